What follows belongs to an exercise in optimizing a design on an open flow for small area; a production flow would make more cautious choices.
In this exercise RTL edits were held to simulation tests only and were not proved equivalent to the original.
Runs are listed by start time; runs that overlapped did not see each other's results, and the first one shown may already differ from the original design.
The series may have gaps, and a smaller design here may also do less where the tests do not look.
Power is estimated from default activity; no workload was simulated.

## design/flow/config.mk

```make
export PLATFORM = sky130hd
export DESIGN_NAME = cpu_core
export DESIGN_NICKNAME = cpu_core
export VERILOG_FILES = /design/flow/design.v
export SDC_FILE = /design/flow/constraint.sdc
export NUM_CORES = 4
export LEC_CHECK = 0
export CAP_MARGIN = 20
export CORE_MARGIN = 2
export CORE_UTILIZATION = 40
export SLEW_MARGIN = 20
```

## design/flow/constraint.sdc

```tcl
create_clock -name core_clock -period 6.0 [get_ports {clk}]
set_input_delay 1.2000 -clock core_clock [delete_from_list [all_inputs] [get_ports {clk}]]
set_output_delay 1.2000 -clock core_clock [all_outputs]
set_load 0.01 [all_outputs]
```

## design/flow/design.v

```verilog
`default_nettype none
package core_pkg;
	typedef enum logic [3:0] {
		ALU_ADD,
		ALU_SUB,
		ALU_AND,
		ALU_OR,
		ALU_XOR,
		ALU_SLT,
		ALU_SLL,
		ALU_LUI
	} alu_op_t;
	typedef struct packed {
		logic                  valid;
		logic [32-1:0] pc;
		logic [32-1:0] inst;
	} fetch_pkt_t;
	typedef struct packed {
		logic                     valid;
		logic [32-1:0]    pc;
		alu_op_t                  alu_op;
		logic [32-1:0]    op_a;
		logic [32-1:0]    op_b;
		logic                     wen;
		logic [5-1:0] rd;
	} exec_pkt_t;
	typedef struct packed {
		logic                     valid;
		logic [32-1:0]    pc;
		logic                     wen;
		logic [5-1:0] rd;
		logic [32-1:0]    result;
	} wb_pkt_t;
endpackage
`default_nettype wire
`timescale 1ns/1ps
`default_nettype none
module inst_fetch (
	input  wire logic                  clk,
	input  wire logic                  resetn,
	output logic                       inst_req,
	output logic [32-1:0]      inst_addr,
	input  wire logic                  inst_addr_ok,
	input  wire logic                  inst_data_ok,
	input  wire logic [32-1:0] inst_rdata,
	output core_pkg::fetch_pkt_t       fetch
);
	logic [32-1:0] pc;
	logic [32-1:0] req_pc;
	logic                  started;
	logic                  outstanding;
	logic                  accepted;
	assign inst_req  = started && !outstanding;
	assign inst_addr = pc;
	assign accepted  = inst_req && inst_addr_ok;
	always_ff @(posedge clk)
	begin
		if (!resetn)
		begin
			pc          <= 32'hbfc00000;
			started     <= 1'b0;
			outstanding <= 1'b0;
		end
		else
		begin
			started <= 1'b1;
			if (accepted)
			begin
				pc          <= pc + 32'(4);
				outstanding <= 1'b1;
			end
			else if (inst_data_ok)
				outstanding <= 1'b0;
		end
	end
	always_ff @(posedge clk)
	begin
		if (accepted)
			req_pc <= pc;
	end
	always_ff @(posedge clk)
	begin
		if (inst_data_ok)
		begin
			fetch.pc   <= req_pc;
			fetch.inst <= inst_rdata;
		end
		fetch.valid <= inst_data_ok;
		if (!resetn)
			fetch.valid <= 1'b0;
	end
endmodule
`default_nettype wire
`timescale 1ns/1ps
`default_nettype none
module inst_decode (
	input  wire logic                     clk,
	input  wire logic                     resetn,
	input  wire core_pkg::fetch_pkt_t     fetch,
	output logic [5-1:0]      rs_addr,
	output logic [5-1:0]      rt_addr,
	input  wire logic [32-1:0]    rs_data,
	input  wire logic [32-1:0]    rt_data,
	input  wire logic                     ex_fwd_en,
	input  wire logic [5-1:0] ex_fwd_addr,
	input  wire logic [32-1:0]    ex_fwd_data,
	input  wire core_pkg::wb_pkt_t        wb,
	output core_pkg::exec_pkt_t           exec
);
	localparam logic [5:0] OP_SPECIAL = 6'h00;
	localparam logic [5:0] OP_ADDIU   = 6'h09;
	localparam logic [5:0] OP_ORI     = 6'h0d;
	localparam logic [5:0] OP_LUI     = 6'h0f;
	logic [5:0]               opcode;
	logic [5:0]               funct;
	logic [4:0]               shamt;
	logic [15:0]              imm;
	logic [5-1:0] rd;
	logic [32-1:0]    rs_val;
	logic [32-1:0]    rt_val;
	core_pkg::exec_pkt_t                nxt;
	assign opcode  = fetch.inst[31:26];
	assign rs_addr = fetch.inst[25:21];
	assign rt_addr = fetch.inst[20:16];
	assign rd      = fetch.inst[15:11];
	assign shamt   = fetch.inst[10:6];
	assign funct   = fetch.inst[5:0];
	assign imm     = fetch.inst[15:0];
	function automatic logic [32-1:0] operand(
		input logic [5-1:0] addr,
		input logic [32-1:0]    rf_data
	);
		if (ex_fwd_en && ex_fwd_addr == addr && addr != '0)
			operand = ex_fwd_data;
		else if (wb.valid && wb.wen && wb.rd == addr && addr != '0)
			operand = wb.result;
		else
			operand = rf_data;
	endfunction
	always_comb
	begin
		rs_val = operand(rs_addr, rs_data);
		rt_val = operand(rt_addr, rt_data);
	end
	always_comb
	begin
		nxt.valid  = fetch.valid;
		nxt.pc     = fetch.pc;
		nxt.alu_op = core_pkg::ALU_ADD;
		nxt.op_a   = rs_val;
		nxt.op_b   = rt_val;
		nxt.wen    = 1'b0;
		nxt.rd     = rd;
		case (opcode)
			OP_SPECIAL:
			begin
				nxt.wen = 1'b1;
				case (funct)
					6'h21: nxt.alu_op = core_pkg::ALU_ADD;
					6'h23: nxt.alu_op = core_pkg::ALU_SUB;
					6'h24: nxt.alu_op = core_pkg::ALU_AND;
					6'h25: nxt.alu_op = core_pkg::ALU_OR;
					6'h26: nxt.alu_op = core_pkg::ALU_XOR;
					6'h2a: nxt.alu_op = core_pkg::ALU_SLT;
					6'h00:
					begin
						nxt.alu_op = core_pkg::ALU_SLL;
						nxt.op_a   = {{(32-5){1'b0}}, shamt};
					end
					default: nxt.wen = 1'b0;
				endcase
			end
			OP_ADDIU:
			begin
				nxt.op_b = {{(32-16){imm[15]}}, imm};
				nxt.wen  = 1'b1;
				nxt.rd   = rt_addr;
			end
			OP_ORI, OP_LUI:
			begin
				nxt.alu_op = (opcode == OP_LUI) ? core_pkg::ALU_LUI : core_pkg::ALU_OR;
				nxt.op_b   = {{(32-16){1'b0}}, imm};
				nxt.wen    = 1'b1;
				nxt.rd     = rt_addr;
			end
			default: nxt.wen = 1'b0;
		endcase
	end
	always_ff @(posedge clk)
	begin
		exec <= nxt;
		if (!resetn)
			exec.valid <= 1'b0;
	end
endmodule
`default_nettype wire
`timescale 1ns/1ps
`default_nettype none
module alu_execute (
	input  wire logic                 clk,
	input  wire logic                 resetn,
	input  wire core_pkg::exec_pkt_t  exec,
	output logic                      fwd_en,
	output logic [5-1:0]  fwd_addr,
	output logic [32-1:0]     fwd_data,
	output core_pkg::wb_pkt_t         wb
);
	logic [32-1:0] result;
	always_comb
	begin
		case (exec.alu_op)
			core_pkg::ALU_ADD: result = exec.op_a + exec.op_b;
			core_pkg::ALU_SUB: result = exec.op_a - exec.op_b;
			core_pkg::ALU_AND: result = exec.op_a & exec.op_b;
			core_pkg::ALU_OR:  result = exec.op_a | exec.op_b;
			core_pkg::ALU_XOR: result = exec.op_a ^ exec.op_b;
			core_pkg::ALU_SLT: result = {{(32-1){1'b0}}, $signed(exec.op_a) < $signed(exec.op_b)};
			core_pkg::ALU_SLL: result = exec.op_b << exec.op_a[4:0];
			core_pkg::ALU_LUI: result = {exec.op_b[15:0], 16'h0000};
			default: result = '0;
		endcase
	end
	assign fwd_en   = exec.valid && exec.wen;
	assign fwd_addr = exec.rd;
	assign fwd_data = result;
	always_ff @(posedge clk)
	begin
		wb.valid  <= exec.valid;
		wb.pc     <= exec.pc;
		wb.wen    <= exec.wen;
		wb.rd     <= exec.rd;
		wb.result <= result;
		if (!resetn)
			wb.valid <= 1'b0;
	end
endmodule
`default_nettype wire
`timescale 1ns/1ps
`default_nettype none
module reg_file (
	input  wire logic                     clk,
	input  wire logic                     resetn,
	input  wire logic [5-1:0] raddr1,
	input  wire logic [5-1:0] raddr2,
	output logic [32-1:0]         rdata1,
	output logic [32-1:0]         rdata2,
	input  wire core_pkg::wb_pkt_t        wb
);
	logic [32-1:0] regs [32];
	logic                  wr_en;
	assign wr_en = wb.valid && wb.wen && wb.rd != '0;
	always_ff @(posedge clk)
	begin
		if (!resetn)
		begin
			for (int i = 0; i < 32; i++)
				regs[i] <= '0;
		end
		else if (wr_en)
			regs[wb.rd] <= wb.result;
	end
	assign rdata1 = (raddr1 == '0) ? '0 : regs[raddr1];
	assign rdata2 = (raddr2 == '0) ? '0 : regs[raddr2];
endmodule
`default_nettype wire
`timescale 1ns/1ps
`default_nettype none
module cpu_core (
	input  wire logic                  clk,
	input  wire logic                  resetn,
	output logic                       inst_req,
	output logic                       inst_wr,
	output logic [1:0]                 inst_size,
	output logic [32-1:0]      inst_addr,
	output logic [32-1:0]      inst_wdata,
	input  wire logic                  inst_addr_ok,
	input  wire logic                  inst_data_ok,
	input  wire logic [32-1:0] inst_rdata,
	output logic [32-1:0]      debug_wb_pc,
	output logic [3:0]                 debug_wb_rf_wen,
	output logic [4:0]                 debug_wb_rf_wnum,
	output logic [32-1:0]      debug_wb_rf_wdata
);
	core_pkg::fetch_pkt_t               fetch_pkt;
	core_pkg::exec_pkt_t                exec_pkt;
	core_pkg::wb_pkt_t                  wb_pkt;
	logic [5-1:0] rs_addr;
	logic [5-1:0] rt_addr;
	logic [32-1:0]    rs_data;
	logic [32-1:0]    rt_data;
	logic                     ex_fwd_en;
	logic [5-1:0] ex_fwd_addr;
	logic [32-1:0]    ex_fwd_data;
	assign inst_wr    = 1'b0;
	assign inst_size  = 2'd2;
	assign inst_wdata = '0;
	inst_fetch u_fetch (
		.clk          (clk         ),
		.resetn       (resetn      ),
		.inst_req     (inst_req    ),
		.inst_addr    (inst_addr   ),
		.inst_addr_ok (inst_addr_ok),
		.inst_data_ok (inst_data_ok),
		.inst_rdata   (inst_rdata  ),
		.fetch        (fetch_pkt   )
	);
	inst_decode u_decode (
		.clk         (clk        ),
		.resetn      (resetn     ),
		.fetch       (fetch_pkt  ),
		.rs_addr     (rs_addr    ),
		.rt_addr     (rt_addr    ),
		.rs_data     (rs_data    ),
		.rt_data     (rt_data    ),
		.ex_fwd_en   (ex_fwd_en  ),
		.ex_fwd_addr (ex_fwd_addr),
		.ex_fwd_data (ex_fwd_data),
		.wb          (wb_pkt     ),
		.exec        (exec_pkt   )
	);
	alu_execute u_execute (
		.clk      (clk        ),
		.resetn   (resetn     ),
		.exec     (exec_pkt   ),
		.fwd_en   (ex_fwd_en  ),
		.fwd_addr (ex_fwd_addr),
		.fwd_data (ex_fwd_data),
		.wb       (wb_pkt     )
	);
	reg_file u_regs (
		.clk    (clk    ),
		.resetn (resetn ),
		.raddr1 (rs_addr),
		.raddr2 (rt_addr),
		.rdata1 (rs_data),
		.rdata2 (rt_data),
		.wb     (wb_pkt )
	);
	assign debug_wb_pc       = wb_pkt.pc;
	assign debug_wb_rf_wen   = {4{wb_pkt.valid && wb_pkt.wen && wb_pkt.rd != '0}};
	assign debug_wb_rf_wnum  = wb_pkt.rd;
	assign debug_wb_rf_wdata = wb_pkt.result;
endmodule
`default_nettype wire
```

## design/flow/run.sh

```bash
#!/bin/bash
# synth_recipe.tcl (not shown) runs the flow's synth.tcl, then flattens the netlist and writes it again
# the make line also repeats each setting of config.mk as NAME=value (left out here)
make -C /OpenROAD-flow-scripts/flow DESIGN_CONFIG=/design/flow/config.mk WORK_HOME=/design/flow/orfs CLKGATE_MAP_FILE= SYNTH_SCRIPT=/design/flow/synth_recipe.tcl finish
```

==> results of run 1 <==
[routing by layer]
layer | vias to the layer above | GRT usage, % | part of all wire (%)
met2 | 2563 | 43.2 | 48
met1 | 24400 | 35.1 | 39
met3 | 460 | 5.27 | 9.0
met5 | - | 0 | 0.0053
met4 | 2 | 9.73 | 3.8
li1 | 19300 | - | -
[kinds of logic (layout without fill, tap and decap cells)]
family	Yosys count	in the layout	share of synthesized area, %
and+or+nand+nor	1591	1591	12.5
DFF	1332	1332	52.6
adders and majority gates	116	116	2.04
muxes	772	772	22.3
xor gates and xnor gates	67	67	0.816
AOI/OAI and AO/OA	607	607	5.46
buffers and inverters	695	691	4.27
other	2	75	0.0104
[worst paths after layout]
path                           from  depth (start not counted)           endpoint  slack (ns)
setup / recovery  u_decode.exec[38]                         13  u_decode.exec[22]        0.80
hold / removal    u_decode.exec[89]                          0   u_execute.wb[53]        0.32
setup reg to reg  u_decode.exec[38]                         13  u_decode.exec[22]        0.80
hold reg to reg   u_decode.exec[89]                          0   u_execute.wb[53]        0.32
[synth_stat cells, types with 66 or more instances]
cell type,number,share of area (%)
and2_1,1005,8.7
nor2_1,222,1.2
dfxtp_1,216,6.0
edfxtp_1,1116,47
inv_1,113,0.59
mux2i_1,70,0.97
o21ai_0,173,1.2
nand2_1,168,0.88
ha_1,114,2.0
mux4_2,659,21
clkbuf_1,376,2.0
a21oi_1,141,0.98
buf_1,66,0.34
buf_4,110,1.1
[sequential cells by signal (all words and copies together), names as in the netlist, named ones only]
signal / cells
u_regs.regs: 1024
u_decode.exec: 104
u_execute.wb: 69
u_fetch.fetch: 63
u_fetch.pc: 30
u_fetch.req_pc: 30
u_fetch.outstanding: 1
u_fetch.started: 1
[report_power, final]
part / switching [mW] / leakage, nW / internal (mW) / total, mW
combinational: 5.00 / 13.4 / 2.68 / 7.68
sequential: 0.626 / 13.2 / 10.6 / 11.2
clock: 3.97 / 2.29 / 4.85 / 8.83
[final cells by class]
class / count / area (um^2) / share of cell area [%]
Clock buffer: 187 / 3900 / 4.82
Multi-Input combinational cell: 3224 / 31900 / 39.4
Sequential cell: 1332 / 37900 / 46.8
Antenna cell: 4 / 10.0 / 0.0124
Clock inverter: 72 / 791 / 0.976
Timing Repair Buffer: 316 / 3140 / 3.87
Inverter: 116 / 437 / 0.539
Tap cell: 2355 / 2950 / 3.64
[critical path, delay by kind of cell, from the launching register on]
family,cells,cell delay [ns]
AOI/OAI and AO/OA,8,1.89
xor gates and xnor gates,1,0.17
adders and majority gates,2,0.80
buffers and inverters,1,0.30
DFF,1,1.00
and+or+nand+nor,1,0.83
[metrics by stage]
stage / hold slack [ns] / instances / setup WS [ns] / power, mW
after floorplan: 0.310 / 5251 / 1.31 / 15.8
final: 0.324 / 7606 / 0.802 / 27.7
after CTS: 0.320 / 7600 / 0.966 / 27.6
after global placement: 0.310 / 7331 / 1.02 / 18.9
after global routing: 0.325 / 7603 / 0.529 / 28.5
after detailed placement: 0.313 / 7341 / 1.01 / 18.9
==> reports/qor.txt, run 1 <==
status: timing/DRC/antenna clean
net count of the finished layout: 5,286
final-report hold violation count: 0
Root Buffer: clkbuf_16
Wirelength per Cell: 32.3 um
hold_buf cts: 0
Vias/cell: 6.15
slowest CP cell: dfxtp_2
CTS buffer count: 144
Layout Skew: 0.0463 ns
initial core utilization: 40.3%
first-pass GRT wire length: 349 mm
Post-Place Cell Area: 76,200 um^2
post-route ant nets: 0
synthesized area: 71,900 um^2
worst vdd ir: 247 uV
Clock Path Buffers: 3
DR vias: 46,800
Max Slew Vio Count: 0
number of global-route vias before repair: 46,100
die width: 428 um
Finished Cell Area: 81,000 um^2
Power Density: 342 nW/um^2
Syn. warnings: 4
syn avg cell area: 13.9 um^2
DR iter-0 viols: 6,533
commonest non-fill, non-tap cell in the layout: edfxtp_1
fin crit share: 86.6%
Core Util, Final: 45.4%
asr flop ratio synth: 0%
worst relative slew slack: 20.6%
Syn Inst Count: 5,182
first-pass iteration count of the detailed router: 8
worst skew pair latency: 0.83 ns
RSZ-0062 raised after global routing: no
top_reg_cell synth: edfxtp_1
crit path kind: register to register
ratio of cells with drive above 1 in the final layout: 23.1%
crit end category: register
total track usage: 26.5%
CP cell instances: inv_1, ha_1, fa_1, o21bai_1, a211oi_1, nor3b_1, o21ai_0, o41ai_1, a211o_1, a31oi_1, xnor2_1, a21oi_1, o221ai_1
hold crit path type: register to register
CP Launch Type: register
die area: 183,000 um^2
Reg clk slew, reported paths: 0.06 ns
port bufs: 137
initial antenna violation count: 15
fillcell total: 15,600
Leakage: 28.8 nW
Layout area overhead: 12.6%
DP Wirelength: 164 mm
DRC viols: 0
flops & latches, synth: 1,332
post-synth cell types: 83
MaxCap Viol Count: 0
Top-Level Pins: 177
Setup TNS Final: 0 ns
Die Y: 428 um
gpl congestion: 0.993
CP arrival: 5.84 ns
GRT overflow: 0
Core Footprint: 178,000 um^2
std cell rows: 155
Worst Max-Slew Pin Slew: 1.18 ns
post-layout min period: 5.20 ns
part of the Yosys area used for sequential elements: 52.6%
setup bufs post-CTS: 0
number of synthesized flops with an enable pin: 1,116
largest net degree at the start of global routing: 74
CTS Sinks: 1,332
CP Data Required Time: 6.65 ns
Max FO, Critical Path: 42
highest clock rate: 0.192 GHz
commonest non-fill, non-tap cells in the layout: edfxtp_1, and2_1, mux4_2, dfxtp_1, nor2_1
post_cts resized: 0
depth of the CTS H-tree: 4
routed wire length: 245 mm
worst stage delay on the critical path: 1.00 ns
CTS tree: done
Setup-failing EPs final: 0
==> run 2: changes to the inputs <==
==> design/flow/design.v (replaced) <==
`default_nettype none
package core_pkg;
	typedef enum logic [3:0] {
		ALU_ADD,
		ALU_SUB,
		ALU_AND,
		ALU_OR,
		ALU_XOR,
		ALU_SLT,
		ALU_SLL,
		ALU_LUI
	} alu_op_t;
	typedef struct packed {
		logic                  valid;
		logic [32-1:0] pc;
		logic [32-1:0] inst;
	} fetch_pkt_t;
	typedef struct packed {
		logic                     valid;
		logic [32-1:0]    pc;
		alu_op_t                  alu_op;
		logic [32-1:0]    op_a;
		logic [32-1:0]    op_b;
		logic                     wen;
		logic [5-1:0] rd;
	} exec_pkt_t;
	typedef struct packed {
		logic                     valid;
		logic [32-1:0]    pc;
		logic                     wen;
		logic [5-1:0] rd;
		logic [32-1:0]    result;
	} wb_pkt_t;
endpackage
`default_nettype wire
`timescale 1ns/1ps
`default_nettype none
module inst_fetch (
	input  wire logic                  clk,
	input  wire logic                  resetn,
	output logic                       inst_req,
	output logic [32-1:0]      inst_addr,
	input  wire logic                  inst_addr_ok,
	input  wire logic                  inst_data_ok,
	input  wire logic [32-1:0] inst_rdata,
	output logic [1:0]                 phase,
	output logic                       clear,     
	output logic                       run,       
	output logic [25:0]                ir,
	output logic [1:0]                 itype,
	output logic                       iwr,
	output logic [32-1:0]      pc         
);
	localparam logic [29:0] RESET_WPC = 30'(32'hbfc00000 >> 2);
	logic [29:0] wpc;
	logic [29:0] next_wpc;
	logic        outstanding;
	logic        ir_valid;
	logic        done;
	logic [1:0]  d_itype;
	logic        d_wr;
	assign inst_req  = !outstanding && (!ir_valid || (run && phase[1]));
	assign next_wpc  = wpc + {29'd0, ir_valid};
	assign inst_addr = {next_wpc, 2'b00};
	assign pc        = {wpc, 2'b00};
	assign done      = run && phase == 2'd3;
	always_ff @(posedge clk)
	begin
		if (!resetn)
		begin
			phase       <= 2'd0;
			clear       <= 1'b1;
			wpc         <= RESET_WPC;
			outstanding <= 1'b0;
			ir_valid    <= 1'b0;
			run         <= 1'b0;
		end
		else
		begin
			phase <= phase + 2'd1;
			if (phase == 2'd3)
			begin
				clear <= 1'b0;
				run   <= inst_data_ok || (ir_valid && !run);
			end
			if (done)
				wpc <= next_wpc;
			if (inst_req && inst_addr_ok)
				outstanding <= 1'b1;
			else if (inst_data_ok)
				outstanding <= 1'b0;
			if (inst_data_ok)
				ir_valid <= 1'b1;
			else if (done)
				ir_valid <= 1'b0;
		end
	end
	inst_decode u_decode (
		.inst  (inst_rdata),
		.itype (d_itype   ),
		.wr    (d_wr      )
	);
	always_ff @(posedge clk)
	begin
		if (inst_data_ok)
		begin
			ir    <= inst_rdata[25:0];
			itype <= d_itype;
			iwr   <= d_wr;
		end
	end
endmodule
`default_nettype wire
`timescale 1ns/1ps
`default_nettype none
module inst_decode (
	input  wire logic [32-1:0] inst,
	output logic [1:0]                 itype,   
	output logic                       wr
);
	logic [5:0] opcode;
	logic [5:0] funct;
	logic       valid;
	logic [4:0] dst;
	assign opcode = inst[31:26];
	assign funct  = inst[5:0];
	always_comb
	begin
		itype = 2'd0;
		valid = 1'b0;
		case (opcode)
			6'h00: valid = funct == 6'h21 || funct == 6'h23 || funct == 6'h24 || funct == 6'h25 ||
				funct == 6'h26 || funct == 6'h2a || funct == 6'h00;
			6'h09: begin itype = 2'd1; valid = 1'b1; end
			6'h0d: begin itype = 2'd2; valid = 1'b1; end
			6'h0f: begin itype = 2'd3; valid = 1'b1; end
			default: valid = 1'b0;
		endcase
		dst = (opcode == 6'h00) ? inst[15:11] : inst[20:16];
		wr  = valid && dst != 5'd0;
	end
endmodule
`default_nettype wire
`timescale 1ns/1ps
`default_nettype none
module alu_execute (
	input  wire logic        clk,
	input  wire logic [1:0]  phase,
	input  wire logic [1:0]  itype,
	input  wire logic [15:0] imm,       
	input  wire logic [7:0]  rs_byte,
	input  wire logic [7:0]  rt_byte,
	output logic [7:0]       result,
	output logic             is_slt,
	output logic             slt        
);
	logic [5:0] funct;
	logic [4:0] sa;
	logic       special;
	logic       lui;
	logic       sub;
	logic [1:0] iph;
	logic [7:0] imm_byte;
	logic [7:0] a;
	logic [7:0] b;
	logic [7:0] sum;
	logic       cin;
	logic       cout;
	logic       carry;
	assign funct   = imm[5:0];
	assign sa      = imm[10:6];
	assign special = itype == 2'd0;
	assign lui     = itype == 2'd3;
	assign is_slt  = special && funct[3];
	assign sub     = special && funct[1] && !funct[2];
	assign iph = phase ^ {lui, 1'b0};
	always_comb
	begin
		case (iph)
			2'd0: imm_byte = imm[7:0];
			2'd1: imm_byte = imm[15:8];
			default: imm_byte = (itype == 2'd1) ? {8{imm[15]}} : 8'h00;
		endcase
	end
	assign a = lui ? 8'h00 : rs_byte;
	assign b = special ? rt_byte : imm_byte;
	assign cin = (phase == 2'd0) ? sub : carry;
	assign {cout, sum} = {1'b0, a} + {1'b0, b ^ {8{sub}}} + {8'h00, cin};
	always_ff @(posedge clk)
		carry <= cout;
	assign slt = (a[7] && !b[7]) || (!(a[7] ^ b[7]) && sum[7]);
	logic [7:0]  h1, h2, h3;
	logic [1:0]  q;
	logic [2:0]  r;
	logic [7:0]  x, y;
	logic [15:0] sh;
	always_ff @(posedge clk)
	begin
		h1 <= rt_byte;
		h2 <= h1;
		h3 <= h2;
	end
	assign q = sa[4:3];
	assign r = sa[2:0];
	always_comb
	begin
		case (q)
			2'd0: begin x = rt_byte; y = h1;    end
			2'd1: begin x = h1;      y = h2;    end
			2'd2: begin x = h2;      y = h3;    end
			default: begin x = h3;   y = 8'h00; end
		endcase
		if (q > phase)
			x = 8'h00;
		if (q >= phase)
			y = 8'h00;
		sh = {x, y} << r;
	end
	always_comb
	begin
		if (!special)
			result = (itype == 2'd1) ? sum : (a | b);
		else if (!funct[5])
			result = sh[15:8];
		else if (funct[3])
			result = 8'h00;
		else if (!funct[2])
			result = sum;
		else
			case (funct[1:0])
				2'd0: result = a & b;
				2'd1: result = a | b;
				default: result = a ^ b;
			endcase
	end
endmodule
`default_nettype wire
`timescale 1ns/1ps
`default_nettype none
module reg_file (
	input  wire logic                     clk,
	input  wire logic [5-1:0] raddr1,
	input  wire logic [5-1:0] raddr2,
	output logic [7:0]                    rdata1,
	output logic [7:0]                    rdata2,
	input  wire logic                     wr_all,    
	input  wire logic                     wr_one,    
	input  wire logic [5-1:0] waddr,
	input  wire logic [7:0]               wdata,
	input  wire logic                     set_bit0   
);
	logic [32-1:1][7:0] q0, q1, q2, q3;
	genvar r;
	generate
		for (r = 1; r < 32; r++)
		begin : g_reg
			logic we;
			assign we = wr_all || (wr_one && waddr == r);
			always_ff @(posedge clk)
			begin
				q0[r] <= {q1[r][7:1], q1[r][0] | (we && set_bit0)};
				q1[r] <= q2[r];
				q2[r] <= q3[r];
				q3[r] <= we ? wdata : q0[r];
			end
		end
	endgenerate
	assign rdata1 = (raddr1 == '0) ? 8'h00 : q0[raddr1];
	assign rdata2 = (raddr2 == '0) ? 8'h00 : q0[raddr2];
endmodule
`default_nettype wire
`timescale 1ns/1ps
`default_nettype none
module cpu_core (
	input  wire logic                  clk,
	input  wire logic                  resetn,
	output logic                       inst_req,
	output logic                       inst_wr,
	output logic [1:0]                 inst_size,
	output logic [32-1:0]      inst_addr,
	output logic [32-1:0]      inst_wdata,
	input  wire logic                  inst_addr_ok,
	input  wire logic                  inst_data_ok,
	input  wire logic [32-1:0] inst_rdata,
	output logic [32-1:0]      debug_wb_pc,
	output logic [3:0]                 debug_wb_rf_wen,
	output logic [4:0]                 debug_wb_rf_wnum,
	output logic [32-1:0]      debug_wb_rf_wdata
);
	logic [1:0]            phase;
	logic                  clear;
	logic                  run;
	logic [25:0]           ir;
	logic [1:0]            itype;
	logic                  iwr;
	logic [32-1:0] pc;
	logic [4:0]            dst;
	logic [7:0]            rs_byte;
	logic [7:0]            rt_byte;
	logic [7:0]            result;
	logic                  is_slt;
	logic                  slt;
	logic                  last;
	logic [23:0]           done_bytes;
	assign inst_wr    = 1'b0;
	assign inst_size  = 2'd2;
	assign inst_wdata = '0;
	inst_fetch u_fetch (
		.clk          (clk         ),
		.resetn       (resetn      ),
		.inst_req     (inst_req    ),
		.inst_addr    (inst_addr   ),
		.inst_addr_ok (inst_addr_ok),
		.inst_data_ok (inst_data_ok),
		.inst_rdata   (inst_rdata  ),
		.phase        (phase       ),
		.clear        (clear       ),
		.run          (run         ),
		.ir           (ir          ),
		.itype        (itype       ),
		.iwr          (iwr         ),
		.pc           (pc          )
	);
	assign dst  = (itype == 2'd0) ? ir[15:11] : ir[20:16];
	assign last = phase == 2'd3;
	alu_execute u_execute (
		.clk     (clk       ),
		.phase   (phase     ),
		.itype   (itype     ),
		.imm     (ir[15:0]  ),
		.rs_byte (rs_byte   ),
		.rt_byte (rt_byte   ),
		.result  (result    ),
		.is_slt  (is_slt    ),
		.slt     (slt       )
	);
	reg_file u_regs (
		.clk      (clk                         ),
		.raddr1   (ir[25:21]                   ),
		.raddr2   (ir[20:16]                   ),
		.rdata1   (rs_byte                     ),
		.rdata2   (rt_byte                     ),
		.wr_all   (clear                       ),
		.wr_one   (run && iwr                  ),
		.waddr    (dst                         ),
		.wdata    (clear ? 8'h00 : result      ),
		.set_bit0 (run && last && is_slt && slt)
	);
	always_ff @(posedge clk)
		done_bytes <= {result, done_bytes[23:8]};
	assign debug_wb_pc       = pc;
	assign debug_wb_rf_wen   = {4{run && last && iwr}};
	assign debug_wb_rf_wnum  = dst;
	assign debug_wb_rf_wdata = {result, done_bytes[23:1], done_bytes[0] | (is_slt && slt)};
endmodule
`default_nettype wire
==> reports/qor.txt, run 2 <==
crit path kind: register to primary output
Core Util, Final: 49.6% (+4.2 points)
Syn Inst Count: 3,127 (-40%)
flops & latches, synth: 1,106 (-17%)
Layout area overhead: 22.7%
Setup-failing EPs final: 8 (+8)
RSZ-0062 raised after global routing: yes
commonest non-fill, non-tap cell in the layout: dfxtp_1
Max FO, Critical Path: 7 (-83%)
initial antenna violation count: 0 (-15)
Leakage: 17.3 nW (-40%)
highest clock rate: 0.150 GHz (-22%)
post-layout min period: 6.68 ns (+1.49 ns)
count leader, synth: dfxtp_1
SO Faults: setup timing
Sw Ratio: 24.2% (-10 points)
worst hold start: u_regs.q2[126]
Int Pwr: 12.2 mW (-33%)
multiplexer area fraction after synthesis: 8.53% (-14 points)
CP arrival: 5.48 ns (-0.36 ns)
post-route ant nets: 0 (unchanged)
Synth area leader: dfxtp_1
die width: 306 um (-29%)
Syn. warnings: 5 (+1)
Reg clk slew, reported paths: 0.07 ns (about the same)
R2R Path Start: u_fetch.ir[16]
Layout Skew: 0.0292 ns (-0.0171 ns)
DP Wirelength: 71.9 mm (-56%)
top_reg_cell synth: dfxtp_1
status: finished with violations
CTS buffer count: 104 (-28%)
max layer used: met4
hold_buf cts: 0 (unchanged)
Worst Max-Slew Pin Slew: 1.24 ns (+0.0619 ns)
largest family of logic cells by synthesized area: compound AO/OA/AOI/OAI gates
simple-gate share of the synthesized area: 8.99% (-3.5 points)
sequential power share: 46.7% (+6.3 points)
worst hold stages: 0 (unchanged)
part of the Yosys area used for sequential elements: 61.7% (+9.1 points)
worst relative slew slack: 17.2% (-3.4 points)
Vias/cell: 5.15 (-16%)
complex-gate fraction of the synthesized area: 13.0% (+7.6 points)
CTS tree: done
crit end category: primary output
most frequent cells after synthesis: dfxtp_1, nand2_1, nor2_1
routed wire length: 102 mm (-59%)
first-pass GRT wire length: 151 mm (-57%)
Max Slew Vio Count: 0 (unchanged)
net count of the finished layout: 3,560 (-33%)
syn avg cell area: 11.6 um^2 (-16%)
GRT overflow: 0 (unchanged)
Worst Hold End: u_regs.q1[126]
post-synthesis xor/xnor area fraction: 1.78% (+0.96 points)
worst vdd ir: 330 uV (+34%)
Power Density: 359 nW/um^2 (+5.1%)
CP Data Required Time: 4.80 ns (-1.85 ns)
die area: 93,300 um^2 (-49%)
setup slack, reg-to-reg: 0.45 ns (-0.35 ns)
fin crit share: 111% (+25 points)
RR Endpoint: u_regs.q3[246]
Final Worst Setup Slack: -0.685 ns (-1.49 ns)
DR WL met2: 45.7 mm (-61%)
commonest non-fill, non-tap cells in the layout: dfxtp_1, buf_4, nand2_1, nor2_1, o21ai_0
share of total power in combinational logic: 10.6% (-17 points)
CTS Sinks: 1,106 (-17%)
Die Y: 306 um (-29%)
DP Worst Slack: -0.856 ns (-1.86 ns)
first-pass iteration count of the detailed router: 8 (unchanged)
depth of the CTS H-tree: 3 (-1)
largest cells by area after synthesis: dfxtp_1, mux4_2, o21ai_0
final-report hold violation count: 0 (unchanged)
DRC viols: 0 (unchanged)
std cell rows: 110 (-29%)
Clock Power Share: 42.6% (+11 points)
fillcell total: 8,034 (-48%)
synthesized-area fraction occupied by adder cells: 1.28% (-0.76 points)
hold crit path type: register to register
post-synth cell types: 102 (+23%)
cells on worst reg2reg path: 26 (+13)
number of global-route vias before repair: 23,300 (-49%)
DR iter-0 viols: 2,084 (-68%)
asr flop ratio synth: 0% (unchanged)
number of synthesized flops with an enable pin: 29 (-97%)
total track usage: 21.5% (-5.0 points)
Core Footprint: 90,000 um^2 (-50%)
M1 WL: 45.1 mm (-53%)
ratio of cells with drive above 1 in the final layout: 23.2% (+0.094 points)
initial core utilization: 40.4% (+0.11 points)
met3 routed WL: 7.28 mm (-67%)
synthesized area: 36,400 um^2 (-49%)
MaxCap Viol Count: 0 (unchanged)
largest net degree at the start of global routing: 87 (+18%)
port bufs: 137 (unchanged)
Sw Pwr: 3.89 mW (-59%)
top-area cell type share of the netlist area: 59.3% (+13 points)
gpl congestion: 0.970 (-2.3%)
worst skew pair latency: 0.69 ns (-0.14 ns)
DR vias: 24,500 (-48%)
Top-Level Pins: 177 (unchanged)
Root Buffer: clkbuf_16
Clock Path Buffers: 3 (unchanged)
CP Launch Type: register
ant diodes: 0 (-4)
total power: 16.0 mW (-42%)
Wirelength per Cell: 21.4 um (-34%)
## run 2: routing by layer
| layer | GRT usage (%) | vias to the layer above |
|---|---|---|
| li1 | - | 11600 |
| met1 | 29.3 | 11800 |
| met2 | 33.4 | 884 |
| met3 | 4.93 | 208 |
| met4 | 8.09 | 0 |
| met5 | 0 | - |
## run 2: power groups by stage
stage               Clock (mW)  Sequential (mW)  Combinational (mW)
floorplan                    0             7.64               0.925
global placement             0             7.66                1.58
detailed placement           0             7.66                1.57
CTS                       6.97             7.49                1.68
global route              7.26             7.50                1.80
finish                    6.84             7.50                1.71
## run 2: repair_timing
| action | 4_1_cts | 5_1_grt |
|---|---|---|
| endpoints found under the setup margin | 10 | 9 |
| pin swaps | 49 | 18 |
| cloned | 1 | 0 |
| resized for setup | 105 | 11 |
| setup buffers | 37 | 9 |
## run 2: how the worst max path moves through the flow
stage / startpoint / endpoint / slack, ns / depth (start not counted)
after global placement: u_fetch.ir[16] / debug_wb_rf_wdata[29] / -0.80 / 24
after global routing: u_fetch.ir[16] / debug_wb_rf_wdata[29] / -0.96 / 23
after floorplan: u_fetch.ir[16] / debug_wb_rf_wdata[29] / -0.07 / 24
final: u_fetch.ir[16] / debug_wb_rf_wdata[30] / -0.68 / 22
after detailed placement: u_fetch.ir[16] / debug_wb_rf_wdata[29] / -0.86 / 24
after CTS: u_fetch.ir[16] / debug_wb_rf_wdata[29] / -0.69 / 24
## run 2: kinds of logic (layout without fill, tap and decap cells)
logic type,count (synthesis),in the layout
other,2,39
xor gates and xnor gates,73,73
AOI/OAI and AO/OA,709,709
buffers and inverters,308,720
muxes,167,167
and+or+nand+nor,726,726
adders and majority gates,36,36
DFF,1106,1106
## run 2: per-stage QoR
step / cells / hold slack (ns) / TNS [ns] / area (um^2)
after global placement: 4511 / 0.310 / -3.73 / 40300
after floorplan: 3164 / 0.310 / -0.180 / 36600
after global routing: 4752 / 0.311 / -5.40 / 44600
after detailed placement: 4511 / 0.312 / -4.09 / 40300
after CTS: 4743 / 0.293 / -3.29 / 44500
final: 4752 / 0.301 / -3.53 / 44600
## run 2: final cells by class
| class | count | area, um^2 | share of cell area (%) |
|---|---|---|---|
| multi-input cells | 1750 | 12800 | 28.7 |
| flip-flops and latches | 1106 | 22400 | 50.3 |
| inverters | 58 | 236 | 0.530 |
| repair buffers | 468 | 4050 | 9.06 |
| well taps | 1176 | 1470 | 3.30 |
| clock buffers | 150 | 3060 | 6.85 |
| clock inverters | 44 | 594 | 1.33 |
## run 2: worst max-delay path: stages (launching register included)
cell       delay (ns)
edfxtp_1         0.38
buf_6            0.15
inv_12           0.06
ha_4             0.23
mux2i_2          0.16
mux4_2           0.49
or4b_1           0.47
nand4b_1         0.19
o21bai_4         0.18
o21ai_2          0.10
xnor2_1          0.15
buf_4            0.15
fa_2             0.38
a21o_1           0.17
a21oi_2          0.15
o21ai_1          0.09
a21oi_2          0.24
xor2_2           0.19
o21ai_1          0.08
a21oi_1          0.16
o2111ai_2        0.14
o31a_1           0.34
buf_2            0.17
==> run 3: changes to the inputs <==
--- a/design/flow/design.v
+++ b/design/flow/design.v
@@ -50,5 +50,6 @@
 	output logic [1:0]                 itype,
 	output logic                       iwr,
-	output logic [32-1:0]      pc         
+	output logic [32-1:0]      pc,        
+	output logic                       traced     
 );
 	localparam logic [29:0] RESET_WPC = 30'(32'hbfc00000 >> 2);
@@ -58,8 +59,14 @@
 	logic        ir_valid;
 	logic        done;
+	logic [29:0] carry;
 	logic [1:0]  d_itype;
 	logic        d_wr;
 	assign inst_req  = !outstanding && (!ir_valid || (run && phase[1]));
-	assign next_wpc  = wpc + {29'd0, ir_valid};
+	always_comb
+	begin
+		for (int i = 0; i < 30; i++)
+			carry[i] = (ir_valid || traced) && &(wpc | (30'h3fffffff << i));
+	end
+	assign next_wpc  = wpc ^ carry;
 	assign inst_addr = {next_wpc, 2'b00};
 	assign pc        = {wpc, 2'b00};
@@ -75,4 +82,5 @@
 			ir_valid    <= 1'b0;
 			run         <= 1'b0;
+			traced      <= 1'b0;
 		end
 		else
@@ -84,5 +92,6 @@
 				run   <= inst_data_ok || (ir_valid && !run);
 			end
-			if (done)
+			traced <= done;
+			if (traced)
 				wpc <= next_wpc;
 			if (inst_req && inst_addr_ok)
@@ -147,5 +156,5 @@
 	input  wire logic        clk,
 	input  wire logic [1:0]  phase,
-	input  wire logic [1:0]  itype,
+	input  wire logic [1:0]  itype,     
 	input  wire logic [15:0] imm,       
 	input  wire logic [7:0]  rs_byte,
@@ -156,22 +165,36 @@
 );
 	logic [5:0] funct;
-	logic [4:0] sa;
 	logic       special;
 	logic       lui;
 	logic       sub;
+	logic       use_sum;
+	logic       use_and;
+	logic       use_xor;
+	logic       use_or;
+	logic       use_b;
+	logic       use_sll;
 	logic [1:0] iph;
 	logic [7:0] imm_byte;
 	logic [7:0] a;
 	logic [7:0] b;
+	logic [7:0] bx;
+	logic [7:0] g;
+	logic [7:0] p;
 	logic [7:0] sum;
 	logic       cin;
 	logic       cout;
 	logic       carry;
+	logic [7:0] sll;
 	assign funct   = imm[5:0];
-	assign sa      = imm[10:6];
 	assign special = itype == 2'd0;
 	assign lui     = itype == 2'd3;
 	assign is_slt  = special && funct[3];
 	assign sub     = special && funct[1] && !funct[2];
+	assign use_sll = special && !funct[5];
+	assign use_sum = (special && funct[5] && !funct[3] && !funct[2]) || itype == 2'd1;
+	assign use_and = special && funct[5] && funct[2] && funct[1:0] == 2'd0;
+	assign use_or  = (special && funct[5] && funct[2] && funct[1:0] == 2'd1) || itype == 2'd2;
+	assign use_xor = special && funct[5] && funct[2] && funct[1];
+	assign use_b   = lui;
 	assign iph = phase ^ {lui, 1'b0};
 	always_comb
@@ -180,58 +203,47 @@
 			2'd0: imm_byte = imm[7:0];
 			2'd1: imm_byte = imm[15:8];
-			default: imm_byte = (itype == 2'd1) ? {8{imm[15]}} : 8'h00;
+			default: imm_byte = {8{itype == 2'd1 && imm[15]}};
 		endcase
 	end
-	assign a = lui ? 8'h00 : rs_byte;
-	assign b = special ? rt_byte : imm_byte;
+	assign a  = rs_byte;
+	assign b  = special ? rt_byte : imm_byte;
+	assign bx = b ^ {8{sub}};
+	assign g  = a & bx;
+	assign p  = a ^ bx;
 	assign cin = (phase == 2'd0) ? sub : carry;
-	assign {cout, sum} = {1'b0, a} + {1'b0, b ^ {8{sub}}} + {8'h00, cin};
+	assign {cout, sum} = {1'b0, a} + {1'b0, bx} + {8'h00, cin};
 	always_ff @(posedge clk)
 		carry <= cout;
 	assign slt = (a[7] && !b[7]) || (!(a[7] ^ b[7]) && sum[7]);
-	logic [7:0]  h1, h2, h3;
+	logic [7:0]  prev_rt;
+	logic [15:0] funnel;
+	logic [7:0]  t, t1, t2, t3;
 	logic [1:0]  q;
-	logic [2:0]  r;
-	logic [7:0]  x, y;
-	logic [15:0] sh;
+	assign q = imm[10:9];
+	always_comb
+	begin
+		funnel = {rt_byte, (phase == 2'd0) ? 8'h00 : prev_rt} << imm[8:6];
+		t = funnel[15:8];
+	end
 	always_ff @(posedge clk)
 	begin
-		h1 <= rt_byte;
-		h2 <= h1;
-		h3 <= h2;
+		prev_rt <= rt_byte;
+		t1      <= t;
+		t2      <= t1;
+		t3      <= t2;
 	end
-	assign q = sa[4:3];
-	assign r = sa[2:0];
 	always_comb
 	begin
 		case (q)
-			2'd0: begin x = rt_byte; y = h1;    end
-			2'd1: begin x = h1;      y = h2;    end
-			2'd2: begin x = h2;      y = h3;    end
-			default: begin x = h3;   y = 8'h00; end
+			2'd0: sll = t;
+			2'd1: sll = t1;
+			2'd2: sll = t2;
+			default: sll = t3;
 		endcase
 		if (q > phase)
-			x = 8'h00;
-		if (q >= phase)
-			y = 8'h00;
-		sh = {x, y} << r;
-	end
-	always_comb
-	begin
-		if (!special)
-			result = (itype == 2'd1) ? sum : (a | b);
-		else if (!funct[5])
-			result = sh[15:8];
-		else if (funct[3])
-			result = 8'h00;
-		else if (!funct[2])
-			result = sum;
-		else
-			case (funct[1:0])
-				2'd0: result = a & b;
-				2'd1: result = a | b;
-				default: result = a ^ b;
-			endcase
+			sll = 8'h00;
 	end
+	assign result = ({8{use_sum}} & sum) | ({8{use_and}} & g) | ({8{use_xor}} & p) |
+		({8{use_or}} & (g | p)) | ({8{use_b}} & b) | ({8{use_sll}} & sll);
 endmodule
 `default_nettype wire
@@ -261,11 +273,19 @@
 				q0[r] <= {q1[r][7:1], q1[r][0] | (we && set_bit0)};
 				q1[r] <= q2[r];
-				q2[r] <= q3[r];
-				q3[r] <= we ? wdata : q0[r];
+				q2[r] <= we ? wdata : q3[r];
+				q3[r] <= q0[r];
 			end
 		end
 	endgenerate
-	assign rdata1 = (raddr1 == '0) ? 8'h00 : q0[raddr1];
-	assign rdata2 = (raddr2 == '0) ? 8'h00 : q0[raddr2];
+	function automatic logic [7:0] read_port(
+		input logic [32-1:1][7:0] q,
+		input logic [5-1:0]    addr
+	);
+		read_port = 8'h00;
+		for (int i = 1; i < 32; i++)
+			read_port = read_port | (q[i] & {8{addr == i}});
+	endfunction
+	assign rdata1 = read_port(q0, raddr1);
+	assign rdata2 = read_port(q0, raddr2);
 endmodule
 `default_nettype wire
@@ -302,5 +322,9 @@
 	logic                  slt;
 	logic                  last;
-	logic [23:0]           done_bytes;
+	logic [31:0]           done_bytes;
+	logic                  traced;
+	logic                  wr_en;
+	logic                  wr_all;
+	logic [4:0]            wr_dst;
 	assign inst_wr    = 1'b0;
 	assign inst_size  = 2'd2;
@@ -320,5 +344,6 @@
 		.itype        (itype       ),
 		.iwr          (iwr         ),
-		.pc           (pc          )
+		.pc           (pc          ),
+		.traced       (traced      )
 	);
 	assign dst  = (itype == 2'd0) ? ir[15:11] : ir[20:16];
@@ -335,4 +360,11 @@
 		.slt     (slt       )
 	);
+	always_ff @(posedge clk)
+	begin
+		done_bytes <= {result & {8{!clear}}, done_bytes[31:9], done_bytes[8] | (last && is_slt && slt)};
+		wr_dst     <= dst;
+		wr_en      <= resetn && run && iwr;
+		wr_all     <= clear;
+	end
 	reg_file u_regs (
 		.clk      (clk                         ),
@@ -341,16 +373,14 @@
 		.rdata1   (rs_byte                     ),
 		.rdata2   (rt_byte                     ),
-		.wr_all   (clear                       ),
-		.wr_one   (run && iwr                  ),
-		.waddr    (dst                         ),
-		.wdata    (clear ? 8'h00 : result      ),
+		.wr_all   (wr_all                      ),
+		.wr_one   (wr_en                       ),
+		.waddr    (wr_dst                      ),
+		.wdata    (done_bytes[31:24]           ),
 		.set_bit0 (run && last && is_slt && slt)
 	);
-	always_ff @(posedge clk)
-		done_bytes <= {result, done_bytes[23:8]};
 	assign debug_wb_pc       = pc;
-	assign debug_wb_rf_wen   = {4{run && last && iwr}};
-	assign debug_wb_rf_wnum  = dst;
-	assign debug_wb_rf_wdata = {result, done_bytes[23:1], done_bytes[0] | (is_slt && slt)};
+	assign debug_wb_rf_wen   = {4{wr_en && phase == 2'd0}};
+	assign debug_wb_rf_wnum  = wr_dst;
+	assign debug_wb_rf_wdata = done_bytes;
 endmodule
 `default_nettype wire
--- a/design/flow/config.mk
+++ b/design/flow/config.mk
@@ -6,6 +6,12 @@
 export NUM_CORES = 4
 export LEC_CHECK = 0
-export CAP_MARGIN = 20
+export CAP_MARGIN = 10
 export CORE_MARGIN = 2
-export CORE_UTILIZATION = 40
-export SLEW_MARGIN = 20
+export CORE_UTILIZATION = 65
+export CTS_BUF_LIST = sky130_fd_sc_hd__clkbuf_8
+export CTS_CLUSTER_DIAMETER = 50
+export CTS_CLUSTER_SIZE = 16
+export PLACE_DENSITY = 0.75
+export SETUP_SLACK_MARGIN = 0.1
+export SLEW_MARGIN = 10
+export SYNTH_HIERARCHICAL = 1
==> reports/qor.txt, run 3 <==
highest clock rate: 0.176 GHz (+17%)
DP Worst Slack: 0.502 ns (+1.36 ns)
status: timing/DRC/antenna clean
Final Worst Setup Slack: 0.303 ns (+0.988 ns)
worst vdd ir: 329 uV (-0.30%)
slowest CP cell: nor2b_2
final-report hold violation count: 0 (unchanged)
Leakage: 14.9 nW (-14%)
largest cells by area after synthesis: dfxtp_1, mux2_2, edfxtp_1
CP Buf/Inv Count: 3 (-1)
Power Density: 333 nW/um^2 (-7.3%)
number of synthesized flops with an enable pin: 29 (unchanged)
Top-Level Pins: 177 (unchanged)
DR iter-0 viols: 3,397 (+63%)
die width: 234 um (-23%)
fin crit share: 94.9% (-16 points)
worst stage delay on the critical path: 0.97 ns (+0.48 ns)
commonest non-fill, non-tap cells in the layout: dfxtp_1, mux2_2, clkdlybuf4s50_1, nand3_1, clkbuf_8
most frequent CP cell: nand4_1
Setup-failing EPs final: 0 (-8)
DRC viols: 0 (unchanged)
CTS tree: done
total track usage: 45.1% (+24 points)
first-pass iteration count of the detailed router: 8 (unchanged)
Layout area overhead: 10.4%
port bufs: 137 (unchanged)
post-route ant nets: 0 (unchanged)
flops & latches, synth: 1,129 (+2.1%)
CP cell instances: nor2b_2, buf_4, and2_1, a22oi_1, nand4_1, or4_1, a22oi_1, xnor2_1, fa_1, a21o_1, nand4_1, a31oi_1, o21a_1, o31ai_1, nand4_1, nor2_1, inv_1, buf_4, o21bai_1
crit end category: register
post-layout min period: 5.70 ns (-0.988 ns)
RSZ-0062 raised after global routing: no
Syn. warnings: 11 (+6)
Min Hold Slack: 0.308 ns (+0.00781 ns)
worst relative slew slack: 8.06% (-9.1 points)
CP Launch Type: register
top-area cell type share of the netlist area: 64.2% (+4.9 points)
hold crit path type: register to register
initial antenna violation count: 19 (+19)
Vias/cell: 6.68 (+30%)
Layout Skew: 0.0565 ns (+0.0273 ns)
asr flop ratio synth: 0% (unchanged)
post-synth cell types: 88 (-14%)
number of global-route vias before repair: 23,200 (-0.58%)
CTS buffer count: 87 (-16%)
Syn Inst Count: 2,675 (-14%)
commonest non-fill, non-tap cell in the layout: dfxtp_1
largest net degree at the start of global routing: 34 (-61%)
fillcell total: 3,127 (-61%)
CTS Sinks: 1,129 (+2.1%)
Worst Max-Slew Pin Slew: 1.38 ns (+0.138 ns)
CP Data Required Time: 6.63 ns (+1.83 ns)
most frequent cells after synthesis: dfxtp_1, mux2_2, clkbuf_1
Setup TNS Final: 0 ns (+3.53 ns)
routed wire length: 124 mm (+22%)
Max Slew Vio Count: 0 (unchanged)
synthesized area: 34,300 um^2 (-5.7%)
Clock Path Buffers: 3 (unchanged)
depth of the CTS H-tree: 3 (unchanged)
ratio of cells with drive above 1 in the final layout: 17.6% (-5.5 points)
crit-path leading delay family: simple AND/OR/NAND/NOR gates
DP Wirelength: 88.8 mm (+24%)
gpl congestion: 1.11 (+15%)
R2R Path Start: u_fetch.ir[20]
Die Y: 234 um (-23%)
count leader, synth: dfxtp_1
top_reg_cell synth: dfxtp_1
syn avg cell area: 12.8 um^2 (+10%)
first-pass GRT wire length: 171 mm (+13%)
Core Footprint: 52,300 um^2 (-42%)
Reg clk slew, reported paths: 0.10 ns (+0.03 ns)
part of the Yosys area used for sequential elements: 66.7% (+5.0 points)
Wirelength per Cell: 35.0 um (+64%)
worst hold start: u_regs.q1[114]
Max FO, Critical Path: 31 (+24)
net count of the finished layout: 2,884 (-19%)
worst skew pair latency: 0.77 ns (+0.08 ns)
std cell rows: 84 (-24%)
Critical path origin: u_fetch.ir[20]
crit path kind: register to register
GRT overflow: 0 (unchanged)
Synth area leader: dfxtp_1
CP arrival: 6.33 ns (+0.85 ns)
Multi-input gate area: 10,600 um^2 (-17%)
die area: 54,600 um^2 (-41%)
initial core utilization: 65.5% (+25 points)
DR vias: 23,700 (-3.2%)
Root Buffer: clkbuf_8
MaxCap Viol Count: 0 (unchanged)
Reg area: 22,900 um^2 (+2.1%)
==> run 3: metal layers <==
layer	up-vias	routed length [um]	GRT usage, %
met5	-	189	1.70
met4	8	10300	30.5
met3	531	13500	14.1
met2	1715	53300	66.9
met1	11700	47000	56.5
li1	9800	-	-
==> run 3: layout make-up <==
type                            instances  area share (%)
Sequential cell                      1129            60.4
Timing Repair Buffer                  212            5.09
Clock buffer                           89            3.23
Multi-Input combinational cell       1368            27.9
Antenna cell                            8          0.0528
Clock inverter                         29           0.753
Tap cell                              688            2.27
Inverter                               27           0.268
==> run 3: worst reg2reg max path, delay by kind of cell (launching register included) <==
family / cells / cell delay (ns)
xor gates and xnor gates: 1 / 0.21
DFF: 1 / 0.71
adders and majority gates: 1 / 0.45
buffers and inverters: 3 / 0.64
AOI/OAI and AO/OA: 7 / 1.45
and+or+nand+nor: 7 / 2.14
==> run 3: final timing paths <==
check | endpoint | slack (ns) | cells past startpoint
min | u_regs.q0[114] | 0.31 | 0
max reg2reg | u_regs.q0[184] | 0.30 | 19
min reg2reg | u_regs.q0[114] | 0.31 | 0
max | u_regs.q0[184] | 0.30 | 19
==> run 3: per-module statistics from Yosys (local to each module, per instance) <==
module	cells inside	cell area [um^2]	copies in the design	flops+latches
alu_execute	294	2610	1	32
cpu_core	99	1220	1	39
inst_decode	21	133	1	0
inst_fetch	303	3100	1	66
reg_file	1958	27200	1	992
==> run 3: stage by stage <==
| step | instance area (um^2) | util [%] | total power [mW] | std cells |
|---|---|---|---|---|
| 5_1_grt | 37900 | 72.3 | 12.9 | 3542 |
| 3_3_place_gp | 36300 | 69.3 | 8.75 | 3415 |
| 4_1_cts | 37800 | 72.2 | 12.6 | 3533 |
| 6_report | 37900 | 72.4 | 12.6 | 3550 |
| 3_5_place_dp | 36300 | 69.3 | 8.79 | 3415 |
| 2_1_floorplan | 34400 | - | 8.43 | 2711 |
==> run 3: cell families after synthesis <==
family | synth area share [%]
AOI/OAI and AO/OA | 8.55
xor gates and xnor gates | 1.56
adders and majority gates | 0.883
buffers and inverters | 3.03
DFF | 66.7
muxes | 10.6
other | 0.0328
and+or+nand+nor | 8.64
==> run 3: report_power, final <==
group | total, mW | switching, mW | internal (mW)
clock | 3.94 | 2.47 | 1.47
combinational | 0.713 | 0.449 | 0.264
sequential | 7.97 | 0.226 | 7.75
total | 12.6 | 3.15 | 9.48
==> run 3: what timing repair did <==
action	CTS	global route
resized for setup	0	4
setup endpoints to repair	0	31
hold buffers	0	0
setup buffers	0	8
==> run 4: changes to the inputs <==
--- a/design/flow/design.v
+++ b/design/flow/design.v
@@ -263,29 +263,64 @@
 );
 	logic [32-1:1][7:0] q0, q1, q2, q3;
+	logic [32-1:1] we, nwe;
+	reg_write_select u_wsel (
+		.addr (waddr ),
+		.one  (wr_one),
+		.all  (wr_all),
+		.we   (we    ),
+		.nwe  (nwe   )
+	);
 	genvar r;
 	generate
 		for (r = 1; r < 32; r++)
 		begin : g_reg
-			logic we;
-			assign we = wr_all || (wr_one && waddr == r);
 			always_ff @(posedge clk)
 			begin
-				q0[r] <= {q1[r][7:1], q1[r][0] | (we && set_bit0)};
+				q0[r] <= q1[r];
 				q1[r] <= q2[r];
-				q2[r] <= we ? wdata : q3[r];
-				q3[r] <= q0[r];
+				q2[r] <= (wdata & {8{we[r]}}) | (q3[r] & {8{nwe[r]}});
+				q3[r] <= {q0[r][7:1], q0[r][0] | (we[r] && set_bit0)};
 			end
 		end
 	endgenerate
-	function automatic logic [7:0] read_port(
-		input logic [32-1:1][7:0] q,
-		input logic [5-1:0]    addr
-	);
-		read_port = 8'h00;
+	logic [32-1:1] sel1, sel2;
+	reg_select u_sel1 (.addr (raddr1), .sel (sel1));
+	reg_select u_sel2 (.addr (raddr2), .sel (sel2));
+	reg_read   u_read1 (.sel (sel1), .q (q0), .data (rdata1));
+	reg_read   u_read2 (.sel (sel2), .q (q0), .data (rdata2));
+endmodule
+module reg_write_select (
+	input  wire logic [5-1:0] addr,
+	input  wire logic                     one,
+	input  wire logic                     all,
+	output logic [32-1:1]        we,
+	output logic [32-1:1]        nwe
+);
+	always_comb
 		for (int i = 1; i < 32; i++)
-			read_port = read_port | (q[i] & {8{addr == i}});
-	endfunction
-	assign rdata1 = read_port(q0, raddr1);
-	assign rdata2 = read_port(q0, raddr2);
+		begin
+			we[i]  = all || (one && addr == i);
+			nwe[i] = !we[i];
+		end
+endmodule
+module reg_select (
+	input  wire logic [5-1:0] addr,
+	output logic [32-1:1]        sel
+);
+	always_comb
+		for (int i = 1; i < 32; i++)
+			sel[i] = addr == i;
+endmodule
+module reg_read (
+	input  wire logic [32-1:1]      sel,
+	input  wire logic [32-1:1][7:0] q,
+	output logic [7:0]                       data
+);
+	always_comb
+	begin
+		data = 8'h00;
+		for (int i = 1; i < 32; i++)
+			data = data | (q[i] & {8{sel[i]}});
+	end
 endmodule
 `default_nettype wire
@@ -326,4 +361,7 @@
 	logic                  wr_en;
 	logic                  wr_all;
+	logic                  slt_set;
+	logic [7:0]            rs_read;
+	logic [7:0]            rt_read;
 	logic [4:0]            wr_dst;
 	assign inst_wr    = 1'b0;
@@ -366,4 +404,5 @@
 		wr_en      <= resetn && run && iwr;
 		wr_all     <= clear;
+		slt_set    <= run && last && iwr && is_slt && slt;
 	end
 	reg_file u_regs (
@@ -371,12 +410,14 @@
 		.raddr1   (ir[25:21]                   ),
 		.raddr2   (ir[20:16]                   ),
-		.rdata1   (rs_byte                     ),
-		.rdata2   (rt_byte                     ),
+		.rdata1   (rs_read                     ),
+		.rdata2   (rt_read                     ),
 		.wr_all   (wr_all                      ),
 		.wr_one   (wr_en                       ),
 		.waddr    (wr_dst                      ),
 		.wdata    (done_bytes[31:24]           ),
-		.set_bit0 (run && last && is_slt && slt)
+		.set_bit0 (slt_set                     )
 	);
+	assign rs_byte = rs_read | {7'd0, slt_set && ir[25:21] == wr_dst};
+	assign rt_byte = rt_read | {7'd0, slt_set && ir[20:16] == wr_dst};
 	assign debug_wb_pc       = pc;
 	assign debug_wb_rf_wen   = {4{wr_en && phase == 2'd0}};
==> reports/qor.txt, run 4 <==
total track usage: 35.9% (-9.2 points)
Setup-failing EPs final: 0 (unchanged)
hold crit path type: register to register
post-layout min period: 5.16 ns (-0.533 ns)
Layout Skew: 0.0414 ns (-0.0151 ns)
largest cells by area after synthesis: dfxtp_1, a22o_1, a22oi_1
final-report hold violation count: 0 (unchanged)
MaxCap Viol Count: 0 (unchanged)
Synth area leader: dfxtp_1
RSZ-0062 raised after global routing: no
count leader, synth: dfxtp_1
gpl congestion: 1.05 (-5.1%)
Layout Cells excl Fill: 3,398 (-4.3%)
CP arrival: 5.82 ns (-0.51 ns)
Die Y: 232 um (-0.65%)
Post-Place Cell Area: 34,900 um^2 (-3.9%)
depth of the CTS H-tree: 3 (unchanged)
Syn Inst Count: 2,669 (-0.22%)
highest clock rate: 0.194 GHz (+10%)
port bufs: 137 (unchanged)
DRC viols: 0 (unchanged)
Setup TNS Final: 0 ns (unchanged)
hold_buf cts: 0 (unchanged)
ratio of cells with drive above 1 in the final layout: 7.95% (-9.7 points)
die area: 53,900 um^2 (-1.3%)
worst vdd ir: 314 uV (-4.4%)
GRT overflow: 0 (unchanged)
Finished Cell Area: 36,400 um^2 (-3.9%)
DR vias: 21,800 (-8.2%)
first-pass GRT wire length: 141 mm (-18%)
die width: 232 um (-0.65%)
top_reg_cell synth: dfxtp_1
synthesized area: 33,900 um^2 (-1.3%)
Core Footprint: 51,400 um^2 (-1.8%)
net count of the finished layout: 2,748 (-4.7%)
Max Slew Vio Count: 0 (unchanged)
Layout area overhead: 7.54%
post_cts resized: 0 (unchanged)
flops & latches, synth: 1,130 (+0.089%)
CTS Sinks: 1,130 (+0.089%)
post-synth cell types: 83 (-5.7%)
fin crit share: 86.1% (-8.9 points)
top-area cell type share of the netlist area: 65.1% (+0.92 points)
Top-Level Pins: 177 (unchanged)
Leakage: 14.2 nW (-5.2%)
Root Buffer: clkbuf_8
DR iter-0 viols: 2,559 (-25%)
part of the Yosys area used for sequential elements: 67.7% (+0.96 points)
Syn. warnings: 14 (+3)
number of synthesized flops with an enable pin: 29 (unchanged)
std cell rows: 83 (-1.2%)
Reg clk slew, reported paths: 0.10 ns (about the same)
CTS tree: done
crit path kind: register to register
number of global-route vias before repair: 21,000 (-9.2%)
commonest non-fill, non-tap cell in the layout: dfxtp_1
setup slack, reg-to-reg: 0.84 ns (+0.53 ns)
DP Wirelength: 67.0 mm (-25%)
routed wire length: 97.5 mm (-22%)
first-pass iteration count of the detailed router: 11 (+3)
Clock Path Buffers: 3 (unchanged)
commonest non-fill, non-tap cells in the layout: dfxtp_1, a22o_1, a22oi_1, clkdlybuf4s50_1, nor2_1
status: timing/DRC/antenna clean
Power Density: 343 nW/um^2 (+2.8%)
worst relative slew slack: 18.1% (+10 points)
Core Util, Final: 70.8% (-1.6 points)
Min Hold Slack: 0.310 ns (+0.00120 ns)
most frequent cells after synthesis: dfxtp_1, a22o_1, a22oi_1
CP Launch Type: register
initial core utilization: 65.9% (+0.31 points)
Wirelength per Cell: 28.7 um (-18%)
CP Data Required Time: 6.65 ns (+0.02 ns)
Max FO, Critical Path: 10 (-68%)
asr flop ratio synth: 0% (unchanged)
setup bufs post-CTS: 0 (unchanged)
Vias/cell: 6.41 (-4.1%)
crit end category: register
worst skew pair latency: 0.76 ns (about the same)
Worst Max-Slew Pin Slew: 1.23 ns (-0.150 ns)
CTS buffer count: 88 (+1.1%)
syn avg cell area: 12.7 um^2 (-1.1%)
placed insts: 3,279 (-4.0%)
initial antenna violation count: 9 (-10)
post-route ant nets: 0 (unchanged)
largest net degree at the start of global routing: 63 (+85%)
## run 4: cell type report
| class | count | area [um^2] |
|---|---|---|
| Antenna cell | 2 | 5.00 |
| Clock buffer | 89 | 1220 |
| Clock inverter | 28 | 304 |
| Fill cell | 3424 | 15000 |
| Inverter | 25 | 93.8 |
| Multi-Input combinational cell | 1288 | 9490 |
| Sequential cell | 1130 | 22900 |
| Tap cell | 680 | 851 |
| Timing Repair Buffer | 156 | 1510 |
## run 4: logic make-up after synthesis
group,Yosys count,synth area share [%]
AOI/OAI and AO/OA,704,16.6
and+or+nand+nor,408,6.67
other,3,0.0333
buffers and inverters,287,4.71
xor gates and xnor gates,71,1.84
DFF,1130,67.7
muxes,43,1.54
adders and majority gates,23,0.894
## run 4: final timing paths
path	startpoint	to	cells past startpoint
worst max-delay path	u_fetch.ir[16]	done_bytes[30]	18
worst min register to register	u_regs.q1[170]	u_regs.q0[170]	0
worst min-delay path	u_regs.q1[170]	u_regs.q0[170]	0
worst max register to register	u_fetch.ir[16]	done_bytes[30]	18
## run 4: per-module statistics from Yosys (local to each module, per instance)
module / cells inside / flops+latches
reg_file: 1360 / 992
inst_fetch: 303 / 66
alu_execute: 301 / 32
reg_read: 190 / 0
cpu_core: 114 / 40
reg_write_select: 98 / 0
reg_select: 46 / 0
inst_decode: 21 / 0
## run 4: power by group
group,total (mW),switching [mW],leakage (nW),internal (mW)
Clock,3.94,2.43,0.784,1.51
Combinational,0.603,0.386,4.19,0.218
Sequential,7.94,0.182,9.18,7.75
## run 4: worst max-delay path: stages (launching register included)
cell and delay [ns]:
edfxtp_1 0.55, nand3b_1 0.34, nor2_1 0.24, a222oi_1 0.44
nand3_1 0.23, or4_1 0.63, a31o_1 0.31, nand2_1 0.09
o21ai_1 0.12, xor2_1 0.26, fa_1 0.26, inv_1 0.06
fa_1 0.41, nor2b_1 0.18, o211ai_1 0.10, a21boi_0 0.33
nor3_1 0.07, o311ai_0 0.27, nor2b_1 0.18
## run 4: metrics by stage
step / power [mW] / worst slack [ns]
5_1_grt: 12.8 / 0.623
2_1_floorplan: 8.44 / 1.86
4_1_cts: 12.5 / 0.986
3_3_place_gp: 8.65 / 1.16
6_report: 12.5 / 0.836
3_5_place_dp: 8.68 / 1.07
## run 4: per-layer routing
metal / up-vias / wire [um] / track usage, %
li1: 9554 / - / -
met5: - / 30 / 0
met1: 10800 / 42000 / 50.9
met2: 1187 / 42000 / 52.8
met4: 4 / 4170 / 14.8
met3: 222 / 9310 / 8.41
==> run 5: changes to the inputs <==
==> design/flow/flow/run.sh (new file) <==
#!/bin/bash
# The standard layout (standard.sh, with the standard synthesis
# unchanged), with two changes to how the layout is made:
#  - clock tree: clkbuf_8 buffers, leaf clusters of at most 16 sinks within
#    50 um, and no dummy loads
#  - port buffers: buf_1 (every input and output port still gets one)
# make's full output goes to standard_flow.log in this folder; each ORFS
# step also keeps its own log under orfs/logs/.
set -euo pipefail
here=$(pwd)
export CTS_ARGS="-sink_clustering_enable -repair_clock_nets -dont_use_dummy_load -buf_list sky130_fd_sc_hd__clkbuf_8 -sink_clustering_size 16 -sink_clustering_max_diameter 50"
export BUFFER_PORTS_ARGS="-buffer_cell sky130_fd_sc_hd__buf_1"
bash standard.sh > "$here/standard_flow.log" 2>&1
==> design/flow/standard.sh (new file) <==
#!/bin/bash
# synth_recipe.tcl (not shown) runs the flow's synth.tcl, then flattens the netlist and writes it again
# the make line also repeats each setting of config.mk as NAME=value (left out here)
make -C /OpenROAD-flow-scripts/flow DESIGN_CONFIG=/design/flow/config.mk WORK_HOME=/design/flow/orfs CLKGATE_MAP_FILE= SYNTH_SCRIPT=/design/flow/synth_recipe.tcl "${@:-finish}"
--- a/design/flow/config.mk
+++ b/design/flow/config.mk
@@ -9,7 +9,4 @@
 export CORE_MARGIN = 2
 export CORE_UTILIZATION = 65
-export CTS_BUF_LIST = sky130_fd_sc_hd__clkbuf_8
-export CTS_CLUSTER_DIAMETER = 50
-export CTS_CLUSTER_SIZE = 16
 export PLACE_DENSITY = 0.75
 export SETUP_SLACK_MARGIN = 0.1
removed: design/flow/run.sh
==> reports/qor.txt, run 5 <==
status: timing/DRC/antenna clean
Clock Path Buffers: 3 (unchanged)
part of the Yosys area used for sequential elements: 67.7% (unchanged)
net count of the finished layout: 2,745 (-0.11%)
ratio of cells with drive above 1 in the final layout: 7.00% (-0.95 points)
highest clock rate: 0.202 GHz (+4.5%)
Reg clk slew, reported paths: 0.10 ns (about the same)
synthesized-area fraction occupied by adder cells: 0.894% (unchanged)
std cell rows: 83 (unchanged)
final-report hold violation count: 0 (unchanged)
Core Footprint: 51,400 um^2 (unchanged)
Die Y: 232 um (unchanged)
port bufs: 137 (unchanged)
RSZ-0062 raised after global routing: no
Top-Level Pins: 177 (unchanged)
Multi-input gate area: 9490 um^2 (unchanged)
Wirelength per Cell: 27.9 um (-2.9%)
crit end category: register
DR vias: 21,500 (-1.1%)
DRC viols: 0 (unchanged)
Max FO, Critical Path: 8 (-2)
top-area cell type share of the netlist area: 65.1% (unchanged)
Vias/cell: 6.40 (-0.21%)
die width: 232 um (unchanged)
Setup TNS Final: 0 ns (unchanged)
fin crit share: 82.4% (-3.7 points)
MaxCap Viol Count: 0 (unchanged)
number of global-route vias before repair: 20,600 (-1.9%)
CP Data Required Time: 6.61 ns (-0.04 ns)
post-synthesis xor/xnor area fraction: 1.84% (unchanged)
Layout Skew: 0.0806 ns (+0.0393 ns)
complex-gate fraction of the synthesized area: 16.6% (unchanged)
placed insts: 3,278 (-0.030%)
worst relative slew slack: 15.7% (-2.4 points)
Syn. warnings: 14 (unchanged)
Max Slew Vio Count: 0 (unchanged)
crit path kind: register to register
most frequent cells after synthesis: dfxtp_1, a22o_1, a22oi_1
Layout area overhead: 3.99%
post-synth cell types: 83 (unchanged)
largest net degree at the start of global routing: 63 (unchanged)
initial antenna violation count: 5 (-4)
CTS tree: done
first-pass iteration count of the detailed router: 7 (-4)
hold crit path type: register to register
syn avg cell area: 12.7 um^2 (unchanged)
hold_buf cts: 0 (unchanged)
commonest non-fill, non-tap cells in the layout: dfxtp_1, a22o_1, a22oi_1, buf_1, nor2_1
setup bufs post-CTS: 0 (unchanged)
worst skew pair latency: 0.72 ns (-0.04 ns)
Leakage: 13.6 nW (-3.6%)
asr flop ratio synth: 0% (unchanged)
worst vdd ir: 258 uV (-18%)
count leader, synth: dfxtp_1
fillcell total: 3,600 (+5.1%)
Worst Max-Slew Pin Slew: 1.26 ns (+0.0362 ns)
initial core utilization: 65.9% (unchanged)
largest family of logic cells by synthesized area: compound AO/OA/AOI/OAI gates
Synth area leader: dfxtp_1
DP Wirelength: 65.5 mm (-2.3%)
CP Launch Type: register
CTS buffer count: 86 (-2.3%)
Final Worst Setup Slack: 1.06 ns (+0.222 ns)
total track usage: 34.5% (-1.3 points)
number of synthesized flops with an enable pin: 29 (unchanged)
commonest non-fill, non-tap cell in the layout: dfxtp_1
simple-gate share of the synthesized area: 6.68% (unchanged)
CP arrival: 5.55 ns (-0.27 ns)
Root Buffer: clkbuf_8
multiplexer area fraction after synthesis: 1.54% (unchanged)
synthesized area: 33,900 um^2 (unchanged)
GRT overflow: 0 (unchanged)
gpl congestion: 1.00 (-4.7%)
die area: 53,900 um^2 (unchanged)
slowest CP cell: or4_1
Syn Inst Count: 2,669 (unchanged)
worst stage delay on the critical path: 0.58 ns (-0.05 ns)
flops & latches, synth: 1,130 (unchanged)
first-pass GRT wire length: 136 mm (-3.3%)
Power Density: 340 nW/um^2 (-0.90%)
DP Worst Slack: 1.20 ns (+0.122 ns)
CTS Sinks: 1,130 (unchanged)
largest cells by area after synthesis: dfxtp_1, a22o_1, a22oi_1
post-route ant nets: 0 (unchanged)
depth of the CTS H-tree: 3 (unchanged)
CP cell instances: nand2b_1, nor2_1, a222oi_1, nand3_1, or4_1, a31o_1, nand2_1, o21ai_1, xor2_1, fa_1, inv_1, fa_1, nor2b_1, o211ai_1, a21boi_0, nor3_1, o311ai_0, nor2b_1
Setup-failing EPs final: 0 (unchanged)
post_cts resized: 0 (unchanged)
Layout Cells excl Fill: 3,368 (-0.88%)
Reg area: 22,900 um^2 (about the same)
routed wire length: 93.8 mm (-3.8%)
top_reg_cell synth: dfxtp_1
post-layout min period: 4.94 ns (-0.222 ns)
DR iter-0 viols: 2,698 (+5.4%)
==> run 5: cell counts after synthesis <==
Identical to the previous run, type by type.
==> run 5: cells by family (layout without fill, tap and decap cells) <==
family / after synthesis / after routing
compound gates: 704 / 704
xor+xnor: 71 / 71
fa+ha+maj: 23 / 23
buf+inv: 287 / 266
flops: 1130 / 1130
mux: 43 / 43
other cells: 3 / 43
simple gates: 408 / 408
==> run 5: report_power, final <==
group / total [mW] / switching (mW) / leakage (nW) / internal (mW)
Clock: 3.46 / 2.17 / 0.618 / 1.28
Sequential: 7.95 / 0.192 / 9.18 / 7.75
Combinational: 0.552 / 0.364 / 3.85 / 0.187
==> run 5: routing by layer <==
layer / up-vias / share of wire, % / GRT usage [%] / wire length [um]
met1: 10800 / 45 / 50.3 / 41800
met3: 202 / 7.8 / 5.35 / 7360
li1: 9529 / - / - / -
met2: 1055 / 44 / 52.0 / 41000
met5: - / 0.014 / 0 / 13
met4: 2 / 3.9 / 13.1 / 3630
==> run 5: path summary, 6_finish.rpt <==
path | startpoint | slack [ns] | endpoint | cells past startpoint
worst min-delay path | u_regs.q1[243] | 0.26 | u_regs.q0[243] | 0
worst min register to register | u_regs.q1[243] | 0.26 | u_regs.q0[243] | 0
worst max-delay path | u_fetch.ir[20] | 1.06 | done_bytes[30] | 18
worst max register to register | u_fetch.ir[20] | 1.06 | done_bytes[30] | 18
==> run 5: modules after synthesis, one instance, submodules excluded <==
module / cells / area [um^2] / flops+latches
reg_file: 1360 / 22800 / 992
reg_write_select: 98 / 653 / 0
cpu_core: 114 / 1360 / 40
inst_decode: 21 / 133 / 0
inst_fetch: 303 / 3100 / 66
reg_read: 190 / 1360 / 0
alu_execute: 301 / 2620 / 32
reg_select: 46 / 218 / 0
==> run 5: cell type report <==
cell class,instances,share of cell area (%)
well taps,680,2.42
repair buffers,155,1.85
diodes,4,0.0284
multi-input cells,1288,27.0
clock buffers,86,3.36
flip-flops and latches,1130,65.1
inverters,25,0.267
==> run 5: metrics by stage <==
step / hold WS [ns] / utilization (%) / power [mW] / instance area, um^2
after global routing: 0.278 / 68.5 / 12.3 / 35200
final: 0.257 / 68.5 / 12.0 / 35200
after detailed placement: 0.312 / 66.2 / 8.65 / 34000
after floorplan: 0.310 / - / 8.44 / 34000
after CTS: 0.253 / 68.5 / 12.0 / 35200
after global placement: 0.309 / 66.2 / 8.62 / 34000
==> run 5: critical path: cells and delay by family, from the launching register on <==
kind | cells | cell delay (ns)
adders and majority gates | 2 | 0.65
xor gates and xnor gates | 1 | 0.25
buffers and inverters | 1 | 0.06
DFF | 1 | 0.46
and+or+nand+nor | 8 | 1.91
AOI/OAI and AO/OA | 6 | 1.52
==> run 6: changes to the inputs <==
--- a/design/flow/design.v
+++ b/design/flow/design.v
@@ -218,5 +218,5 @@
 	logic [7:0]  prev_rt;
 	logic [15:0] funnel;
-	logic [7:0]  t, t1, t2, t3;
+	logic [7:0]  t, t1, t2;
 	logic [1:0]  q;
 	assign q = imm[10:9];
@@ -230,6 +230,6 @@
 		prev_rt <= rt_byte;
 		t1      <= t;
-		t2      <= t1;
-		t3      <= t2;
+		if (q != 2'd3 || phase == 2'd1)
+			t2 <= t1;
 	end
 	always_comb
@@ -238,6 +238,5 @@
 			2'd0: sll = t;
 			2'd1: sll = t1;
-			2'd2: sll = t2;
-			default: sll = t3;
+			default: sll = t2;
 		endcase
 		if (q > phase)
==> reports/qor.txt, run 6 <==
CP Data Required Time: 6.53 ns (-0.08 ns)
MaxCap Viol Count: 0 (unchanged)
Worst Hold End: u_regs.q0[243]
fillcell total: 3,683 (+2.3%)
total track usage: 33.8% (-0.70 points)
setup bufs post-CTS: 0 (unchanged)
setup slack, reg-to-reg: 0.77 ns (-0.29 ns)
DR vias: 21,100 (-2.1%)
Setup-failing EPs final: 0 (unchanged)
cells on worst reg2reg path: 18 (unchanged)
gpl congestion: 0.956 (-4.8%)
highest clock rate: 0.191 GHz (-5.5%)
crit end category: register
fin crit share: 87.2% (+4.8 points)
first-pass GRT wire length: 132 mm (-3.0%)
Max Slew Vio Count: 0 (unchanged)
Top-Level Pins: 177 (unchanged)
Layout Skew: 0.0830 ns (+0.00232 ns)
Die Y: 232 um (-0.25%)
worst hold start: u_regs.q1[243]
worst skew pair latency: 0.70 ns (-0.02 ns)
Worst Max-Slew Pin Slew: 1.22 ns (-0.0439 ns)
post-layout min period: 5.23 ns (+0.290 ns)
net count of the finished layout: 2,722 (-0.84%)
Syn Inst Count: 2,642 (-1.0%)
Clock Path Buffers: 3 (unchanged)
DRC viols: 0 (unchanged)
Post-Place Cell Area: 33,800 um^2 (-0.49%)
routed wire length: 91.2 mm (-2.7%)
DR iter-0 viols: 2,202 (-18%)
depth of the CTS H-tree: 3 (unchanged)
worst relative slew slack: 18.6% (+2.9 points)
crit path kind: register to register
worst vdd ir: 220 uV (-15%)
total power: 11.9 mW (-0.56%)
initial core utilization: 65.6% (-0.21 points)
Setup TNS Final: 0 ns (unchanged)
std cell rows: 83 (unchanged)
hold_buf cts: 0 (unchanged)
die area: 53,700 um^2 (-0.50%)
CP arrival: 5.76 ns (+0.21 ns)
CTS tree: done
synthesized area: 33,700 um^2 (-0.51%)
worst stage delay on the critical path: 0.57 ns (about the same)
RSZ-0062 raised after global routing: no
Vias/cell: 6.31 (-1.4%)
Finished Cell Area: 35,000 um^2 (-0.49%)
worst hold stages: 0 (unchanged)
die width: 232 um (-0.25%)
placed insts: 3,255 (-0.70%)
CP Launch Type: register
post_cts resized: 0 (unchanged)
asr flop ratio synth: 0% (unchanged)
DP Wirelength: 63.5 mm (-3.1%)
Leakage: 13.6 nW (-0.29%)
CP cell instances: nand2b_1, nor2_1, a222oi_1, nand3_1, or4_1, a31o_1, nand2_1, o21ai_0, xor2_1, fa_1, inv_1, fa_1, nor2b_1, a221oi_1, o21ai_0, xor2_1, a221o_1, nor2b_1
status: timing/DRC/antenna clean
most frequent cells after synthesis: dfxtp_1, a22o_1, a22oi_1
Reg clk slew, reported paths: 0.10 ns (about the same)
number of global-route vias before repair: 20,500 (-0.80%)
Synth area leader: dfxtp_1
Power Density: 339 nW/um^2 (about the same)
commonest non-fill, non-tap cell in the layout: dfxtp_1
syn avg cell area: 12.7 um^2 (+0.50%)
largest cells by area after synthesis: dfxtp_1, a22o_1, a22oi_1
top_reg_cell synth: dfxtp_1
GRT overflow: 0 (unchanged)
CTS Sinks: 1,122 (-0.71%)
RR Endpoint: done_bytes[30]
number of synthesized flops with an enable pin: 37 (+28%)
slowest CP cell: or4_1
hold crit path type: register to register
ratio of cells with drive above 1 in the final layout: 6.91% (-0.090 points)
flops & latches, synth: 1,122 (-0.71%)
Layout Cells excl Fill: 3,343 (-0.74%)
largest net degree at the start of global routing: 63 (unchanged)
port bufs: 137 (unchanged)
post-route ant nets: 0 (unchanged)
crit-path leading delay family: compound AO/OA/AOI/OAI gates
Wirelength per Cell: 27.3 um (-2.0%)
top-area cell type share of the netlist area: 64.5% (-0.61 points)
part of the Yosys area used for sequential elements: 67.8% (+0.11 points)
final-report hold violation count: 0 (unchanged)
Core Util, Final: 68.3% (-0.20 points)
commonest non-fill, non-tap cells in the layout: dfxtp_1, a22o_1, a22oi_1, buf_1, nor2_1
Max FO, Critical Path: 8 (unchanged)
initial antenna violation count: 5 (unchanged)
Layout area overhead: 4.02% (about the same)
Root Buffer: clkbuf_8
count leader, synth: dfxtp_1
CP Buf/Inv Count: 1 (unchanged)
first-pass iteration count of the detailed router: 6 (-1)
Syn. warnings: 14 (unchanged)
CTS buffer count: 86 (unchanged)
post-synth cell types: 79 (-4.8%)
Core Footprint: 51,300 um^2 (-0.20%)
R2R Path Start: u_fetch.ir[20]
-- run 6: cell types whose count changed after synthesis, moves of 4 or more --
cell / before / now
mux2_2: 21 / 16
and2_1: 7 / 3
mux2i_1: 16 / 12
o221ai_1: 1 / 5
nor2_1: 113 / 104
dfxtp_1: 1101 / 1085
a21o_1: 56 / 60
a21oi_1: 54 / 46
edfxtp_1: 29 / 37
nor2b_1: 17 / 23
a22oi_1: 192 / 196
o22a_1: 4 / 0
o21ai_0: 14 / 19
o21ai_1: 11 / 5
-- run 6: worst max path at each step --
| stage | slack (ns) | cells after the start | endpoint | startpoint |
|---|---|---|---|---|
| floorplan | 1.56 | 20 | done_bytes[30] | u_fetch.ir[19] |
| global placement | 0.97 | 18 | done_bytes[30] | u_fetch.ir[20] |
| detailed placement | 0.88 | 18 | done_bytes[30] | u_fetch.ir[20] |
| CTS | 0.85 | 18 | done_bytes[30] | u_fetch.ir[20] |
| global route | 0.47 | 18 | done_bytes[30] | u_fetch.ir[20] |
| finish | 0.77 | 18 | done_bytes[30] | u_fetch.ir[20] |
-- run 6: area by class of cell --
| cell class | instances | area, um^2 | share of cell area (%) |
|---|---|---|---|
| diodes | 2 | 5.00 | 0.0143 |
| clock buffers | 86 | 1180 | 3.38 |
| inverters | 24 | 90.1 | 0.257 |
| multi-input cells | 1272 | 9390 | 26.8 |
| flip-flops and latches | 1122 | 22800 | 65.2 |
| well taps | 680 | 851 | 2.43 |
| repair buffers | 157 | 666 | 1.90 |
-- run 6: report_power, final --
part / internal [mW] / switching [mW]
clock network: 1.28 / 2.15
registers: 7.71 / 0.165
logic: 0.186 / 0.386
total: 9.19 / 2.70
-- run 6: metrics by stage --
step | setup slack, ns | hold WS (ns)
after floorplan | 1.56 | 0.310
after global placement | 0.966 | 0.310
after detailed placement | 0.882 | 0.312
after CTS | 0.847 | 0.273
after global routing | 0.472 | 0.283
final | 0.767 | 0.271
-- run 6: modules after synthesis (local to each module, per instance) --
module,flops+latches,area [um^2],copies in the design,cells
alu_execute,24,2440,1,274
cpu_core,40,1360,1,114
inst_decode,0,133,1,21
inst_fetch,66,3100,1,303
reg_file,992,22800,1,1360
reg_read,0,1360,2,190
reg_select,0,218,2,46
reg_write_select,0,653,1,98
-- run 6: cells by family (layout without fill, tap and decap cells) --
| logic type | count (synthesis) | count (layout) | synth area share, % |
|---|---|---|---|
| DFF | 1122 | 1122 | 67.8 |
| AOI/OAI and AO/OA | 702 | 702 | 16.7 |
| and+or+nand+nor | 402 | 402 | 6.68 |
| buffers and inverters | 284 | 267 | 4.71 |
| xor gates and xnor gates | 72 | 72 | 1.87 |
| muxes | 34 | 34 | 1.26 |
| adders and majority gates | 23 | 23 | 0.899 |
| other | 3 | 41 | 0.0334 |
-- run 6: routing by layer --
layer	global-route usage (%)	vias to the layer above	routed length [um]	part of all wire [%]
met5	0	-	29	0.032
met4	14.9	4	3870	4.2
met3	7.78	212	7800	8.6
met2	52.2	1022	40600	45
met1	45.8	10400	38900	43
li1	-	9462	-	-
-- run 6: worst reg2reg max path, delay by kind of cell, from the launching register on --
kind,cells,cell delay [ns]
AO/OA/AOI/OAI,6,1.82
buffers and inverters,1,0.08
flip-flops,1,0.49
XOR/XNOR,2,0.39
AND/OR/NAND/NOR,7,1.63
adder cells (fa/ha/maj),2,0.65
==> run 7: changes to the inputs <==
--- a/design/flow/design.v
+++ b/design/flow/design.v
@@ -62,4 +62,6 @@
 	logic [1:0]  d_itype;
 	logic        d_wr;
+	logic        load;
+	logic        hold;
 	assign inst_req  = !outstanding && (!ir_valid || (run && phase[1]));
 	always_comb
@@ -93,6 +95,5 @@
 			end
 			traced <= done;
-			if (traced)
-				wpc <= next_wpc;
+			wpc <= wpc ^ (carry & {30{traced}});
 			if (inst_req && inst_addr_ok)
 				outstanding <= 1'b1;
@@ -107,15 +108,15 @@
 	inst_decode u_decode (
 		.inst  (inst_rdata),
+		.valid (inst_data_ok),
 		.itype (d_itype   ),
-		.wr    (d_wr      )
+		.wr    (d_wr      ),
+		.load  (load      ),
+		.hold  (hold      )
 	);
 	always_ff @(posedge clk)
 	begin
-		if (inst_data_ok)
-		begin
-			ir    <= inst_rdata[25:0];
-			itype <= d_itype;
-			iwr   <= d_wr;
-		end
+		ir    <= (inst_rdata[25:0] & {26{load}}) | (ir & {26{hold}});
+		itype <= (d_itype & {2{load}}) | (itype & {2{hold}});
+		iwr   <= (d_wr && load) || (iwr && hold);
 	end
 endmodule
@@ -125,10 +126,15 @@
 module inst_decode (
 	input  wire logic [32-1:0] inst,
+	input  wire logic                  valid,   
 	output logic [1:0]                 itype,   
-	output logic                       wr
+	output logic                       wr,
+	output logic                       load,    
+	output logic                       hold     
 );
+	assign load = valid;
+	assign hold = !valid;
 	logic [5:0] opcode;
 	logic [5:0] funct;
-	logic       valid;
+	logic       known;
 	logic [4:0] dst;
 	assign opcode = inst[31:26];
@@ -137,15 +143,15 @@
 	begin
 		itype = 2'd0;
-		valid = 1'b0;
+		known = 1'b0;
 		case (opcode)
-			6'h00: valid = funct == 6'h21 || funct == 6'h23 || funct == 6'h24 || funct == 6'h25 ||
+			6'h00: known = funct == 6'h21 || funct == 6'h23 || funct == 6'h24 || funct == 6'h25 ||
 				funct == 6'h26 || funct == 6'h2a || funct == 6'h00;
-			6'h09: begin itype = 2'd1; valid = 1'b1; end
-			6'h0d: begin itype = 2'd2; valid = 1'b1; end
-			6'h0f: begin itype = 2'd3; valid = 1'b1; end
-			default: valid = 1'b0;
+			6'h09: begin itype = 2'd1; known = 1'b1; end
+			6'h0d: begin itype = 2'd2; known = 1'b1; end
+			6'h0f: begin itype = 2'd3; known = 1'b1; end
+			default: known = 1'b0;
 		endcase
 		dst = (opcode == 6'h00) ? inst[15:11] : inst[20:16];
-		wr  = valid && dst != 5'd0;
+		wr  = known && dst != 5'd0;
 	end
 endmodule
==> design/flow/flow/run.sh (replaced) <==
#!/bin/bash
# The standard layout (standard.sh, with the standard synthesis
# unchanged), with two changes to how the layout is made:
#  - clock tree: clkbuf_4 buffers, leaf clusters of at most 10 sinks within
#    40 um, and no dummy loads
#  - port buffers: buf_1 (every input and output port still gets one)
# make's full output goes to standard_flow.log in this folder; each ORFS
# step also keeps its own log under orfs/logs/.
set -euo pipefail
here=$(pwd)
export CTS_ARGS="-sink_clustering_enable -repair_clock_nets -dont_use_dummy_load -buf_list sky130_fd_sc_hd__clkbuf_4 -sink_clustering_size 10 -sink_clustering_max_diameter 40"
export BUFFER_PORTS_ARGS="-buffer_cell sky130_fd_sc_hd__buf_1"
bash standard.sh > "$here/standard_flow.log" 2>&1
==> reports/qor.txt, run 7 <==
crit path kind: register to register
part of the Yosys area used for sequential elements: 67.1% (-0.69 points)
multiplexer area fraction after synthesis: 1.13% (-0.13 points)
hold_buf cts: 0 (unchanged)
worst vdd ir: 282 uV (+28%)
most frequent cells after synthesis: dfxtp_1, a22o_1, a22oi_1
syn avg cell area: 12.6 um^2 (-0.86%)
complex-gate fraction of the synthesized area: 17.2% (+0.50 points)
number of synthesized flops with an enable pin: 8 (-78%)
synthesized-area fraction occupied by adder cells: 0.939% (+0.040 points)
Syn. warnings: 14 (unchanged)
crit end category: register
GRT overflow: 0 (unchanged)
post-synth cell types: 75 (-5.1%)
simple-gate share of the synthesized area: 6.75% (+0.069 points)
Core Util, Final: 68.1% (-0.23 points)
count leader, synth: dfxtp_1
Worst Max-Slew Pin Slew: 1.14 ns (-0.0825 ns)
commonest non-fill, non-tap cell in the layout: dfxtp_1
largest family of logic cells by synthesized area: compound AO/OA/AOI/OAI gates
crit-path leading delay family: compound AO/OA/AOI/OAI gates
Layout Skew: 0.121 ns (+0.0383 ns)
cells on worst reg2reg path: 18 (unchanged)
post-synthesis xor/xnor area fraction: 2.16% (+0.29 points)
synthesized area: 33,600 um^2 (-0.26%)
flops & latches, synth: 1,122 (unchanged)
first-pass iteration count of the detailed router: 8 (+2)
CTS buffer count: 137 (+59%)
R2R Path Start: u_fetch.ir[20]
Die Y: 231 um (-0.13%)
Synth area leader: dfxtp_1
DR vias: 21,800 (+3.5%)
MaxCap Viol Count: 0 (unchanged)
largest cells by area after synthesis: dfxtp_1, a22o_1, a22oi_1
post-route ant nets: 0 (unchanged)
met3 routed WL: 8.77 mm (+12%)
net count of the finished layout: 2,796 (+2.7%)
CP cell instances: nand2b_1, nor2_1, a222oi_1, nand3_1, or4_1, a31o_1, nand2_1, o21ai_0, xor2_1, fa_1, inv_1, fa_1, nor2b_1, a221oi_1, o21ai_0, xor2_1, a221o_1, nor2b_1
CTS Sinks: 1,122 (unchanged)
commonest non-fill, non-tap cells in the layout: dfxtp_1, a22o_1, a22oi_1, clkbuf_4, buf_1
M1 WL: 42.2 mm (+8.4%)
fin crit share: 91.9% (+4.7 points)
status: timing/DRC/antenna clean
Leakage: 13.8 nW (+1.6%)
top_reg_cell synth: dfxtp_1
worst skew pair latency: 1.01 ns (+0.31 ns)
worst hold stages: 0 (unchanged)
Clock Path Buffers: 3 (unchanged)
initial core utilization: 65.6% (about the same)
CP arrival: 6.27 ns (+0.51 ns)
RR Endpoint: done_bytes[30]
DR iter-0 viols: 2,556 (+16%)
Vias/cell: 6.38 (+1.2%)
top-area cell type share of the netlist area: 66.4% (+1.9 points)
total track usage: 35.3% (+1.5 points)
Reg clk slew, reported paths: 0.10 ns (about the same)
Max Slew Vio Count: 0 (unchanged)
Syn Inst Count: 2,658 (+0.61%)
CTS tree: done
RSZ-0062 raised after global routing: no
Power Density: 330 nW/um^2 (-2.7%)
max layer used: met4
post_cts resized: 0 (unchanged)
Wirelength per Cell: 27.6 um (+1.3%)
Worst Hold End: u_regs.q0[178]
routed wire length: 94.5 mm (+3.6%)
asr flop ratio synth: 0% (unchanged)
CP Data Required Time: 6.75 ns (+0.22 ns)
final-report hold violation count: 0 (unchanged)
Core Footprint: 51,200 um^2 (-0.20%)
highest clock rate: 0.181 GHz (-5.1%)
initial antenna violation count: 7 (+2)
largest net degree at the start of global routing: 45 (-29%)
depth of the CTS H-tree: 4 (+1)
DRC viols: 0 (unchanged)
Setup TNS Final: 0 ns (unchanged)
die area: 53,500 um^2 (-0.25%)
worst relative slew slack: 24.1% (+5.5 points)
hold crit path type: register to register
slowest CP cell: or4_1
post-layout min period: 5.51 ns (+0.280 ns)
gpl congestion: 1.07 (+12%)
ratio of cells with drive above 1 in the final layout: 8.74% (+1.8 points)
Root Buffer: clkbuf_4
first-pass GRT wire length: 138 mm (+4.0%)
CP Launch Type: register
std cell rows: 83 (unchanged)
CP Buf/Inv Count: 1 (unchanged)
DR WL met2: 40.7 mm (+0.20%)
number of global-route vias before repair: 20,700 (+1.3%)
Layout area overhead: 3.72%
Max FO, Critical Path: 8 (unchanged)
setup bufs post-CTS: 0 (unchanged)
worst stage delay on the critical path: 0.58 ns (about the same)
Setup-failing EPs final: 0 (unchanged)
setup slack, reg-to-reg: 0.49 ns (-0.28 ns)
worst hold start: u_regs.q1[178]
DP Wirelength: 66.1 mm (+4.1%)
port bufs: 137 (unchanged)
Top-Level Pins: 177 (unchanged)
die width: 231 um (-0.13%)
run 7: modules after synthesis (local to each module, per instance):
module	copies in the design	cells	flops+latches
reg_write_select	1	98	0
alu_execute	1	274	24
inst_decode	1	23	0
inst_fetch	1	317	66
cpu_core	1	114	40
reg_select	2	46	0
reg_file	1	1360	992
reg_read	2	190	0
run 7: worst max-delay path by stage:
| stage | startpoint | to | slack (ns) | cells past startpoint |
|---|---|---|---|---|
| 3_5_place_dp | u_fetch.ir[20] | done_bytes[30] | 0.68 | 18 |
| 2_1_floorplan | u_fetch.ir[20] | done_bytes[30] | 1.57 | 20 |
| 6_report | u_fetch.ir[20] | done_bytes[30] | 0.49 | 18 |
| 3_3_place_gp | u_fetch.ir[20] | done_bytes[30] | 0.74 | 18 |
| 4_1_cts | u_fetch.ir[20] | done_bytes[30] | 0.59 | 18 |
| 5_1_grt | u_fetch.ir[20] | done_bytes[30] | 0.21 | 18 |
run 7: logic make-up (layout without fill, tap and decap cells):
kind of cell	count (synthesis)	in the layout
AND/OR/NAND/NOR	402	402
flip-flops	1122	1122
XOR/XNOR	83	83
adder cells (fa/ha/maj)	24	24
AO/OA/AOI/OAI	715	715
buffers and inverters	279	319
other	3	43
multiplexers	30	30
run 7: worst register-to-register path, cell delays in order (launching register included):
cell and delay, ns:
dfxtp_1 0.49, nand2b_1 0.45, nor2_1 0.25, a222oi_1 0.48
nand3_1 0.22, or4_1 0.58, a31o_1 0.27, nand2_1 0.07
o21ai_0 0.16, xor2_1 0.22, fa_1 0.45, inv_1 0.09
fa_1 0.22, nor2b_1 0.07, a221oi_1 0.45, o21ai_0 0.24
xor2_1 0.18, a221o_1 0.32, nor2b_1 0.12
run 7: per-layer routing:
metal	vias up	track usage (%)
li1	9636	-
met1	10800	52.1
met2	1251	51.1
met3	156	7.30
met4	0	13.4
met5	-	0
run 7: area by class of cell:
type / count / area [um^2]
multi-input cells: 1293 / 9630
fillers: 3612 / 16400
well taps: 680 / 851
repair buffers: 160 / 687
inverters: 22 / 82.6
flip-flops and latches: 1122 / 22600
diodes: 4 / 10.0
clock buffers: 137 / 1030
run 7: through the flow:
step | total power [mW] | instances | setup slack [ns] | hold slack, ns | instance area (um^2)
after floorplan | 8.25 | 2694 | 1.57 | 0.310 | 33700
after CTS | 11.5 | 3414 | 0.585 | 0.269 | 34800
after global placement | 8.41 | 3277 | 0.740 | 0.310 | 33800
after detailed placement | 8.43 | 3277 | 0.676 | 0.312 | 33800
after global routing | 11.9 | 3416 | 0.210 | 0.280 | 34800
final | 11.5 | 3418 | 0.487 | 0.279 | 34800
run 7: power by group:
part / internal [mW] / switching, mW / leakage [nW] / total (mW)
Combinational: 0.172 / 0.359 / 4.10 / 0.531
Sequential: 7.61 / 0.140 / 9.09 / 7.75
Clock: 1.05 / 2.16 / 0.630 / 3.22
Total: 8.84 / 2.66 / 13.8 / 11.5
==> run 8: changes to the inputs <==
==> design/flow/flow/run.sh (replaced) <==
#!/bin/bash
# The standard layout (standard.sh, with the standard synthesis
# unchanged), with two changes to how the layout is made:
#  - clock tree: clkbuf_4 buffers, leaf clusters of at most 11 sinks within
#    40 um, and no dummy loads
#  - port buffers: buf_1 (every input and output port still gets one)
# make's full output goes to standard_flow.log in this folder; each ORFS
# step also keeps its own log under orfs/logs/.
set -euo pipefail
here=$(pwd)
export CTS_ARGS="-sink_clustering_enable -repair_clock_nets -dont_use_dummy_load -buf_list sky130_fd_sc_hd__clkbuf_4 -sink_clustering_size 11 -sink_clustering_max_diameter 40"
export BUFFER_PORTS_ARGS="-buffer_cell sky130_fd_sc_hd__buf_1"
bash standard.sh > "$here/standard_flow.log" 2>&1
==> reports/qor.txt, run 8 <==
Setup TNS Final: 0 ns (unchanged)
multiplexer area fraction after synthesis: 1.13% (unchanged)
Syn Inst Count: 2,658 (unchanged)
largest net degree at the start of global routing: 45 (unchanged)
simple-gate share of the synthesized area: 6.75% (unchanged)
CTS tree: done
Layout area overhead: 3.36%
worst skew pair latency: 0.92 ns (-0.09 ns)
fin crit share: 91.9% (about the same)
depth of the CTS H-tree: 3 (-1)
post-route ant nets: 0 (unchanged)
crit path kind: register to register
port bufs: 137 (unchanged)
Clock Power Share: 26.8% (-1.2 points)
CP cell instances: nand2b_1, nor2_1, a222oi_1, nand3_1, or4_1, a31o_1, nand2_1, o21ai_0, xor2_1, fa_1, inv_1, fa_1, nor2b_1, a221oi_1, o21ai_0, xor2_1, a221o_1, nor2b_1
die width: 231 um (unchanged)
top-area cell type share of the netlist area: 66.4% (unchanged)
slowest CP cell: or4_1
Synth area leader: dfxtp_1
net count of the finished layout: 2,780 (-0.57%)
Wirelength per Cell: 27.7 um (+0.15%)
ratio of cells with drive above 1 in the final layout: 8.20% (-0.54 points)
Top-Level Pins: 177 (unchanged)
number of synthesized flops with an enable pin: 8 (unchanged)
Max FO, Critical Path: 8 (unchanged)
syn avg cell area: 12.6 um^2 (unchanged)
Min Hold Slack: 0.282 ns (+0.00283 ns)
worst vdd ir: 249 uV (-12%)
hold_buf cts: 0 (unchanged)
most frequent cells after synthesis: dfxtp_1, a22o_1, a22oi_1
worst stage delay on the critical path: 0.60 ns (+0.02 ns)
std cell rows: 83 (unchanged)
Syn. warnings: 14 (unchanged)
Root Buffer: clkbuf_4
CTS buffer count: 121 (-12%)
complex-gate fraction of the synthesized area: 17.2% (unchanged)
post-synthesis xor/xnor area fraction: 2.16% (unchanged)
first-pass GRT wire length: 137 mm (-0.53%)
Leakage: 13.7 nW (-0.53%)
Clock Path Buffers: 3 (unchanged)
crit-path leading delay family: compound AO/OA/AOI/OAI gates
die area: 53,500 um^2 (unchanged)
DR iter-0 viols: 2,462 (-3.7%)
DRC viols: 0 (unchanged)
sequential power share: 68.5% (+1.1 points)
Worst Max-Slew Pin Slew: 1.24 ns (+0.109 ns)
RSZ-0062 raised after global routing: no
DR vias: 21,600 (-0.88%)
synthesized area: 33,600 um^2 (unchanged)
post-synth cell types: 75 (unchanged)
Reg clk slew, reported paths: 0.11 ns (about the same)
CP arrival: 6.19 ns (-0.08 ns)
Layout Skew: 0.133 ns (+0.0117 ns)
GRT overflow: 0 (unchanged)
Core Util, Final: 67.8% (-0.24 points)
Die Y: 231 um (unchanged)
top_reg_cell synth: dfxtp_1
worst relative slew slack: 16.8% (-7.3 points)
commonest non-fill, non-tap cell in the layout: dfxtp_1
Int Pwr: 8.71 mW (-1.5%)
synthesized-area fraction occupied by adder cells: 0.939% (unchanged)
largest family of logic cells by synthesized area: compound AO/OA/AOI/OAI gates
commonest non-fill, non-tap cells in the layout: dfxtp_1, a22o_1, a22oi_1, buf_1, clkbuf_4
initial antenna violation count: 3 (-4)
setup bufs post-CTS: 0 (unchanged)
CP Buf/Inv Count: 1 (unchanged)
total track usage: 34.9% (-0.44 points)
DP Wirelength: 66.1 mm (unchanged)
part of the Yosys area used for sequential elements: 67.1% (unchanged)
CTS Sinks: 1,122 (unchanged)
Core Footprint: 51,200 um^2 (unchanged)
post_cts resized: 0 (unchanged)
Power Density: 326 nW/um^2 (-1.2%)
Sw Ratio: 23.1% (-0.050 points)
flops & latches, synth: 1,122 (unchanged)
Sw Pwr: 2.62 mW (-1.8%)
routed wire length: 94.2 mm (-0.34%)
hold crit path type: register to register
count leader, synth: dfxtp_1
share of total power in combinational logic: 4.7% (about the same)
MaxCap Viol Count: 0 (unchanged)
initial core utilization: 65.6% (unchanged)
asr flop ratio synth: 0% (unchanged)
CP Data Required Time: 6.68 ns (-0.07 ns)
CP Launch Type: register
final-report hold violation count: 0 (unchanged)
number of global-route vias before repair: 20,600 (-0.66%)
highest clock rate: 0.181 GHz (about the same)
first-pass iteration count of the detailed router: 7 (-1)
crit end category: register
Vias/cell: 6.36 (-0.38%)
setup slack, reg-to-reg: 0.49 ns (about the same)
status: timing/DRC/antenna clean
largest cells by area after synthesis: dfxtp_1, a22o_1, a22oi_1
Setup-failing EPs final: 0 (unchanged)
gpl congestion: 1.07 (unchanged)
Max Slew Vio Count: 0 (unchanged)
post-layout min period: 5.51 ns (+0.00116 ns)
total power: 11.3 mW (-1.6%)
==> run 8: cell counts after synthesis <==
Identical to the previous run, type by type.
==> run 8: cells by family (layout without fill, tap and decap cells) <==
logic type | after synthesis | in the layout
fa+ha+maj | 24 | 24
simple gates | 402 | 402
flops | 1122 | 1122
xor+xnor | 83 | 83
compound gates | 715 | 715
buf+inv | 279 | 303
other cells | 3 | 42
mux | 30 | 30
==> run 8: Yosys stat by module (local to each module, per instance) <==
| module | copies in the design | flip-flops and latches |
|---|---|---|
| reg_file | 1 | 992 |
| reg_write_select | 1 | 0 |
| reg_read | 2 | 0 |
| alu_execute | 1 | 24 |
| inst_decode | 1 | 0 |
| cpu_core | 1 | 40 |
| inst_fetch | 1 | 66 |
| reg_select | 2 | 0 |
==> run 8: area by class of cell <==
class | count | area [um^2]
Multi-Input combinational cell | 1293 | 9630
Antenna cell | 3 | 7.51
Timing Repair Buffer | 160 | 687
Tap cell | 680 | 851
Fill cell | 3617 | 16500
Clock buffer | 121 | 908
Sequential cell | 1122 | 22600
Inverter | 22 | 82.6
==> run 8: power by group through the flow <==
stage          Combinational, mW  Sequential [mW]  Clock [mW]
3_3_place_gp               0.504             7.91           0
3_5_place_dp               0.514             7.92           0
5_1_grt                    0.561             7.77        3.39
2_1_floorplan              0.401             7.85           0
6_report                   0.531             7.75        3.04
4_1_cts                    0.517             7.75        3.09
==> run 8: worst paths after layout <==
path / from / to / cells after the start
setup / recovery: u_fetch.ir[20] / done_bytes[30] / 18
setup reg to reg: u_fetch.ir[20] / done_bytes[30] / 18
hold / removal: u_regs.q1[210] / u_regs.q0[210] / 0
hold reg to reg: u_regs.q1[210] / u_regs.q0[210] / 0
==> run 8: stage by stage <==
step / instance area, um^2 / instances / worst slack, ns
after floorplan: 33700 / 2694 / 1.57
after global placement: 33800 / 3277 / 0.740
after detailed placement: 33800 / 3277 / 0.676
after CTS: 34700 / 3398 / 0.599
after global routing: 34700 / 3399 / 0.207
final: 34700 / 3401 / 0.486
==> run 8: metal layers <==
metal  global-route usage [%]  part of all wire (%)
met5                        0                     0
met4                     12.7                   3.3
met3                     6.35                   8.8
met2                     50.7                    43
met1                     52.0                    45
==> run 8: worst reg2reg max path: stages (launching register included) <==
cell and delay (ns):
dfxtp_1 0.49, nand2b_1 0.43, nor2_1 0.24, a222oi_1 0.48, nand3_1 0.22, or4_1 0.60
a31o_1 0.28, nand2_1 0.07, o21ai_0 0.16, xor2_1 0.22, fa_1 0.45, inv_1 0.09
fa_1 0.22, nor2b_1 0.07, a221oi_1 0.46, o21ai_0 0.24, xor2_1 0.18, a221o_1 0.31
nor2b_1 0.12
==> run 9: changes to the inputs <==
==> design/flow/flow/run.sh (replaced) <==
#!/bin/bash
# The standard layout (standard.sh, with the standard synthesis
# unchanged), with two changes to how the layout is made:
#  - clock tree: clkbuf_4 buffers, leaf clusters of at most 11 sinks within
#    45 um, and no dummy loads
#  - port buffers: buf_1 (every input and output port still gets one)
# make's full output goes to standard_flow.log in this folder; each ORFS
# step also keeps its own log under orfs/logs/.
set -euo pipefail
here=$(pwd)
export CTS_ARGS="-sink_clustering_enable -repair_clock_nets -dont_use_dummy_load -buf_list sky130_fd_sc_hd__clkbuf_4 -sink_clustering_size 11 -sink_clustering_max_diameter 45"
export BUFFER_PORTS_ARGS="-buffer_cell sky130_fd_sc_hd__buf_1"
bash standard.sh > "$here/standard_flow.log" 2>&1
==> reports/qor.txt, run 9 <==
Clock Power Share: 26.6% (-0.2 points)
net count of the finished layout: 2,776 (-0.14%)
CTS Sinks: 1,122 (unchanged)
worst relative slew slack: 22.7% (+5.9 points)
post-route ant nets: 0 (unchanged)
syn avg cell area: 12.6 um^2 (unchanged)
Clock Path Buffers: 3 (unchanged)
GRT overflow: 0 (unchanged)
Synth area leader: dfxtp_1
slowest CP cell: or4_1
DR vias: 21,600 (-0.12%)
crit-path leading delay family: compound AO/OA/AOI/OAI gates
part of the Yosys area used for sequential elements: 67.1% (unchanged)
die width: 231 um (unchanged)
top_reg_cell synth: dfxtp_1
fin crit share: 90.4% (-1.5 points)
status: timing/DRC/antenna clean
post-synth cell types: 75 (unchanged)
CTS tree: done
cells on worst reg2reg path: 18 (unchanged)
Leakage: 13.7 nW (-0.13%)
worst hold stages: 0 (unchanged)
RSZ-0062 raised after global routing: no
first-pass GRT wire length: 137 mm (+0.14%)
Reg clk slew, reported paths: 0.12 ns (about the same)
Setup TNS Final: 0 ns (unchanged)
Syn. warnings: 14 (unchanged)
Post-Place Cell Area: 33,800 um^2 (unchanged)
post_cts resized: 0 (unchanged)
highest clock rate: 0.184 GHz (+1.7%)
Worst Hold End: u_regs.q0[190]
Layout Skew: 0.128 ns (-0.00497 ns)
DP Wirelength: 66.1 mm (unchanged)
number of synthesized flops with an enable pin: 8 (unchanged)
R2R Path Start: u_fetch.ir[20]
routed wire length: 94.0 mm (-0.20%)
post-layout min period: 5.42 ns (-0.0898 ns)
share of total power in combinational logic: 4.7% (about the same)
CTS buffer count: 117 (-3.3%)
crit path kind: register to register
Max FO, Critical Path: 8 (unchanged)
Die Y: 231 um (unchanged)
Worst Max-Slew Pin Slew: 1.16 ns (-0.0880 ns)
Syn Inst Count: 2,658 (unchanged)
Top-Level Pins: 177 (unchanged)
Sw Pwr: 2.61 mW (-0.31%)
number of global-route vias before repair: 20,500 (-0.32%)
port bufs: 137 (unchanged)
hold_buf cts: 0 (unchanged)
Finished Cell Area: 34,700 um^2 (about the same)
initial antenna violation count: 7 (+4)
Max Slew Vio Count: 0 (unchanged)
setup slack, reg-to-reg: 0.58 ns (+0.09 ns)
CP arrival: 6.18 ns (about the same)
worst vdd ir: 249 uV (-0.17%)
worst stage delay on the critical path: 0.58 ns (-0.02 ns)
DR iter-0 viols: 2,540 (+3.2%)
CP Launch Type: register
Wirelength per Cell: 27.6 um (-0.20%)
flops & latches, synth: 1,122 (unchanged)
total track usage: 34.9% (+0.039 points)
Vias/cell: 6.35 (-0.12%)
hold crit path type: register to register
Setup-failing EPs final: 0 (unchanged)
most frequent cells after synthesis: dfxtp_1, a22o_1, a22oi_1
initial core utilization: 65.6% (unchanged)
worst hold start: u_regs.q1[190]
std cell rows: 83 (unchanged)
Root Buffer: clkbuf_4
top-area cell type share of the netlist area: 66.4% (unchanged)
depth of the CTS H-tree: 3 (unchanged)
MaxCap Viol Count: 0 (unchanged)
Sw Ratio: 23.1% (about the same)
ratio of cells with drive above 1 in the final layout: 8.07% (-0.14 points)
gpl congestion: 1.07 (unchanged)
DRC viols: 0 (unchanged)
final-report hold violation count: 0 (unchanged)
largest cells by area after synthesis: dfxtp_1, a22o_1, a22oi_1
CP cell instances: nand2b_1, nor2_1, a222oi_1, nand3_1, or4_1, a31o_1, nand2_1, o21ai_0, xor2_1, fa_1, inv_1, fa_1, nor2b_1, a221oi_1, o21ai_0, xor2_1, a221o_1, nor2b_1
sequential power share: 68.7% (+0.2 points)
RR Endpoint: done_bytes[30]
Core Footprint: 51,200 um^2 (unchanged)
commonest non-fill, non-tap cell in the layout: dfxtp_1
CP Data Required Time: 6.76 ns (+0.08 ns)
worst skew pair latency: 0.93 ns (about the same)
die area: 53,500 um^2 (unchanged)
Power Density: 325 nW/um^2 (-0.27%)
CP Buf/Inv Count: 1 (unchanged)
commonest non-fill, non-tap cells in the layout: dfxtp_1, a22o_1, a22oi_1, buf_1, clkbuf_4
count leader, synth: dfxtp_1
setup bufs post-CTS: 0 (unchanged)
asr flop ratio synth: 0% (unchanged)
synthesized area: 33,600 um^2 (unchanged)
crit end category: register
first-pass iteration count of the detailed router: 8 (+1)
Layout area overhead: 3.30% (about the same)
Int Pwr: 8.68 mW (-0.33%)
largest net degree at the start of global routing: 45 (unchanged)
[run 9: cell counts after synthesis]
No cell type changed its count.
[run 9: cell families (layout without fill, tap and decap cells)]
kind of cell | count (synthesis) | in the layout | share of synthesized area (%)
buf+inv | 279 | 299 | 4.63
fa+ha+maj | 24 | 24 | 0.939
compound gates | 715 | 715 | 17.2
flops | 1122 | 1122 | 67.1
other cells | 3 | 46 | 0.0335
mux | 30 | 30 | 1.13
xor+xnor | 83 | 83 | 2.16
simple gates | 402 | 402 | 6.75
[run 9: worst max-delay path by stage]
stage / start / end / cells after the start
3_5_place_dp: u_fetch.ir[20] / done_bytes[30] / 18
3_3_place_gp: u_fetch.ir[20] / done_bytes[30] / 18
2_1_floorplan: u_fetch.ir[20] / done_bytes[30] / 20
4_1_cts: u_fetch.ir[20] / done_bytes[30] / 18
5_1_grt: u_fetch.ir[20] / done_bytes[30] / 18
6_report: u_fetch.ir[20] / done_bytes[30] / 18
[run 9: stage by stage]
stage / util (%) / cells / hold slack [ns] / setup WS (ns) / total power [mW]
after global placement: 66.0 / 3277 / 0.310 / 0.740 / 8.41
after global routing: 67.8 / 3398 / 0.291 / 0.306 / 11.7
final: 67.8 / 3401 / 0.270 / 0.576 / 11.3
after detailed placement: 66.0 / 3277 / 0.312 / 0.676 / 8.43
after CTS: 67.7 / 3394 / 0.276 / 0.683 / 11.3
after floorplan: - / 2694 / 0.310 / 1.57 / 8.25
[run 9: power groups by stage]
| stage | Clock, mW | Sequential (mW) | Combinational (mW) |
|---|---|---|---|
| after global routing | 3.36 | 7.77 | 0.562 |
| after global placement | 0 | 7.91 | 0.504 |
| after detailed placement | 0 | 7.92 | 0.514 |
| after CTS | 3.05 | 7.75 | 0.517 |
| final | 3.00 | 7.75 | 0.531 |
| after floorplan | 0 | 7.85 | 0.401 |
[run 9: worst register-to-register path, stage by stage (launching register included)]
cell and delay (ns):
dfxtp_1 0.49, nand2b_1 0.43, nor2_1 0.25, a222oi_1 0.50, nand3_1 0.23, or4_1 0.58
a31o_1 0.27, nand2_1 0.07, o21ai_0 0.16, xor2_1 0.22, fa_1 0.45, inv_1 0.09
fa_1 0.22, nor2b_1 0.07, a221oi_1 0.44, o21ai_0 0.24, xor2_1 0.18, a221o_1 0.31
nor2b_1 0.12
[run 9: cell type report]
class                      instances  area (um^2)
fill                            3626        16500
inverter                          22         82.6
antenna                            7         17.5
clock buffer                     117          878
sequential                      1122        22600
multi-input combinational       1293         9630
tap                              680          851
timing repair buffer             160          687
[run 9: routing by layer]
metal  track usage, %  vias to the layer above  part of all wire, %
li1                 -                     9584                    -
met1             51.8                    10700                   44
met2             51.1                     1195                   43
met3             7.07                      160                  9.5
met4             11.4                        2                  3.0
met5                0                        -               0.0085
[run 9: modules after synthesis (local to each module, per instance)]
| module | cell area (um^2) | copies in the design | cells inside | flops+latches |
|---|---|---|---|---|
| reg_file | 22800 | 1 | 1360 | 992 |
| inst_fetch | 3000 | 1 | 317 | 66 |
| alu_execute | 2440 | 1 | 274 | 24 |
| reg_read | 1360 | 2 | 190 | 0 |
| cpu_core | 1360 | 1 | 114 | 40 |
| reg_write_select | 653 | 1 | 98 | 0 |
| reg_select | 218 | 2 | 46 | 0 |
| inst_decode | 144 | 1 | 23 | 0 |
==> run 10: changes to the inputs <==
--- a/design/flow/design.v
+++ b/design/flow/design.v
@@ -282,8 +282,8 @@
 			always_ff @(posedge clk)
 			begin
-				q0[r] <= q1[r];
+				q0[r] <= {q1[r][7:1], q1[r][0] | (we[r] && set_bit0)};
 				q1[r] <= q2[r];
 				q2[r] <= (wdata & {8{we[r]}}) | (q3[r] & {8{nwe[r]}});
-				q3[r] <= {q0[r][7:1], q0[r][0] | (we[r] && set_bit0)};
+				q3[r] <= q0[r];
 			end
 		end
@@ -366,7 +366,4 @@
 	logic                  wr_en;
 	logic                  wr_all;
-	logic                  slt_set;
-	logic [7:0]            rs_read;
-	logic [7:0]            rt_read;
 	logic [4:0]            wr_dst;
 	assign inst_wr    = 1'b0;
@@ -409,5 +406,4 @@
 		wr_en      <= resetn && run && iwr;
 		wr_all     <= clear;
-		slt_set    <= run && last && iwr && is_slt && slt;
 	end
 	reg_file u_regs (
@@ -415,14 +411,12 @@
 		.raddr1   (ir[25:21]                   ),
 		.raddr2   (ir[20:16]                   ),
-		.rdata1   (rs_read                     ),
-		.rdata2   (rt_read                     ),
+		.rdata1   (rs_byte                     ),
+		.rdata2   (rt_byte                     ),
 		.wr_all   (wr_all                      ),
 		.wr_one   (wr_en                       ),
 		.waddr    (wr_dst                      ),
 		.wdata    (done_bytes[31:24]           ),
-		.set_bit0 (slt_set                     )
+		.set_bit0 (run && last && is_slt && slt)
 	);
-	assign rs_byte = rs_read | {7'd0, slt_set && ir[25:21] == wr_dst};
-	assign rt_byte = rt_read | {7'd0, slt_set && ir[20:16] == wr_dst};
 	assign debug_wb_pc       = pc;
 	assign debug_wb_rf_wen   = {4{wr_en && phase == 2'd0}};
==> reports/qor.txt, run 10 <==
status: timing/DRC/antenna clean
fin crit share: 90.4% (about the same)
Layout Skew: 0.126 ns (-0.00252 ns)
Setup-failing EPs final: 0 (unchanged)
Die Y: 231 um (-0.19%)
MaxCap Viol Count: 0 (unchanged)
setup bufs post-CTS: 0 (unchanged)
synthesized area: 33,500 um^2 (-0.39%)
DR vias: 21,400 (-1.0%)
crit path kind: register to register
std cell rows: 83 (unchanged)
part of the Yosys area used for sequential elements: 67.3% (+0.20 points)
Max Slew Vio Count: 0 (unchanged)
Int Pwr: 8.66 mW (-0.21%)
Clock Power Share: 26.8% (+0.2 points)
number of synthesized flops with an enable pin: 8 (unchanged)
worst skew pair latency: 0.94 ns (about the same)
sequential power share: 68.6% (about the same)
hold crit path type: register to register
Core Util, Final: 67.7% (about the same)
Syn. warnings: 14 (unchanged)
post_cts resized: 0 (unchanged)
CP Buf/Inv Count: 1 (unchanged)
total power: 11.3 mW (about the same)
GRT overflow: 0 (unchanged)
port bufs: 137 (unchanged)
most frequent CP cell: a21o_1
largest cells by area after synthesis: dfxtp_1, a22o_1, a22oi_1
first-pass GRT wire length: 135 mm (-1.3%)
CP cell instances: or3b_4, nor2_1, a22oi_1, nand3_1, or4_1, nand2_1, o21ai_0, xor2_1, fa_1, a21oi_1, o2111ai_1, o211ai_1, xnor2_1, a21o_1, nand4_1, nor2_4, buf_12, a21o_1
Final Worst Setup Slack: 0.574 ns (-0.00161 ns)
Post-Place Cell Area: 33,700 um^2 (-0.26%)
Root Buffer: clkbuf_4
crit end category: register
CP arrival: 6.20 ns (+0.02 ns)
top-area cell type share of the netlist area: 66.6% (+0.20 points)
CTS buffer count: 116 (-0.85%)
RSZ-0062 raised after global routing: no
DR iter-0 viols: 2,402 (-5.4%)
Sw Pwr: 2.63 mW (+0.66%)
commonest non-fill, non-tap cells in the layout: dfxtp_1, a22o_1, a22oi_1, buf_1, clkbuf_4
Multi-input gate area: 9520 um^2 (-1.1%)
commonest non-fill, non-tap cell in the layout: dfxtp_1
count leader, synth: dfxtp_1
top_reg_cell synth: dfxtp_1
Syn Inst Count: 2,643 (-0.56%)
CTS tree: done
worst vdd ir: 283 uV (+14%)
Finished Cell Area: 34,600 um^2 (-0.29%)
routed wire length: 92.2 mm (-1.9%)
post-synth cell types: 76 (+1.3%)
Reg clk slew, reported paths: 0.11 ns (about the same)
Reg area: 22,500 um^2 (about the same)
Setup TNS Final: 0 ns (unchanged)
gpl congestion: 1.06 (-1.2%)
Wirelength per Cell: 27.2 um (-1.5%)
final-report hold violation count: 0 (unchanged)
initial core utilization: 65.5% (-0.12 points)
Leakage: 13.7 nW (-0.31%)
CP Launch Type: register
Synth area leader: dfxtp_1
DP Wirelength: 64.6 mm (-2.3%)
CTS Sinks: 1,121 (-0.089%)
worst relative slew slack: 28.8% (+6.1 points)
post-route ant nets: 0 (unchanged)
DRC viols: 0 (unchanged)
Power Density: 326 nW/um^2 (+0.28%)
placed insts: 3,265 (-0.37%)
Worst Max-Slew Pin Slew: 1.07 ns (-0.0907 ns)
highest clock rate: 0.184 GHz (about the same)
total track usage: 34.3% (-0.56 points)
depth of the CTS H-tree: 3 (unchanged)
post-layout min period: 5.43 ns (+0.00161 ns)
largest net degree at the start of global routing: 63 (+40%)
Clock Path Buffers: 3 (unchanged)
initial antenna violation count: 8 (+1)
Sw Ratio: 23.3% (+0.15 points)
Min Hold Slack: 0.230 ns (-0.0400 ns)
Layout area overhead: 3.40% (about the same)
worst stage delay on the critical path: 0.67 ns (+0.09 ns)
asr flop ratio synth: 0% (unchanged)
die width: 231 um (-0.19%)
most frequent cells after synthesis: dfxtp_1, a22o_1, a22oi_1
Top-Level Pins: 177 (unchanged)
crit-path leading delay family: simple AND/OR/NAND/NOR gates
ratio of cells with drive above 1 in the final layout: 8.22% (+0.15 points)
syn avg cell area: 12.7 um^2 (+0.18%)
net count of the finished layout: 2,763 (-0.47%)
CP Data Required Time: 6.78 ns (+0.02 ns)
die area: 53,300 um^2 (-0.38%)
hold_buf cts: 0 (unchanged)
Core Footprint: 51,100 um^2 (-0.20%)
Max FO, Critical Path: 18 (+10)
slowest CP cell: nor2_1
Vias/cell: 6.31 (-0.59%)
number of global-route vias before repair: 20,600 (+0.35%)
first-pass iteration count of the detailed router: 7 (-1)
flops & latches, synth: 1,121 (-0.089%)
share of total power in combinational logic: 4.6% (about the same)
fillcell total: 3,752 (+3.5%)
DP Worst Slack: 0.761 ns (+0.0852 ns)
Layout Cells excl Fill: 3,386 (-0.44%)
[run 10: cell types whose count changed after synthesis, sizes merged]
cell	delta
a31o	-2
dfxtp	-1
inv	+1
nand2	-1
nor4	-2
xnor2	-2
xor2	-8
[run 10: logic make-up after synthesis]
kind of cell | synth area share, %
flops | 67.3
compound gates | 17.3
simple gates | 6.75
buf+inv | 4.66
xor+xnor | 1.91
mux | 1.14
fa+ha+maj | 0.942
other cells | 0.0337
[run 10: per-layer routing]
metal	up-vias	share of wire, %	routed length [um]	track usage, %
met5	-	0.014	13	0
met1	10500	44	40800	48.9
met2	1125	43	39700	50.9
li1	9542	-	-	-
met4	2	4.2	3880	15.1
met3	224	8.4	7770	6.98
[run 10: cell type report]
cell class / count / share of cell area, %
Sequential cell: 1121 / 65.1
Tap cell: 680 / 2.46
Multi-Input combinational cell: 1278 / 27.5
Timing Repair Buffer: 163 / 2.09
Antenna cell: 5 / 0.0362
Inverter: 23 / 0.250
Clock buffer: 116 / 2.52
[run 10: modules after synthesis (local to each module, per instance)]
module	cell area [um^2]	cells
alu_execute	2440	274
inst_decode	144	23
reg_write_select	653	98
reg_select	218	46
inst_fetch	3000	317
reg_read	1360	190
reg_file	22800	1360
cpu_core	1220	99
[run 10: path summary, 6_finish.rpt]
| path | startpoint | end | slack, ns | depth (start not counted) |
|---|---|---|---|---|
| setup reg to reg | u_fetch.ir[17] | u_regs.q0[80] | 0.57 | 18 |
| hold / removal | u_regs.q2[116] | u_regs.q1[116] | 0.23 | 0 |
| setup / recovery | u_fetch.ir[17] | u_regs.q0[80] | 0.57 | 18 |
| hold reg to reg | u_regs.q2[116] | u_regs.q1[116] | 0.23 | 0 |
[run 10: power groups by stage]
| stage | logic (mW) | registers, mW | clock network [mW] |
|---|---|---|---|
| final | 0.517 | 7.74 | 3.02 |
| after global routing | 0.548 | 7.76 | 3.37 |
| after CTS | 0.503 | 7.74 | 3.07 |
| after detailed placement | 0.500 | 7.91 | 0 |
| after global placement | 0.494 | 7.90 | 0 |
| after floorplan | 0.392 | 7.84 | 0 |
==> run 11: changes to the inputs <==
--- a/design/flow/design.v
+++ b/design/flow/design.v
@@ -64,4 +64,5 @@
 	logic        load;
 	logic        hold;
+	logic        untraced;
 	assign inst_req  = !outstanding && (!ir_valid || (run && phase[1]));
 	always_comb
@@ -95,5 +96,5 @@
 			end
 			traced <= done;
-			wpc <= wpc ^ (carry & {30{traced}});
+			wpc <= (next_wpc & {30{traced}}) | (wpc & {30{untraced}});
 			if (inst_req && inst_addr_ok)
 				outstanding <= 1'b1;
@@ -109,4 +110,6 @@
 		.inst  (inst_rdata),
 		.valid (inst_data_ok),
+		.traced   (traced  ),
+		.untraced (untraced),
 		.itype (d_itype   ),
 		.wr    (d_wr      ),
@@ -127,4 +130,6 @@
 	input  wire logic [32-1:0] inst,
 	input  wire logic                  valid,   
+	input  wire logic                  traced,  
+	output logic                       untraced,
 	output logic [1:0]                 itype,   
 	output logic                       wr,
@@ -132,6 +137,7 @@
 	output logic                       hold     
 );
-	assign load = valid;
-	assign hold = !valid;
+	assign load     = valid;
+	assign hold     = !valid;
+	assign untraced = !traced;
 	logic [5:0] opcode;
 	logic [5:0] funct;
==> reports/qor.txt, run 11 <==
Setup TNS Final: 0 ns (unchanged)
top_reg_cell synth: dfxtp_1
syn avg cell area: 12.8 um^2 (+0.72%)
worst skew pair latency: 0.96 ns (+0.02 ns)
die area: 53,100 um^2 (-0.34%)
routed wire length: 91.8 mm (-0.36%)
fillcell total: 3,696 (-1.5%)
CP cell instances: nand2b_1, nor2_1, a222oi_1, nand3_1, or4_1, nand2_1, o21ai_0, xor2_1, fa_1, a21oi_1, o2111ai_1, o211ai_1, xnor2_1, a21o_1, nand4_1, nor2_4, buf_4, a21o_1
RSZ-0062 raised after global routing: no
Root Buffer: clkbuf_4
commonest non-fill, non-tap cells in the layout: dfxtp_1, a22o_1, a22oi_1, buf_1, clkbuf_4
largest cells by area after synthesis: dfxtp_1, a22o_1, a22oi_1
post-synth cell types: 83 (+9.2%)
Vias/cell: 6.43 (+1.8%)
Clock Path Buffers: 3 (unchanged)
net count of the finished layout: 2,728 (-1.3%)
asr flop ratio synth: 0% (unchanged)
initial antenna violation count: 7 (-1)
flops & latches, synth: 1,121 (unchanged)
most frequent cells after synthesis: dfxtp_1, a22o_1, a22oi_1
Core Util, Final: 67.5% (-0.20 points)
crit end category: register
Reg area: 22,500 um^2 (unchanged)
DP Wirelength: 65.0 mm (+0.75%)
largest net degree at the start of global routing: 63 (unchanged)
commonest non-fill, non-tap cell in the layout: dfxtp_1
Worst Max-Slew Pin Slew: 1.18 ns (+0.112 ns)
ratio of cells with drive above 1 in the final layout: 8.21% (about the same)
final-report hold violation count: 0 (unchanged)
hold crit path type: register to register
Final Worst Setup Slack: 0.795 ns (+0.221 ns)
total track usage: 34.4% (+0.066 points)
Max Slew Vio Count: 0 (unchanged)
Max FO, Critical Path: 31 (+13)
port bufs: 137 (unchanged)
Syn. warnings: 14 (unchanged)
R2R Path Start: u_fetch.ir[20]
Syn Inst Count: 2,615 (-1.1%)
Leakage: 13.6 nW (-0.67%)
Layout Skew: 0.125 ns (-0.000424 ns)
DR vias: 21,500 (+0.79%)
MaxCap Viol Count: 0 (unchanged)
worst relative slew slack: 21.3% (-7.5 points)
worst hold stages: 0 (unchanged)
DP Worst Slack: 0.915 ns (+0.154 ns)
count leader, synth: dfxtp_1
Layout Cells excl Fill: 3,353 (-0.97%)
Multi-input gate area: 9410 um^2 (-1.2%)
number of synthesized flops with an enable pin: 8 (unchanged)
highest clock rate: 0.192 GHz (+4.3%)
total power: 11.3 mW (about the same)
hold_buf cts: 0 (unchanged)
worst hold start: u_regs.q1[166]
std cell rows: 83 (unchanged)
DR iter-0 viols: 2,460 (+2.4%)
worst vdd ir: 274 uV (-3.1%)
CTS buffer count: 118 (+1.7%)
top-area cell type share of the netlist area: 66.8% (+0.23 points)
Synth area leader: dfxtp_1
die width: 231 um (-0.17%)
Top-Level Pins: 177 (unchanged)
Layout area overhead: 3.25%
post_cts resized: 0 (unchanged)
first-pass iteration count of the detailed router: 8 (+1)
gpl congestion: 1.05 (-0.92%)
placed insts: 3,229 (-1.1%)
CP Data Required Time: 6.83 ns (+0.05 ns)
Finished Cell Area: 34,400 um^2 (-0.49%)
setup bufs post-CTS: 0 (unchanged)
cells on worst reg2reg path: 18 (unchanged)
number of global-route vias before repair: 20,500 (-0.33%)
status: timing/DRC/antenna clean
Wirelength per Cell: 27.4 um (+0.62%)
Power Density: 328 nW/um^2 (+0.52%)
CP arrival: 6.03 ns (-0.17 ns)
Die Y: 231 um (-0.17%)
depth of the CTS H-tree: 3 (unchanged)
Reg clk slew, reported paths: 0.11 ns (about the same)
initial core utilization: 65.4% (-0.092 points)
part of the Yosys area used for sequential elements: 67.5% (+0.23 points)
fin crit share: 86.7% (-3.7 points)
most frequent CP cell: a21o_1
Critical path origin: u_fetch.ir[20]
crit path kind: register to register
GRT overflow: 0 (unchanged)
Min Hold Slack: 0.264 ns (+0.0342 ns)
CTS Sinks: 1,121 (unchanged)
post-route ant nets: 0 (unchanged)
CTS tree: done
DRC viols: 0 (unchanged)
Post-Place Cell Area: 33,500 um^2 (-0.56%)
Setup-failing EPs final: 0 (unchanged)
Core Footprint: 51,000 um^2 (-0.20%)
synthesized area: 33,300 um^2 (-0.34%)
post-layout min period: 5.20 ns (-0.221 ns)
first-pass GRT wire length: 135 mm (about the same)
worst stage delay on the critical path: 0.67 ns (about the same)
CP Launch Type: register
slowest CP cell: or4_1
run 11: cell types whose count changed after synthesis, moves of 9 or more:
| cell | delta |
|---|---|
| nand2_1 | -12 |
| and2_1 | -19 |
| xor2_1 | -11 |
| o21ai_0 | +12 |
| a221o_1 | +9 |
| xnor2_1 | -13 |
run 11: area by class of cell:
cell class	instances	area share, %
Sequential cell	1121	65.4
Multi-Input combinational cell	1250	27.3
Clock buffer	118	2.57
Tap cell	680	2.47
Timing Repair Buffer	154	1.86
Inverter	24	0.262
Antenna cell	6	0.0436
run 11: critical path, delay by kind of cell, from the launching register on:
| kind | cells | cell delay, ns |
|---|---|---|
| simple gates | 7 | 1.87 |
| compound gates | 7 | 1.49 |
| fa+ha+maj | 1 | 0.45 |
| flops | 1 | 0.43 |
| xor+xnor | 2 | 0.41 |
| buf+inv | 1 | 0.41 |
run 11: metal layers:
metal  up-vias  wire [um]  GRT usage (%)
li1       9519          -              -
met1     10700      41000           49.7
met2      1134      39900           51.3
met3       231       6810           6.16
met4         4       4020           14.2
met5         -         27              0
run 11: per-module statistics from Yosys, one instance, submodules excluded:
| module | cells inside | copies in the design | cell area [um^2] | flops+latches |
|---|---|---|---|---|
| inst_fetch | 288 | 1 | 2880 | 66 |
| reg_write_select | 98 | 1 | 653 | 0 |
| reg_read | 190 | 2 | 1360 | 0 |
| alu_execute | 274 | 1 | 2440 | 24 |
| reg_file | 1360 | 1 | 22800 | 992 |
| cpu_core | 99 | 1 | 1220 | 39 |
| reg_select | 46 | 2 | 218 | 0 |
| inst_decode | 24 | 1 | 148 | 0 |
run 11: logic make-up after synthesis:
kind of cell	share of synthesized area, %
DFF	67.5
AOI/OAI and AO/OA	18.3
and+or+nand+nor	6.06
buffers and inverters	4.66
xor gates and xnor gates	1.34
muxes	1.20
adders and majority gates	0.908
other	0.0338
run 11: path summary, 6_finish.rpt:
path | slack (ns) | endpoint
setup / recovery | 0.80 | u_regs.q0[40]
hold / removal | 0.26 | u_regs.q0[166]
hold reg to reg | 0.26 | u_regs.q0[166]
setup reg to reg | 0.80 | u_regs.q0[40]
run 11: where the power goes:
group          internal (mW)  total (mW)  switching, mW  leakage [nW]
Combinational          0.163       0.500          0.336          3.97
Sequential              7.61        7.76          0.151          9.08
Clock                  0.900        3.03           2.13         0.543
==> run 12: changes to the inputs <==
==> design/flow/flow/run.sh (replaced) <==
#!/bin/bash
# The standard layout (standard.sh, with the standard synthesis
# unchanged), with three changes to how the layout is made:
#  - clock tree: clkbuf_4 buffers, leaf clusters of at most 11 sinks within
#    45 um, and no dummy loads
#  - port buffers: buf_1 (every input and output port still gets one, except
#    the constant outputs, which the standard flow leaves unbuffered too)
#  - tie cells: each synthesis tie cell is kept as it is, not copied once
#    per load
# make's full output goes to standard_flow.log in this folder; each ORFS
# step also keeps its own log under orfs/logs/.
set -euo pipefail
here=$(pwd)
export CTS_ARGS="-sink_clustering_enable -repair_clock_nets -dont_use_dummy_load -buf_list sky130_fd_sc_hd__clkbuf_4 -sink_clustering_size 11 -sink_clustering_max_diameter 45"
export BUFFER_PORTS_ARGS="-buffer_cell sky130_fd_sc_hd__buf_1"
export SKIP_REPAIR_TIE_FANOUT=1
bash standard.sh > "$here/standard_flow.log" 2>&1
==> reports/qor.txt, run 12 <==
max layer used: met5
total power: 11.3 mW (+0.17%)
Reg clk slew, reported paths: 0.11 ns (about the same)
ratio of cells with drive above 1 in the final layout: 8.43% (+0.22 points)
top-area cell type share of the netlist area: 66.8% (unchanged)
DRC viols: 0 (unchanged)
CTS tree: done
die area: 53,100 um^2 (unchanged)
Max FO, Critical Path: 31 (unchanged)
fillcell total: 3,734 (+1.0%)
post-route ant nets: 0 (unchanged)
largest family of logic cells by synthesized area: compound AO/OA/AOI/OAI gates
Clock Path Buffers: 3 (unchanged)
Power Density: 330 nW/um^2 (+0.54%)
total track usage: 34.8% (+0.41 points)
most frequent CP cell: a21o_1
Wirelength per Cell: 28.0 um (+2.1%)
count leader, synth: dfxtp_1
largest cells by area after synthesis: dfxtp_1, a22o_1, a22oi_1
sequential power share: 68.6% (about the same)
multiplexer area fraction after synthesis: 1.20% (unchanged)
CP Launch Type: register
commonest non-fill, non-tap cell in the layout: dfxtp_1
highest clock rate: 0.191 GHz (-0.44%)
CTS Sinks: 1,121 (unchanged)
M1 WL: 42.2 mm (+2.9%)
first-pass GRT wire length: 137 mm (+1.0%)
initial core utilization: 65.4% (unchanged)
die width: 231 um (unchanged)
number of synthesized flops with an enable pin: 8 (unchanged)
post-synth cell types: 83 (unchanged)
DR iter-0 viols: 2,162 (-12%)
commonest non-fill, non-tap cells in the layout: dfxtp_1, a22o_1, a22oi_1, buf_1, clkbuf_4
crit path kind: register to register
Clock Power Share: 26.9% (about the same)
DP Wirelength: 63.9 mm (-1.7%)
routed wire length: 92.7 mm (+0.96%)
Syn Inst Count: 2,615 (unchanged)
number of global-route vias before repair: 20,600 (+0.15%)
slowest CP cell: or4_1
Core Footprint: 51,000 um^2 (unchanged)
top_reg_cell synth: dfxtp_1
Min Hold Slack: 0.276 ns (+0.0120 ns)
RSZ-0062 raised after global routing: no
initial antenna violation count: 5 (-2)
part of the Yosys area used for sequential elements: 67.5% (unchanged)
port bufs: 137 (unchanged)
Syn. warnings: 14 (unchanged)
CP cell instances: nand2b_1, nor2_1, a222oi_1, nand3_1, or4_1, nand2_1, o21ai_0, xor2_1, fa_1, a21oi_1, o2111ai_1, o211ai_1, xnor2_1, a21o_1, nand4_1, nor2_4, buf_4, a21o_1
Int Pwr: 8.67 mW (about the same)
status: timing/DRC/antenna clean
Layout Skew: 0.140 ns (+0.0151 ns)
Root Buffer: clkbuf_4
depth of the CTS H-tree: 3 (unchanged)
CP arrival: 6.05 ns (+0.02 ns)
synthesized-area fraction occupied by adder cells: 0.908% (unchanged)
gpl congestion: 1.03 (-1.3%)
post_cts resized: 0 (unchanged)
Sw Ratio: 23.3% (+0.12 points)
met3 routed WL: 7.01 mm (+2.8%)
Max Slew Vio Count: 0 (unchanged)
hold crit path type: register to register
post-synthesis xor/xnor area fraction: 1.34% (unchanged)
DR WL met2: 39.6 mm (-0.71%)
syn avg cell area: 12.8 um^2 (unchanged)
Layout area overhead: 2.86%
std cell rows: 83 (unchanged)
Synth area leader: dfxtp_1
largest net degree at the start of global routing: 63 (unchanged)
Setup-failing EPs final: 0 (unchanged)
most frequent cells after synthesis: dfxtp_1, a22o_1, a22oi_1
final-report hold violation count: 0 (unchanged)
complex-gate fraction of the synthesized area: 18.3% (unchanged)
post-layout min period: 5.23 ns (+0.0232 ns)
Setup TNS Final: 0 ns (unchanged)
share of total power in combinational logic: 4.5% (about the same)
Leakage: 13.5 nW (-0.78%)
simple-gate share of the synthesized area: 6.06% (unchanged)
worst stage delay on the critical path: 0.70 ns (+0.03 ns)
first-pass iteration count of the detailed router: 10 (+2)
worst skew pair latency: 0.96 ns (about the same)
synthesized area: 33,300 um^2 (unchanged)
net count of the finished layout: 2,694 (-1.2%)
worst vdd ir: 218 uV (-21%)
crit end category: register
worst relative slew slack: 21.8% (+0.50 points)
Sw Pwr: 2.64 mW (+0.70%)
MaxCap Viol Count: 0 (unchanged)
CP Data Required Time: 6.82 ns (about the same)
Top-Level Pins: 177 (unchanged)
DR vias: 21,400 (-0.62%)
fin crit share: 87.1% (+0.39 points)
flops & latches, synth: 1,121 (unchanged)
Die Y: 231 um (unchanged)
asr flop ratio synth: 0% (unchanged)
GRT overflow: 0 (unchanged)
Worst Max-Slew Pin Slew: 1.17 ns (-0.00934 ns)
hold_buf cts: 0 (unchanged)
CTS buffer count: 118 (unchanged)
setup bufs post-CTS: 0 (unchanged)
Vias/cell: 6.46 (+0.52%)
[run 12: area by class of cell]
type | count | area (um^2) | share of cell area [%]
Sequential cell | 1121 | 22500 | 65.7
Inverter | 24 | 90.1 | 0.263
Clock buffer | 118 | 886 | 2.58
Timing Repair Buffer | 156 | 657 | 1.92
Tap cell | 680 | 851 | 2.48
Antenna cell | 2 | 5.00 | 0.0146
Multi-Input combinational cell | 1214 | 9280 | 27.1
[run 12: cell families after synthesis]
logic type	count (synthesis)
flip-flops	1121
AO/OA/AOI/OAI	755
AND/OR/NAND/NOR	351
buffers and inverters	280
XOR/XNOR	50
multiplexers	32
adder cells (fa/ha/maj)	23
other	3
[run 12: power by group through the flow]
stage	clock [mW]	combinational (mW)	sequential, mW
3_5_place_dp	0	0.495	7.91
3_3_place_gp	0	0.489	7.91
2_1_floorplan	0	0.394	7.84
5_1_grt	3.39	0.542	7.77
6_report	3.04	0.514	7.75
4_1_cts	3.10	0.499	7.75
[run 12: Yosys stat by module (local to each module, per instance)]
module / cells inside / flops+latches / cell area (um^2) / copies in the design
inst_decode: 24 / 0 / 148 / 1
inst_fetch: 288 / 66 / 2880 / 1
cpu_core: 99 / 39 / 1220 / 1
reg_read: 190 / 0 / 1360 / 2
reg_file: 1360 / 992 / 22800 / 1
reg_select: 46 / 0 / 218 / 2
reg_write_select: 98 / 0 / 653 / 1
alu_execute: 274 / 24 / 2440 / 1
[run 12: metrics by stage]
step | worst slack [ns] | instance area, um^2 | instances | utilization, %
2_1_floorplan | 1.74 | 33300 | 2615 | -
3_3_place_gp | 1.00 | 33400 | 3195 | 65.5
3_5_place_dp | 0.897 | 33400 | 3195 | 65.5
4_1_cts | 0.885 | 34300 | 3313 | 67.3
5_1_grt | 0.446 | 34300 | 3314 | 67.3
6_report | 0.772 | 34300 | 3315 | 67.3
[run 12: worst paths after layout]
| check | from | to | slack [ns] | cells past startpoint |
|---|---|---|---|---|
| min reg2reg | u_regs.q2[72] | u_regs.q1[72] | 0.28 | 0 |
| max | u_fetch.ir[20] | u_regs.q0[24] | 0.77 | 18 |
| min | u_regs.q2[72] | u_regs.q1[72] | 0.28 | 0 |
| max reg2reg | u_fetch.ir[20] | u_regs.q0[24] | 0.77 | 18 |
[run 12: layer usage]
metal	track usage [%]	vias to the layer above
met1	51.2	10600
met3	5.94	218
met5	0	-
met2	50.7	1092
met4	15.3	4
li1	-	9473
[run 12: worst max-delay path: cells and delay by family, from the launching register on]
family                     cells  cell delay [ns]
and+or+nand+nor                7             1.97
AOI/OAI and AO/OA              7             1.49
buffers and inverters          1             0.49
adders and majority gates      1             0.45
DFF                            1             0.40
xor gates and xnor gates       2             0.39
==> run 13: changes to the inputs <==
--- a/design/flow/config.mk
+++ b/design/flow/config.mk
@@ -9,5 +9,5 @@
 export CORE_MARGIN = 2
 export CORE_UTILIZATION = 65
-export PLACE_DENSITY = 0.75
+export PLACE_DENSITY = 0.7
 export SETUP_SLACK_MARGIN = 0.1
 export SLEW_MARGIN = 10
==> reports/qor.txt, run 13 <==
status: timing/DRC/antenna clean
commonest non-fill, non-tap cell in the layout: dfxtp_1
highest clock rate: 0.189 GHz (-1.4%)
Layout Skew: 0.143 ns (+0.00321 ns)
count leader, synth: dfxtp_1
CP Data Required Time: 6.81 ns (about the same)
Clock Path Buffers: 3 (unchanged)
Root Buffer: clkbuf_4
crit path kind: register to register
routed wire length: 93.5 mm (+0.87%)
post-route ant nets: 0 (unchanged)
Max FO, Critical Path: 31 (unchanged)
hold crit path type: register to register
largest net degree at the start of global routing: 37 (-41%)
Wirelength per Cell: 28.2 um (+0.84%)
Worst Hold End: u_regs.q0[17]
Syn. warnings: 14 (unchanged)
part of the Yosys area used for sequential elements: 67.5% (unchanged)
hold_buf cts: 0 (unchanged)
Worst Max-Slew Pin Slew: 1.32 ns (+0.152 ns)
Layout Cells excl Fill: 3,316 (+0.030%)
largest cells by area after synthesis: dfxtp_1, a22o_1, a22oi_1
CP arrival: 6.11 ns (+0.06 ns)
DRC viols: 0 (unchanged)
number of synthesized flops with an enable pin: 8 (unchanged)
DR vias: 21,400 (+0.051%)
Core Footprint: 51,000 um^2 (unchanged)
depth of the CTS H-tree: 3 (unchanged)
worst skew pair latency: 0.96 ns (about the same)
setup slack, reg-to-reg: 0.70 ns (-0.07 ns)
cells on worst reg2reg path: 18 (unchanged)
number of global-route vias before repair: 20,400 (-1.0%)
post-synth cell types: 83 (unchanged)
syn avg cell area: 12.8 um^2 (unchanged)
net count of the finished layout: 2,693 (-0.037%)
fin crit share: 88.4% (+1.2 points)
initial core utilization: 65.4% (unchanged)
CP Launch Type: register
Syn Inst Count: 2,615 (unchanged)
worst hold stages: 0 (unchanged)
Sw Ratio: 23.1% (-0.20 points)
placed insts: 3,196 (+0.031%)
Top-Level Pins: 177 (unchanged)
DP Wirelength: 66.1 mm (+3.5%)
share of total power in combinational logic: 4.5% (about the same)
top_reg_cell synth: dfxtp_1
Int Pwr: 8.66 mW (-0.13%)
CTS tree: done
setup bufs post-CTS: 0 (unchanged)
final-report hold violation count: 0 (unchanged)
MaxCap Viol Count: 0 (unchanged)
post_cts resized: 0 (unchanged)
CTS Sinks: 1,121 (unchanged)
RR Endpoint: u_regs.q0[64]
die width: 231 um (unchanged)
Setup-failing EPs final: 0 (unchanged)
sequential power share: 68.9% (+0.3 points)
Leakage: 13.5 nW (about the same)
post-layout min period: 5.30 ns (+0.0746 ns)
ratio of cells with drive above 1 in the final layout: 8.40% (-0.035 points)
Sw Pwr: 2.60 mW (-1.3%)
most frequent cells after synthesis: dfxtp_1, a22o_1, a22oi_1
crit end category: register
initial antenna violation count: 4 (-1)
Power Density: 328 nW/um^2 (-0.43%)
CTS buffer count: 116 (-1.7%)
std cell rows: 83 (unchanged)
Core Util, Final: 67.3% (about the same)
asr flop ratio synth: 0% (unchanged)
Clock Power Share: 26.6% (-0.3 points)
total track usage: 34.9% (+0.095 points)
RSZ-0062 raised after global routing: no
Min Hold Slack: 0.248 ns (-0.0277 ns)
flops & latches, synth: 1,121 (unchanged)
first-pass iteration count of the detailed router: 7 (-3)
R2R Path Start: u_fetch.ir[19]
port bufs: 137 (unchanged)
worst vdd ir: 252 uV (+16%)
die area: 53,100 um^2 (unchanged)
DR iter-0 viols: 2,597 (+20%)
commonest non-fill, non-tap cells in the layout: dfxtp_1, a22o_1, a22oi_1, buf_1, clkbuf_4
synthesized area: 33,300 um^2 (unchanged)
worst relative slew slack: 11.9% (-10 points)
Max Slew Vio Count: 0 (unchanged)
worst hold start: u_regs.q1[17]
Synth area leader: dfxtp_1
Die Y: 231 um (unchanged)
Setup TNS Final: 0 ns (unchanged)
Reg clk slew, reported paths: 0.12 ns (about the same)
top-area cell type share of the netlist area: 66.8% (unchanged)
Layout area overhead: 2.89% (about the same)
gpl congestion: 1.04 (+1.2%)
Vias/cell: 6.46 (about the same)
first-pass GRT wire length: 136 mm (-0.58%)
GRT overflow: 0 (unchanged)
run 13: power by group through the flow:
stage | Clock [mW] | Combinational, mW | Sequential (mW)
floorplan | 0 | 0.394 | 7.84
global placement | 0 | 0.485 | 7.91
detailed placement | 0 | 0.494 | 7.92
CTS | 3.03 | 0.497 | 7.75
global route | 3.33 | 0.543 | 7.77
finish | 3.00 | 0.510 | 7.75
run 13: how the worst max path moves through the flow:
stage / start / end / cells after the start
4_1_cts: u_fetch.ir[20] / u_regs.q0[32] / 18
5_1_grt: u_fetch.ir[20] / u_regs.q0[32] / 18
3_3_place_gp: u_fetch.ir[20] / u_regs.q0[64] / 18
2_1_floorplan: u_fetch.ir[20] / done_bytes[30] / 19
6_report: u_fetch.ir[19] / u_regs.q0[64] / 18
3_5_place_dp: u_fetch.ir[20] / u_regs.q0[104] / 18
run 13: cell families after synthesis:
logic type / Yosys count / synth area share, %
muxes: 32 / 1.20
xor gates and xnor gates: 50 / 1.34
AOI/OAI and AO/OA: 755 / 18.3
and+or+nand+nor: 351 / 6.06
adders and majority gates: 23 / 0.908
DFF: 1121 / 67.5
other: 3 / 0.0338
buffers and inverters: 280 / 4.66
run 13: routing by layer:
metal	track usage, %	up-vias	wire length (um)
met5	0	-	13
met4	11.2	2	3090
met3	6.34	191	7610
met2	54.6	1117	42200
met1	49.5	10600	40600
li1	-	9486	-
run 13: per-module statistics from Yosys, one instance, submodules excluded, a selection:
module | area [um^2] | cells inside | times used | flip-flops and latches
reg_read | 1360 | 190 | 2 | 0
reg_select | 218 | 46 | 2 | 0
inst_fetch | 2880 | 288 | 1 | 66
reg_write_select | 653 | 98 | 1 | 0
reg_file | 22800 | 1360 | 1 | 992
inst_decode | 148 | 24 | 1 | 0
run 13: final cells by class:
class,instances,area (um^2)
Inverter,24,90.1
Sequential cell,1121,22500
Timing Repair Buffer,157,664
Multi-Input combinational cell,1214,9290
Clock buffer,116,871
Tap cell,680,851
Antenna cell,4,10.0
Fill cell,3606,16700
run 13: stage by stage:
step,cell area (um^2),power [mW],setup slack [ns]
after CTS,34300,11.3,0.821
after global placement,33400,8.40,0.970
after detailed placement,33400,8.41,0.873
final,34300,11.3,0.698
after global routing,34300,11.6,0.451
after floorplan,33300,8.23,1.74
run 13: worst max-delay path, cell delays in order, from the launching register on:
cell and delay, ns:
dfxtp_1 0.42, nand2b_1 0.35, nor2_1 0.31, a221oi_2 0.35, nand3_1 0.19, or4_1 0.67
nand2_1 0.10, o21ai_0 0.16, xor2_1 0.21, fa_1 0.44, a21oi_1 0.29, o2111ai_1 0.20
o211ai_1 0.16, xnor2_1 0.18, a21o_1 0.15, nand4_1 0.18, nor2_4 0.12, buf_4 0.48
a21o_1 0.20
==> run 14: changes to the inputs <==
--- a/design/flow/design.v
+++ b/design/flow/design.v
@@ -311,6 +311,6 @@
 		for (int i = 1; i < 32; i++)
 		begin
-			we[i]  = all || (one && addr == i);
-			nwe[i] = !we[i];
+			we[i]  = one && addr == i;
+			nwe[i] = !we[i] && !all;
 		end
 endmodule
@@ -408,5 +408,5 @@
 	always_ff @(posedge clk)
 	begin
-		done_bytes <= {result & {8{!clear}}, done_bytes[31:9], done_bytes[8] | (last && is_slt && slt)};
+		done_bytes <= {result, done_bytes[31:9], done_bytes[8] | (last && is_slt && slt)};
 		wr_dst     <= dst;
 		wr_en      <= resetn && run && iwr;
--- a/design/flow/config.mk
+++ b/design/flow/config.mk
@@ -9,5 +9,5 @@
 export CORE_MARGIN = 2
 export CORE_UTILIZATION = 65
-export PLACE_DENSITY = 0.7
+export PLACE_DENSITY = 0.75
 export SETUP_SLACK_MARGIN = 0.1
 export SLEW_MARGIN = 10
==> reports/qor.txt, run 14 <==
status: timing/DRC/antenna clean
Layout Skew: 0.115 ns (-0.0286 ns)
setup bufs post-CTS: 0 (unchanged)
Die Y: 230 um (-0.19%)
DR vias: 21,300 (-0.38%)
asr flop ratio synth: 0% (unchanged)
post-layout min period: 5.43 ns (+0.124 ns)
worst relative slew slack: 26.5% (+15 points)
setup slack, reg-to-reg: 0.57 ns (-0.12 ns)
post-route ant nets: 0 (unchanged)
DP Wirelength: 65.8 mm (-0.43%)
die width: 230 um (-0.19%)
Crit path depth: 18 (unchanged)
crit end category: register
initial antenna violation count: 6 (+2)
top-area cell type share of the netlist area: 67.1% (+0.26 points)
Layout Cells excl Fill: 3,330 (+0.42%)
die area: 52,900 um^2 (-0.38%)
CP endpoint: u_regs.q0[8]
Synth area leader: dfxtp_1
largest cells by area after synthesis: dfxtp_1, a22o_1, a22oi_1
largest net degree at the start of global routing: 35 (-5.4%)
fin crit share: 90.4% (+2.1 points)
initial core utilization: 66.1% (+0.68 points)
synthesized-area fraction occupied by adder cells: 0.911% (+0.0035 points)
fillcell total: 3,593 (-0.36%)
Syn Inst Count: 2,622 (+0.27%)
placed insts: 3,205 (+0.28%)
routed wire length: 93.8 mm (+0.31%)
CP Launch Type: register
synthesized area: 33,200 um^2 (-0.38%)
top_reg_cell synth: dfxtp_1
std cell rows: 82 (-1.2%)
largest family of logic cells by synthesized area: compound AO/OA/AOI/OAI gates
final-report hold violation count: 0 (unchanged)
R2R Path Start: u_fetch.ir[18]
simple-gate share of the synthesized area: 6.85% (+0.78 points)
Top-Level Pins: 177 (unchanged)
cells on worst reg2reg path: 18 (unchanged)
MaxCap Viol Count: 0 (unchanged)
CP arrival: 6.21 ns (+0.10 ns)
complex-gate fraction of the synthesized area: 17.6% (-0.66 points)
CP Data Required Time: 6.78 ns (-0.03 ns)
crit-path leading delay family: simple AND/OR/NAND/NOR gates
hold crit path type: register to register
Layout area overhead: 3.11%
part of the Yosys area used for sequential elements: 67.8% (+0.26 points)
Leakage: 13.4 nW (-0.68%)
Core Util, Final: 68.1% (+0.85 points)
Max FO, Critical Path: 31 (unchanged)
total power: 11.2 mW (-0.37%)
first-pass GRT wire length: 137 mm (+1.2%)
highest clock rate: 0.184 GHz (-2.3%)
most frequent CP cell: a21o_1
Root Buffer: clkbuf_4
multiplexer area fraction after synthesis: 1.06% (-0.14 points)
Setup TNS Final: 0 ns (unchanged)
RR Endpoint: u_regs.q0[8]
Max Slew Vio Count: 0 (unchanged)
port bufs: 137 (unchanged)
net count of the finished layout: 2,713 (+0.74%)
DP Worst Slack: 0.756 ns (-0.117 ns)
Core Footprint: 50,300 um^2 (-1.4%)
syn avg cell area: 12.7 um^2 (-0.65%)
slowest CP cell: nor2_1
flops & latches, synth: 1,121 (unchanged)
Clock Path Buffers: 3 (unchanged)
total track usage: 35.2% (+0.34 points)
Reg clk slew, reported paths: 0.11 ns (about the same)
CTS buffer count: 119 (+2.6%)
DRC viols: 0 (unchanged)
commonest non-fill, non-tap cell in the layout: dfxtp_1
number of global-route vias before repair: 21,000 (+2.9%)
Setup-failing EPs final: 0 (unchanged)
worst skew pair latency: 0.96 ns (about the same)
CP Buf/Inv Count: 1 (unchanged)
Power Density: 328 nW/um^2 (-0.20%)
count leader, synth: dfxtp_1
crit path kind: register to register
Critical path origin: u_fetch.ir[18]
post-synth cell types: 85 (+2.4%)
gpl congestion: 1.02 (-2.4%)
ratio of cells with drive above 1 in the final layout: 8.07% (-0.33 points)
post-synthesis xor/xnor area fraction: 1.34% (+0.0051 points)
hold_buf cts: 0 (unchanged)
GRT overflow: 0 (unchanged)
Syn. warnings: 14 (unchanged)
CTS tree: done
most frequent cells after synthesis: dfxtp_1, a22o_1, a22oi_1
post_cts resized: 0 (unchanged)
CTS Sinks: 1,121 (unchanged)
Vias/cell: 6.41 (-0.80%)
worst stage delay on the critical path: 0.85 ns (+0.18 ns)
first-pass iteration count of the detailed router: 7 (unchanged)
Final Worst Setup Slack: 0.573 ns (-0.124 ns)
Wirelength per Cell: 28.2 um (-0.11%)
CP cell instances: or3b_4, nor2_1, a221oi_2, nand3_1, or4_1, nand2_1, o21ai_0, xor2_1, fa_1, a21o_1, and4_1, nor4b_2, nor4b_1, or3_1, nand4_1, nor2_4, buf_4, a21o_1
commonest non-fill, non-tap cells in the layout: dfxtp_1, a22o_1, a22oi_1, buf_1, nor2_1
Worst Max-Slew Pin Slew: 1.10 ns (-0.222 ns)
RSZ-0062 raised after global routing: no
number of synthesized flops with an enable pin: 8 (unchanged)
DR iter-0 viols: 2,327 (-10%)
worst vdd ir: 238 uV (-5.6%)
depth of the CTS H-tree: 3 (unchanged)
-- run 14: routing by layer --
layer  part of all wire [%]  GRT usage, %  up-vias  wire length [um]
li1                       -             -     9501                 -
met1                     44          49.1    10500             40900
met2                     44          53.0     1136             40800
met3                    8.4          8.16      231              7870
met4                    4.5          15.2        4              4240
met5                  0.025             0        -                23
-- run 14: cells by family (layout without fill, tap and decap cells) --
group           after synthesis  in the layout
compound gates              727            727
xor+xnor                     50             50
other cells                   3              9
simple gates                401            401
buf+inv                     267            297
fa+ha+maj                    23             23
mux                          30             30
flops                      1121           1121
-- run 14: modules after synthesis (local to each module, per instance) --
module	copies in the design	cells inside
reg_file	1	1360
inst_fetch	1	288
alu_execute	1	288
reg_read	2	190
cpu_core	1	91
reg_write_select	1	99
reg_select	2	46
inst_decode	1	24
-- run 14: report_power, final --
part	internal (mW)	leakage [nW]	switching, mW	total [mW]
clock network	0.907	0.548	2.12	3.03
logic	0.141	3.77	0.429	0.570
registers	7.51	9.07	0.109	7.62
-- run 14: area by class of cell --
| class | instances | area (um^2) | share of cell area [%] |
|---|---|---|---|
| Timing Repair Buffer | 154 | 642 | 1.87 |
| Tap cell | 672 | 841 | 2.45 |
| Multi-Input combinational cell | 1234 | 9240 | 27.0 |
| Sequential cell | 1121 | 22500 | 65.8 |
| Clock buffer | 119 | 893 | 2.61 |
| Antenna cell | 6 | 15.0 | 0.0438 |
| Inverter | 24 | 90.1 | 0.263 |
-- run 14: stage by stage --
stage / instance area, um^2 / hold slack, ns
floorplan: 33200 / 0.310
global placement: 33300 / 0.310
detailed placement: 33300 / 0.312
CTS: 34200 / 0.276
global route: 34200 / 0.269
finish: 34300 / 0.279
-- run 14: worst min-delay path by stage --
stage,startpoint,cells past startpoint,to,slack [ns]
after detailed placement,u_regs.q1[100],0,u_regs.q0[100],0.31
after global placement,u_regs.q2[179],0,u_regs.q1[179],0.31
after floorplan,u_regs.q1[100],0,u_regs.q0[100],0.31
final,u_regs.q2[215],0,u_regs.q1[215],0.28
after global routing,u_regs.q2[165],0,u_regs.q1[165],0.27
after CTS,u_regs.q2[208],0,u_regs.q1[208],0.28
==> run 15: changes to the inputs <==
--- a/design/flow/config.mk
+++ b/design/flow/config.mk
@@ -9,5 +9,5 @@
 export CORE_MARGIN = 2
 export CORE_UTILIZATION = 65
-export PLACE_DENSITY = 0.75
+export PLACE_DENSITY = 0.7
 export SETUP_SLACK_MARGIN = 0.1
 export SLEW_MARGIN = 10
==> reports/qor.txt, run 15 <==
initial core utilization: 66.1% (unchanged)
depth of the CTS H-tree: 3 (unchanged)
DR vias: 21,500 (+0.67%)
port bufs: 137 (unchanged)
number of synthesized flops with an enable pin: 8 (unchanged)
crit end category: register
final-report hold violation count: 0 (unchanged)
worst vdd ir: 235 uV (-1.1%)
Syn Inst Count: 2,622 (unchanged)
CTS tree: done
Power Density: 328 nW/um^2 (+0.27%)
RSZ-0062 raised after global routing: no
Die Y: 230 um (unchanged)
DR iter-0 viols: 2,427 (+4.3%)
post-route ant nets: 0 (unchanged)
GRT overflow: 0 (unchanged)
die area: 52,900 um^2 (unchanged)
commonest non-fill, non-tap cells in the layout: dfxtp_1, a22o_1, a22oi_1, buf_1, nor2_1
Clock Path Buffers: 3 (unchanged)
total track usage: 34.8% (-0.44 points)
Worst Max-Slew Pin Slew: 1.14 ns (+0.0442 ns)
top-area cell type share of the netlist area: 67.1% (unchanged)
Layout area overhead: 3.04% (about the same)
Synth area leader: dfxtp_1
commonest non-fill, non-tap cell in the layout: dfxtp_1
most frequent cells after synthesis: dfxtp_1, a22o_1, a22oi_1
CP arrival: 6.40 ns (+0.19 ns)
gpl congestion: 1.02 (+0.23%)
std cell rows: 82 (unchanged)
CP Data Required Time: 6.86 ns (+0.08 ns)
status: timing/DRC/antenna clean
CTS Sinks: 1,121 (unchanged)
Setup-failing EPs final: 0 (unchanged)
part of the Yosys area used for sequential elements: 67.8% (unchanged)
hold_buf cts: 0 (unchanged)
Max Slew Vio Count: 0 (unchanged)
CP Launch Type: register
asr flop ratio synth: 0% (unchanged)
Wirelength per Cell: 27.9 um (-0.96%)
Core Footprint: 50,300 um^2 (unchanged)
DRC viols: 0 (unchanged)
setup slack, reg-to-reg: 0.46 ns (-0.11 ns)
Reg clk slew, reported paths: 0.11 ns (about the same)
setup bufs post-CTS: 0 (unchanged)
syn avg cell area: 12.7 um^2 (unchanged)
worst hold start: u_regs.q1[92]
first-pass iteration count of the detailed router: 10 (+3)
post-layout min period: 5.54 ns (+0.110 ns)
Core Util, Final: 68.1% (about the same)
R2R Path Start: u_fetch.ir[20]
ratio of cells with drive above 1 in the final layout: 7.97% (-0.10 points)
largest cells by area after synthesis: dfxtp_1, a22o_1, a22oi_1
routed wire length: 92.8 mm (-1.1%)
largest net degree at the start of global routing: 35 (unchanged)
Root Buffer: clkbuf_4
crit path kind: register to register
MaxCap Viol Count: 0 (unchanged)
Leakage: 13.4 nW (-0.12%)
number of global-route vias before repair: 21,100 (+0.58%)
hold crit path type: register to register
Max FO, Critical Path: 31 (unchanged)
Top-Level Pins: 177 (unchanged)
Layout Skew: 0.0774 ns (-0.0374 ns)
Setup TNS Final: 0 ns (unchanged)
synthesized area: 33,200 um^2 (unchanged)
highest clock rate: 0.181 GHz (-2.0%)
initial antenna violation count: 5 (-1)
post_cts resized: 0 (unchanged)
net count of the finished layout: 2,710 (-0.11%)
top_reg_cell synth: dfxtp_1
fin crit share: 92.3% (+1.8 points)
flops & latches, synth: 1,121 (unchanged)
worst skew pair latency: 0.95 ns (about the same)
Vias/cell: 6.46 (+0.79%)
first-pass GRT wire length: 136 mm (-0.66%)
Critical path origin: u_fetch.ir[20]
worst relative slew slack: 23.5% (-3.0 points)
Syn. warnings: 14 (unchanged)
die width: 230 um (unchanged)
post-synth cell types: 85 (unchanged)
DP Wirelength: 64.7 mm (-1.7%)
count leader, synth: dfxtp_1
CTS buffer count: 117 (-1.7%)
==> run 15: cell counts after synthesis <==
No cell type changed its count.
==> run 15: worst paths after layout <==
path                     to  cells after the start
max reg2reg  u_regs.q0[152]                     18
min           u_regs.q0[92]                      0
max          u_regs.q0[152]                     18
min reg2reg   u_regs.q0[92]                      0
==> run 15: cells by family after synthesis <==
family          Yosys count  synth area share [%]
simple gates            401                  6.85
compound gates          727                  17.6
fa+ha+maj                23                 0.911
mux                      30                  1.06
buf+inv                 267                  4.41
xor+xnor                 50                  1.34
flops                  1121                  67.8
other cells               3                0.0339
==> run 15: final cells by class <==
class / instances / area (um^2)
flip-flops and latches: 1121 / 22500
fillers: 3584 / 16000
multi-input cells: 1234 / 9240
clock buffers: 117 / 878
well taps: 672 / 841
repair buffers: 153 / 634
inverters: 24 / 90.1
diodes: 5 / 12.5
==> run 15: through the flow <==
| step | std cells | hold slack [ns] | instance area [um^2] | total power [mW] | setup slack, ns |
|---|---|---|---|---|---|
| CTS | 3321 | 0.286 | 34200 | 11.2 | 0.570 |
| finish | 3326 | 0.307 | 34200 | 11.2 | 0.463 |
| global placement | 3204 | 0.310 | 33300 | 8.33 | 0.757 |
| floorplan | 2622 | 0.310 | 33200 | 8.13 | 1.49 |
| global route | 3325 | 0.289 | 34200 | 11.6 | 0.230 |
| detailed placement | 3204 | 0.312 | 33300 | 8.34 | 0.641 |
==> run 15: layer usage <==
layer | global-route usage, % | wire, um | vias to the layer above | part of all wire, %
met1 | 47.3 | 39100 | 10600 | 42
met4 | 15.0 | 4120 | 4 | 4.4
met5 | 0 | 24 | - | 0.026
li1 | - | - | 9476 | -
met2 | 53.5 | 41200 | 1149 | 44
met3 | 8.32 | 8280 | 263 | 8.9
==> run 15: critical path, stage by stage (launching register included) <==
cell and delay, ns:
dfxtp_1 0.44, nand2b_1 0.38, nor2_1 0.30, a221oi_2 0.31, nand3_1 0.18, or4_1 0.74
nand2_1 0.11, o21ai_0 0.15, xor2_1 0.21, fa_1 0.45, a21o_1 0.23, and4_1 0.23
nor4b_2 0.38, o211a_1 0.20, or3_1 0.10, nand4_1 0.18, nor2_4 0.14, buf_4 0.49
a21o_1 0.21
==> run 15: power breakdown <==
| part | leakage, nW | switching (mW) | total (mW) | internal [mW] |
|---|---|---|---|---|
| clock | 0.538 | 2.16 | 3.05 | 0.892 |
| combinational | 3.76 | 0.446 | 0.589 | 0.143 |
| sequential | 9.07 | 0.0900 | 7.60 | 7.51 |
| total | 13.4 | 2.69 | 11.2 | 8.55 |
==> run 15: per-module statistics from Yosys, one instance, submodules excluded <==
module / flip-flops and latches / area (um^2) / cells inside
inst_decode: 0 / 148 / 24
reg_read: 0 / 1360 / 190
reg_file: 992 / 22800 / 1360
inst_fetch: 66 / 2880 / 288
reg_write_select: 0 / 542 / 99
alu_execute: 24 / 2480 / 288
cpu_core: 39 / 1170 / 91
reg_select: 0 / 218 / 46

[afterwards: timing with drivers on the ports]
In the flow no input, the clock included, has a driving cell. The finished layouts below were timed again as built, in two steps. Step 1, drivers: a clkbuf_16 drives clk and a buf_2 each remaining input, both assumed. Step 2 adds t to the input delays and takes it off the output delays; t is the mean of the earliest and latest rising clock arrival at the registers after step 1. Input paths then give back, and output paths get back, about the clock's delay inside the block. Three values: ideal ports, drivers, drivers and shift; two values: the first two.
| run | shift t [ns] | setup WS [ns] | clock arrival spread, ns |
|---|---|---|---|
| run 1 | 0.887 | 0.802 / 0.802 / 0.802 | 0.047 / 0.047 |
| run 2 | 0.741 | -0.685 / -0.749 / -0.008 | 0.032 / 0.032 |
| run 3 | 0.805 | 0.303 / 0.303 / 0.303 | 0.058 / 0.058 |
| run 4 | 0.798 | 0.836 / 0.836 / 0.836 | 0.043 / 0.043 |
| run 5 | 0.730 | 1.058 / 1.058 / 1.058 | 0.096 / 0.096 |
| run 6 | 0.720 | 0.767 / 0.767 / 0.767 | 0.086 / 0.086 |
| run 7 | 1.007 | 0.487 / 0.487 / 0.487 | 0.123 / 0.123 |
| run 8 | 0.911 | 0.486 / 0.486 / 0.486 | 0.133 / 0.133 |
| run 9 | 0.924 | 0.576 / 0.576 / 0.576 | 0.128 / 0.128 |
| run 10 | 0.933 | 0.574 / 0.574 / 0.574 | 0.132 / 0.132 |
| run 11 | 0.954 | 0.795 / 0.795 / 0.795 | 0.125 / 0.125 |
| run 12 | 0.947 | 0.772 / 0.772 / 0.772 | 0.140 / 0.140 |
| run 13 | 0.944 | 0.698 / 0.698 / 0.698 | 0.144 / 0.144 |
| run 14 | 0.960 | 0.573 / 0.573 / 0.573 | 0.116 / 0.116 |
| run 15 | 0.962 | 0.463 / 0.463 / 0.463 | 0.097 / 0.098 |
